From an optimization exercise on the open Yosys and OpenROAD flow, aimed at small area, a short achievable clock period and few clock cycles per item; shortcuts taken in it are not production practice. At most, simulation tests tie the RTL to the original design; equivalence was not proved. Order is by start time. A run may have started before the one above it ended, and the first run may already hold edits. Not every run is shown, and edits may drop behaviour that the tests do not exercise. No functional check of the RTL was part of runs 5 and 8 to 10. No activity file was given, so power comes from the tool's default toggle rates.

==> flow/design.v <==
package swx_pkg;
  localparam int MAX_HALF_WINDOW = 15;
  localparam int HALF_BITS       = 4;
  localparam int RING_DEPTH      = 2 * MAX_HALF_WINDOW + 1;
  localparam int SLOT_BITS       = $clog2(RING_DEPTH + 1);
  localparam int PRICE_BITS      = 32;
  localparam int STAMP_BITS      = 64;
  localparam int VERDICT_BITS    = 2;
  localparam logic [VERDICT_BITS-1:0] VERDICT_REGULAR = 2'd0;
  localparam logic [VERDICT_BITS-1:0] VERDICT_MINIMA  = 2'd1;
  localparam logic [VERDICT_BITS-1:0] VERDICT_MAXIMA  = 2'd2;
  localparam logic KIND_TICK  = 1'b0;
  localparam logic KIND_CLEAR = 1'b1;
  typedef struct packed {
    logic start;
    logic cmp_en;
  } judge_ctrl_t;
endpackage
module swx_ram #(
  parameter int WIDTH = 32,
  parameter int DEPTH = 31
) (
  input  logic                     clk,
  input  logic                     we,
  input  logic [$clog2(DEPTH)-1:0] waddr,
  input  logic [WIDTH-1:0]         wdata,
  input  logic                     re,
  input  logic [$clog2(DEPTH)-1:0] raddr,
  output logic [WIDTH-1:0]         rdata
);
  logic [WIDTH-1:0] mem [DEPTH];
  always_ff @(posedge clk) begin
    if (we) begin
      mem[waddr] <= wdata;
    end
    if (re) begin
      rdata <= mem[raddr];
    end
  end
endmodule
module swx_judge
(
  input  logic                         clk,
  input  swx_pkg::judge_ctrl_t                  ctrl,
  input  logic signed [swx_pkg::PRICE_BITS-1:0] now,
  input  logic signed [swx_pkg::PRICE_BITS-1:0] past,
  output logic [swx_pkg::VERDICT_BITS-1:0]      verdict
);
  logic is_min;
  logic is_max;
  always_ff @(posedge clk) begin
    if (ctrl.start) begin
      is_min <= 1'b1;
      is_max <= 1'b1;
    end else if (ctrl.cmp_en) begin
      if (past < now) begin
        is_min <= 1'b0;
      end
      if (past > now) begin
        is_max <= 1'b0;
      end
    end
  end
  always_comb begin
    priority if (is_min) begin
      verdict = swx_pkg::VERDICT_MINIMA;
    end else if (is_max) begin
      verdict = swx_pkg::VERDICT_MAXIMA;
    end else begin
      verdict = swx_pkg::VERDICT_REGULAR;
    end
  end
endmodule
module sliding_window_extremum_detector
(
  input  logic                           clk,
  input  logic                           rst,
  input  logic                           in_valid,
  output logic                           in_ready,
  input  logic                           kind,
  input  logic signed [swx_pkg::PRICE_BITS-1:0]   price,
  input  logic signed [swx_pkg::STAMP_BITS-1:0]   stamp,
  output logic                           out_valid,
  input  logic                           out_ready,
  output logic [swx_pkg::VERDICT_BITS-1:0]        verdict,
  output logic signed [swx_pkg::PRICE_BITS-1:0]   price_out,
  output logic signed [swx_pkg::STAMP_BITS-1:0]   stamp_out,
  input  logic                           cfg_we,
  input  logic [swx_pkg::HALF_BITS-1:0]           cfg_data
);
  localparam int ADDR_BITS = $clog2(swx_pkg::RING_DEPTH);
  localparam logic [1:0] ST_IDLE   = 2'd0;
  localparam logic [1:0] ST_SCAN   = 2'd1;
  localparam logic [1:0] ST_DRAIN  = 2'd2;
  localparam logic [1:0] ST_FINISH = 2'd3;
  logic [1:0]                   state;
  logic [1:0]                   state_next;
  logic [swx_pkg::HALF_BITS-1:0]         half_window;
  logic [swx_pkg::SLOT_BITS-1:0]         fill;
  logic [swx_pkg::SLOT_BITS-1:0]         oldest;
  logic [swx_pkg::SLOT_BITS-1:0]         idx;
  logic                         cmp_pend;
  logic signed [swx_pkg::PRICE_BITS-1:0] price_hold;
  logic signed [swx_pkg::STAMP_BITS-1:0] stamp_hold;
  logic                         accept;
  logic                         tick;
  logic [swx_pkg::SLOT_BITS-1:0]         cap;
  logic [swx_pkg::SLOT_BITS-1:0]         fill_next;
  logic [swx_pkg::SLOT_BITS-1:0]         oldest_next;
  logic [swx_pkg::SLOT_BITS-1:0]         wslot;
  logic                         report;
  logic                         out_free;
  logic [swx_pkg::PRICE_BITS-1:0]        ram_rdata;
  logic signed [swx_pkg::PRICE_BITS-1:0] past_price;
  assign past_price = ram_rdata;
  logic [swx_pkg::VERDICT_BITS-1:0]      judged;
  logic [swx_pkg::HALF_BITS-1:0]         half_clamped;
  swx_pkg::judge_ctrl_t                  jctrl;
  assign in_ready = (state == ST_IDLE);
  assign accept   = in_valid && in_ready;
  assign tick     = accept && (kind == swx_pkg::KIND_TICK);
  assign out_free = !out_valid || out_ready;
  assign cap = {half_window, 1'b1};
  always_comb begin
    if (fill < cap) begin
      wslot       = fill;
      fill_next   = fill + 1'b1;
      oldest_next = oldest;
    end else begin
      wslot       = oldest;
      fill_next   = fill;
      oldest_next = (oldest + 1'b1 >= cap) ? '0 : oldest + 1'b1;
    end
  end
  assign report = (fill_next > swx_pkg::SLOT_BITS'(half_window));
  always_comb begin
    priority if (cfg_data == '0) begin
      half_clamped = swx_pkg::HALF_BITS'(1);
    end else if (cfg_data > swx_pkg::HALF_BITS'(swx_pkg::MAX_HALF_WINDOW)) begin
      half_clamped = swx_pkg::HALF_BITS'(swx_pkg::MAX_HALF_WINDOW);
    end else begin
      half_clamped = cfg_data;
    end
  end
  always_comb begin
    state_next = state;
    unique case (state)
      ST_IDLE: begin
        if (tick && report) begin
          state_next = ST_SCAN;
        end
      end
      ST_SCAN: begin
        if (idx == fill - 1'b1) begin
          state_next = ST_DRAIN;
        end
      end
      ST_DRAIN: begin
        state_next = ST_FINISH;
      end
      ST_FINISH: begin
        if (out_free) begin
          state_next = ST_IDLE;
        end
      end
      default: begin
        state_next = ST_IDLE;
      end
    endcase
  end
  always_ff @(posedge clk) begin
    if (rst) begin
      state       <= ST_IDLE;
      half_window <= swx_pkg::HALF_BITS'(1);
      fill        <= '0;
      oldest      <= '0;
      idx         <= '0;
      cmp_pend    <= 1'b0;
      out_valid   <= 1'b0;
    end else begin
      state    <= state_next;
      cmp_pend <= (state == ST_SCAN);
      if (cfg_we) begin
        half_window <= half_clamped;
        fill        <= '0;
        oldest      <= '0;
      end else if (accept && kind == swx_pkg::KIND_CLEAR) begin
        fill   <= '0;
        oldest <= '0;
      end else if (tick) begin
        fill   <= fill_next;
        oldest <= oldest_next;
      end
      if (state == ST_SCAN) begin
        idx <= idx + 1'b1;
      end else begin
        idx <= '0;
      end
      if (state == ST_FINISH && out_free) begin
        out_valid <= 1'b1;
      end else if (out_ready) begin
        out_valid <= 1'b0;
      end
    end
  end
  always_ff @(posedge clk) begin
    if (tick) begin
      price_hold <= price;
      stamp_hold <= stamp;
    end
    if (state == ST_FINISH && out_free) begin
      verdict   <= judged;
      price_out <= price_hold;
      stamp_out <= stamp_hold;
    end
  end
  swx_ram #(
    .WIDTH (swx_pkg::PRICE_BITS),
    .DEPTH (swx_pkg::RING_DEPTH)
  ) u_ring (
    .clk   (clk),
    .we    (tick),
    .waddr (wslot[ADDR_BITS-1:0]),
    .wdata (price),
    .re    (state == ST_SCAN),
    .raddr (idx[ADDR_BITS-1:0]),
    .rdata (ram_rdata)
  );
  assign jctrl.start  = tick;
  assign jctrl.cmp_en = cmp_pend;
  swx_judge u_judge (
    .clk     (clk),
    .ctrl    (jctrl),
    .now     (price_hold),
    .past    (past_price),
    .verdict (judged)
  );
endmodule
==> flow/constraint.sdc <==
create_clock -name core_clock -period 5.0 [get_ports {clk}]
set_input_delay 1.0000 -clock core_clock [delete_from_list [all_inputs] [get_ports {clk}]]
set_output_delay 1.0000 -clock core_clock [all_outputs]
set_load 0.01 [all_outputs]
==> flow/run.sh <==
#!/bin/bash
# synth_recipe.tcl (not shown) runs the flow's synth.tcl, then flattens the netlist and writes it again
# the make line also repeats each setting of config.mk as NAME=value (left out here)
make -C /OpenROAD-flow-scripts/flow DESIGN_CONFIG=/design/flow/config.mk WORK_HOME=/design/flow/orfs CLKGATE_MAP_FILE= SYNTH_SCRIPT=/design/flow/synth_recipe.tcl finish
==> flow/config.mk <==
export PLATFORM = sky130hd
export DESIGN_NAME = sliding_window_extremum_detector
export DESIGN_NICKNAME = sliding_window_extremum_detector
export VERILOG_FILES = /design/flow/design.v
export SDC_FILE = /design/flow/constraint.sdc
export NUM_CORES = 4
export LEC_CHECK = 0
export CAP_MARGIN = 20
export CORE_MARGIN = 2
export CORE_UTILIZATION = 40
export SLEW_MARGIN = 20
==> results of run 1 <==
## power by group through the flow
| stage | clock network, mW | logic [mW] | registers, mW |
|---|---|---|---|
| 2_1_floorplan | 0 | 0.953 | 12.0 |
| 5_1_grt | 10.0 | 1.71 | 11.8 |
| 6_report | 9.42 | 1.59 | 11.8 |
| 3_3_place_gp | 0 | 1.59 | 12.0 |
| 4_1_cts | 9.62 | 1.63 | 11.8 |
| 3_5_place_dp | 0 | 1.63 | 12.0 |
## how the worst max path moves through the flow
stage	startpoint	end	slack [ns]
floorplan	in_valid	u_ring.mem[13][0]$_DFFE_PP_	-0.18
global placement	in_valid	fill[4]$_SDFFE_PP0P_	0.81
detailed placement	in_valid	u_ring.mem[11][22]$_DFFE_PP_	0.76
CTS	fill[3]$_SDFFE_PP0P_	u_ring.mem[11][27]$_DFFE_PP_	1.05
global route	fill[3]$_SDFFE_PP0P_	u_ring.mem[11][20]$_DFFE_PP_	0.78
finish	fill[3]$_SDFFE_PP0P_	u_ring.mem[7][28]$_DFFE_PP_	0.99
## sequential cells by signal, summed over array words and instances, names as in the netlist
register,flops
idx,5
u_judge.is_max,1
price_hold,32
fill,5
price_out,32
u_ring.mem,992
state,2
half_window,4
stamp_hold,64
cmp_pend,1
verdict,2
oldest,5
out_valid,1
u_ring.rdata,32
u_judge.is_min,1
stamp_out,64
## Yosys cell counts, types with 3 or more instances
master and count:
inv_1 46, a21oi_1 17, buf_4 18, nand2b_1 3
nor4b_1 3, nor4_1 3, dfxtp_1 25, buf_1 14
buf_2 16, mux2_2 32, mux4_2 288, clkbuf_1 42
mux2i_1 37, nand4_1 14, ha_1 52, o21ai_0 44
and3_1 6, a41oi_1 4, nor2b_1 9, a31oi_1 6
nand3b_1 3, nor3b_1 4, edfxtp_1 1218, xor2_1 4
o211ai_1 3, nand2_1 58, nor2_1 52, nand3_1 14
o21ai_1 3, xnor2_1 14, nor3_1 5
## cell families (layout without fill, tap and decap cells)
| family | count (synthesis) | in the layout |
|---|---|---|
| DFF | 1243 | 1243 |
| muxes | 357 | 357 |
| and+or+nand+nor | 179 | 179 |
| buffers and inverters | 138 | 563 |
| AOI/OAI and AO/OA | 95 | 95 |
| adders and majority gates | 52 | 52 |
| xor gates and xnor gates | 18 | 18 |
## area by class of cell
| cell class | instances | area [µm²] |
|---|---|---|
| Fill cell | 9289 | 60600 |
| Multi-Input combinational cell | 701 | 9710 |
| Inverter | 46 | 175 |
| Sequential cell | 1243 | 37100 |
| Tap cell | 1524 | 1910 |
| Clock buffer | 160 | 3400 |
| Timing Repair Buffer | 289 | 2860 |
| Clock inverter | 68 | 758 |
## worst max-delay path: stages (launching register included)
cell and delay, ns:
dfxtp_1 0.65, ha_1 0.34, a21o_1 0.19, a221oi_2 0.34, buf_4 0.36, nand3_1 0.13
o21ai_0 0.12, nand2_1 0.44, nor2_4 0.79, buf_4 0.31
## layer usage
metal,vias up,track usage,routed length (µm)
met3,157,0.0326,7980
met1,11861,0.262,47400
li1,9358,-,-
met4,0,0.0483,1950
met5,-,0,0
met2,944,0.286,51800
## per-stage QoR
stage          power, mW  cell area (µm²)
2_1_floorplan       12.9            47200
3_3_place_gp        13.6            51800
3_5_place_dp        13.6            51800
4_1_cts             23.0            55900
5_1_grt             23.5            55900
6_report            22.8            55900
==> impl_metrics.ini, run 1 <==
[global_route]
antenna_found_initial = 5
grt_max_degree = 94
grt_pass1_vias = 22679
grt_pass1_wl_um = 160000
track_usage = 0.182
gr-total-overflow = 0

[logic_synthesis]
synthSimpleGateAreaFrac = 0.0180
yosys.area.top_type = edfxtp_1
synth_comb_area_leader = multiplexers
synthAdderAreaFrac = 0.0138
synth_ff_type = edfxtp_1
synth.top_cell.area_share = 0.776
seq_area_frac_synth = 0.786
synth_compound_area_frac = 0.0124
synth_xor_area_frac = 0.00334
ys_warn_count = 3
syn_inst = 2082
synth_edf_count = 1218
syn-num-nets = 2240
synthArstFlopShare = 0
avgSynthCellArea_um2 = 22.6
synthMuxAreaShare = 0.153
ys_top_cells_by_area = edfxtp_1, mux4_2, ha_1
synth_cell_type_count = 49
syn-cell-area_um2 = 47200
ys_ff_latch = 1243

[die]
core.rowCount = 125
start_util = 0.405
die-area_um2 = 121000
coreArea_um2 = 117000
die_y_um = 347
ios = 206
die_w_um = 347

[detailed_routing]
dr.pass1.iters = 5
drcViolationCount = 0
first_iter_violations = 2224
vias = 22320
post_drt_wl_per_cell_um = 27.1
antenna_left = 0
drt_wl_total_um = 109000
routed_via_density = 5.54

[critical_path]
reg2regPathDepth = 9
crit_fanout = 34
cp-end-kind = flop
rrSetupSlack_ns = 0.99
path_class = flop to flop
start_kind = flop
worstReg2RegStart = fill[3]$_SDFFE_PP0P_
r2r-end = u_ring.mem[7][28]$_DFFE_PP_
arrival_ns = 4.45
cp.required_ns = 5.44

[layout]
fin_util = 0.480
nets = 2569
areaGrowthSynthToFinish_pct = 18.5
final_common_cell = edfxtp_1
final_cells = 4031
antenna_cells = 0
final_layout_size_suffix_gt1_frac = 0.255
most-common-layout-cells = edfxtp_1, mux4_2, clkdlybuf4s50_1

[clocking]
cts_resized = 0
cts.sinks = 1243
cts_buffers = 130
cts.clk_slew.worst_paths_ns = 0.06
cts_hold_buf = 0
clock_latency_ns = 0.75
htree_num_levels = 4
post_cts_buffers = 0
cts_root_buf = clkbuf_16
cts_tree = done
cts_buffer_depth = 3

[power_and_ir_drop]
powerDensity_nw_per_um2 = 408
clock_power_share = 0.413
p_int_mw = 17.8
vdd_drop_max_uv = 343
power_switching_mw = 4.98
p_leak_nw = 17.2
switching_share = 0.219
combPwrFrac = 0.070
seqPwrFrac = 0.517

[place]
place.gp.congestion = 0.790
place_ws_ns = 0.762
io_buffer_count = 205
hpwl_um = 65400
dpl.cell_count = 3803

[sta]
maxSlewHeadroom = 0.250
fmax_mhz = 249
rsz0062_at_grt = false
drv_slew = 0
hold_violations = 0
worst_pin_slew_ns = 1.11
skew_ns = 0.0336
setup_tns_ns = 0
setup_viol = 0
finalWorstSetupSlack_ns = 0.991
period_needed_ns = 4.01
period_share = 0.802
holdWs_ns = 0.413

[hold_path]
hp-start = stamp_hold[49]$_DFFE_PP_
hold_depth = 0
hp-class = flop to flop
holdPathEnd = stamp_out[49]$_DFFE_PP_

[status]
status = finished clean

[flow_run]
cap_violations = 0
Testbench counts, summed over its fixed seeds: cycles 156,932, items 9,600.
==> inputs of run 2 (changes only) <==
==> flow/design.v (replaced) <==
package swx_pkg;
  localparam int MAX_HALF_WINDOW = 15;
  localparam int HALF_BITS       = 4;
  localparam int RING_DEPTH      = 2 * MAX_HALF_WINDOW + 1;
  localparam int SLOT_BITS       = $clog2(RING_DEPTH + 1);
  localparam int PRICE_BITS      = 32;
  localparam int STAMP_BITS      = 64;
  localparam int VERDICT_BITS    = 2;
  localparam logic [VERDICT_BITS-1:0] VERDICT_REGULAR = 2'd0;
  localparam logic [VERDICT_BITS-1:0] VERDICT_MINIMA  = 2'd1;
  localparam logic [VERDICT_BITS-1:0] VERDICT_MAXIMA  = 2'd2;
  localparam logic KIND_TICK  = 1'b0;
  localparam logic KIND_CLEAR = 1'b1;
  typedef struct packed {
    logic start;
    logic cmp_en;
  } judge_ctrl_t;
endpackage
module swx_ram #(
  parameter int WIDTH = 32,
  parameter int DEPTH = 31
) (
  input  logic                     clk,
  input  logic                     we,
  input  logic [$clog2(DEPTH)-1:0] waddr,
  input  logic [WIDTH-1:0]         wdata,
  input  logic                     re,
  input  logic [$clog2(DEPTH)-1:0] raddr,
  output logic [WIDTH-1:0]         rdata
);
  logic [WIDTH-1:0] mem [DEPTH];
  always_ff @(posedge clk) begin
    if (we) begin
      mem[waddr] <= wdata;
    end
    if (re) begin
      rdata <= mem[raddr];
    end
  end
endmodule
module swx_judge #(
  parameter int N = 30
) (
  input  logic signed [swx_pkg::PRICE_BITS-1:0]   now,
  input  logic [N*swx_pkg::PRICE_BITS-1:0]        past,
  input  logic [N-1:0]                            cmp_valid,
  output logic [swx_pkg::VERDICT_BITS-1:0]        verdict
);
  logic [N-1:0] lower;
  logic [N-1:0] higher;
  logic signed [swx_pkg::PRICE_BITS-1:0] held_price [N];
  always_comb begin
    for (int k = 0; k < N; k++) begin
      held_price[k] = past[k*swx_pkg::PRICE_BITS +: swx_pkg::PRICE_BITS];
      lower[k]      = cmp_valid[k] && (held_price[k] < now);
      higher[k]     = cmp_valid[k] && (held_price[k] > now);
    end
  end
  always_comb begin
    if (lower == '0) begin
      verdict = swx_pkg::VERDICT_MINIMA;
    end else if (higher == '0) begin
      verdict = swx_pkg::VERDICT_MAXIMA;
    end else begin
      verdict = swx_pkg::VERDICT_REGULAR;
    end
  end
endmodule
module sliding_window_extremum_detector
(
  input  logic                           clk,
  input  logic                           rst,
  input  logic                           in_valid,
  output logic                           in_ready,
  input  logic                           kind,
  input  logic signed [swx_pkg::PRICE_BITS-1:0]   price,
  input  logic signed [swx_pkg::STAMP_BITS-1:0]   stamp,
  output logic                           out_valid,
  input  logic                           out_ready,
  output logic [swx_pkg::VERDICT_BITS-1:0]        verdict,
  output logic signed [swx_pkg::PRICE_BITS-1:0]   price_out,
  output logic signed [swx_pkg::STAMP_BITS-1:0]   stamp_out,
  input  logic                           cfg_we,
  input  logic [swx_pkg::HALF_BITS-1:0]           cfg_data
);
  localparam int PB    = swx_pkg::PRICE_BITS;
  localparam int SB    = swx_pkg::STAMP_BITS;
  localparam int DEPTH = swx_pkg::RING_DEPTH;    
  logic [swx_pkg::HALF_BITS-1:0] half_window;
  logic [swx_pkg::HALF_BITS-1:0] half_clamped;
  logic [PB-1:0]                 win [DEPTH];     
  logic [DEPTH-1:0]              held;            
  logic [DEPTH-1:0]              cap_mask;        
  logic                          s1_valid;
  logic [SB-1:0]                 s1_stamp;
  logic                          sk_valid;
  logic [swx_pkg::VERDICT_BITS-1:0] sk_verdict;
  logic [PB-1:0]                 sk_price;
  logic [SB-1:0]                 sk_stamp;
  logic                          in_ready_r;
  logic                          accept;
  logic                          tick;
  logic                          clear;
  logic                          report;
  logic                          take;
  logic                          out_load;
  logic                          s1_to_out;
  logic                          s1_to_sk;
  logic                          sk_to_out;
  logic                          out_valid_n;
  logic                          sk_valid_n;
  logic                          s1_valid_n;
  logic [swx_pkg::VERDICT_BITS-1:0] judged;
  logic [(DEPTH-1)*PB-1:0]       past;
  assign in_ready = in_ready_r;
  assign accept   = in_valid && in_ready_r;
  assign tick     = accept && (kind == swx_pkg::KIND_TICK);
  assign clear    = accept && (kind == swx_pkg::KIND_CLEAR);
  assign take     = out_valid && out_ready;
  always_comb begin
    report = 1'b0;
    for (int k = 1; k <= swx_pkg::MAX_HALF_WINDOW; k++) begin
      if (int'(half_window) == k) begin
        report = held[k-1];
      end
    end
  end
  always_comb begin
    for (int k = 0; k < DEPTH; k++) begin
      cap_mask[k] = (k < 2 * int'(half_window) + 1);
    end
  end
  always_comb begin
    priority if (cfg_data == '0) begin
      half_clamped = swx_pkg::HALF_BITS'(1);
    end else if (cfg_data > swx_pkg::HALF_BITS'(swx_pkg::MAX_HALF_WINDOW)) begin
      half_clamped = swx_pkg::HALF_BITS'(swx_pkg::MAX_HALF_WINDOW);
    end else begin
      half_clamped = cfg_data;
    end
  end
  always_comb begin
    out_load  = !out_valid || out_ready;
    sk_to_out = out_load && sk_valid;
    s1_to_out = out_load && !sk_valid && s1_valid;
    s1_to_sk  = s1_valid && !s1_to_out && (!sk_valid || sk_to_out);
    out_valid_n = out_load ? (sk_valid || s1_valid) : 1'b1;
    sk_valid_n  = (sk_valid && !sk_to_out) || s1_to_sk;
    s1_valid_n  = (s1_valid && !s1_to_out && !s1_to_sk) || (tick && report);
  end
  always_ff @(posedge clk) begin
    if (rst) begin
      half_window <= swx_pkg::HALF_BITS'(1);
      held        <= '0;
      s1_valid    <= 1'b0;
      sk_valid    <= 1'b0;
      out_valid   <= 1'b0;
      in_ready_r  <= 1'b0;
    end else begin
      if (cfg_we) begin
        half_window <= half_clamped;
        held        <= '0;
      end else if (clear) begin
        held        <= '0;
      end else if (tick) begin
        held        <= {held[DEPTH-2:0], 1'b1} & cap_mask;
      end
      s1_valid   <= s1_valid_n;
      sk_valid   <= sk_valid_n;
      out_valid  <= out_valid_n;
      in_ready_r <= !s1_valid_n || !(out_valid_n && sk_valid_n);
    end
  end
  always_ff @(posedge clk) begin
    if (tick) begin
      win[0] <= price;
      for (int k = 1; k < DEPTH; k++) begin
        win[k] <= win[k-1];
      end
      s1_stamp <= stamp;
    end
    if (s1_to_sk) begin
      sk_verdict <= judged;
      sk_price   <= win[0];
      sk_stamp   <= s1_stamp;
    end
    if (sk_to_out) begin
      verdict   <= sk_verdict;
      price_out <= sk_price;
      stamp_out <= sk_stamp;
    end else if (s1_to_out) begin
      verdict   <= judged;
      price_out <= win[0];
      stamp_out <= s1_stamp;
    end
  end
  always_comb begin
    for (int k = 1; k < DEPTH; k++) begin
      past[(k-1)*PB +: PB] = win[k];
    end
  end
  swx_judge #(
    .N (DEPTH - 1)
  ) u_judge (
    .now       (win[0]),
    .past      (past),
    .cmp_valid (held[DEPTH-1:1]),
    .verdict   (judged)
  );
endmodule
==> impl_metrics.ini, run 2 <==
[layout]
final_common_cell = edfxtp_1
largest_register_ff_count = 992
nets = 5690
fill_cells = 13103
final_layout_size_suffix_gt1_frac = 0.0884
most-common-layout-cells = edfxtp_1, ha_1, a21oi_1
final_cells = 6774
regMostFlops = win
areaGrowthSynthToFinish_pct = 17.2
regArea_um2 = 38400
multi_input_area_um2 = 22700
fin_util = 0.474

[logic_synthesis]
yosysMostFrequentCell = edfxtp_1
ys_warn_count = 5
seq_area_frac_synth = 0.624
ys_ff_latch = 1291
synth_edf_count = 1252
synth.top_cell.area_share = 0.611
synth_ff_type = edfxtp_1
avgSynthCellArea_um2 = 14.7
syn-cell-area_um2 = 61500
syn-num-nets = 5246
synthArstFlopShare = 0
yosys.area.top_type = edfxtp_1
synth_cell_type_count = 71
syn_inst = 4180
ys_top_cells_by_area = edfxtp_1, ha_1, a21oi_1
synthTopCellsByCount = edfxtp_1, ha_1, a21oi_1, nand2_1, o21ai_0

[critical_path]
worstReg2RegStart = win[0][19]$_DFFE_PP_
path_class = flop to flop
crit_fanout = 13
r2r-end = verdict[1]$_DFFE_PP_
cp.required_ns = 5.55
cp-endpoint = verdict[1]$_DFFE_PP_
cp_slowest_cell = o21ai_0
cp-end-kind = flop
path_cells = clkinvlp_4 -> buf_4 -> ha_1 -> nand2_1 -> nor2_1 -> nor4bb_1 -> buf_4 -> nand2_1 -> o21ai_0 -> o22ai_1 -> nor4_1 -> nand4_1 -> o41ai_1
reg2regPathDepth = 13
crit_start = win[0][19]$_DFFE_PP_
arrival_ns = 5.28
rrSetupSlack_ns = 0.27
start_kind = flop
critPathMaxStageDelay_ns = 0.79

[detailed_routing]
drcViolationCount = 0
vias = 36691
dr.pass1.iters = 5
first_iter_violations = 2631
drt_wl_total_um = 138000
routed_via_density = 5.42
antenna_left = 0
post_drt_wl_per_cell_um = 20.4

[die]
die-area_um2 = 157000
die_y_um = 396
core.rowCount = 143
die_w_um = 396
ios = 206
start_util = 0.404
coreArea_um2 = 152000

[global_route]
grt_util_met2 = 0.309
grt_use_met3 = 0.0366
track_usage = 0.175
grt_pass1_wl_um = 211000
grt.busiest_layer = met2
grt_max_degree = 123
use_met1 = 0.213
grt_pass1_vias = 38164
gr-total-overflow = 0
antenna_found_initial = 5

[clocking]
cts.clk_slew.worst_paths_ns = 0.06
clock_latency_ns = 0.78
cts_tree = done
cts_buffer_depth = 3
cts_root_buf = clkbuf_16
cts.sinks = 1291
htree_num_levels = 4
post_cts_buffers = 0
cts_buffers = 142

[place]
io_buffer_count = 205
place.gp.congestion = 0.908
dpl.cell_count = 6510
hpwl_um = 102000

[sta]
skew_ns = 0.0313
period_needed_ns = 4.73
period_share = 0.946
worst_pin_slew_ns = 0.998
drv_slew = 0
maxSlewHeadroom = 0.328
fmax_mhz = 211
hold_violations = 0
rsz0062_at_grt = false
setup_viol = 0
setup_tns_ns = 0

[hold_path]
hp-class = flop to flop

[power_and_ir_drop]
powerDensity_nw_per_um2 = 333
p_leak_nw = 27.1
power.total_mw = 24.0
vdd_drop_max_uv = 350

[status]
status = finished clean

[flow_run]
cap_violations = 0
[run 2: cell count changes in the layout (fill, tap and decap cells not counted), sizes merged, moves of 45 or more]
cell / before / now
a21o: 2 / 90
a21oi: 17 / 368
ha: 52 / 960
inv: 52 / 97
mux4: 288 / 1
nand2: 58 / 275
nand3: 14 / 80
nand4: 14 / 165
nor2: 52 / 123
o21ai: 47 / 176
[run 2: area by class of cell]
class,count,share of cell area
Antenna cell,5,0.000174
Inverter,91,0.00489
Sequential cell,1291,0.532
Tap cell,2030,0.0352
Timing Repair Buffer,332,0.0481
Multi-Input combinational cell,2766,0.315
Clock inverter,84,0.0125
Clock buffer,175,0.0520
[run 2: per-layer routing]
metal	wire length [µm]	vias up	part of all wire
met5	13	-	0.000094
met4	3630	2	0.026
met3	6800	209	0.049
met2	69800	694	0.50
met1	58000	18068	0.42
li1	-	17718	-
[run 2: through the flow]
| stage | hold WS [ns] | worst slack, ns | cell area [µm²] |
|---|---|---|---|
| floorplan | 0.422 | 0.223 | 61500 |
| global placement | 0.424 | 0.315 | 67400 |
| detailed placement | 0.431 | 0.234 | 67400 |
| CTS | 0.429 | 0.158 | 72100 |
| global route | 0.438 | 0.0760 | 72100 |
| finish | 0.434 | 0.268 | 72100 |
[run 2: worst min-delay path by stage]
stage                                         to                   start  depth (start not counted)  slack [ns]
after floorplan            sk_stamp[0]$_DFFE_PP_   s1_stamp[0]$_DFFE_PP_                          0        0.42
after CTS                    win[3][0]$_DFFE_PP_     win[2][0]$_DFFE_PP_                          0        0.43
after global placement    sk_stamp[51]$_DFFE_PP_  s1_stamp[51]$_DFFE_PP_                          0        0.42
after detailed placement  sk_stamp[35]$_DFFE_PP_  s1_stamp[35]$_DFFE_PP_                          0        0.43
final                        win[3][0]$_DFFE_PP_     win[2][0]$_DFFE_PP_                          0        0.43
after global routing         win[3][0]$_DFFE_PP_     win[2][0]$_DFFE_PP_                          0        0.44
[run 2: what timing repair did]
item / in CTS / in global routing
hold buffers: 0 / 0
resized for setup: 0 / 2
setup endpoints to repair: 0 / 2
[run 2: logic make-up after synthesis]
kind of cell | synth area share
multiplexers | 0.0157
buffers and inverters | 0.00751
AO/OA/AOI/OAI | 0.0876
flip-flops | 0.624
XOR/XNOR | 0.00228
adder cells (fa/ha/maj) | 0.195
AND/OR/NAND/NOR | 0.0677
[run 2: report_power, final]
| group | switching (mW) | internal (mW) | total (mW) |
|---|---|---|---|
| sequential | 0.122 | 12.1 | 12.2 |
| combinational | 0.771 | 0.524 | 1.30 |
| clock | 4.43 | 6.06 | 10.5 |
| total | 5.32 | 18.7 | 24.0 |
[run 2: critical path, delay by kind of cell (launching register included)]
family	cells	cell delay, ns
buf+inv	3	0.94
simple gates	6	1.26
fa+ha+maj	1	0.30
compound gates	3	1.59
flops	1	0.40
Testbench counts for the RTL of run 2, summed over its fixed seeds: cycles 9,680, items 9,600.
==> inputs of run 3 (changes only) <==
--- a/flow/design.v
+++ b/flow/design.v
@@ -84,39 +84,22 @@
   input  logic [swx_pkg::HALF_BITS-1:0]           cfg_data
 );
   localparam int PB    = swx_pkg::PRICE_BITS;
-  localparam int SB    = swx_pkg::STAMP_BITS;
-  localparam int DEPTH = swx_pkg::RING_DEPTH;    
+  localparam int NPAST = 2 * swx_pkg::MAX_HALF_WINDOW;    
   logic [swx_pkg::HALF_BITS-1:0] half_window;
   logic [swx_pkg::HALF_BITS-1:0] half_clamped;
-  logic [PB-1:0]                 win [DEPTH];     
-  logic [DEPTH-1:0]              held;            
-  logic [DEPTH-1:0]              cap_mask;        
-  logic                          s1_valid;
-  logic [SB-1:0]                 s1_stamp;
-  logic                          sk_valid;
-  logic [swx_pkg::VERDICT_BITS-1:0] sk_verdict;
-  logic [PB-1:0]                 sk_price;
-  logic [SB-1:0]                 sk_stamp;
-  logic                          in_ready_r;
+  logic [PB-1:0]                 win [NPAST];     
+  logic [NPAST-1:0]              held;            
+  logic [NPAST-1:0]              cap_mask;        
   logic                          accept;
   logic                          tick;
   logic                          clear;
   logic                          report;
-  logic                          take;
-  logic                          out_load;
-  logic                          s1_to_out;
-  logic                          s1_to_sk;
-  logic                          sk_to_out;
-  logic                          out_valid_n;
-  logic                          sk_valid_n;
-  logic                          s1_valid_n;
   logic [swx_pkg::VERDICT_BITS-1:0] judged;
-  logic [(DEPTH-1)*PB-1:0]       past;
-  assign in_ready = in_ready_r;
-  assign accept   = in_valid && in_ready_r;
+  logic [NPAST*PB-1:0]           past;
+  assign in_ready = !out_valid || out_ready;
+  assign accept   = in_valid && in_ready;
   assign tick     = accept && (kind == swx_pkg::KIND_TICK);
   assign clear    = accept && (kind == swx_pkg::KIND_CLEAR);
-  assign take     = out_valid && out_ready;
   always_comb begin
     report = 1'b0;
     for (int k = 1; k <= swx_pkg::MAX_HALF_WINDOW; k++) begin
@@ -126,8 +109,8 @@
     end
   end
   always_comb begin
-    for (int k = 0; k < DEPTH; k++) begin
-      cap_mask[k] = (k < 2 * int'(half_window) + 1);
+    for (int k = 0; k < NPAST; k++) begin
+      cap_mask[k] = (k < 2 * int'(half_window));
     end
   end
   always_comb begin
@@ -139,23 +122,11 @@
       half_clamped = cfg_data;
     end
   end
-  always_comb begin
-    out_load  = !out_valid || out_ready;
-    sk_to_out = out_load && sk_valid;
-    s1_to_out = out_load && !sk_valid && s1_valid;
-    s1_to_sk  = s1_valid && !s1_to_out && (!sk_valid || sk_to_out);
-    out_valid_n = out_load ? (sk_valid || s1_valid) : 1'b1;
-    sk_valid_n  = (sk_valid && !sk_to_out) || s1_to_sk;
-    s1_valid_n  = (s1_valid && !s1_to_out && !s1_to_sk) || (tick && report);
-  end
   always_ff @(posedge clk) begin
     if (rst) begin
       half_window <= swx_pkg::HALF_BITS'(1);
       held        <= '0;
-      s1_valid    <= 1'b0;
-      sk_valid    <= 1'b0;
       out_valid   <= 1'b0;
-      in_ready_r  <= 1'b0;
     end else begin
       if (cfg_we) begin
         half_window <= half_clamped;
@@ -163,48 +134,39 @@
       end else if (clear) begin
         held        <= '0;
       end else if (tick) begin
-        held        <= {held[DEPTH-2:0], 1'b1} & cap_mask;
+        held        <= {held[NPAST-2:0], 1'b1} & cap_mask;
       end
-      s1_valid   <= s1_valid_n;
-      sk_valid   <= sk_valid_n;
-      out_valid  <= out_valid_n;
-      in_ready_r <= !s1_valid_n || !(out_valid_n && sk_valid_n);
+      if (tick && report) begin
+        out_valid <= 1'b1;
+      end else if (out_ready) begin
+        out_valid <= 1'b0;
+      end
     end
   end
   always_ff @(posedge clk) begin
     if (tick) begin
       win[0] <= price;
-      for (int k = 1; k < DEPTH; k++) begin
+      for (int k = 1; k < NPAST; k++) begin
         win[k] <= win[k-1];
       end
-      s1_stamp <= stamp;
     end
-    if (s1_to_sk) begin
-      sk_verdict <= judged;
-      sk_price   <= win[0];
-      sk_stamp   <= s1_stamp;
-    end
-    if (sk_to_out) begin
-      verdict   <= sk_verdict;
-      price_out <= sk_price;
-      stamp_out <= sk_stamp;
-    end else if (s1_to_out) begin
+    if (accept) begin
       verdict   <= judged;
-      price_out <= win[0];
-      stamp_out <= s1_stamp;
+      price_out <= price;
+      stamp_out <= stamp;
     end
   end
   always_comb begin
-    for (int k = 1; k < DEPTH; k++) begin
-      past[(k-1)*PB +: PB] = win[k];
+    for (int k = 0; k < NPAST; k++) begin
+      past[k*PB +: PB] = win[k];
     end
   end
   swx_judge #(
-    .N (DEPTH - 1)
+    .N (NPAST)
   ) u_judge (
-    .now       (win[0]),
+    .now       (price),
     .past      (past),
-    .cmp_valid (held[DEPTH-1:1]),
+    .cmp_valid (held),
     .verdict   (judged)
   );
 endmodule
==> impl_metrics.ini, run 3 <==
[status]
status = finished clean

[power_and_ir_drop]
power_switching_mw = 5.22
p_int_mw = 16.5
powerDensity_nw_per_um2 = 333
vdd_drop_max_uv = 302
p_leak_nw = 25.0
clock_power_share = 0.407
switching_share = 0.241
combPwrFrac = 0.104
seqPwrFrac = 0.489

[place]
place_ws_ns = -0.376
dpl_cell_area_um2 = 61300
place.gp.congestion = 0.947
hpwl_um = 101000
io_buffer_count = 205

[die]
die_w_um = 375
coreArea_um2 = 137000
die_y_um = 375
core.rowCount = 136
ios = 206
die-area_um2 = 140000
start_util = 0.401

[logic_synthesis]
synth_xor_area_frac = 0.000796
seq_area_frac_synth = 0.591
avgSynthCellArea_um2 = 14.2
ys_warn_count = 4
synthTopCellsByCount = edfxtp_1, ha_1, a21oi_1, nand2_1, nand4_1
synth_cell_type_count = 78
synthSimpleGateAreaFrac = 0.0774
synthArstFlopShare = 0
yosysMostFrequentCell = edfxtp_1
yosys.area.top_type = edfxtp_1
synth_edf_count = 1058
syn_inst = 3874
synthAdderAreaFrac = 0.218
syn-cell-area_um2 = 55000
synth_compound_area_frac = 0.100
synth_ff_type = edfxtp_1
synth.top_cell.area_share = 0.578
synthMuxAreaShare = 0.00455
syn-num-nets = 4940
ys_ff_latch = 1093
synth_comb_area_leader = adder cells
ys_top_cells_by_area = edfxtp_1, ha_1, a21oi_1

[critical_path]
path_cells = clkdlybuf4s50_1 -> inv_1 -> buf_12 -> ha_1 -> nand4_1 -> nor4_1 -> buf_4 -> a21boi_0 -> a2111oi_0 -> a32oi_1 -> a211oi_1 -> buf_4 -> o32ai_1 -> a311oi_1 -> and4_1 -> o211a_1
cp_slowest_cell = a2111oi_0
cpLargestDelayFamily = compound AO/OA/AOI/OAI gates
path_class = input pin to flop
crit_fanout = 30
path_buf_inv = 5
start_kind = input pin
crit_path_frequent_cell = buf_4
critPathMaxStageDelay_ns = 1.11
cp-end-kind = flop
cp.required_ns = 5.61
arrival_ns = 5.30

[sta]
drv_slew = 0
rsz0062_at_grt = false
finalWorstSetupSlack_ns = 0.304
maxSlewHeadroom = 0.0997
skew_ns = 0.0168
setup_viol = 0
period_needed_ns = 4.70
holdWs_ns = 0.445
period_share = 0.939
hold_violations = 0
worst_pin_slew_ns = 1.32
fmax_mhz = 213

[clocking]
cts_tree = done
cts_resized = 0
cts_hold_buf = 0
cts_root_buf = clkbuf_16
cts_buffers = 120
htree_num_levels = 3
cts.clk_slew.worst_paths_ns = 0.06
post_cts_buffers = 0
cts_buffer_depth = 3
clock_latency_ns = 0.73
cts.sinks = 1093

[layout]
final_common_cell = edfxtp_1
fin_area_um2 = 65200
regArea_um2 = 32500
largest_register_ff_count = 960
final_layout_size_suffix_gt1_frac = 0.0932
nets = 5461
fill_cells = 11848
most-common-layout-cells = edfxtp_1, ha_1, a21oi_1
largestRegisters = win: 960 flops, stamp_out: 64 flops, price_out: 32 flops
multi_input_area_um2 = 22100
regMostFlops = win
areaGrowthSynthToFinish_pct = 18.5

[global_route]
grt_util_met2 = 0.332
grt_max_degree = 85
grt.busiest_layer = met2
grt_pass1_wl_um = 201000
grt_use_met3 = 0.0372
antenna_found_initial = 2
gr-total-overflow = 0
track_usage = 0.186
use_met1 = 0.217
grt_pass1_vias = 36925

[detailed_routing]
routed_via_density = 5.58
drt_wl_total_um = 132000
dr.pass1.iters = 7
post_drt_wl_per_cell_um = 20.9
drcViolationCount = 0
vias = 35069
first_iter_violations = 2128
antenna_left = 0

[flow_run]
cap_violations = 0

[hold_path]
hp-class = flop to flop
## run 3: through the flow
| step | setup TNS (ns) | total power, mW | std cells | utilization |
|---|---|---|---|---|
| floorplan | 0 | 12.1 | 3874 | - |
| global placement | -0.555 | 13.0 | 6067 | 0.447 |
| detailed placement | -0.629 | 13.1 | 6067 | 0.447 |
| CTS | 0 | 22.0 | 6288 | 0.476 |
| global route | 0 | 22.6 | 6289 | 0.476 |
| finish | 0 | 21.7 | 6290 | 0.476 |
## run 3: kinds of logic after synthesis
group / Yosys count
flip-flops: 1093
adder cells (fa/ha/maj): 960
AO/OA/AOI/OAI: 847
AND/OR/NAND/NOR: 827
buffers and inverters: 119
multiplexers: 23
XOR/XNOR: 5
## run 3: layout make-up
| cell class | count | share of cell area |
|---|---|---|
| multi-input combinational | 2662 | 0.339 |
| timing repair buffer | 418 | 0.0632 |
| inverter | 100 | 0.00587 |
| antenna | 2 | 0.0000768 |
| tap | 1794 | 0.0344 |
| clock buffer | 140 | 0.0472 |
| clock inverter | 81 | 0.0122 |
| sequential | 1093 | 0.498 |
## run 3: path summary, 6_finish.rpt
kind,cells after the start,slack [ns],endpoint,start
worst max register to register,13,0.94,verdict[1]$_SDFFCE_PN0P_,win[28][11]$_DFFE_PP_
worst max-delay path,16,0.30,verdict[1]$_SDFFCE_PN0P_,price[9]
worst min register to register,0,0.45,win[25][0]$_DFFE_PP_,win[24][0]$_DFFE_PP_
worst min-delay path,0,0.45,win[25][0]$_DFFE_PP_,win[24][0]$_DFFE_PP_
## run 3: layer usage
metal  up-vias  routed length, µm
met5         -                  0
met4         0               4860
met3       240               7230
met2       797              66400
met1     17193              53100
li1      16839                  -
## run 3: power groups by stage
| stage | clock, mW | combinational, mW | sequential, mW |
|---|---|---|---|
| 6_report | 8.83 | 2.26 | 10.6 |
| 5_1_grt | 9.39 | 2.55 | 10.7 |
| 4_1_cts | 9.06 | 2.29 | 10.6 |
| 3_5_place_dp | 0 | 2.27 | 10.8 |
| 3_3_place_gp | 0 | 2.20 | 10.8 |
| 2_1_floorplan | 0 | 1.28 | 10.8 |
Testbench counts for the RTL of run 3, summed over its fixed seeds: cycles 9,652, items 9,600.
==> inputs of run 4 (changes only) <==
--- a/flow/config.mk
+++ b/flow/config.mk
@@ -5,7 +5,9 @@
 export SDC_FILE = /design/flow/constraint.sdc
 export NUM_CORES = 4
 export LEC_CHECK = 0
+export ABC_CLOCK_PERIOD_IN_PS = 2400
 export CAP_MARGIN = 20
 export CORE_MARGIN = 2
-export CORE_UTILIZATION = 40
+export CORE_UTILIZATION = 55
+export SETUP_SLACK_MARGIN = 2.6
 export SLEW_MARGIN = 20
==> impl_metrics.ini, run 4 <==
[logic_synthesis]
syn_inst = 3874
yosysMostFrequentCell = edfxtp_1
ys_top_cells_by_area = edfxtp_1, ha_1, a21oi_1
syn-num-nets = 4940
yosys.area.top_type = edfxtp_1
avgSynthCellArea_um2 = 14.2
synth_cell_type_count = 78
syn-cell-area_um2 = 55000
ys_warn_count = 4
synth_ff_type = edfxtp_1
ys_ff_latch = 1093
synth_edf_count = 1058
seq_area_frac_synth = 0.591
synthTopCellsByCount = edfxtp_1, ha_1, a21oi_1, nand2_1, nand4_1
synthArstFlopShare = 0
synth.top_cell.area_share = 0.578

[sta]
skew_ns = 0.0200
rsz0062_at_grt = true
fmax_mhz = 267
hold_violations = 0
holdWs_ns = 0.442
period_share = 0.749
period_needed_ns = 3.75
worst_pin_slew_ns = 1.03
drv_slew = 0
setup_viol = 0
maxSlewHeadroom = 0.307

[critical_path]
arrival_ns = 4.31
cp_slowest_cell = mux2i_2
cp-end-kind = flop
crit_fanout = 6
start_kind = input pin
crit_path_frequent_cell = buf_4
cp.required_ns = 5.57
path_buf_inv = 5
critPathMaxStageDelay_ns = 0.41
path_class = input pin to flop
path_cells = clkdlybuf4s15_2 -> inv_4 -> buf_6 -> buf_4 -> ha_1 -> nand4_1 -> nor2_1 -> a211oi_1 -> a21oi_2 -> a211oi_2 -> mux2i_2 -> o221ai_2 -> o21bai_1 -> nor4_2 -> buf_4 -> o211a_1
cpLargestDelayFamily = compound AO/OA/AOI/OAI gates

[global_route]
grt_pass1_wl_um = 208000
grt_use_met3 = 0.0394
grt_pass1_vias = 37039
antenna_found_initial = 2
gr-total-overflow = 0
track_usage = 0.270
grt.busiest_layer = met2
grt_util_met2 = 0.489
grt_max_degree = 104
use_met1 = 0.323

[power_and_ir_drop]
combPwrFrac = 0.114
seqPwrFrac = 0.476
power.total_mw = 22.3
p_int_mw = 17.0
clock_power_share = 0.411
p_leak_nw = 26.2
power_switching_mw = 5.33
switching_share = 0.238
vdd_drop_max_uv = 289
powerDensity_nw_per_um2 = 330

[die]
die_y_um = 320
core.rowCount = 115
die_w_um = 320
ios = 206
die-area_um2 = 103000
start_util = 0.557
coreArea_um2 = 98700

[clocking]
cts_root_buf = clkbuf_16
cts_buffers = 118
clock_latency_ns = 0.71
cts_buffer_depth = 3
cts.clk_slew.worst_paths_ns = 0.06
htree_num_levels = 3
cts.sinks = 1093
cts_tree = done

[status]
status = finished clean

[place]
hpwl_um = 103000
dpl_cell_area_um2 = 61000
place.gp.congestion = 0.955
io_buffer_count = 205

[layout]
most-common-layout-cells = edfxtp_1, ha_1, buf_4
areaGrowthSynthToFinish_pct = 23.2
fin_util = 0.686
largestRegisters = win: 960 flops, stamp_out: 64 flops, price_out: 32 flops
final_common_cell = edfxtp_1
final_layout_size_suffix_gt1_frac = 0.169
nets = 5603
largest_register_ff_count = 960
fin_area_um2 = 67700
regMostFlops = win

[detailed_routing]
first_iter_violations = 2357
vias = 35772
drt_wl_total_um = 140000
routed_via_density = 6.03
dr.pass1.iters = 8
post_drt_wl_per_cell_um = 23.5
antenna_left = 0
drcViolationCount = 0

[flow_run]
cap_violations = 0

[hold_path]
hp-class = flop to flop
-- run 4: changes by cell type in the layout (fill, tap and decap cells not counted), sizes merged --
cell	before	now
clkinv	58	53
clkinvlp	5	28
diode	2	1
inv	104	82
clkdlybuf4s50	204	72
dlygate4sd2	0	37
clkdlybuf4s15	0	70
clkbuf	140	152
buf	214	370
bufinv	14	20
bufbuf	0	4
-- run 4: what timing repair did --
action / 4_1_cts / 5_1_grt
hold endpoints to repair: 0 / 0
pin swaps: 91 / 43
setup endpoints to repair: 1033 / 252
gates resized for setup: 516 / 101
setup buffers: 76 / 21
gates cloned: 7 / 3
hold buffers: 0 / 0
-- run 4: worst register-to-register path: stages, from the launching register on --
cell and delay, ns:
edfxtp_1 0.40, ha_1 0.32, nand4_1 0.21, nor4_2 0.33, buf_4 0.20, nand3_2 0.09
o211ai_1 0.19, a41oi_1 0.06, buf_4 0.18, mux2i_4 0.20, a22oi_2 0.25, buf_4 0.17
o311a_4 0.20, nand4_1 0.10, o211a_1 0.23
-- run 4: kinds of logic after synthesis --
logic type | after synthesis | synth area share
AO/OA/AOI/OAI | 847 | 0.100
XOR/XNOR | 5 | 0.000796
adder cells (fa/ha/maj) | 960 | 0.218
multiplexers | 23 | 0.00455
buffers and inverters | 119 | 0.00812
flip-flops | 1093 | 0.591
AND/OR/NAND/NOR | 827 | 0.0774
-- run 4: final cells by class --
class,count,area [µm²]
repair buffers,559,5660
repair inverters,3,26.3
well taps,1287,1610
clock buffers,146,3180
diodes,1,2.50
fillers,6951,31000
multi-input cells,2662,23400
clock inverters,80,893
flip-flops and latches,1093,32500
inverters,100,487
-- run 4: routing by layer --
metal,part of all wire,vias up
met5,0.000093,-
met4,0.040,2
met1,0.40,17628
met3,0.048,228
li1,-,17106
met2,0.51,808
-- run 4: power groups by stage --
| stage | clock network [mW] | registers, mW | logic [mW] |
|---|---|---|---|
| 2_1_floorplan | 0 | 10.8 | 1.28 |
| 3_3_place_gp | 0 | 10.8 | 2.25 |
| 3_5_place_dp | 0 | 10.8 | 2.30 |
| 4_1_cts | 9.33 | 10.6 | 2.49 |
| 5_1_grt | 9.67 | 10.7 | 2.81 |
| 6_report | 9.17 | 10.6 | 2.54 |
-- run 4: path summary, 6_finish.rpt --
path,slack [ns],cells after the start,startpoint,to
worst min-delay path,0.44,0,win[5][0]$_DFFE_PP_,win[6][0]$_DFFE_PP_
worst max register to register,1.61,14,win[16][25]$_DFFE_PP_,verdict[1]$_SDFFCE_PN0P_
worst min register to register,0.44,0,win[5][0]$_DFFE_PP_,win[6][0]$_DFFE_PP_
worst max-delay path,1.25,16,price[25],verdict[1]$_SDFFCE_PN0P_
-- run 4: per-stage QoR --
step / setup TNS [ns] / setup slack, ns / std cells
after floorplan: 0 / 0.184 / 3874
after global placement: -0.899 / -0.495 / 5597
after detailed placement: -0.905 / -0.502 / 5597
after CTS: 0 / 1.36 / 5906
after global routing: 0 / 1.22 / 5930
final: 0 / 1.25 / 5931
==> inputs of run 5 (changes only) <==
--- a/flow/design.v
+++ b/flow/design.v
@@ -39,30 +39,29 @@
   end
 endmodule
 module swx_judge #(
-  parameter int N = 30
+  parameter int N = 30,
+  parameter int G = 6
 ) (
   input  logic signed [swx_pkg::PRICE_BITS-1:0]   now,
   input  logic [N*swx_pkg::PRICE_BITS-1:0]        past,
   input  logic [N-1:0]                            cmp_valid,
-  output logic [swx_pkg::VERDICT_BITS-1:0]        verdict
+  output logic [G-1:0]                            grp_lower,
+  output logic [G-1:0]                            grp_higher
 );
+  localparam int PB = swx_pkg::PRICE_BITS;
+  localparam int GS = N / G;
   logic [N-1:0] lower;
   logic [N-1:0] higher;
-  logic signed [swx_pkg::PRICE_BITS-1:0] held_price [N];
+  logic signed [PB-1:0] held_price [N];
   always_comb begin
     for (int k = 0; k < N; k++) begin
-      held_price[k] = past[k*swx_pkg::PRICE_BITS +: swx_pkg::PRICE_BITS];
+      held_price[k] = past[k*PB +: PB];
       lower[k]      = cmp_valid[k] && (held_price[k] < now);
       higher[k]     = cmp_valid[k] && (held_price[k] > now);
     end
-  end
-  always_comb begin
-    if (lower == '0) begin
-      verdict = swx_pkg::VERDICT_MINIMA;
-    end else if (higher == '0) begin
-      verdict = swx_pkg::VERDICT_MAXIMA;
-    end else begin
-      verdict = swx_pkg::VERDICT_REGULAR;
+    for (int g = 0; g < G; g++) begin
+      grp_lower[g]  = |lower[g*GS +: GS];
+      grp_higher[g] = |higher[g*GS +: GS];
     end
   end
 endmodule
@@ -83,20 +82,29 @@
   input  logic                           cfg_we,
   input  logic [swx_pkg::HALF_BITS-1:0]           cfg_data
 );
-  localparam int PB    = swx_pkg::PRICE_BITS;
-  localparam int NPAST = 2 * swx_pkg::MAX_HALF_WINDOW;    
+  localparam int PB     = swx_pkg::PRICE_BITS;
+  localparam int NPAST  = 2 * swx_pkg::MAX_HALF_WINDOW;    
+  localparam int GROUPS = 6;
   logic [swx_pkg::HALF_BITS-1:0] half_window;
   logic [swx_pkg::HALF_BITS-1:0] half_clamped;
   logic [PB-1:0]                 win [NPAST];     
   logic [NPAST-1:0]              held;            
   logic [NPAST-1:0]              cap_mask;        
+  logic                          s1_valid;
+  logic [swx_pkg::STAMP_BITS-1:0] s1_stamp;
+  logic [GROUPS-1:0]             s1_lower;
+  logic [GROUPS-1:0]             s1_higher;
+  logic                          s1_move;
   logic                          accept;
   logic                          tick;
   logic                          clear;
   logic                          report;
+  logic [GROUPS-1:0]             grp_lower;
+  logic [GROUPS-1:0]             grp_higher;
   logic [swx_pkg::VERDICT_BITS-1:0] judged;
   logic [NPAST*PB-1:0]           past;
-  assign in_ready = !out_valid || out_ready;
+  assign s1_move  = !out_valid || out_ready;
+  assign in_ready = !s1_valid || s1_move;
   assign accept   = in_valid && in_ready;
   assign tick     = accept && (kind == swx_pkg::KIND_TICK);
   assign clear    = accept && (kind == swx_pkg::KIND_CLEAR);
@@ -122,10 +130,20 @@
       half_clamped = cfg_data;
     end
   end
+  always_comb begin
+    if (s1_lower == '0) begin
+      judged = swx_pkg::VERDICT_MINIMA;
+    end else if (s1_higher == '0) begin
+      judged = swx_pkg::VERDICT_MAXIMA;
+    end else begin
+      judged = swx_pkg::VERDICT_REGULAR;
+    end
+  end
   always_ff @(posedge clk) begin
     if (rst) begin
       half_window <= swx_pkg::HALF_BITS'(1);
       held        <= '0;
+      s1_valid    <= 1'b0;
       out_valid   <= 1'b0;
     end else begin
       if (cfg_we) begin
@@ -136,10 +154,11 @@
       end else if (tick) begin
         held        <= {held[NPAST-2:0], 1'b1} & cap_mask;
       end
-      if (tick && report) begin
-        out_valid <= 1'b1;
-      end else if (out_ready) begin
-        out_valid <= 1'b0;
+      if (in_ready) begin
+        s1_valid <= tick && report;
+      end
+      if (s1_move) begin
+        out_valid <= s1_valid;
       end
     end
   end
@@ -150,10 +169,15 @@
         win[k] <= win[k-1];
       end
     end
-    if (accept) begin
+    if (in_ready) begin
+      s1_stamp  <= stamp;
+      s1_lower  <= grp_lower;
+      s1_higher <= grp_higher;
+    end
+    if (s1_move) begin
       verdict   <= judged;
-      price_out <= price;
-      stamp_out <= stamp;
+      price_out <= win[0];
+      stamp_out <= s1_stamp;
     end
   end
   always_comb begin
@@ -162,11 +186,13 @@
     end
   end
   swx_judge #(
-    .N (NPAST)
+    .N (NPAST),
+    .G (GROUPS)
   ) u_judge (
-    .now       (price),
-    .past      (past),
-    .cmp_valid (held),
-    .verdict   (judged)
+    .now        (price),
+    .past       (past),
+    .cmp_valid  (held),
+    .grp_lower  (grp_lower),
+    .grp_higher (grp_higher)
   );
 endmodule
==> impl_metrics.ini, run 5 <==
[status]
status = finished clean

[global_route]
antenna_found_initial = 4
grt_pass1_wl_um = 215000
grt_pass1_vias = 37578
gr-total-overflow = 0
track_usage = 0.272
grt_max_degree = 122

[hold_path]
hp-start = s1_stamp[29]$_DFFE_PN_
hp-class = flop to flop
hold_depth = 0
holdPathEnd = stamp_out[29]$_DFFE_PP_

[logic_synthesis]
syn_inst = 3950
syn-num-nets = 5016
synth.top_cell.area_share = 0.596
synth_ff_type = edfxtp_1
synthTopCellsByCount = edfxtp_1, ha_1, a21oi_1, nand2_1, nand4_1
ys_ff_latch = 1170
ys_top_cells_by_area = edfxtp_1, ha_1, a21oi_1
seq_area_frac_synth = 0.608
yosysMostFrequentCell = edfxtp_1
yosys.area.top_type = edfxtp_1
avgSynthCellArea_um2 = 14.5
synth_edf_count = 1134
ys_warn_count = 4
synth_cell_type_count = 72
syn-cell-area_um2 = 57200
synthArstFlopShare = 0

[critical_path]
start_kind = input pin
worstReg2RegStart = win[2][7]$_DFFE_PP_
crit_path_frequent_cell = buf_6
cpLargestDelayFamily = simple AND/OR/NAND/NOR gates
path_class = input pin to flop
path_cells = buf_6 -> clkinvlp_4 -> buf_6 -> buf_12 -> buf_16 -> ha_4 -> nand2_2 -> or3_4 -> or4_4 -> a21oi_2 -> nor4_1 -> mux2i_1 -> o22ai_1 -> a211o_1
r2r-end = s1_higher[0]$_DFFE_PN_
cp-end-kind = flop
path_buf_inv = 5
cp.required_ns = 5.49
reg2regPathDepth = 9
critPathMaxStageDelay_ns = 0.47
crit_fanout = 6
crit_start = price[31]
rrSetupSlack_ns = 1.95
cp_slowest_cell = or4_4
arrival_ns = 3.74

[power_and_ir_drop]
vdd_drop_max_uv = 345
seqPwrFrac = 0.485
power_switching_mw = 5.64
switching_share = 0.241
powerDensity_nw_per_um2 = 328
combPwrFrac = 0.113
p_leak_nw = 27.6
p_int_mw = 17.8
power.total_mw = 23.4
clock_power_share = 0.402

[detailed_routing]
drcViolationCount = 0
dr.pass1.iters = 5
vias = 36699
antenna_left = 0
drt_wl_total_um = 149000
routed_via_density = 6.05
first_iter_violations = 2706
post_drt_wl_per_cell_um = 24.5

[clocking]
cts_tree = done
htree_num_levels = 4
cts.sinks = 1170
clock_latency_ns = 0.75
cts_buffers = 131
cts_buffer_depth = 3
cts.clk_slew.worst_paths_ns = 0.06
cts_root_buf = clkbuf_16

[place]
io_buffer_count = 205
place_ws_ns = 0.0439
place.gp.congestion = 0.901
hpwl_um = 96400
dpl.cell_count = 5628

[die]
start_util = 0.553
coreArea_um2 = 103000
die_w_um = 326
core.rowCount = 118
ios = 206
die-area_um2 = 107000
die_y_um = 326

[sta]
skew_ns = 0.0236
setup_viol = 0
period_needed_ns = 3.25
fmax_mhz = 308
worst_pin_slew_ns = 1.01
rsz0062_at_grt = true
maxSlewHeadroom = 0.324
finalWorstSetupSlack_ns = 1.75
period_share = 0.650
hold_violations = 0
drv_slew = 0

[layout]
largest_register_ff_count = 960
most-common-layout-cells = edfxtp_1, ha_1, a21oi_1
areaGrowthSynthToFinish_pct = 25.0
antenna_cells = 0
largestRegisters = win: 960 flops, s1_stamp: 64 flops, stamp_out: 64 flops
final_common_cell = edfxtp_1
final_layout_size_suffix_gt1_frac = 0.205
regMostFlops = win
nets = 5649
final_cells = 6067

[flow_run]
cap_violations = 0
run 5: cell types whose count changed after synthesis, moves of 21 or more:
cell | previous run | this run
nor3_1 | 74 | 44
a21o_1 | 67 | 98
nor2_1 | 145 | 122
a21oi_1 | 253 | 332
edfxtp_1 | 1058 | 1134
nand3_1 | 73 | 116
a211oi_1 | 73 | 51
nand4_1 | 175 | 154
o21ai_0 | 169 | 129
run 5: logic make-up (layout without fill, tap and decap cells):
logic type                 count (synthesis)  count (layout)  synth area share
DFF                                     1170            1170             0.608
adders and majority gates                960             960             0.210
AOI/OAI and AO/OA                        846             846            0.0939
and+or+nand+nor                          823             824            0.0741
buffers and inverters                    123             859           0.00808
muxes                                     25              25           0.00486
xor gates and xnor gates                   3               3          0.000460
run 5: metrics by stage:
stage	area, µm²	hold WS (ns)	TNS [ns]	util
after floorplan	57800	0.400	0	-
after global placement	62600	0.400	-0.467	0.606
after detailed placement	62600	0.405	0	0.606
after CTS	70100	0.389	0	0.678
after global routing	71500	0.397	0	0.691
final	71500	0.412	0	0.691
run 5: how the worst max path moves through the flow:
stage	endpoint	slack, ns	cells after the start
global route	s1_higher[5]$_DFFE_PN_	1.71	13
detailed placement	s1_higher[2]$_DFFE_PN_	0.04	12
global placement	s1_higher[2]$_DFFE_PN_	-0.24	12
finish	s1_higher[3]$_DFFE_PN_	1.75	14
CTS	s1_higher[0]$_DFFE_PN_	1.76	11
floorplan	s1_valid$_SDFFE_PP0N_	0.15	9
run 5: per-layer routing:
layer,vias to the layer above,track usage,wire (µm)
li1,17297,-,-
met2,846,0.484,75800
met1,18286,0.325,60200
met3,268,0.0420,6530
met5,-,0,13
met4,2,0.124,6340
run 5: what timing repair did:
action                                  in CTS  in global routing
endpoints found under the setup margin    1099                214
setup buffers                              118                 49
gates cloned                                30                  5
pin swaps                                  107                115
resized for setup                          645                225
hold buffers                                 0                  0
run 5: power by group through the flow:
stage / Combinational [mW] / Sequential [mW] / Clock, mW
2_1_floorplan: 1.26 / 11.6 / 0
3_3_place_gp: 2.12 / 11.5 / 0
3_5_place_dp: 2.17 / 11.6 / 0
4_1_cts: 2.53 / 11.4 / 9.57
5_1_grt: 2.93 / 11.4 / 9.95
6_report: 2.66 / 11.4 / 9.42
run 5: worst reg2reg max path, stage by stage, from the launching register on:
cell and delay, ns:
edfxtp_1 0.43, ha_4 0.27, a211o_1 0.27, a21oi_2 0.13
o211ai_1 0.11, a211o_1 0.34, a221oi_2 0.32, mux2i_2 0.34
nor2_1 0.06, or4_1 0.51
run 5: area by class of cell:
type,count,area [µm²]
Multi-Input combinational cell,2658,24400
Timing Repair inverter,1,16.3
Sequential cell,1170,34800
Fill cell,7089,31900
Tap cell,1380,1730
Timing Repair Buffer,517,5810
Clock inverter,68,599
Clock buffer,169,3570
Inverter,104,527
==> inputs of run 6 (changes only) <==
--- a/flow/design.v
+++ b/flow/design.v
@@ -39,29 +39,32 @@
   end
 endmodule
 module swx_judge #(
-  parameter int N = 30,
-  parameter int G = 6
+  parameter int N = 30
 ) (
   input  logic signed [swx_pkg::PRICE_BITS-1:0]   now,
   input  logic [N*swx_pkg::PRICE_BITS-1:0]        past,
   input  logic [N-1:0]                            cmp_valid,
-  output logic [G-1:0]                            grp_lower,
-  output logic [G-1:0]                            grp_higher
+  output logic [N-1:0]                            hi_lower,
+  output logic [N-1:0]                            hi_higher,
+  output logic [N-1:0]                            lo_lower,
+  output logic [N-1:0]                            lo_higher
 );
   localparam int PB = swx_pkg::PRICE_BITS;
-  localparam int GS = N / G;
-  logic [N-1:0] lower;
-  logic [N-1:0] higher;
-  logic signed [PB-1:0] held_price [N];
+  localparam int HB = PB / 2;
+  logic signed [HB-1:0] now_hi;
+  logic        [HB-1:0] now_lo;
+  logic signed [HB-1:0] x_hi [N];
+  logic        [HB-1:0] x_lo [N];
+  assign now_hi = now[PB-1:HB];
+  assign now_lo = now[HB-1:0];
   always_comb begin
     for (int k = 0; k < N; k++) begin
-      held_price[k] = past[k*PB +: PB];
-      lower[k]      = cmp_valid[k] && (held_price[k] < now);
-      higher[k]     = cmp_valid[k] && (held_price[k] > now);
-    end
-    for (int g = 0; g < G; g++) begin
-      grp_lower[g]  = |lower[g*GS +: GS];
-      grp_higher[g] = |higher[g*GS +: GS];
+      x_hi[k]      = past[k*PB+HB +: HB];
+      x_lo[k]      = past[k*PB +: HB];
+      hi_lower[k]  = cmp_valid[k] && (x_hi[k] < now_hi);
+      hi_higher[k] = cmp_valid[k] && (x_hi[k] > now_hi);
+      lo_lower[k]  = cmp_valid[k] && (x_lo[k] < now_lo);
+      lo_higher[k] = cmp_valid[k] && (x_lo[k] > now_lo);
     end
   end
 endmodule
@@ -82,9 +85,8 @@
   input  logic                           cfg_we,
   input  logic [swx_pkg::HALF_BITS-1:0]           cfg_data
 );
-  localparam int PB     = swx_pkg::PRICE_BITS;
-  localparam int NPAST  = 2 * swx_pkg::MAX_HALF_WINDOW;    
-  localparam int GROUPS = 6;
+  localparam int PB    = swx_pkg::PRICE_BITS;
+  localparam int NPAST = 2 * swx_pkg::MAX_HALF_WINDOW;    
   logic [swx_pkg::HALF_BITS-1:0] half_window;
   logic [swx_pkg::HALF_BITS-1:0] half_clamped;
   logic [PB-1:0]                 win [NPAST];     
@@ -92,15 +94,21 @@
   logic [NPAST-1:0]              cap_mask;        
   logic                          s1_valid;
   logic [swx_pkg::STAMP_BITS-1:0] s1_stamp;
-  logic [GROUPS-1:0]             s1_lower;
-  logic [GROUPS-1:0]             s1_higher;
+  logic [NPAST-1:0]              s1_hi_lower;
+  logic [NPAST-1:0]              s1_hi_higher;
+  logic [NPAST-1:0]              s1_lo_lower;
+  logic [NPAST-1:0]              s1_lo_higher;
   logic                          s1_move;
   logic                          accept;
   logic                          tick;
   logic                          clear;
   logic                          report;
-  logic [GROUPS-1:0]             grp_lower;
-  logic [GROUPS-1:0]             grp_higher;
+  logic [NPAST-1:0]              hi_lower;
+  logic [NPAST-1:0]              hi_higher;
+  logic [NPAST-1:0]              lo_lower;
+  logic [NPAST-1:0]              lo_higher;
+  logic [NPAST-1:0]              lower;
+  logic [NPAST-1:0]              higher;
   logic [swx_pkg::VERDICT_BITS-1:0] judged;
   logic [NPAST*PB-1:0]           past;
   assign s1_move  = !out_valid || out_ready;
@@ -130,10 +138,12 @@
       half_clamped = cfg_data;
     end
   end
-  always_comb begin
-    if (s1_lower == '0) begin
+  assign lower  = s1_hi_lower  | (~s1_hi_higher & s1_lo_lower);
+  assign higher = s1_hi_higher | (~s1_hi_lower  & s1_lo_higher);
+  always_comb begin
+    if (lower == '0) begin
       judged = swx_pkg::VERDICT_MINIMA;
-    end else if (s1_higher == '0) begin
+    end else if (higher == '0) begin
       judged = swx_pkg::VERDICT_MAXIMA;
     end else begin
       judged = swx_pkg::VERDICT_REGULAR;
@@ -170,9 +180,11 @@
       end
     end
     if (in_ready) begin
-      s1_stamp  <= stamp;
-      s1_lower  <= grp_lower;
-      s1_higher <= grp_higher;
+      s1_stamp     <= stamp;
+      s1_hi_lower  <= hi_lower;
+      s1_hi_higher <= hi_higher;
+      s1_lo_lower  <= lo_lower;
+      s1_lo_higher <= lo_higher;
     end
     if (s1_move) begin
       verdict   <= judged;
@@ -186,13 +198,14 @@
     end
   end
   swx_judge #(
-    .N (NPAST),
-    .G (GROUPS)
+    .N (NPAST)
   ) u_judge (
-    .now        (price),
-    .past       (past),
-    .cmp_valid  (held),
-    .grp_lower  (grp_lower),
-    .grp_higher (grp_higher)
+    .now       (price),
+    .past      (past),
+    .cmp_valid (held),
+    .hi_lower  (hi_lower),
+    .hi_higher (hi_higher),
+    .lo_lower  (lo_lower),
+    .lo_higher (lo_higher)
   );
 endmodule
==> impl_metrics.ini, run 6 <==
[status]
status = finished clean

[detailed_routing]
routed_via_density = 6.10
dr.pass1.iters = 5
antenna_left = 0
first_iter_violations = 3139
post_drt_wl_per_cell_um = 25.2
drt_wl_total_um = 164000
drcViolationCount = 0
vias = 39674

[clocking]
cts_buffer_depth = 3
cts_root_buf = clkbuf_16
cts_hold_buf = 0
cts_buffers = 142
clock_latency_ns = 0.76
cts.sinks = 1278
cts_tree = done
cts.clk_slew.worst_paths_ns = 0.06
htree_num_levels = 4

[layout]
largestRegisters = win: 960 flops, s1_stamp: 64 flops, stamp_out: 64 flops
largest_register_ff_count = 960
most-common-layout-cells = edfxtp_1, ha_1, a21oi_1
areaGrowthSynthToFinish_pct = 25.7
regMostFlops = win
fin_util = 0.698
fill_cells = 7575
nets = 5966
final_common_cell = edfxtp_1
final_layout_size_suffix_gt1_frac = 0.222

[logic_synthesis]
synth_edf_count = 1242
synthArstFlopShare = 0
yosysMostFrequentCell = edfxtp_1
synth_cell_type_count = 79
ys_warn_count = 5
seq_area_frac_synth = 0.618
yosys.area.top_type = edfxtp_1
syn_inst = 4291
syn-num-nets = 5357
avgSynthCellArea_um2 = 14.3
syn-cell-area_um2 = 61500
synth.top_cell.area_share = 0.606
ys_ff_latch = 1278
ys_top_cells_by_area = edfxtp_1, ha_1, a21oi_1
synth_ff_type = edfxtp_1
synthTopCellsByCount = edfxtp_1, ha_1, a21oi_1, inv_1, nand2_1

[critical_path]
cp.required_ns = 5.50
reg2regPathDepth = 8
path_class = input pin to flop
arrival_ns = 3.01
crit_start = price[29]
worstReg2RegStart = s1_valid$_SDFFE_PP0N_
crit_fanout = 5
start_kind = input pin
cp-end-kind = flop
r2r-end = s1_valid$_SDFFE_PP0N_
rrSetupSlack_ns = 2.65

[die]
die-area_um2 = 115000
ios = 206
core.rowCount = 122
die_w_um = 338
start_util = 0.555
coreArea_um2 = 111000
die_y_um = 338

[sta]
rsz0062_at_grt = true
drv_slew = 0
maxSlewHeadroom = 0.380
worst_pin_slew_ns = 0.930
period_needed_ns = 2.51
fmax_mhz = 398
period_share = 0.502
skew_ns = 0.0216
hold_violations = 0
setup_viol = 0
holdWs_ns = 0.416

[power_and_ir_drop]
vdd_drop_max_uv = 287
powerDensity_nw_per_um2 = 331
p_leak_nw = 29.6

[hold_path]
hp-start = s1_stamp[16]$_DFFE_PN_
holdPathEnd = stamp_out[16]$_DFFE_PP_
hold_depth = 0
hp-class = flop to flop

[place]
io_buffer_count = 205
hpwl_um = 105000
place.gp.congestion = 1.00

[global_route]
grt_pass1_wl_um = 236000
grt_pass1_vias = 40930
track_usage = 0.274
grt_max_degree = 125
gr-total-overflow = 0
antenna_found_initial = 3

[flow_run]
cap_violations = 0
==> run 6: kinds of logic (layout without fill, tap and decap cells) <==
family	Yosys count	in the layout	share of synthesized area
and+or+nand+nor	946	946	0.0798
AOI/OAI and AO/OA	840	840	0.0892
buffers and inverters	259	984	0.0165
other	0	1	0
DFF	1278	1278	0.618
xor gates and xnor gates	1	1	0.000142
adders and majority gates	960	960	0.195
muxes	7	7	0.00118
==> run 6: per-layer routing <==
metal | up-vias | GRT usage | wire length [µm]
met3 | 248 | 0.0460 | 10500
met2 | 1049 | 0.475 | 81200
li1 | 18368 | - | -
met1 | 20009 | 0.354 | 67900
met5 | - | 0 | 0
met4 | 0 | 0.0806 | 4120
==> run 6: what timing repair did <==
action,CTS,global route
setup buffers,114,30
pin swaps,145,198
endpoints found under the setup margin,1097,410
gates resized for setup,942,354
cloned,28,14
==> run 6: worst max path at each step <==
stage                                 endpoint  depth (start not counted)
finish              s1_hi_higher[16]$_DFFE_PN_                         11
global route         s1_hi_lower[18]$_DFFE_PN_                         10
CTS                 s1_hi_higher[16]$_DFFE_PN_                         11
detailed placement   s1_hi_higher[6]$_DFFE_PN_                          9
global placement     s1_lo_higher[8]$_DFFE_PN_                          8
floorplan                  win[0][0]$_DFFE_PP_                          6
==> run 6: per-stage QoR <==
| step | setup TNS [ns] | instances | area [µm²] | power, mW | setup WS, ns |
|---|---|---|---|---|---|
| floorplan | -684.21 | 4291 | 61600 | 13.8 | -0.707 |
| global placement | 0 | 6057 | 66300 | 14.6 | 0.483 |
| detailed placement | 0 | 6058 | 66300 | 14.7 | 0.655 |
| CTS | 0 | 6460 | 75000 | 25.4 | 2.53 |
| global route | 0 | 6504 | 77400 | 26.5 | 2.49 |
| finish | 0 | 6505 | 77400 | 25.6 | 2.49 |
==> run 6: cell type report <==
type / count / area, µm² / area share
timing repair buffer: 479 / 5550 / 0.0717
multi-input combinational: 2754 / 26200 / 0.339
antenna: 1 / 2.50 / 0.0000323
inverter: 238 / 1030 / 0.0134
tap: 1488 / 1860 / 0.0241
timing repair inverter: 7 / 61.3 / 0.000793
sequential: 1278 / 38000 / 0.492
clock buffer: 179 / 3780 / 0.0489
clock inverter: 81 / 798 / 0.0103
==> run 6: where the power goes <==
group	internal [mW]	leakage [nW]	switching (mW)	total, mW
logic	1.28	14.8	1.58	2.86
registers	12.1	12.5	0.212	12.4
clock network	6.05	2.25	4.31	10.4
total	19.5	29.6	6.10	25.6
==> run 6: worst max-delay path, stage by stage <==
cell	delay, ns
buf_12	0.08
clkinvlp_4	0.12
buf_12	0.16
clkbuf_16	0.17
ha_4	0.29
nand3_4	0.08
or3_4	0.39
a21oi_2	0.13
o21ai_2	0.08
mux2_4	0.34
o311a_1	0.14
Testbench counts for the RTL of run 6, summed over its fixed seeds: cycles 9,680, items 9,600.
==> inputs of run 7 (changes only) <==
==> flow/config.mk (replaced) <==
export PLATFORM = sky130hd
export DESIGN_NAME = sliding_window_extremum_detector
export DESIGN_NICKNAME = sliding_window_extremum_detector
export VERILOG_FILES = /design/flow/design.v
export SDC_FILE = /design/flow/constraint.sdc
export NUM_CORES = 4
export LEC_CHECK = 0
export CAP_MARGIN = 10
export CORE_MARGIN = 2
export CORE_UTILIZATION = 60
export SETUP_SLACK_MARGIN = 2.3
export SLEW_MARGIN = 10
==> impl_metrics.ini, run 7 <==
[logic_synthesis]
ys_top_cells_by_area = edfxtp_1, ha_1, a21oi_1
synth_cell_type_count = 79
yosys.area.top_type = edfxtp_1
syn-num-nets = 5357
synth_ff_type = edfxtp_1
ys_warn_count = 5
synth.top_cell.area_share = 0.606
syn-cell-area_um2 = 61500
ys_ff_latch = 1278
synth_edf_count = 1242
syn_inst = 4291
synthTopCellsByCount = edfxtp_1, ha_1, a21oi_1, inv_1, nand2_1
synthArstFlopShare = 0
yosysMostFrequentCell = edfxtp_1
seq_area_frac_synth = 0.618
avgSynthCellArea_um2 = 14.3

[power_and_ir_drop]
vdd_drop_max_uv = 346
p_leak_nw = 28.6
powerDensity_nw_per_um2 = 342

[clocking]
cts.sinks = 1278
htree_num_levels = 4
cts_hold_buf = 0
cts.clk_slew.worst_paths_ns = 0.06
cts_buffer_depth = 3
cts_buffers = 141
clock_latency_ns = 0.75
cts_tree = done
cts_root_buf = clkbuf_16

[critical_path]
cp.required_ns = 5.59
worstReg2RegStart = s1_hi_higher[26]$_DFFE_PN_
rrSetupSlack_ns = 2.24
arrival_ns = 3.34
r2r-end = verdict[1]$_SDFFCE_PN0P_
start_kind = flop
reg2regPathDepth = 5
path_class = flop to flop
crit_fanout = 2
cp-end-kind = flop
crit_start = s1_hi_higher[26]$_DFFE_PN_

[layout]
fill_cells = 6814
final_layout_size_suffix_gt1_frac = 0.119
regMostFlops = win
fin_area_um2 = 73000
nets = 5907
final_common_cell = edfxtp_1
areaGrowthSynthToFinish_pct = 18.6
fin_util = 0.717
largestRegisters = win: 960 flops, s1_stamp: 64 flops, stamp_out: 64 flops
most-common-layout-cells = edfxtp_1, ha_1, a21oi_1
antenna_cells = 0
largest_register_ff_count = 960

[detailed_routing]
routed_via_density = 6.15
post_drt_wl_per_cell_um = 23.7
drt_wl_total_um = 150000
dr.pass1.iters = 6
vias = 38910
drcViolationCount = 0
antenna_left = 0
first_iter_violations = 3126

[flow_run]
cap_violations = 0

[sta]
setup_viol = 0
maxSlewHeadroom = 0.337
fmax_mhz = 363
setup_tns_ns = 0
rsz0062_at_grt = true
worst_pin_slew_ns = 0.986
finalWorstSetupSlack_ns = 2.24
skew_ns = 0.0237
drv_slew = 0
period_needed_ns = 2.76
period_share = 0.551
hold_violations = 0

[die]
die_y_um = 324
coreArea_um2 = 102000
core.rowCount = 117
start_util = 0.605
ios = 206
die-area_um2 = 105000
die_w_um = 324

[hold_path]
hp-start = s1_stamp[62]$_DFFE_PN_
hp-class = flop to flop
holdPathEnd = stamp_out[62]$_DFFE_PP_
hold_depth = 0

[place]
io_buffer_count = 205
place.gp.congestion = 0.986
place_ws_ns = 0.449
dpl_cell_area_um2 = 66100
hpwl_um = 102000

[global_route]
grt_pass1_wl_um = 222000
antenna_found_initial = 2
track_usage = 0.283
grt_max_degree = 125
grt_pass1_vias = 40033
gr-total-overflow = 0

[status]
status = finished clean
-- run 7: worst max path at each step --
stage                                             to  slack [ns]  depth (start not counted)
after floorplan                  win[0][0]$_DFFE_PP_       -0.71                          6
after global placement    s1_lo_higher[23]$_DFFE_PN_        0.54                          9
after detailed placement  s1_lo_higher[23]$_DFFE_PN_        0.45                          9
after CTS                               price_out[8]        2.30                          1
after global routing      s1_hi_higher[17]$_DFFE_PN_        2.24                         10
final                       verdict[1]$_SDFFCE_PN0P_        2.24                          5
-- run 7: repair_timing --
action,in CTS,in global routing
gates resized for setup,227,115
setup buffers,99,8
cloned,17,2
hold endpoints to repair,0,0
endpoints found under the setup margin,538,127
pin swaps,25,20
-- run 7: cells by family (layout without fill, tap and decap cells) --
family,count (synthesis),in the layout,synth area share
multiplexers,7,7,0.00118
AO/OA/AOI/OAI,840,840,0.0892
AND/OR/NAND/NOR,946,946,0.0798
XOR/XNOR,1,1,0.000142
buffers and inverters,259,922,0.0165
flip-flops,1278,1278,0.618
adder cells (fa/ha/maj),960,960,0.195
-- run 7: layer usage --
metal	track usage	up-vias	routed length, µm
li1	-	18237	-
met3	0.0548	209	9490
met4	0.0824	0	3640
met2	0.493	1027	75400
met5	0	-	0
met1	0.360	19437	61000
-- run 7: worst max-delay path, stage by stage, from the launching register on --
cell and delay [ns]:
edfxtp_1 0.55, nor4_1 0.90, nand4_1 0.26, nor3_1 0.57
nand4_1 0.17, nor3_1 0.15
-- run 7: final cells by class --
class,instances,area (µm²),area share
Sequential cell,1278,38000,0.521
Timing Repair Buffer,419,4380,0.0601
Inverter,238,1020,0.0140
Timing Repair inverter,9,67.6,0.000926
Clock buffer,192,3970,0.0544
Clock inverter,64,537,0.00736
Multi-Input combinational cell,2754,23200,0.319
Tap cell,1368,1710,0.0235
-- run 7: stage by stage --
step                power (mW)  std cells  hold slack (ns)
finish                    24.9       6322            0.409
global route              25.8       6322            0.424
CTS                       25.0       6312            0.416
detailed placement        14.7       5940            0.405
global placement          14.6       5940            0.400
floorplan                 13.8       4291            0.400
-- run 7: where the power goes --
group          total [mW]  switching, mW  internal, mW
Combinational        2.41           1.37          1.03
Clock                10.2           4.17          6.01
Sequential           12.3          0.192          12.2
Total                24.9           5.74          19.2
==> inputs of run 8 (changes only) <==
--- a/flow/design.v
+++ b/flow/design.v
@@ -43,7 +43,6 @@
 ) (
   input  logic signed [swx_pkg::PRICE_BITS-1:0]   now,
   input  logic [N*swx_pkg::PRICE_BITS-1:0]        past,
-  input  logic [N-1:0]                            cmp_valid,
   output logic [N-1:0]                            hi_lower,
   output logic [N-1:0]                            hi_higher,
   output logic [N-1:0]                            lo_lower,
@@ -61,10 +60,10 @@
     for (int k = 0; k < N; k++) begin
       x_hi[k]      = past[k*PB+HB +: HB];
       x_lo[k]      = past[k*PB +: HB];
-      hi_lower[k]  = cmp_valid[k] && (x_hi[k] < now_hi);
-      hi_higher[k] = cmp_valid[k] && (x_hi[k] > now_hi);
-      lo_lower[k]  = cmp_valid[k] && (x_lo[k] < now_lo);
-      lo_higher[k] = cmp_valid[k] && (x_lo[k] > now_lo);
+      hi_lower[k]  = x_hi[k] < now_hi;
+      hi_higher[k] = x_hi[k] > now_hi;
+      lo_lower[k]  = x_lo[k] < now_lo;
+      lo_higher[k] = x_lo[k] > now_lo;
     end
   end
 endmodule
@@ -90,14 +89,16 @@
   logic [swx_pkg::HALF_BITS-1:0] half_window;
   logic [swx_pkg::HALF_BITS-1:0] half_clamped;
   logic [PB-1:0]                 win [NPAST];     
-  logic [NPAST-1:0]              held;            
+  logic [NPAST:0]                count;
   logic [NPAST-1:0]              cap_mask;        
   logic                          s1_valid;
+  logic                          s1_fresh;        
   logic [swx_pkg::STAMP_BITS-1:0] s1_stamp;
-  logic [NPAST-1:0]              s1_hi_lower;
-  logic [NPAST-1:0]              s1_hi_higher;
-  logic [NPAST-1:0]              s1_lo_lower;
-  logic [NPAST-1:0]              s1_lo_higher;
+  logic [swx_pkg::VERDICT_BITS-1:0] s1_kept;
+  logic [NPAST-1:0]              cmp_hi_lower;
+  logic [NPAST-1:0]              cmp_hi_higher;
+  logic [NPAST-1:0]              cmp_lo_lower;
+  logic [NPAST-1:0]              cmp_lo_higher;
   logic                          s1_move;
   logic                          accept;
   logic                          tick;
@@ -107,9 +108,11 @@
   logic [NPAST-1:0]              hi_higher;
   logic [NPAST-1:0]              lo_lower;
   logic [NPAST-1:0]              lo_higher;
+  logic [NPAST-1:0]              held;
   logic [NPAST-1:0]              lower;
   logic [NPAST-1:0]              higher;
   logic [swx_pkg::VERDICT_BITS-1:0] judged;
+  logic [swx_pkg::VERDICT_BITS-1:0] s1_verdict;
   logic [NPAST*PB-1:0]           past;
   assign s1_move  = !out_valid || out_ready;
   assign in_ready = !s1_valid || s1_move;
@@ -120,7 +123,7 @@
     report = 1'b0;
     for (int k = 1; k <= swx_pkg::MAX_HALF_WINDOW; k++) begin
       if (int'(half_window) == k) begin
-        report = held[k-1];
+        report = count[k-1];
       end
     end
   end
@@ -138,8 +141,9 @@
       half_clamped = cfg_data;
     end
   end
-  assign lower  = s1_hi_lower  | (~s1_hi_higher & s1_lo_lower);
-  assign higher = s1_hi_higher | (~s1_hi_lower  & s1_lo_higher);
+  assign held   = count[NPAST:1] & cap_mask;
+  assign lower  = held & (cmp_hi_lower  | (~cmp_hi_higher & cmp_lo_lower));
+  assign higher = held & (cmp_hi_higher | (~cmp_hi_lower  & cmp_lo_higher));
   always_comb begin
     if (lower == '0) begin
       judged = swx_pkg::VERDICT_MINIMA;
@@ -149,24 +153,27 @@
       judged = swx_pkg::VERDICT_REGULAR;
     end
   end
+  assign s1_verdict = s1_fresh ? judged : s1_kept;
   always_ff @(posedge clk) begin
     if (rst) begin
       half_window <= swx_pkg::HALF_BITS'(1);
-      held        <= '0;
+      count       <= '0;
       s1_valid    <= 1'b0;
+      s1_fresh    <= 1'b0;
       out_valid   <= 1'b0;
     end else begin
       if (cfg_we) begin
         half_window <= half_clamped;
-        held        <= '0;
+        count       <= '0;
       end else if (clear) begin
-        held        <= '0;
+        count       <= '0;
       end else if (tick) begin
-        held        <= {held[NPAST-2:0], 1'b1} & cap_mask;
+        count       <= {count[NPAST-1:0], 1'b1};
       end
       if (in_ready) begin
         s1_valid <= tick && report;
       end
+      s1_fresh <= in_ready;
       if (s1_move) begin
         out_valid <= s1_valid;
       end
@@ -179,15 +186,16 @@
         win[k] <= win[k-1];
       end
     end
+    cmp_hi_lower  <= hi_lower;
+    cmp_hi_higher <= hi_higher;
+    cmp_lo_lower  <= lo_lower;
+    cmp_lo_higher <= lo_higher;
+    s1_kept       <= s1_verdict;
     if (in_ready) begin
-      s1_stamp     <= stamp;
-      s1_hi_lower  <= hi_lower;
-      s1_hi_higher <= hi_higher;
-      s1_lo_lower  <= lo_lower;
-      s1_lo_higher <= lo_higher;
+      s1_stamp <= stamp;
     end
     if (s1_move) begin
-      verdict   <= judged;
+      verdict   <= s1_verdict;
       price_out <= win[0];
       stamp_out <= s1_stamp;
     end
@@ -202,7 +210,6 @@
   ) u_judge (
     .now       (price),
     .past      (past),
-    .cmp_valid (held),
     .hi_lower  (hi_lower),
     .hi_higher (hi_higher),
     .lo_lower  (lo_lower),
--- a/flow/config.mk
+++ b/flow/config.mk
@@ -8,5 +8,5 @@
 export CAP_MARGIN = 10
 export CORE_MARGIN = 2
 export CORE_UTILIZATION = 60
-export SETUP_SLACK_MARGIN = 2.3
+export SETUP_SLACK_MARGIN = 2.6
 export SLEW_MARGIN = 10
==> impl_metrics.ini, run 8 <==
[logic_synthesis]
ys_ff_latch = 1282
synth_cell_type_count = 60
syn-num-nets = 5273
yosysMostFrequentCell = edfxtp_1
synthArstFlopShare = 0
synth.top_cell.area_share = 0.561
synth_edf_count = 1122
synthTopCellsByCount = edfxtp_1, ha_1, a21oi_1, o21ai_0, nand2_1
yosys.area.top_type = edfxtp_1
ys_top_cells_by_area = edfxtp_1, ha_1, dfxtp_1
ys_warn_count = 5
syn_inst = 4207
avgSynthCellArea_um2 = 14.3
seq_area_frac_synth = 0.614
syn-cell-area_um2 = 60100
synth_ff_type = edfxtp_1

[detailed_routing]
antenna_left = 0
post_drt_wl_per_cell_um = 22.0
drcViolationCount = 0
routed_via_density = 6.00
vias = 37273
dr.pass1.iters = 6
drt_wl_total_um = 137000
first_iter_violations = 2660

[flow_run]
cap_violations = 0

[layout]
regMostFlops = win
multi_input_area_um2 = 23600
most-common-layout-cells = edfxtp_1, ha_1, a21oi_1
final_common_cell = edfxtp_1
nets = 5867
areaGrowthSynthToFinish_pct = 20.0
largest_register_ff_count = 960
fill_cells = 6620
regArea_um2 = 36900
final_cells = 6214
largestRegisters = win: 960 flops, s1_stamp: 64 flops, stamp_out: 64 flops
final_layout_size_suffix_gt1_frac = 0.161

[power_and_ir_drop]
vdd_drop_max_uv = 285
p_leak_nw = 28.7
power.total_mw = 25.2
powerDensity_nw_per_um2 = 350

[die]
ios = 206
die_w_um = 320
die-area_um2 = 103000
die_y_um = 320
coreArea_um2 = 99700
start_util = 0.602
core.rowCount = 116

[hold_path]
hold_depth = 0
holdPathEnd = stamp_out[46]$_DFFE_PP_
hp-start = s1_stamp[46]$_DFFE_PN_
hp-class = flop to flop

[critical_path]
cpLargestDelayFamily = simple AND/OR/NAND/NOR gates
cp_slowest_cell = nor2b_4
path_cells = buf_2 -> nor2b_4 -> nand2_8 -> buf_6
cp.required_ns = 4.00
worstReg2RegStart = half_window[1]$_SDFFE_PP0P_
critPathMaxStageDelay_ns = 0.20
path_class = input pin to output pin
path_buf_inv = 2
arrival_ns = 1.63
crit_fanout = 2
reg2regPathDepth = 7
rrSetupSlack_ns = 2.53
cp-end-kind = output pin
r2r-end = verdict[1]$_DFFE_PP_
start_kind = input pin

[sta]
worst_pin_slew_ns = 1.23
period_needed_ns = 2.63
maxSlewHeadroom = 0.170
period_share = 0.525
setup_tns_ns = 0
skew_ns = 0.0180
hold_violations = 0
rsz0062_at_grt = true
drv_slew = 0
fmax_mhz = 381
setup_viol = 0

[clocking]
cts.clk_slew.worst_paths_ns = 0.06
clock_latency_ns = 0.75
cts_tree = done
cts.sinks = 1282
htree_num_levels = 4
cts_buffers = 142
cts_root_buf = clkbuf_16
cts_hold_buf = 0
cts_buffer_depth = 3

[global_route]
antenna_found_initial = 3
gr-total-overflow = 0
grt_pass1_wl_um = 205000
grt_max_degree = 120
grt_pass1_vias = 39153
track_usage = 0.264

[place]
io_buffer_count = 205
hpwl_um = 93600
dpl.cell_count = 5791
place.gp.congestion = 0.965

[status]
status = finished clean
==> run 8: changes by cell type after synthesis, sizes merged, moves of 28 or more <==
cell | previous run | this run
dfxtp | 36 | 160
edfxtp | 1242 | 1122
o21ai | 151 | 248
inv | 237 | 141
nand3 | 116 | 50
nor2b | 77 | 132
o21a | 41 | 85
a2111oi | 42 | 5
a21o | 81 | 113
and3 | 45 | 17
==> run 8: cell type report <==
cell class                      count  area share
Timing Repair Buffer              462      0.0639
Clock inverter                     55     0.00715
Multi-Input combinational cell   2765       0.328
Inverter                          141     0.00922
Tap cell                         1298      0.0225
Antenna cell                        1   0.0000347
Clock buffer                      203      0.0566
Sequential cell                  1282       0.512
Timing Repair inverter              7    0.000747
==> run 8: metrics by stage <==
step | area (µm²) | utilization | worst slack [ns] | hold WS (ns)
6_report | 72100 | 0.723 | 2.37 | 0.415
5_1_grt | 72100 | 0.723 | 2.34 | 0.421
4_1_cts | 71200 | 0.714 | 2.35 | 0.414
3_5_place_dp | 64600 | 0.648 | 0.978 | 0.405
3_3_place_gp | 64600 | 0.648 | 1.12 | 0.400
2_1_floorplan | 60100 | - | 0.374 | 0.400
==> run 8: power by group <==
group	total [mW]	internal [mW]	switching (mW)
registers	12.5	12.2	0.304
clock network	10.3	6.17	4.14
logic	2.46	1.10	1.35
total	25.2	19.4	5.80
==> run 8: cell families (layout without fill, tap and decap cells) <==
kind of cell	Yosys count	in the layout	synth area share
compound gates	916	916	0.0958
fa+ha+maj	960	960	0.200
buf+inv	161	868	0.0107
flops	1282	1282	0.614
mux	19	19	0.00381
other cells	0	1	0
simple gates	869	870	0.0755
==> run 8: worst max path at each step <==
| stage | from | end | slack [ns] | cells past startpoint |
|---|---|---|---|---|
| 6_report | out_ready | in_ready | 2.37 | 4 |
| 5_1_grt | out_valid$_SDFFE_PP0P_ | in_ready | 2.34 | 3 |
| 3_3_place_gp | price[8] | cmp_lo_higher[19]$_DFF_P_ | 1.12 | 10 |
| 2_1_floorplan | out_ready | win[0][0]$_DFFE_PP_ | 0.37 | 7 |
| 4_1_cts | out_valid$_SDFFE_PP0P_ | in_ready | 2.35 | 3 |
| 3_5_place_dp | price[8] | cmp_lo_higher[19]$_DFF_P_ | 0.98 | 10 |
==> run 8: repair_timing <==
item | CTS | global route
resized for setup | 558 | 191
setup buffers | 109 | 35
endpoints found under the hold margin | 0 | 0
endpoints found under the setup margin | 948 | 558
pin swaps | 43 | 72
gates cloned | 15 | 5
==> run 8: metal layers <==
metal / vias up / track usage / routed length, µm
met4: 4 / 0.0798 / 3240
met5: - / 0.0165 / 250
met3: 184 / 0.0618 / 7830
met2: 762 / 0.472 / 70200
li1: 17863 / - / -
met1: 18460 / 0.314 / 55300
==> run 8: worst reg2reg max path, delay by kind of cell (launching register included) <==
| kind | cells | cell delay (ns) |
|---|---|---|
| compound gates | 3 | 0.88 |
| flops | 1 | 0.34 |
| simple gates | 3 | 0.81 |
| buf+inv | 1 | 0.15 |
==> inputs of run 9 (changes only) <==
--- a/flow/config.mk
+++ b/flow/config.mk
@@ -5,8 +5,9 @@
 export SDC_FILE = /design/flow/constraint.sdc
 export NUM_CORES = 4
 export LEC_CHECK = 0
-export CAP_MARGIN = 10
+export ABC_CLOCK_PERIOD_IN_PS = 2400
+export CAP_MARGIN = 20
 export CORE_MARGIN = 2
-export CORE_UTILIZATION = 60
+export CORE_UTILIZATION = 55
 export SETUP_SLACK_MARGIN = 2.6
-export SLEW_MARGIN = 10
+export SLEW_MARGIN = 20
==> impl_metrics.ini, run 9 <==
[layout]
final_common_cell = edfxtp_1
largestRegisters = win: 960 flops, s1_stamp: 64 flops, stamp_out: 64 flops
multi_input_area_um2 = 23700
regArea_um2 = 36900
final_layout_size_suffix_gt1_frac = 0.159
fin_area_um2 = 72300
nets = 5837
largest_register_ff_count = 960
most-common-layout-cells = edfxtp_1, ha_1, a21oi_1
regMostFlops = win
fill_cells = 7864
areaGrowthSynthToFinish_pct = 20.4

[sta]
setup_tns_ns = 0
setup_viol = 0
holdWs_ns = 0.409
fmax_mhz = 385
worst_pin_slew_ns = 1.29
drv_slew = 0
period_share = 0.520
maxSlewHeadroom = 0.128
finalWorstSetupSlack_ns = 2.40
skew_ns = 0.0200
rsz0062_at_grt = true
period_needed_ns = 2.60
hold_violations = 0

[place]
hpwl_um = 94900
place_ws_ns = 1.04
dpl_cell_area_um2 = 64700
place.gp.congestion = 0.895
io_buffer_count = 205

[detailed_routing]
vias = 36785
post_drt_wl_per_cell_um = 21.9
drcViolationCount = 0
first_iter_violations = 2355
dr.pass1.iters = 7
antenna_left = 0
routed_via_density = 5.83
drt_wl_total_um = 138000

[die]
ios = 206
die_y_um = 334
core.rowCount = 121
coreArea_um2 = 109000
die_w_um = 334
start_util = 0.553
die-area_um2 = 112000

[critical_path]
r2r-end = verdict[1]$_DFFE_PP_
start_kind = input pin
path_cells = buf_2 -> nor2b_4 -> nand2_8 -> buf_6
worstReg2RegStart = half_window[1]$_SDFFE_PP0P_
cp-end-kind = output pin
path_class = input pin to output pin
cp.required_ns = 4.00
rrSetupSlack_ns = 2.59
cp_slowest_cell = nor2b_4
arrival_ns = 1.60
crit_fanout = 3
reg2regPathDepth = 7
critPathMaxStageDelay_ns = 0.17

[flow_run]
cap_violations = 0

[global_route]
track_usage = 0.244
antenna_found_initial = 3
grt_pass1_wl_um = 206000
grt_pass1_vias = 38600
grt_max_degree = 126
gr-total-overflow = 0

[logic_synthesis]
ys_top_cells_by_area = edfxtp_1, ha_1, dfxtp_1
syn_inst = 4207
syn-cell-area_um2 = 60100
synthArstFlopShare = 0
seq_area_frac_synth = 0.614
ys_warn_count = 5
synth_cell_type_count = 60
ys_ff_latch = 1282
synth_edf_count = 1122
avgSynthCellArea_um2 = 14.3
synth.top_cell.area_share = 0.561
syn-num-nets = 5273
yosys.area.top_type = edfxtp_1
synth_ff_type = edfxtp_1
synthTopCellsByCount = edfxtp_1, ha_1, a21oi_1, o21ai_0, nand2_1
yosysMostFrequentCell = edfxtp_1

[power_and_ir_drop]
vdd_drop_max_uv = 309
p_leak_nw = 28.6
powerDensity_nw_per_um2 = 351
power.total_mw = 25.4

[status]
status = finished clean

[clocking]
cts.sinks = 1282
clock_latency_ns = 0.75
cts_tree = done
cts.clk_slew.worst_paths_ns = 0.06
cts_root_buf = clkbuf_16
cts_buffer_depth = 3
htree_num_levels = 4
cts_buffers = 142

[hold_path]
hp-start = s1_stamp[50]$_DFFE_PN_
hp-class = flop to flop
holdPathEnd = stamp_out[50]$_DFFE_PP_
hold_depth = 0
==> run 9: logic make-up (layout without fill, tap and decap cells) <==
| family | after synthesis | after routing | share of synthesized area |
|---|---|---|---|
| other cells | 0 | 1 | 0 |
| mux | 19 | 19 | 0.00381 |
| fa+ha+maj | 960 | 960 | 0.200 |
| compound gates | 916 | 916 | 0.0958 |
| buf+inv | 161 | 844 | 0.0107 |
| flops | 1282 | 1282 | 0.614 |
| simple gates | 869 | 869 | 0.0755 |
==> run 9: through the flow <==
stage | instances | utilization
3_3_place_gp | 5898 | 0.596
2_1_floorplan | 4207 | -
6_report | 6305 | 0.666
4_1_cts | 6286 | 0.658
3_5_place_dp | 5899 | 0.596
5_1_grt | 6304 | 0.666
==> run 9: layer usage <==
metal  share of wire  track usage  wire length (µm)  vias to the layer above
met5        0.000094            0                13                        -
met4           0.024       0.0753              3330                        2
met3           0.044       0.0459              6140                      209
met2            0.51        0.437             70500                      608
met1            0.42        0.297             58300                    18183
li1                -            -                 -                    17783
==> run 9: how the worst max path moves through the flow <==
stage | start | end | slack [ns]
CTS | out_valid$_SDFFE_PP0P_ | in_ready | 2.37
floorplan | out_ready | win[0][0]$_DFFE_PP_ | 0.37
finish | out_ready | in_ready | 2.40
detailed placement | price[20] | cmp_hi_higher[5]$_DFF_P_ | 1.04
global placement | price[26] | cmp_hi_higher[28]$_DFF_P_ | 1.14
global route | out_valid$_SDFFE_PP0P_ | in_ready | 2.38
==> run 9: power by group <==
part | internal, mW | leakage [nW] | switching (mW)
logic | 1.10 | 14.2 | 1.35
clock network | 6.26 | 2.30 | 4.22
registers | 12.2 | 12.1 | 0.302
total | 19.5 | 28.6 | 5.87
==> run 9: timing repair <==
action,CTS,global route
setup endpoints to repair,1018,515
setup buffers,109,13
pin swaps,43,52
gates cloned,15,5
hold buffers,0,0
resized for setup,581,196
==> run 9: critical path: cells and delay by family <==
family,cells,cell delay [ns]
buf+inv,2,0.27
simple gates,2,0.30
==> run 9: layout make-up <==
| cell class | instances | share of cell area |
|---|---|---|
| clock inverter | 66 | 0.00888 |
| timing repair inverter | 5 | 0.000519 |
| sequential | 1282 | 0.510 |
| timing repair buffer | 435 | 0.0635 |
| antenna | 1 | 0.0000346 |
| multi-input combinational | 2764 | 0.327 |
| inverter | 141 | 0.00919 |
| tap | 1414 | 0.0245 |
| clock buffer | 197 | 0.0559 |
==> inputs of run 10 (changes only) <==
--- a/flow/design.v
+++ b/flow/design.v
@@ -91,6 +91,7 @@
   logic [PB-1:0]                 win [NPAST];     
   logic [NPAST:0]                count;
   logic [NPAST-1:0]              cap_mask;        
+  logic [NPAST-1:0]              cap_clamped;     
   logic                          s1_valid;
   logic                          s1_fresh;        
   logic [swx_pkg::STAMP_BITS-1:0] s1_stamp;
@@ -100,6 +101,9 @@
   logic [NPAST-1:0]              cmp_lo_lower;
   logic [NPAST-1:0]              cmp_lo_higher;
   logic                          s1_move;
+  logic                          s1_free;         
+  logic                          s1_valid_n;
+  logic                          out_valid_n;
   logic                          accept;
   logic                          tick;
   logic                          clear;
@@ -115,7 +119,7 @@
   logic [swx_pkg::VERDICT_BITS-1:0] s1_verdict;
   logic [NPAST*PB-1:0]           past;
   assign s1_move  = !out_valid || out_ready;
-  assign in_ready = !s1_valid || s1_move;
+  assign in_ready = s1_free || out_ready;
   assign accept   = in_valid && in_ready;
   assign tick     = accept && (kind == swx_pkg::KIND_TICK);
   assign clear    = accept && (kind == swx_pkg::KIND_CLEAR);
@@ -129,7 +133,7 @@
   end
   always_comb begin
     for (int k = 0; k < NPAST; k++) begin
-      cap_mask[k] = (k < 2 * int'(half_window));
+      cap_clamped[k] = (k < 2 * int'(half_clamped));
     end
   end
   always_comb begin
@@ -154,29 +158,31 @@
     end
   end
   assign s1_verdict = s1_fresh ? judged : s1_kept;
+  assign s1_valid_n  = in_ready ? (tick && report) : s1_valid;
+  assign out_valid_n = s1_move ? s1_valid : out_valid;
   always_ff @(posedge clk) begin
     if (rst) begin
       half_window <= swx_pkg::HALF_BITS'(1);
+      cap_mask    <= NPAST'(3);
       count       <= '0;
       s1_valid    <= 1'b0;
       s1_fresh    <= 1'b0;
+      s1_free     <= 1'b1;
       out_valid   <= 1'b0;
     end else begin
       if (cfg_we) begin
         half_window <= half_clamped;
+        cap_mask    <= cap_clamped;
         count       <= '0;
       end else if (clear) begin
         count       <= '0;
       end else if (tick) begin
         count       <= {count[NPAST-1:0], 1'b1};
       end
-      if (in_ready) begin
-        s1_valid <= tick && report;
-      end
-      s1_fresh <= in_ready;
-      if (s1_move) begin
-        out_valid <= s1_valid;
-      end
+      s1_valid  <= s1_valid_n;
+      out_valid <= out_valid_n;
+      s1_free   <= !(s1_valid_n && out_valid_n);
+      s1_fresh  <= in_ready;
     end
   end
   always_ff @(posedge clk) begin
==> impl_metrics.ini, run 10 <==
[status]
status = finished clean

[critical_path]
arrival_ns = 1.66
crit_fanout = 2
path_class = input pin to output pin
rrSetupSlack_ns = 2.43
start_kind = input pin
cp.required_ns = 4.00
cp-end-kind = output pin

[layout]
most-common-layout-cells = edfxtp_1, ha_1, a21oi_1
areaGrowthSynthToFinish_pct = 21.9
largest_register_ff_count = 960
final_common_cell = edfxtp_1
regMostFlops = win
final_cells = 6242
antenna_cells = 0
final_layout_size_suffix_gt1_frac = 0.173
largestRegisters = win: 960 flops, s1_stamp: 64 flops, stamp_out: 64 flops
nets = 5786

[power_and_ir_drop]
combPwrFrac = 0.104
switching_share = 0.234
p_leak_nw = 28.8
p_int_mw = 19.3
power_switching_mw = 5.88
power.total_mw = 25.1
clock_power_share = 0.396
vdd_drop_max_uv = 287
seqPwrFrac = 0.500
powerDensity_nw_per_um2 = 340

[logic_synthesis]
synth.top_cell.area_share = 0.556
syn_inst = 4167
ys_ff_latch = 1297
synth_comb_area_leader = adder cells
synthArstFlopShare = 0
synth_cell_type_count = 53
synthAdderAreaFrac = 0.198
yosysMostFrequentCell = edfxtp_1
synthSimpleGateAreaFrac = 0.0719
synthTopCellsByCount = edfxtp_1, ha_1, a21oi_1, nand4_1, dfxtp_1
synthMuxAreaShare = 0.00349
syn-num-nets = 5233
yosys.area.top_type = edfxtp_1
seq_area_frac_synth = 0.614
synth_compound_area_frac = 0.101
synth_ff_type = edfxtp_1
synth_edf_count = 1122
synth_xor_area_frac = 0
syn-cell-area_um2 = 60600
avgSynthCellArea_um2 = 14.5
ys_top_cells_by_area = edfxtp_1, ha_1, dfxtp_1
ys_warn_count = 5

[detailed_routing]
vias = 37327
post_drt_wl_per_cell_um = 23.0
drcViolationCount = 0
antenna_left = 0
routed_via_density = 5.98
dr.pass1.iters = 6
drt_wl_total_um = 143000
first_iter_violations = 2220

[clocking]
cts.sinks = 1297
cts_root_buf = clkbuf_16
cts_tree = done
cts_buffer_depth = 3
cts.clk_slew.worst_paths_ns = 0.06
clock_latency_ns = 0.73
cts_buffers = 141
htree_num_levels = 4

[global_route]
gr-total-overflow = 0
antenna_found_initial = 1
grt_pass1_wl_um = 210000
grt_max_degree = 133
grt_pass1_vias = 38755
track_usage = 0.248

[sta]
hold_violations = 0
fmax_mhz = 376
skew_ns = 0.0166
finalWorstSetupSlack_ns = 2.34
maxSlewHeadroom = 0.337
drv_slew = 0
setup_tns_ns = 0
worst_pin_slew_ns = 0.989
rsz0062_at_grt = true
period_share = 0.531
period_needed_ns = 2.66
setup_viol = 0

[die]
start_util = 0.556
die_w_um = 336
coreArea_um2 = 109000
die_y_um = 336
ios = 206
die-area_um2 = 113000
core.rowCount = 121

[place]
io_buffer_count = 205
place.gp.congestion = 0.885
dpl.cell_count = 5867
hpwl_um = 98400
place_ws_ns = 0.861

[hold_path]
hp-class = flop to flop

[flow_run]
cap_violations = 0
[run 10: cell count changes in the layout (fill, tap and decap cells not counted), moves of 28 or more]
cell and change:
o21ai_0 -117, a21o_1 +36, nand2_1 -101, clkdlybuf4s15_1 +48, o211ai_1 +81, nand4_1 +38, ha_4 +41, buf_2 -28
nor3_1 +28, ha_1 -42, nor3b_1 +28
[run 10: metrics by stage]
stage,utilization,hold WS (ns),cell area [µm²]
5_1_grt,0.678,0.413,73900
6_report,0.678,0.406,73900
3_5_place_dp,0.599,0.405,65300
2_1_floorplan,-,0.400,60600
3_3_place_gp,0.599,0.401,65300
4_1_cts,0.662,0.411,72200
[run 10: path summary, 6_finish.rpt]
| kind | startpoint | cells after the start | endpoint |
|---|---|---|---|
| setup / recovery | out_ready | 5 | in_ready |
| hold / removal | s1_stamp[30]$_DFFE_PN_ | 0 | stamp_out[30]$_DFFE_PN_ |
| setup reg to reg | cmp_lo_lower[7]$_DFF_P_ | 6 | verdict[1]$_DFFE_PN_ |
| hold reg to reg | s1_stamp[30]$_DFFE_PN_ | 0 | stamp_out[30]$_DFFE_PN_ |
[run 10: timing repair]
action / 4_1_cts / 5_1_grt
resized for setup: 597 / 271
setup buffers: 79 / 25
pin swaps: 76 / 121
gates cloned: 12 / 8
setup endpoints to repair: 754 / 121
hold buffers: 0 / 0
[run 10: critical path: stages]
cell and delay, ns:
buf_8 0.11, nor2_4 0.15, clkinvlp_4 0.14, buf_12 0.14
buf_6 0.11
[run 10: final cells by class]
class	count	area (µm²)
clock inverter	57	414
sequential	1297	37200
clock buffer	194	3960
inverter	162	716
multi-input combinational	2685	25100
timing repair inverter	2	15.0
tap	1414	1770
timing repair buffer	431	4680
fill	7627	35100
[run 10: logic make-up (layout without fill, tap and decap cells)]
family | count (synthesis) | after routing
flops | 1297 | 1297
fa+ha+maj | 960 | 960
compound gates | 901 | 901
simple gates | 807 | 807
buf+inv | 185 | 846
mux | 17 | 17
[run 10: routing by layer]
layer	part of all wire	global-route usage	wire length, µm
met5	0	0	0
met2	0.49	0.428	70100
met1	0.43	0.311	61000
met3	0.051	0.0453	7290
met4	0.034	0.0931	4940
[run 10: power groups by stage]
stage | Combinational [mW] | Clock (mW) | Sequential (mW)
after floorplan | 1.34 | 0 | 12.8
after global placement | 2.09 | 0 | 12.8
after detailed placement | 2.16 | 0 | 12.8
after CTS | 2.44 | 10.1 | 12.6
after global routing | 2.89 | 10.5 | 12.6
final | 2.60 | 9.95 | 12.6
==> inputs of run 11 (changes only) <==
--- a/flow/design.v
+++ b/flow/design.v
@@ -102,6 +102,8 @@
   logic [NPAST-1:0]              cmp_lo_higher;
   logic                          s1_move;
   logic                          s1_free;         
+  logic                          s1_busy;         
+  logic                          take;            
   logic                          s1_valid_n;
   logic                          out_valid_n;
   logic                          accept;
@@ -120,9 +122,10 @@
   logic [NPAST*PB-1:0]           past;
   assign s1_move  = !out_valid || out_ready;
   assign in_ready = s1_free || out_ready;
-  assign accept   = in_valid && in_ready;
-  assign tick     = accept && (kind == swx_pkg::KIND_TICK);
-  assign clear    = accept && (kind == swx_pkg::KIND_CLEAR);
+  assign take     = in_valid && (!s1_busy || out_ready);
+  assign accept   = take;
+  assign tick     = take && (kind == swx_pkg::KIND_TICK);
+  assign clear    = take && (kind == swx_pkg::KIND_CLEAR);
   always_comb begin
     report = 1'b0;
     for (int k = 1; k <= swx_pkg::MAX_HALF_WINDOW; k++) begin
@@ -158,7 +161,7 @@
     end
   end
   assign s1_verdict = s1_fresh ? judged : s1_kept;
-  assign s1_valid_n  = in_ready ? (tick && report) : s1_valid;
+  assign s1_valid_n  = (!s1_busy || out_ready) ? (tick && report) : s1_valid;
   assign out_valid_n = s1_move ? s1_valid : out_valid;
   always_ff @(posedge clk) begin
     if (rst) begin
@@ -168,6 +171,7 @@
       s1_valid    <= 1'b0;
       s1_fresh    <= 1'b0;
       s1_free     <= 1'b1;
+      s1_busy     <= 1'b0;
       out_valid   <= 1'b0;
     end else begin
       if (cfg_we) begin
@@ -182,11 +186,12 @@
       s1_valid  <= s1_valid_n;
       out_valid <= out_valid_n;
       s1_free   <= !(s1_valid_n && out_valid_n);
-      s1_fresh  <= in_ready;
+      s1_busy   <= s1_valid_n && out_valid_n;
+      s1_fresh  <= !s1_busy || out_ready;
     end
   end
   always_ff @(posedge clk) begin
-    if (tick) begin
+    if (take) begin
       win[0] <= price;
       for (int k = 1; k < NPAST; k++) begin
         win[k] <= win[k-1];
@@ -197,7 +202,7 @@
     cmp_lo_lower  <= lo_lower;
     cmp_lo_higher <= lo_higher;
     s1_kept       <= s1_verdict;
-    if (in_ready) begin
+    if (!s1_busy || out_ready) begin
       s1_stamp <= stamp;
     end
     if (s1_move) begin
--- a/flow/config.mk
+++ b/flow/config.mk
@@ -5,9 +5,10 @@
 export SDC_FILE = /design/flow/constraint.sdc
 export NUM_CORES = 4
 export LEC_CHECK = 0
-export ABC_CLOCK_PERIOD_IN_PS = 2400
 export CAP_MARGIN = 20
 export CORE_MARGIN = 2
 export CORE_UTILIZATION = 55
+export CTS_CLUSTER_DIAMETER = 80
+export CTS_CLUSTER_SIZE = 24
 export SETUP_SLACK_MARGIN = 2.6
 export SLEW_MARGIN = 20
==> impl_metrics.ini, run 11 <==
[clocking]
cts_tree = done
cts_buffers = 66
cts.clk_slew.worst_paths_ns = 0.09
cts_buffer_depth = 3
cts_root_buf = clkbuf_16
htree_num_levels = 3
cts_hold_buf = 0
clock_latency_ns = 0.68
cts.sinks = 1298

[critical_path]
arrival_ns = 3.03
path_class = input pin to flop
crit_fanout = 8
cp_slowest_cell = a2111oi_4
path_buf_inv = 6
critPathMaxStageDelay_ns = 0.31
cp-end-kind = flop
path_cells = buf_8 -> clkinvlp_4 -> buf_12 -> buf_12 -> buf_16 -> buf_12 -> ha_4 -> nor2b_1 -> o21a_1 -> o2111ai_2 -> a31oi_2 -> a2111oi_4 -> a21oi_1
start_kind = input pin
cp.required_ns = 5.54
crit_path_frequent_cell = buf_12
cpLargestDelayFamily = compound AO/OA/AOI/OAI gates

[logic_synthesis]
synthTopCellsByCount = edfxtp_1, ha_1, a21oi_1, dfxtp_1, nand4_1
synth_compound_area_frac = 0.105
syn_inst = 4180
synth_xor_area_frac = 0
synthMuxAreaShare = 0.00288
seq_area_frac_synth = 0.612
ys_warn_count = 5
syn-cell-area_um2 = 60800
ys_ff_latch = 1298
yosys.area.top_type = edfxtp_1
yosysMostFrequentCell = edfxtp_1
synth_comb_area_leader = adder cells
synth_ff_type = edfxtp_1
syn-num-nets = 5246
synth_cell_type_count = 55
ys_top_cells_by_area = edfxtp_1, ha_1, dfxtp_1
synthSimpleGateAreaFrac = 0.0702
avgSynthCellArea_um2 = 14.5
synth.top_cell.area_share = 0.554
synthAdderAreaFrac = 0.198
synth_edf_count = 1122
synthArstFlopShare = 0

[global_route]
antenna_found_initial = 4
grt_max_degree = 66
track_usage = 0.244
grt_pass1_wl_um = 208000
grt_pass1_vias = 38165
gr-total-overflow = 0

[die]
die_w_um = 337
die_y_um = 337
die-area_um2 = 113000
ios = 206
coreArea_um2 = 109000
start_util = 0.556
core.rowCount = 121

[detailed_routing]
dr.pass1.iters = 5
routed_via_density = 5.94
vias = 37038
drcViolationCount = 0
post_drt_wl_per_cell_um = 22.9
drt_wl_total_um = 143000
antenna_left = 0
first_iter_violations = 2416

[power_and_ir_drop]
powerDensity_nw_per_um2 = 307
vdd_drop_max_uv = 257
p_leak_nw = 28.6

[sta]
skew_ns = 0.0305
drv_slew = 0
worst_pin_slew_ns = 0.937
finalWorstSetupSlack_ns = 2.51
holdWs_ns = 0.424
setup_tns_ns = 0
maxSlewHeadroom = 0.375
fmax_mhz = 401
rsz0062_at_grt = true
period_share = 0.498
hold_violations = 0
period_needed_ns = 2.49
setup_viol = 0

[place]
io_buffer_count = 205
hpwl_um = 100000
dpl_cell_area_um2 = 66100
place.gp.congestion = 0.864
place_ws_ns = 0.767

[layout]
fill_cells = 7741
areaGrowthSynthToFinish_pct = 20.6
final_common_cell = edfxtp_1
most-common-layout-cells = edfxtp_1, ha_1, a21oi_1
fin_area_um2 = 73300
largest_register_ff_count = 960
regMostFlops = win
fin_util = 0.671
antenna_cells = 0
nets = 5774
largestRegisters = win: 960 flops, s1_stamp: 64 flops, stamp_out: 64 flops
final_layout_size_suffix_gt1_frac = 0.174

[hold_path]
hp-class = flop to flop

[status]
status = finished clean

[flow_run]
cap_violations = 0
-- run 11: cell count changes after synthesis, sizes merged, moves of 5 or more --
cell / change
nand4: -18
nand2: +17
nor4: -13
o21ai: +9
nor2: -8
o22ai: +7
nand3: +6
inv: +5
or4: +5
-- run 11: metrics by stage --
stage / instances / power, mW
2_1_floorplan: 4180 / 14.8
3_3_place_gp: 5955 / 15.7
3_5_place_dp: 5955 / 15.8
4_1_cts: 6191 / 22.5
5_1_grt: 6236 / 23.4
6_report: 6236 / 22.5
-- run 11: report_power, final --
part	internal, mW	switching, mW
sequential	12.5	0.430
clock	2.94	3.51
combinational	1.47	1.70
-- run 11: cell families (layout without fill, tap and decap cells) --
logic type | after synthesis | count (layout)
DFF | 1298 | 1298
adders and majority gates | 960 | 960
AOI/OAI and AO/OA | 920 | 920
and+or+nand+nor | 795 | 795
buffers and inverters | 191 | 771
muxes | 16 | 16
-- run 11: path summary, 6_finish.rpt --
check | endpoint | cells past startpoint | slack [ns] | startpoint
max | cmp_lo_higher[16]$_DFF_P_ | 13 | 2.51 | price[1]
min | stamp_out[59]$_DFFE_PN_ | 0 | 0.42 | s1_stamp[59]$_DFFE_PN_
max reg2reg | verdict[1]$_DFFE_PN_ | 6 | 2.53 | cmp_lo_lower[12]$_DFF_P_
min reg2reg | stamp_out[59]$_DFFE_PN_ | 0 | 0.42 | s1_stamp[59]$_DFFE_PN_
-- run 11: what timing repair did --
action | 4_1_cts | 5_1_grt
pin swaps | 95 | 142
setup buffers | 107 | 35
cloned | 9 | 10
setup endpoints to repair | 1258 | 550
resized for setup | 546 | 277
-- run 11: area by class of cell --
type / instances / area (µm²) / area share
Sequential cell: 1298 / 37200 / 0.508
Clock inverter: 12 / 128 / 0.00174
Timing Repair Buffer: 484 / 5390 / 0.0735
Clock buffer: 108 / 2020 / 0.0276
Inverter: 167 / 739 / 0.0101
Tap cell: 1476 / 1850 / 0.0252
Multi-Input combinational cell: 2691 / 26000 / 0.354
-- run 11: per-layer routing --
layer  up-vias  share of wire  track usage
met5         -              0            0
met4         0          0.025       0.0677
met3       171          0.045       0.0402
met2       645           0.49        0.427
met1     18514           0.44        0.313
li1      17708              -            -
Testbench counts for the RTL of run 11, summed over its fixed seeds: cycles 9,680, items 9,600.
==> inputs of run 12 (changes only) <==
--- a/flow/config.mk
+++ b/flow/config.mk
@@ -8,7 +8,6 @@
 export CAP_MARGIN = 20
 export CORE_MARGIN = 2
 export CORE_UTILIZATION = 55
-export CTS_CLUSTER_DIAMETER = 80
-export CTS_CLUSTER_SIZE = 24
 export SETUP_SLACK_MARGIN = 2.6
 export SLEW_MARGIN = 20
+export TNS_END_PERCENT = 5
==> impl_metrics.ini, run 12 <==
[global_route]
grt_use_met3 = 0.0449
antenna_found_initial = 1
grt_pass1_vias = 38675
grt_pass1_wl_um = 209000
grt_max_degree = 98
grt_util_met2 = 0.429
use_met1 = 0.306
gr-total-overflow = 0
grt.busiest_layer = met2
track_usage = 0.244

[power_and_ir_drop]
powerDensity_nw_per_um2 = 360
power.total_mw = 26.5
p_leak_nw = 29.3
vdd_drop_max_uv = 312

[critical_path]
cp-end-kind = flop
reg2regPathDepth = 6
start_kind = flop
cp.required_ns = 5.58
cp_slowest_cell = or4_1
worstReg2RegStart = cmp_hi_lower[11]$_DFF_P_
path_class = flop to flop
r2r-end = verdict[1]$_DFFE_PN_
path_cells = nor2b_1 -> o211ai_1 -> o2111ai_2 -> or4_1 -> nor3_2 -> a32o_2
crit_fanout = 2
rrSetupSlack_ns = 2.36
arrival_ns = 3.23
critPathMaxStageDelay_ns = 0.59

[die]
ios = 206
start_util = 0.556
die_w_um = 337
die_y_um = 337
core.rowCount = 121
die-area_um2 = 113000
coreArea_um2 = 109000

[clocking]
cts.sinks = 1298
htree_num_levels = 4
cts_buffers = 142
cts_tree = done
clock_latency_ns = 0.74
cts.clk_slew.worst_paths_ns = 0.06
cts_root_buf = clkbuf_16
cts_hold_buf = 0
cts_buffer_depth = 3

[sta]
worst_pin_slew_ns = 1.01
holdWs_ns = 0.416
drv_slew = 0
maxSlewHeadroom = 0.326
skew_ns = 0.0204
period_needed_ns = 2.64
setup_viol = 0
period_share = 0.529
hold_violations = 0
fmax_mhz = 378
setup_tns_ns = 0
rsz0062_at_grt = true
finalWorstSetupSlack_ns = 2.36

[layout]
areaGrowthSynthToFinish_pct = 21.1
final_layout_size_suffix_gt1_frac = 0.152
largest_register_ff_count = 960
largestRegisters = win: 960 flops, s1_stamp: 64 flops, stamp_out: 64 flops
final_common_cell = edfxtp_1
fin_util = 0.674
nets = 5806
fin_area_um2 = 73700
final_cells = 6334
regMostFlops = win
most-common-layout-cells = edfxtp_1, ha_1, a21oi_1

[detailed_routing]
first_iter_violations = 2320
dr.pass1.iters = 6
routed_via_density = 5.85
vias = 37032
post_drt_wl_per_cell_um = 21.8
drcViolationCount = 0
antenna_left = 0
drt_wl_total_um = 138000

[logic_synthesis]
seq_area_frac_synth = 0.612
synthTopCellsByCount = edfxtp_1, ha_1, a21oi_1, dfxtp_1, nand4_1
yosys.area.top_type = edfxtp_1
synth.top_cell.area_share = 0.554
synth_cell_type_count = 55
ys_warn_count = 5
synth_ff_type = edfxtp_1
ys_top_cells_by_area = edfxtp_1, ha_1, dfxtp_1
syn-cell-area_um2 = 60800
ys_ff_latch = 1298
syn_inst = 4180
synth_edf_count = 1122
avgSynthCellArea_um2 = 14.5
syn-num-nets = 5246
synthArstFlopShare = 0
yosysMostFrequentCell = edfxtp_1

[hold_path]
hp-class = flop to flop
holdPathEnd = stamp_out[4]$_DFFE_PN_
hp-start = s1_stamp[4]$_DFFE_PN_
hold_depth = 0

[place]
dpl.cell_count = 5945
place.gp.congestion = 0.923
io_buffer_count = 205
dpl_cell_area_um2 = 65600
place_ws_ns = 0.865
hpwl_um = 97900

[status]
status = finished clean

[flow_run]
cap_violations = 0
==> run 12: cell counts after synthesis <==
Identical to the previous run, type by type.
==> run 12: kinds of logic after synthesis <==
| group | after synthesis | share of synthesized area |
|---|---|---|
| DFF | 1298 | 0.612 |
| adders and majority gates | 960 | 0.198 |
| AOI/OAI and AO/OA | 920 | 0.105 |
| and+or+nand+nor | 795 | 0.0702 |
| buffers and inverters | 191 | 0.0119 |
| muxes | 16 | 0.00288 |
==> run 12: critical path, delay by kind of cell (launching register included) <==
family	cells	cell delay, ns
compound gates	3	1.27
flops	1	0.37
simple gates	3	0.84
==> run 12: power breakdown <==
part | switching [mW] | internal [mW] | leakage [nW] | total (mW)
clock network | 4.22 | 6.47 | 2.33 | 10.7
registers | 0.415 | 12.5 | 12.6 | 12.9
logic | 1.59 | 1.31 | 14.4 | 2.90
==> run 12: area by class of cell <==
type	count	area, µm²
Tap cell	1476	1850
Sequential cell	1298	37200
Timing Repair Buffer	440	4460
Multi-Input combinational cell	2691	24600
Fill cell	7869	35600
Antenna cell	2	5.00
Inverter	167	743
Clock inverter	49	568
Clock buffer	211	4230
==> run 12: what timing repair did <==
action | in CTS | in global routing
pin swaps | 81 | 57
setup buffers | 97 | 22
setup endpoints to repair | 1242 | 600
resized for setup | 437 | 145
gates cloned | 6 | 2
==> run 12: how the worst max path moves through the flow <==
stage / to / slack, ns / depth (start not counted) / from
floorplan: win[0][0]$_DFFE_PP_ / -12.37 / 5 / out_ready
global placement: cmp_hi_higher[0]$_DFF_P_ / 0.85 / 10 / price[29]
detailed placement: cmp_hi_higher[0]$_DFF_P_ / 0.86 / 10 / price[29]
CTS: verdict[1]$_DFFE_PN_ / 2.48 / 6 / cmp_hi_lower[11]$_DFF_P_
global route: verdict[1]$_DFFE_PN_ / 2.36 / 6 / cmp_lo_lower[28]$_DFF_P_
finish: verdict[1]$_DFFE_PN_ / 2.36 / 6 / cmp_hi_lower[11]$_DFF_P_
==> run 12: per-layer routing <==
metal	share of wire	up-vias
met2	0.51	668
li1	-	17844
met1	0.43	18318
met4	0.024	0
met3	0.045	202
met5	0	-
==> inputs of run 13 (changes only) <==
--- a/flow/config.mk
+++ b/flow/config.mk
@@ -8,6 +8,8 @@
 export CAP_MARGIN = 20
 export CORE_MARGIN = 2
 export CORE_UTILIZATION = 55
+export CTS_CLUSTER_DIAMETER = 80
+export CTS_CLUSTER_SIZE = 24
 export SETUP_SLACK_MARGIN = 2.6
 export SLEW_MARGIN = 20
 export TNS_END_PERCENT = 5
==> impl_metrics.ini, run 13 <==
[global_route]
grt_pass1_vias = 37876
track_usage = 0.240
grt_max_degree = 98
antenna_found_initial = 0
grt_pass1_wl_um = 207000
gr-total-overflow = 0

[critical_path]
path_depth = 3
cp-endpoint = in_ready
start_kind = input pin
rrSetupSlack_ns = 2.43
path_class = input pin to output pin
cp_slowest_cell = or2_2
cpLargestDelayFamily = buffers and inverters
cp.required_ns = 4.00
arrival_ns = 1.59
crit_start = out_ready
reg2regPathDepth = 6
crit_fanout = 3
critPathMaxStageDelay_ns = 0.29
path_buf_inv = 2
r2r-end = verdict[1]$_DFFE_PN_
path_cells = buf_4 -> or2_2 -> buf_2
cp-end-kind = output pin
worstReg2RegStart = cmp_lo_lower[28]$_DFF_P_

[die]
die-area_um2 = 113000
start_util = 0.556
core.rowCount = 121
coreArea_um2 = 109000
die_y_um = 337
ios = 206
die_w_um = 337

[detailed_routing]
post_drt_wl_per_cell_um = 21.9
antenna_left = 0
first_iter_violations = 2181
dr.pass1.iters = 5
drcViolationCount = 0
routed_via_density = 5.87
vias = 36330
drt_wl_total_um = 135000

[clocking]
cts_tree = done
cts.clk_slew.worst_paths_ns = 0.09
cts_buffer_depth = 3
htree_num_levels = 3
clock_latency_ns = 0.66
cts_hold_buf = 0
cts.sinks = 1298
cts_root_buf = clkbuf_16
cts_buffers = 68

[flow_run]
cap_violations = 0

[logic_synthesis]
synth_cell_type_count = 55
synth_ff_type = edfxtp_1
syn-num-nets = 5246
ys_ff_latch = 1298
avgSynthCellArea_um2 = 14.5
seq_area_frac_synth = 0.612
synthTopCellsByCount = edfxtp_1, ha_1, a21oi_1, dfxtp_1, nand4_1
yosysMostFrequentCell = edfxtp_1
ys_top_cells_by_area = edfxtp_1, ha_1, dfxtp_1
syn-cell-area_um2 = 60800
synth_xor_area_frac = 0
synthArstFlopShare = 0
synthAdderAreaFrac = 0.198
synth_edf_count = 1122
synth.top_cell.area_share = 0.554
synthMuxAreaShare = 0.00288
synth_compound_area_frac = 0.105
syn_inst = 4180
yosys.area.top_type = edfxtp_1
synthSimpleGateAreaFrac = 0.0702
synth_comb_area_leader = adder cells
ys_warn_count = 5

[place]
dpl_cell_area_um2 = 65600
place.gp.congestion = 0.923
dpl.cell_count = 5945
hpwl_um = 97900
io_buffer_count = 205

[sta]
period_share = 0.518
setup_viol = 0
maxSlewHeadroom = 0.363
drv_slew = 0
skew_ns = 0.0222
rsz0062_at_grt = true
hold_violations = 0
setup_tns_ns = 0
period_needed_ns = 2.59
fmax_mhz = 386
holdWs_ns = 0.417
worst_pin_slew_ns = 0.956

[power_and_ir_drop]
p_leak_nw = 28.2
power.total_mw = 22.4
powerDensity_nw_per_um2 = 313
vdd_drop_max_uv = 274

[layout]
most-common-layout-cells = edfxtp_1, ha_1, a21oi_1
final_common_cell = edfxtp_1
final_layout_size_suffix_gt1_frac = 0.137
regMostFlops = win
largestRegisters = win: 960 flops, s1_stamp: 64 flops, stamp_out: 64 flops
fin_area_um2 = 71300
nets = 5726
areaGrowthSynthToFinish_pct = 17.3
final_cells = 6191
largest_register_ff_count = 960

[hold_path]
hp-class = flop to flop

[status]
status = finished clean
## run 13: cell types whose count changed in the layout (fill, tap and decap cells not counted), moves of 12 or more
cell	before	now
nor2_2	6	18
clkinv_1	13	0
clkdlybuf4s50_1	74	141
dlymetal6s2s_1	2	28
clkinv_2	14	1
clkbuf_16	158	76
nor2_1	155	142
clkbuf_1	43	28
dlygate4sd2_1	105	15
## run 13: routing by layer
layer | routed length [µm] | share of wire | GRT usage
met4 | 2800 | 0.021 | 0.0540
met1 | 58500 | 0.43 | 0.308
met5 | 0 | 0 | 0
met2 | 68700 | 0.51 | 0.428
met3 | 5440 | 0.040 | 0.0357
## run 13: cell families after synthesis
logic type / Yosys count
buffers and inverters: 191
DFF: 1298
muxes: 16
adders and majority gates: 960
AOI/OAI and AO/OA: 920
and+or+nand+nor: 795
## run 13: final cells by class
type | count | area, µm²
diodes | 2 | 5.00
fillers | 8052 | 38000
repair buffers | 434 | 4670
multi-input cells | 2691 | 24600
clock inverters | 12 | 140
well taps | 1476 | 1850
clock buffers | 111 | 2090
inverters | 167 | 741
flip-flops and latches | 1298 | 37200
## run 13: power breakdown
group | internal, mW | total [mW] | switching (mW)
registers | 12.5 | 12.9 | 0.415
clock network | 2.99 | 6.52 | 3.53
logic | 1.34 | 2.92 | 1.59
## run 13: per-stage QoR
stage | util | worst slack (ns)
3_3_place_gp | 0.600 | 0.851
5_1_grt | 0.653 | 2.36
4_1_cts | 0.648 | 2.38
6_report | 0.653 | 2.41
3_5_place_dp | 0.600 | 0.865
2_1_floorplan | - | -12.37
## run 13: repair_timing
item                                    4_1_cts  5_1_grt
resized for setup                           417       99
gates cloned                                  6        0
endpoints found under the setup margin     1306      713
pin swaps                                   114       32
setup buffers                               102       13
## run 13: how the worst min path moves through the flow
stage / start / end / slack, ns / cells after the start
global route: s1_stamp[46]$_DFFE_PN_ / stamp_out[46]$_DFFE_PN_ / 0.43 / 0
CTS: s1_stamp[24]$_DFFE_PN_ / stamp_out[24]$_DFFE_PN_ / 0.42 / 0
global placement: s1_stamp[26]$_DFFE_PN_ / stamp_out[26]$_DFFE_PN_ / 0.40 / 0
detailed placement: s1_stamp[48]$_DFFE_PN_ / stamp_out[48]$_DFFE_PN_ / 0.40 / 0
finish: s1_stamp[24]$_DFFE_PN_ / stamp_out[24]$_DFFE_PN_ / 0.42 / 0
floorplan: s1_stamp[0]$_DFFE_PN_ / stamp_out[0]$_DFFE_PN_ / 0.40 / 0
==> inputs of run 14 (changes only) <==
--- a/flow/config.mk
+++ b/flow/config.mk
@@ -5,11 +5,9 @@
 export SDC_FILE = /design/flow/constraint.sdc
 export NUM_CORES = 4
 export LEC_CHECK = 0
+export ABC_CLOCK_PERIOD_IN_PS = 2400
 export CAP_MARGIN = 20
 export CORE_MARGIN = 2
 export CORE_UTILIZATION = 55
-export CTS_CLUSTER_DIAMETER = 80
-export CTS_CLUSTER_SIZE = 24
 export SETUP_SLACK_MARGIN = 2.6
 export SLEW_MARGIN = 20
-export TNS_END_PERCENT = 5
==> impl_metrics.ini, run 14 <==
[status]
status = finished clean

[global_route]
track_usage = 0.249
grt_pass1_vias = 39063
grt_pass1_wl_um = 212000
antenna_found_initial = 3
grt_max_degree = 66
gr-total-overflow = 0

[clocking]
cts.sinks = 1298
cts_tree = done
cts_buffer_depth = 3
cts.clk_slew.worst_paths_ns = 0.06
htree_num_levels = 4
cts_root_buf = clkbuf_16
cts_buffers = 143
clock_latency_ns = 0.75

[sta]
drv_slew = 0
period_needed_ns = 2.44
period_share = 0.487
rsz0062_at_grt = true
worst_pin_slew_ns = 0.934
skew_ns = 0.0190
maxSlewHeadroom = 0.377
setup_tns_ns = 0
fmax_mhz = 410
setup_viol = 0
hold_violations = 0

[critical_path]
cp_slowest_cell = o211ai_1
cp-endpoint = verdict[1]$_DFFE_PN_
crit_start = cmp_lo_lower[12]$_DFF_P_
critPathMaxStageDelay_ns = 0.44
rrSetupSlack_ns = 2.56
arrival_ns = 2.92
cp.required_ns = 5.49
path_class = flop to flop
crit_fanout = 2
cpLargestDelayFamily = simple AND/OR/NAND/NOR gates
reg2regPathDepth = 6
cp-end-kind = flop
r2r-end = verdict[1]$_DFFE_PN_
path_buf_inv = 0
start_kind = flop
path_cells = nor2b_1 -> o211ai_1 -> nand4_1 -> nor4_2 -> nand2_1 -> a32o_2
worstReg2RegStart = cmp_lo_lower[12]$_DFF_P_
path_depth = 6

[layout]
largestRegisters = win: 960 flops, s1_stamp: 64 flops, stamp_out: 64 flops
nets = 5830
fill_cells = 7641
regMostFlops = win
antenna_cells = 0
final_common_cell = edfxtp_1
largest_register_ff_count = 960
final_layout_size_suffix_gt1_frac = 0.182
areaGrowthSynthToFinish_pct = 22.4
most-common-layout-cells = edfxtp_1, ha_1, a21oi_1
final_cells = 6353

[logic_synthesis]
seq_area_frac_synth = 0.612
synthArstFlopShare = 0
synth_edf_count = 1122
ys_top_cells_by_area = edfxtp_1, ha_1, dfxtp_1
yosysMostFrequentCell = edfxtp_1
syn-cell-area_um2 = 60800
avgSynthCellArea_um2 = 14.5
synth.top_cell.area_share = 0.554
synth_ff_type = edfxtp_1
ys_ff_latch = 1298
syn_inst = 4180
syn-num-nets = 5246
synthTopCellsByCount = edfxtp_1, ha_1, a21oi_1, dfxtp_1, nand4_1
synth_cell_type_count = 55
yosys.area.top_type = edfxtp_1
ys_warn_count = 5

[place]
place.gp.congestion = 0.864
dpl.cell_count = 5955
io_buffer_count = 205
hpwl_um = 100000

[detailed_routing]
routed_via_density = 5.88
antenna_left = 0
dr.pass1.iters = 6
first_iter_violations = 2400
vias = 37385
drcViolationCount = 0
drt_wl_total_um = 144000
post_drt_wl_per_cell_um = 22.6

[power_and_ir_drop]
power.total_mw = 26.6
powerDensity_nw_per_um2 = 358
vdd_drop_max_uv = 343
p_leak_nw = 29.5

[die]
ios = 206
start_util = 0.556
die_y_um = 337
die_w_um = 337
core.rowCount = 121
die-area_um2 = 113000
coreArea_um2 = 109000

[flow_run]
cap_violations = 0

[hold_path]
hp-class = flop to flop
-- run 14: timing repair --
action | 4_1_cts | 5_1_grt
pin swaps | 91 | 94
endpoints found under the setup margin | 1060 | 166
gates cloned | 7 | 8
resized for setup | 651 | 184
hold buffers | 0 | 0
setup buffers | 93 | 32
-- run 14: cell type report --
| type | count | area, µm² | area share |
|---|---|---|---|
| Sequential cell | 1298 | 37200 | 0.500 |
| Multi-Input combinational cell | 2691 | 25000 | 0.335 |
| Timing Repair Buffer | 463 | 4890 | 0.0657 |
| Clock buffer | 201 | 4160 | 0.0559 |
| Tap cell | 1476 | 1850 | 0.0248 |
| Inverter | 167 | 742 | 0.00997 |
| Clock inverter | 57 | 592 | 0.00795 |
-- run 14: how the worst min path moves through the flow --
| stage | startpoint | endpoint | slack, ns | cells after the start |
|---|---|---|---|---|
| after floorplan | s1_stamp[0]$_DFFE_PN_ | stamp_out[0]$_DFFE_PN_ | 0.40 | 0 |
| after global placement | s1_stamp[55]$_DFFE_PN_ | stamp_out[55]$_DFFE_PN_ | 0.40 | 0 |
| after detailed placement | s1_stamp[16]$_DFFE_PN_ | stamp_out[16]$_DFFE_PN_ | 0.41 | 0 |
| after CTS | price[24] | win[0][24]$_DFFE_PP_ | 0.41 | 1 |
| after global routing | price[25] | win[0][25]$_DFFE_PP_ | 0.40 | 1 |
| final | s1_stamp[30]$_DFFE_PN_ | stamp_out[30]$_DFFE_PN_ | 0.41 | 0 |
-- run 14: report_power, final --
part / internal (mW) / switching, mW / leakage [nW] / total [mW]
Sequential: 12.5 / 0.422 / 12.6 / 12.9
Clock: 6.40 / 4.25 / 2.33 / 10.7
Combinational: 1.38 / 1.65 / 14.6 / 3.03
-- run 14: worst register-to-register path, stage by stage, from the launching register on --
cell and delay (ns):
dfxtp_1 0.35, nor2b_1 0.15, o211ai_1 0.44, nand4_1 0.38
nor4_2 0.40, nand2_1 0.13, a32o_2 0.33
-- run 14: per-layer routing --
layer	global-route usage	up-vias	part of all wire
li1	-	17900	-
met1	0.313	18536	0.44
met2	0.431	713	0.49
met3	0.0427	234	0.045
met4	0.0919	2	0.031
met5	0.0102	-	0.0011
-- run 14: kinds of logic (layout without fill, tap and decap cells) --
group / Yosys count / in the layout / synth area share
AND/OR/NAND/NOR: 795 / 795 / 0.0702
flip-flops: 1298 / 1298 / 0.612
multiplexers: 16 / 16 / 0.00288
buffers and inverters: 191 / 888 / 0.0119
adder cells (fa/ha/maj): 960 / 960 / 0.198
AO/OA/AOI/OAI: 920 / 920 / 0.105
-- run 14: through the flow --
stage,area (µm²),hold slack [ns],setup WS [ns],utilization
final,74400,0.411,2.56,0.681
after global routing,74400,0.404,2.51,0.681
after CTS,73300,0.413,2.55,0.671
after detailed placement,66100,0.405,0.767,0.604
after global placement,66100,0.400,0.770,0.604
after floorplan,61100,0.400,-12.37,-
==> inputs of run 15 (changes only) <==
--- a/flow/config.mk
+++ b/flow/config.mk
@@ -5,9 +5,8 @@
 export SDC_FILE = /design/flow/constraint.sdc
 export NUM_CORES = 4
 export LEC_CHECK = 0
-export ABC_CLOCK_PERIOD_IN_PS = 2400
 export CAP_MARGIN = 20
 export CORE_MARGIN = 2
-export CORE_UTILIZATION = 55
+export CORE_UTILIZATION = 70
 export SETUP_SLACK_MARGIN = 2.6
 export SLEW_MARGIN = 20
==> impl_metrics.ini, run 15 <==
[global_route]
grt_max_degree = 101
gr-total-overflow = 0
grt_pass1_vias = 40878
grt_pass1_wl_um = 224000
antenna_found_initial = 3
track_usage = 0.330

[clocking]
cts.clk_slew.worst_paths_ns = 0.06
cts.sinks = 1298
clock_latency_ns = 0.74
cts_tree = done
htree_num_levels = 4
cts_buffers = 135
cts_buffer_depth = 3
cts_root_buf = clkbuf_16

[flow_run]
cap_violations = 0

[logic_synthesis]
synthAdderAreaFrac = 0.198
ys_top_cells_by_area = edfxtp_1, ha_1, dfxtp_1
syn-num-nets = 5246
synthArstFlopShare = 0
synth_ff_type = edfxtp_1
seq_area_frac_synth = 0.612
yosysMostFrequentCell = edfxtp_1
synth_xor_area_frac = 0
syn_inst = 4180
synth_compound_area_frac = 0.105
ys_ff_latch = 1298
synthMuxAreaShare = 0.00288
synth.top_cell.area_share = 0.554
synth_comb_area_leader = adder cells
syn-cell-area_um2 = 60800
avgSynthCellArea_um2 = 14.5
synth_cell_type_count = 55
yosys.area.top_type = edfxtp_1
synthSimpleGateAreaFrac = 0.0702
synth_edf_count = 1122
ys_warn_count = 5
synthTopCellsByCount = edfxtp_1, ha_1, a21oi_1, dfxtp_1, nand4_1

[sta]
hold_violations = 0
period_share = 0.521
maxSlewHeadroom = 0.324
skew_ns = 0.0287
period_needed_ns = 2.60
worst_pin_slew_ns = 1.01
setup_viol = 0
fmax_mhz = 384
rsz0062_at_grt = true
holdWs_ns = 0.414
drv_slew = 0
setup_tns_ns = 0

[detailed_routing]
routed_via_density = 6.54
dr.pass1.iters = 5
drt_wl_total_um = 154000
drcViolationCount = 0
antenna_left = 0
post_drt_wl_per_cell_um = 25.7
first_iter_violations = 3704
vias = 39295

[hold_path]
hp-class = flop to flop

[critical_path]
start_kind = input pin
cpLargestDelayFamily = compound AO/OA/AOI/OAI gates
critPathMaxStageDelay_ns = 0.38
cp_slowest_cell = a2111oi_4
crit_fanout = 7
path_class = input pin to flop
rrSetupSlack_ns = 2.43
path_cells = buf_8 -> clkinvlp_4 -> buf_12 -> buf_6 -> buf_6 -> ha_4 -> a21o_1 -> a21o_1 -> a2111oi_4 -> nor3_2 -> a2111oi_2 -> buf_4 -> a21oi_2
arrival_ns = 3.22
cp.required_ns = 5.62
path_buf_inv = 6
cp-end-kind = flop

[layout]
areaGrowthSynthToFinish_pct = 21.3
final_layout_size_suffix_gt1_frac = 0.178
largest_register_ff_count = 960
antenna_cells = 0
regMostFlops = win
nets = 5803
most-common-layout-cells = edfxtp_1, ha_1, a21oi_1
largestRegisters = win: 960 flops, s1_stamp: 64 flops, stamp_out: 64 flops
final_common_cell = edfxtp_1
fill_cells = 3979

[die]
ios = 206
coreArea_um2 = 86500
core.rowCount = 108
die_y_um = 299
die_w_um = 299
die-area_um2 = 89200
start_util = 0.703

[status]
status = finished clean

[power_and_ir_drop]
power.total_mw = 26.6
p_leak_nw = 29.3
vdd_drop_max_uv = 336
powerDensity_nw_per_um2 = 360

[place]
place.gp.congestion = 1.10
hpwl_um = 96000
io_buffer_count = 205
==> run 15: kinds of logic (layout without fill, tap and decap cells) <==
family | count (synthesis) | after routing
AO/OA/AOI/OAI | 920 | 920
AND/OR/NAND/NOR | 795 | 795
multiplexers | 16 | 16
adder cells (fa/ha/maj) | 960 | 960
flip-flops | 1298 | 1298
buffers and inverters | 191 | 860
==> run 15: worst reg2reg max path: cells and delay by family, from the launching register on <==
family / cells / cell delay [ns]
and+or+nand+nor: 3 / 0.79
AOI/OAI and AO/OA: 3 / 1.25
DFF: 1 / 0.37
==> run 15: report_power, final <==
part	switching (mW)	internal (mW)	total, mW
registers	0.459	12.5	13.0
logic	1.77	1.40	3.17
clock network	4.24	6.19	10.4
total	6.47	20.1	26.6
==> run 15: final timing paths <==
path,startpoint,end,cells after the start
setup / recovery,price[9],cmp_lo_higher[0]$_DFF_P_,13
hold / removal,s1_stamp[25]$_DFFE_PN_,stamp_out[25]$_DFFE_PN_,0
setup reg to reg,cmp_hi_lower[11]$_DFF_P_,verdict[1]$_DFFE_PN_,6
hold reg to reg,s1_stamp[25]$_DFFE_PN_,stamp_out[25]$_DFFE_PN_,0
==> run 15: per-layer routing <==
| layer | track usage | routed length, µm | up-vias |
|---|---|---|---|
| met5 | 0 | 13 | - |
| met4 | 0.138 | 6380 | 2 |
| met3 | 0.0660 | 10100 | 363 |
| met2 | 0.580 | 79600 | 1524 |
| met1 | 0.398 | 58000 | 19555 |
| li1 | - | - | 17851 |
==> run 15: area by class of cell <==
cell class,instances,area [µm²],area share
Timing Repair inverter,4,30.0,0.000407
Clock buffer,184,3840,0.0521
Sequential cell,1298,37200,0.505
Tap cell,1155,1450,0.0196
Clock inverter,65,764,0.0104
Timing Repair Buffer,440,4670,0.0634
Inverter,167,739,0.0100
Multi-Input combinational cell,2691,25000,0.340
==> run 15: repair_timing <==
item	in CTS	in global routing
setup endpoints to repair	1188	141
hold endpoints to repair	0	0
hold buffers	0	0
setup buffers	109	23
pin swaps	74	98
cloned	11	3
gates resized for setup	586	229
==> run 15: metrics by stage <==
step	cell area, µm²	setup slack [ns]	cells	utilization
6_report	73700	2.40	6004	0.853
5_1_grt	73700	2.33	6004	0.853
4_1_cts	72600	2.56	5978	0.840
3_5_place_dp	65300	0.782	5609	0.756
3_3_place_gp	65300	0.862	5609	0.756
2_1_floorplan	61100	-12.37	4180	-
==> inputs of run 16 (changes only) <==
--- a/flow/config.mk
+++ b/flow/config.mk
@@ -7,6 +7,6 @@
 export LEC_CHECK = 0
 export CAP_MARGIN = 20
 export CORE_MARGIN = 2
-export CORE_UTILIZATION = 70
+export CORE_UTILIZATION = 45
 export SETUP_SLACK_MARGIN = 2.6
 export SLEW_MARGIN = 20
==> impl_metrics.ini, run 16 <==
[logic_synthesis]
synthTopCellsByCount = edfxtp_1, ha_1, a21oi_1, dfxtp_1, nand4_1
yosys.area.top_type = edfxtp_1
synthSimpleGateAreaFrac = 0.0702
synth_ff_type = edfxtp_1
synthAdderAreaFrac = 0.198
syn-num-nets = 5246
synth_edf_count = 1122
avgSynthCellArea_um2 = 14.5
synth_xor_area_frac = 0
ys_top_cells_by_area = edfxtp_1, ha_1, dfxtp_1
syn_inst = 4180
synth_cell_type_count = 55
synth_comb_area_leader = adder cells
synthMuxAreaShare = 0.00288
ys_ff_latch = 1298
synth.top_cell.area_share = 0.554
seq_area_frac_synth = 0.612
ys_warn_count = 5
syn-cell-area_um2 = 60800
synthArstFlopShare = 0
yosysMostFrequentCell = edfxtp_1
synth_compound_area_frac = 0.105

[sta]
rsz0062_at_grt = true
period_needed_ns = 2.55
setup_tns_ns = 0
period_share = 0.510
maxSlewHeadroom = 0.337
worst_pin_slew_ns = 0.995
skew_ns = 0.0258
hold_violations = 0
setup_viol = 0
drv_slew = 0
fmax_mhz = 392

[clocking]
cts_root_buf = clkbuf_16
clock_latency_ns = 0.78
htree_num_levels = 4
cts.sinks = 1298
cts_hold_buf = 0
cts_tree = done
cts_buffers = 144
cts.clk_slew.worst_paths_ns = 0.06
cts_buffer_depth = 3

[global_route]
grt_max_degree = 84
grt_pass1_vias = 39521
gr-total-overflow = 0
antenna_found_initial = 1
grt_pass1_wl_um = 217000
track_usage = 0.208

[power_and_ir_drop]
clock_power_share = 0.399
switching_share = 0.243
seqPwrFrac = 0.486
powerDensity_nw_per_um2 = 356
combPwrFrac = 0.115
p_leak_nw = 29.5
power_switching_mw = 6.47
vdd_drop_max_uv = 296
p_int_mw = 20.2
power.total_mw = 26.6

[layout]
regMostFlops = win
nets = 5819
areaGrowthSynthToFinish_pct = 23.0
fin_area_um2 = 74800
fill_cells = 10724
fin_util = 0.559
most-common-layout-cells = edfxtp_1, ha_1, a21oi_1
largestRegisters = win: 960 flops, s1_stamp: 64 flops, stamp_out: 64 flops
final_common_cell = edfxtp_1
largest_register_ff_count = 960
final_layout_size_suffix_gt1_frac = 0.193

[die]
coreArea_um2 = 134000
die_w_um = 372
die-area_um2 = 138000
start_util = 0.455
ios = 206
core.rowCount = 134
die_y_um = 372

[hold_path]
hp-class = flop to flop
holdPathEnd = stamp_out[40]$_DFFE_PN_
hold_depth = 0
hp-start = s1_stamp[40]$_DFFE_PN_

[detailed_routing]
drcViolationCount = 0
vias = 37331
post_drt_wl_per_cell_um = 22.0
antenna_left = 0
dr.pass1.iters = 7
first_iter_violations = 2176
drt_wl_total_um = 146000
routed_via_density = 5.62

[place]
io_buffer_count = 205
hpwl_um = 99900
place.gp.congestion = 0.831
dpl_cell_area_um2 = 66200

[status]
status = finished clean

[critical_path]
crit_fanout = 2
worstReg2RegStart = cmp_lo_higher[11]$_DFF_P_
reg2regPathDepth = 6
start_kind = flop
r2r-end = verdict[1]$_DFFE_PN_
cp.required_ns = 5.62
arrival_ns = 3.17
cp-end-kind = flop
path_class = flop to flop
rrSetupSlack_ns = 2.45

[flow_run]
cap_violations = 0
run 16: cell counts after synthesis:
Identical to the previous run, type by type.
run 16: cell type report:
cell class	count	area [µm²]	share of cell area
repair inverters	2	15.0	0.000201
flip-flops and latches	1298	37200	0.498
inverters	167	742	0.00992
diodes	1	2.50	0.0000334
clock inverters	63	657	0.00878
well taps	1768	2210	0.0296
clock buffers	202	4070	0.0544
repair buffers	449	4510	0.0603
multi-input cells	2691	25400	0.339
run 16: worst max-delay path, stage by stage (launching register included):
cell	delay, ns
dfxtp_2	0.33
nor2b_4	0.11
o211ai_1	0.52
o2111ai_2	0.40
or4_4	0.58
nor3_4	0.19
a32o_2	0.26
run 16: metrics by stage:
| stage | cells | setup slack (ns) | hold WS (ns) |
|---|---|---|---|
| finish | 6641 | 2.45 | 0.415 |
| global placement | 6222 | 0.812 | 0.400 |
| CTS | 6606 | 2.30 | 0.379 |
| global route | 6640 | 2.45 | 0.380 |
| floorplan | 4180 | -12.37 | 0.400 |
| detailed placement | 6222 | 0.778 | 0.405 |
run 16: timing repair:
action                                  4_1_cts  5_1_grt
pin swaps                                    61      102
resized for setup                           759      241
endpoints found under the setup margin     1188      102
setup buffers                               108       29
gates cloned                                 11        5
endpoints found under the hold margin         0        0
run 16: how the worst max path moves through the flow:
stage | from | endpoint | cells after the start
final | cmp_lo_higher[11]$_DFF_P_ | verdict[1]$_DFFE_PN_ | 6
after global routing | cmp_lo_higher[11]$_DFF_P_ | verdict[1]$_DFFE_PN_ | 6
after CTS | out_ready | in_ready | 3
after detailed placement | price[20] | cmp_hi_higher[22]$_DFF_P_ | 10
after global placement | price[20] | cmp_hi_higher[22]$_DFF_P_ | 10
after floorplan | out_ready | win[0][0]$_DFFE_PP_ | 5
run 16: logic make-up after synthesis:
family	after synthesis
AOI/OAI and AO/OA	920
adders and majority gates	960
buffers and inverters	191
DFF	1298
muxes	16
and+or+nand+nor	795
run 16: power groups by stage:
| stage | Clock, mW | Combinational, mW | Sequential (mW) |
|---|---|---|---|
| after floorplan | 0 | 1.64 | 13.2 |
| after global placement | 0 | 2.51 | 13.1 |
| after detailed placement | 0 | 2.59 | 13.2 |
| after CTS | 10.9 | 2.89 | 12.9 |
| after global routing | 11.3 | 3.41 | 13.0 |
| final | 10.6 | 3.05 | 12.9 |
run 16: metal layers:
layer	GRT usage	share of wire	up-vias
met4	0.0558	0.021	0
li1	-	-	17892
met5	0	0	-
met1	0.262	0.43	18636
met2	0.368	0.50	616
met3	0.0378	0.044	187
==> inputs of run 17 (changes only) <==
--- a/flow/config.mk
+++ b/flow/config.mk
@@ -7,6 +7,6 @@
 export LEC_CHECK = 0
 export CAP_MARGIN = 20
 export CORE_MARGIN = 2
-export CORE_UTILIZATION = 45
-export SETUP_SLACK_MARGIN = 2.6
+export CORE_UTILIZATION = 55
+export SETUP_SLACK_MARGIN = 2.9
 export SLEW_MARGIN = 20
==> impl_metrics.ini, run 17 <==
[die]
coreArea_um2 = 109000
start_util = 0.556
ios = 206
die-area_um2 = 113000
die_w_um = 337
die_y_um = 337
core.rowCount = 121

[layout]
most-common-layout-cells = edfxtp_1, ha_1, ha_4
nets = 5950
multi_input_area_um2 = 28800
regArea_um2 = 37200
final_common_cell = edfxtp_1
regMostFlops = win
largest_register_ff_count = 960
areaGrowthSynthToFinish_pct = 31.4
largestRegisters = win: 960 flops, s1_stamp: 64 flops, stamp_out: 64 flops
antenna_cells = 0
fin_area_um2 = 79900
fill_cells = 6930
final_layout_size_suffix_gt1_frac = 0.291
fin_util = 0.731

[sta]
setup_tns_ns = 0
setup_viol = 0
finalWorstSetupSlack_ns = 2.35
drv_slew = 0
maxSlewHeadroom = 0.289
period_share = 0.530
worst_pin_slew_ns = 1.06
hold_violations = 0
fmax_mhz = 378
period_needed_ns = 2.65
skew_ns = 0.0239
rsz0062_at_grt = true

[logic_synthesis]
synthSimpleGateAreaFrac = 0.0702
seq_area_frac_synth = 0.612
synthArstFlopShare = 0
synth_comb_area_leader = adder cells
ys_ff_latch = 1298
yosys.area.top_type = edfxtp_1
synth_edf_count = 1122
syn_inst = 4180
synth_cell_type_count = 55
synth_xor_area_frac = 0
synth_compound_area_frac = 0.105
syn-num-nets = 5246
avgSynthCellArea_um2 = 14.5
synthTopCellsByCount = edfxtp_1, ha_1, a21oi_1, dfxtp_1, nand4_1
syn-cell-area_um2 = 60800
synth_ff_type = edfxtp_1
synthAdderAreaFrac = 0.198
ys_top_cells_by_area = edfxtp_1, ha_1, dfxtp_1
synthMuxAreaShare = 0.00288
yosysMostFrequentCell = edfxtp_1
ys_warn_count = 5
synth.top_cell.area_share = 0.554

[global_route]
grt_pass1_wl_um = 224000
gr-total-overflow = 0
grt_max_degree = 81
track_usage = 0.263
antenna_found_initial = 1
grt_pass1_vias = 40503

[clocking]
cts_buffer_depth = 3
cts_tree = done
cts.clk_slew.worst_paths_ns = 0.06
htree_num_levels = 4
clock_latency_ns = 0.75
cts_buffers = 143
cts.sinks = 1298
cts_root_buf = clkbuf_16
cts_hold_buf = 0

[detailed_routing]
routed_via_density = 5.92
first_iter_violations = 2363
dr.pass1.iters = 5
antenna_left = 0
drcViolationCount = 0
vias = 38335
drt_wl_total_um = 150000
post_drt_wl_per_cell_um = 23.1

[power_and_ir_drop]
vdd_drop_max_uv = 289
powerDensity_nw_per_um2 = 342
p_leak_nw = 30.7

[place]
dpl_cell_area_um2 = 65700
place.gp.congestion = 0.928
io_buffer_count = 205
hpwl_um = 98700
place_ws_ns = 0.881

[critical_path]
arrival_ns = 3.14
crit_fanout = 2
cp-end-kind = flop
path_class = flop to flop
reg2regPathDepth = 6
cp.required_ns = 5.50
start_kind = flop

[flow_run]
cap_violations = 0

[hold_path]
hold_depth = 0
hp-class = flop to flop

[status]
status = finished clean
## run 17: power breakdown
| part | leakage, nW | total, mW | internal [mW] | switching (mW) |
|---|---|---|---|---|
| Combinational | 15.7 | 3.62 | 1.75 | 1.87 |
| Clock | 2.38 | 10.7 | 6.48 | 4.26 |
| Sequential | 12.6 | 13.0 | 12.5 | 0.465 |
## run 17: cell type report
type	instances	area share
clock buffer	206	0.0528
clock inverter	59	0.00755
inverter	167	0.00948
multi-input combinational	2691	0.360
sequential	1298	0.466
tap	1476	0.0231
timing repair buffer	581	0.0809
timing repair inverter	2	0.000188
## run 17: metal layers
layer,up-vias,track usage,share of wire
li1,18174,-,-
met1,19179,0.335,0.43
met2,762,0.459,0.50
met3,220,0.0456,0.045
met4,0,0.0776,0.026
met5,-,0,0
## run 17: repair_timing
item,in CTS,in global routing
gates cloned,25,2
resized for setup,1450,220
endpoints found under the setup margin,1349,675
setup buffers,200,42
pin swaps,403,230
## run 17: final timing paths
kind,slack [ns],start,endpoint
setup / recovery,2.35,cmp_lo_lower[28]$_DFF_P_,verdict[1]$_DFFE_PN_
hold / removal,0.41,s1_stamp[59]$_DFFE_PN_,stamp_out[59]$_DFFE_PN_
setup reg to reg,2.35,cmp_lo_lower[28]$_DFF_P_,verdict[1]$_DFFE_PN_
hold reg to reg,0.41,s1_stamp[59]$_DFFE_PN_,stamp_out[59]$_DFFE_PN_
## run 17: cells by family after synthesis
| kind of cell | Yosys count |
|---|---|
| compound gates | 920 |
| fa+ha+maj | 960 |
| buf+inv | 191 |
| flops | 1298 |
| mux | 16 |
| simple gates | 795 |
## run 17: worst max-delay path: stages (launching register included)
cell,delay [ns]
dfxtp_2,0.33
nor2b_4,0.12
o211ai_1,0.83
o2111ai_2,0.33
nor4_2,0.32
nand2_1,0.16
a32o_2,0.30
## run 17: through the flow
| stage | hold WS [ns] | total power [mW] | std cells |
|---|---|---|---|
| 6_report | 0.414 | 27.3 | 6480 |
| 5_1_grt | 0.403 | 28.4 | 6480 |
| 4_1_cts | 0.384 | 27.3 | 6436 |
| 3_5_place_dp | 0.405 | 15.7 | 5946 |
| 3_3_place_gp | 0.400 | 15.6 | 5946 |
| 2_1_floorplan | 0.400 | 14.8 | 4180 |
==> inputs of run 18 (changes only) <==
==> flow/flow/run.sh (new file) <==
#!/bin/bash
set -o pipefail
export CTS_ARGS="-sink_clustering_enable -repair_clock_nets -dont_use_dummy_load"
bash standard.sh finish > standard.log 2>&1
==> flow/standard.sh (new file) <==
#!/bin/bash
# synth_recipe.tcl (not shown) runs the flow's synth.tcl, then flattens the netlist and writes it again
# the make line also repeats each setting of config.mk as NAME=value (left out here)
make -C /OpenROAD-flow-scripts/flow DESIGN_CONFIG=/design/flow/config.mk WORK_HOME=/design/flow/orfs CLKGATE_MAP_FILE= SYNTH_SCRIPT=/design/flow/synth_recipe.tcl "${@:-finish}"
--- a/flow/config.mk
+++ b/flow/config.mk
@@ -8,5 +8,5 @@
 export CAP_MARGIN = 20
 export CORE_MARGIN = 2
 export CORE_UTILIZATION = 55
-export SETUP_SLACK_MARGIN = 2.9
+export SETUP_SLACK_MARGIN = 2.6
 export SLEW_MARGIN = 20
removed: flow/run.sh
==> impl_metrics.ini, run 18 <==
[sta]
period_needed_ns = 2.47
hold_violations = 0
period_share = 0.494
finalWorstSetupSlack_ns = 2.53
fmax_mhz = 405
drv_slew = 0
maxSlewHeadroom = 0.378
setup_tns_ns = 0
worst_pin_slew_ns = 0.932
skew_ns = 0.0509
rsz0062_at_grt = true
holdWs_ns = 0.411
setup_viol = 0

[logic_synthesis]
yosys.area.top_type = edfxtp_1
syn-cell-area_um2 = 60800
synthArstFlopShare = 0
ys_top_cells_by_area = edfxtp_1, ha_1, dfxtp_1
synth.top_cell.area_share = 0.554
syn-num-nets = 5246
synth_edf_count = 1122
avgSynthCellArea_um2 = 14.5
synth_cell_type_count = 55
synthTopCellsByCount = edfxtp_1, ha_1, a21oi_1, dfxtp_1, nand4_1
synth_ff_type = edfxtp_1
yosysMostFrequentCell = edfxtp_1
ys_warn_count = 5
seq_area_frac_synth = 0.612
syn_inst = 4180
ys_ff_latch = 1298

[layout]
nets = 5814
largestRegisters = win: 960 flops, s1_stamp: 64 flops, stamp_out: 64 flops
regMostFlops = win
final_common_cell = edfxtp_1
final_layout_size_suffix_gt1_frac = 0.173
fin_util = 0.670
largest_register_ff_count = 960
most-common-layout-cells = edfxtp_1, ha_1, a21oi_1
antenna_cells = 0
areaGrowthSynthToFinish_pct = 20.4

[hold_path]
hp-class = flop to flop

[die]
die-area_um2 = 113000
ios = 206
core.rowCount = 121
coreArea_um2 = 109000
die_w_um = 337
start_util = 0.556
die_y_um = 337

[critical_path]
reg2regPathDepth = 6
cp_slowest_cell = o211ai_1
arrival_ns = 2.94
cpLargestDelayFamily = simple AND/OR/NAND/NOR gates
cp-end-kind = flop
crit_fanout = 2
path_cells = nor2b_1 -> o211ai_1 -> nand4_1 -> nor4_2 -> nand2_1 -> a32o_2
start_kind = flop
worstReg2RegStart = cmp_lo_lower[12]$_DFF_P_
cp-endpoint = verdict[1]$_DFFE_PN_
path_depth = 6
crit_start = cmp_lo_lower[12]$_DFF_P_
critPathMaxStageDelay_ns = 0.45
path_buf_inv = 0
cp.required_ns = 5.47
path_class = flop to flop
rrSetupSlack_ns = 2.53
r2r-end = verdict[1]$_DFFE_PN_

[clocking]
cts.clk_slew.worst_paths_ns = 0.06
cts_tree = done
cts_hold_buf = 0
htree_num_levels = 4
cts.sinks = 1298
clock_latency_ns = 0.75
cts_root_buf = clkbuf_16
cts_buffer_depth = 3
cts_buffers = 143

[global_route]
grt.busiest_layer = met2
gr-total-overflow = 0
grt_pass1_wl_um = 210000
use_met1 = 0.312
antenna_found_initial = 6
grt_pass1_vias = 38660
grt_max_degree = 66
grt_util_met2 = 0.429
grt_use_met3 = 0.0401
track_usage = 0.246

[flow_run]
cap_violations = 0

[power_and_ir_drop]
seqPwrFrac = 0.522
switching_share = 0.239
p_int_mw = 18.9
p_leak_nw = 28.9
powerDensity_nw_per_um2 = 339
power_switching_mw = 5.93
vdd_drop_max_uv = 369
clock_power_share = 0.357
combPwrFrac = 0.122

[place]
hpwl_um = 100000
place_ws_ns = 0.767
io_buffer_count = 205
place.gp.congestion = 0.864

[detailed_routing]
post_drt_wl_per_cell_um = 22.8
routed_via_density = 5.95
antenna_left = 0
vias = 37015
drcViolationCount = 0
first_iter_violations = 2330
drt_wl_total_um = 142000
dr.pass1.iters = 5

[status]
status = finished clean
## run 18: layout make-up
class / count / area (µm²)
Sequential cell: 1298 / 37200
Fill cell: 7774 / 36100
Multi-Input combinational cell: 2691 / 25100
Timing Repair Buffer: 447 / 4780
Clock buffer: 143 / 3580
Tap cell: 1476 / 1850
Inverter: 167 / 738
## run 18: per-layer routing
layer,up-vias,routed length [µm]
met5,-,13
met3,218,6060
met2,674,70000
met4,2,3880
li1,17762,-
met1,18359,62100
## run 18: cell families after synthesis
group	Yosys count	share of synthesized area
adder cells (fa/ha/maj)	960	0.198
multiplexers	16	0.00288
buffers and inverters	191	0.0119
AND/OR/NAND/NOR	795	0.0702
AO/OA/AOI/OAI	920	0.105
flip-flops	1298	0.612
## run 18: what timing repair did
action,CTS,global route
gates resized for setup,627,205
pin swaps,87,102
endpoints found under the setup margin,1100,128
setup buffers,91,20
cloned,6,7
## run 18: how the worst min path moves through the flow
stage	from	endpoint	slack (ns)	cells past startpoint
CTS	price[9]	win[0][9]$_DFFE_PP_	0.40	1
floorplan	s1_stamp[0]$_DFFE_PN_	stamp_out[0]$_DFFE_PN_	0.40	0
finish	s1_stamp[51]$_DFFE_PN_	stamp_out[51]$_DFFE_PN_	0.41	0
detailed placement	s1_stamp[16]$_DFFE_PN_	stamp_out[16]$_DFFE_PN_	0.41	0
global route	price[25]	win[0][25]$_DFFE_PP_	0.41	1
global placement	s1_stamp[55]$_DFFE_PN_	stamp_out[55]$_DFFE_PN_	0.40	0
## run 18: stage by stage
step	cells	instance area [µm²]	total power [mW]
after floorplan	4180	61100	14.8
after global placement	5955	66100	15.7
after detailed placement	5955	66100	15.8
after CTS	6195	72100	24.9
after global routing	6222	73200	25.8
final	6222	73200	24.8
## run 18: power by group through the flow
stage,combinational (mW),clock (mW),sequential [mW]
final,3.02,8.85,12.9
after global routing,3.38,9.42,13.0
after CTS,2.89,9.05,12.9
after detailed placement,2.61,0,13.2
after global placement,2.52,0,13.1
after floorplan,1.64,0,13.2
==> inputs of run 19 (changes only) <==
==> flow/run.sh (new file) <==
#!/bin/bash
# synth_recipe.tcl (not shown) runs the flow's synth.tcl, then flattens the netlist and writes it again
# the make line also repeats each setting of config.mk as NAME=value (left out here)
make -C /OpenROAD-flow-scripts/flow DESIGN_CONFIG=/design/flow/config.mk WORK_HOME=/design/flow/orfs CLKGATE_MAP_FILE= SYNTH_SCRIPT=/design/flow/synth_recipe.tcl finish
--- a/flow/config.mk
+++ b/flow/config.mk
@@ -8,5 +8,5 @@
 export CAP_MARGIN = 20
 export CORE_MARGIN = 2
 export CORE_UTILIZATION = 55
-export SETUP_SLACK_MARGIN = 2.6
+export SETUP_SLACK_MARGIN = 2.7
 export SLEW_MARGIN = 20
removed: flow/flow/run.sh
removed: flow/standard.sh
==> impl_metrics.ini, run 19 <==
[status]
status = finished clean

[clocking]
cts_buffers = 143
cts_tree = done
htree_num_levels = 4
cts.clk_slew.worst_paths_ns = 0.06
cts.sinks = 1298
cts_buffer_depth = 3
cts_root_buf = clkbuf_16
clock_latency_ns = 0.76

[place]
place.gp.congestion = 0.864
dpl.cell_count = 5955
hpwl_um = 100000
io_buffer_count = 205

[sta]
rsz0062_at_grt = true
skew_ns = 0.0208
fmax_mhz = 408
setup_viol = 0
maxSlewHeadroom = 0.376
holdWs_ns = 0.411
setup_tns_ns = 0
drv_slew = 0
period_needed_ns = 2.45
period_share = 0.490
hold_violations = 0
worst_pin_slew_ns = 0.936

[layout]
final_cells = 6399
antenna_cells = 0
largestRegisters = win: 960 flops, s1_stamp: 64 flops, stamp_out: 64 flops
regMostFlops = win
largest_register_ff_count = 960
most-common-layout-cells = edfxtp_1, ha_1, a21oi_1
final_layout_size_suffix_gt1_frac = 0.225
areaGrowthSynthToFinish_pct = 25.5
final_common_cell = edfxtp_1
nets = 5876

[die]
ios = 206
die_y_um = 337
start_util = 0.556
core.rowCount = 121
coreArea_um2 = 109000
die_w_um = 337
die-area_um2 = 113000

[logic_synthesis]
seq_area_frac_synth = 0.612
synthTopCellsByCount = edfxtp_1, ha_1, a21oi_1, dfxtp_1, nand4_1
syn_inst = 4180
syn-cell-area_um2 = 60800
synthAdderAreaFrac = 0.198
synth.top_cell.area_share = 0.554
synth_cell_type_count = 55
synth_ff_type = edfxtp_1
ys_top_cells_by_area = edfxtp_1, ha_1, dfxtp_1
yosysMostFrequentCell = edfxtp_1
syn-num-nets = 5246
synthMuxAreaShare = 0.00288
yosys.area.top_type = edfxtp_1
ys_ff_latch = 1298
synth_xor_area_frac = 0
avgSynthCellArea_um2 = 14.5
ys_warn_count = 5
synth_edf_count = 1122
synthArstFlopShare = 0
synth_comb_area_leader = adder cells
synthSimpleGateAreaFrac = 0.0702
synth_compound_area_frac = 0.105

[critical_path]
critPathMaxStageDelay_ns = 0.45
worstReg2RegStart = cmp_lo_lower[12]$_DFF_P_
crit_fanout = 2
cp.required_ns = 5.49
rrSetupSlack_ns = 2.55
arrival_ns = 2.94
path_class = flop to flop
reg2regPathDepth = 6
start_kind = flop
cp-end-kind = flop
r2r-end = verdict[1]$_DFFE_PN_
cp_slowest_cell = o211ai_1
path_cells = nor2b_1 -> o211ai_1 -> nand4_1 -> nor4_2 -> nand2_1 -> a32o_2

[hold_path]
holdPathEnd = stamp_out[30]$_DFFE_PN_
hold_depth = 0
hp-start = s1_stamp[30]$_DFFE_PN_
hp-class = flop to flop

[power_and_ir_drop]
p_leak_nw = 30.0
powerDensity_nw_per_um2 = 352
vdd_drop_max_uv = 338
power.total_mw = 26.9

[detailed_routing]
drcViolationCount = 0
first_iter_violations = 2600
drt_wl_total_um = 147000
post_drt_wl_per_cell_um = 23.0
vias = 37902
antenna_left = 0
dr.pass1.iters = 5
routed_via_density = 5.92

[global_route]
antenna_found_initial = 4
track_usage = 0.252
grt_max_degree = 66
grt_pass1_wl_um = 214000
grt_pass1_vias = 39308
gr-total-overflow = 0

[flow_run]
cap_violations = 0
run 19: cell types whose count changed in the layout (fill, tap and decap cells not counted), sizes merged:
| cell | before | now |
|---|---|---|
| buf | 276 | 402 |
| clkdlybuf4s15 | 57 | 5 |
| clkbuf | 170 | 219 |
| clkinv | 0 | 40 |
| bufinv | 0 | 12 |
| inv | 140 | 143 |
| bufbuf | 4 | 6 |
| clkdlybuf4s50 | 73 | 71 |
| clkinvlp | 27 | 29 |
| dlygate4sd2 | 6 | 4 |
| dlymetal6s2s | 4 | 3 |
run 19: how the worst max path moves through the flow:
stage	startpoint	endpoint	slack (ns)	cells past startpoint
3_5_place_dp	price[28]	cmp_hi_higher[0]$_DFF_P_	0.77	9
2_1_floorplan	out_ready	win[0][0]$_DFFE_PP_	-12.37	5
4_1_cts	s1_free$_SDFF_PP1_	in_ready	2.55	2
6_report	cmp_lo_lower[12]$_DFF_P_	verdict[1]$_DFFE_PN_	2.55	6
3_3_place_gp	price[28]	cmp_hi_higher[0]$_DFF_P_	0.77	9
5_1_grt	price[9]	cmp_lo_higher[15]$_DFF_P_	2.52	12
run 19: area by class of cell:
cell class	instances	area, µm²
Tap cell	1476	1850
Multi-Input combinational cell	2691	26400
Sequential cell	1298	37200
Clock inverter	57	592
Timing Repair Buffer	509	5360
Fill cell	7395	33000
Inverter	167	742
Clock buffer	201	4160
run 19: cells by family after synthesis:
family          Yosys count
flops                  1298
fa+ha+maj               960
compound gates          920
simple gates            795
buf+inv                 191
mux                      16
run 19: through the flow:
step / util / cell area [µm²] / worst slack [ns]
2_1_floorplan: - / 61100 / -12.37
3_3_place_gp: 0.604 / 66100 / 0.770
3_5_place_dp: 0.604 / 66100 / 0.767
4_1_cts: 0.675 / 73800 / 2.55
5_1_grt: 0.698 / 76300 / 2.52
6_report: 0.698 / 76300 / 2.55
run 19: worst max-delay path, delay by kind of cell (launching register included):
family / cells / cell delay [ns]
AOI/OAI and AO/OA: 2 / 0.76
and+or+nand+nor: 4 / 1.08
DFF: 1 / 0.34
run 19: report_power, final:
group | total (mW) | internal, mW | switching [mW]
clock network | 10.7 | 6.40 | 4.26
logic | 3.25 | 1.51 | 1.75
registers | 13.0 | 12.5 | 0.436
run 19: timing repair:
action                                  4_1_cts  5_1_grt
cloned                                       10       12
hold buffers                                  0        0
gates resized for setup                     875      304
hold endpoints to repair                      0        0
pin swaps                                   142      210
setup buffers                               111       53
endpoints found under the setup margin     1289      754
run 19: metal layers:
metal  part of all wire  vias to the layer above  GRT usage
met2               0.48                      778      0.434
met1               0.44                    18866      0.320
met3              0.048                      242     0.0427
met5             0.0011                        -     0.0102
li1                   -                    18014          -
met4              0.031                        2     0.0903
==> inputs of run 20 (changes only) <==
--- a/flow/design.v
+++ b/flow/design.v
@@ -44,9 +44,9 @@
   input  logic signed [swx_pkg::PRICE_BITS-1:0]   now,
   input  logic [N*swx_pkg::PRICE_BITS-1:0]        past,
   output logic [N-1:0]                            hi_lower,
-  output logic [N-1:0]                            hi_higher,
+  output logic [N-1:0]                            hi_equal,
   output logic [N-1:0]                            lo_lower,
-  output logic [N-1:0]                            lo_higher
+  output logic [N-1:0]                            lo_equal
 );
   localparam int PB = swx_pkg::PRICE_BITS;
   localparam int HB = PB / 2;
@@ -61,9 +61,9 @@
       x_hi[k]      = past[k*PB+HB +: HB];
       x_lo[k]      = past[k*PB +: HB];
       hi_lower[k]  = x_hi[k] < now_hi;
-      hi_higher[k] = x_hi[k] > now_hi;
+      hi_equal[k]  = x_hi[k] == now_hi;
       lo_lower[k]  = x_lo[k] < now_lo;
-      lo_higher[k] = x_lo[k] > now_lo;
+      lo_equal[k]  = x_lo[k] == now_lo;
     end
   end
 endmodule
@@ -97,9 +97,9 @@
   logic [swx_pkg::STAMP_BITS-1:0] s1_stamp;
   logic [swx_pkg::VERDICT_BITS-1:0] s1_kept;
   logic [NPAST-1:0]              cmp_hi_lower;
-  logic [NPAST-1:0]              cmp_hi_higher;
+  logic [NPAST-1:0]              cmp_hi_equal;
   logic [NPAST-1:0]              cmp_lo_lower;
-  logic [NPAST-1:0]              cmp_lo_higher;
+  logic [NPAST-1:0]              cmp_lo_equal;
   logic                          s1_move;
   logic                          s1_free;         
   logic                          s1_busy;         
@@ -111,9 +111,9 @@
   logic                          clear;
   logic                          report;
   logic [NPAST-1:0]              hi_lower;
-  logic [NPAST-1:0]              hi_higher;
+  logic [NPAST-1:0]              hi_equal;
   logic [NPAST-1:0]              lo_lower;
-  logic [NPAST-1:0]              lo_higher;
+  logic [NPAST-1:0]              lo_equal;
   logic [NPAST-1:0]              held;
   logic [NPAST-1:0]              lower;
   logic [NPAST-1:0]              higher;
@@ -149,8 +149,9 @@
     end
   end
   assign held   = count[NPAST:1] & cap_mask;
-  assign lower  = held & (cmp_hi_lower  | (~cmp_hi_higher & cmp_lo_lower));
-  assign higher = held & (cmp_hi_higher | (~cmp_hi_lower  & cmp_lo_higher));
+  assign lower  = held & (cmp_hi_lower | (cmp_hi_equal & cmp_lo_lower));
+  assign higher = held & (~(cmp_hi_lower | cmp_hi_equal) |
+                          (cmp_hi_equal & ~(cmp_lo_lower | cmp_lo_equal)));
   always_comb begin
     if (lower == '0) begin
       judged = swx_pkg::VERDICT_MINIMA;
@@ -197,10 +198,10 @@
         win[k] <= win[k-1];
       end
     end
-    cmp_hi_lower  <= hi_lower;
-    cmp_hi_higher <= hi_higher;
-    cmp_lo_lower  <= lo_lower;
-    cmp_lo_higher <= lo_higher;
+    cmp_hi_lower <= hi_lower;
+    cmp_hi_equal <= hi_equal;
+    cmp_lo_lower <= lo_lower;
+    cmp_lo_equal <= lo_equal;
     s1_kept       <= s1_verdict;
     if (!s1_busy || out_ready) begin
       s1_stamp <= stamp;
@@ -221,9 +222,9 @@
   ) u_judge (
     .now       (price),
     .past      (past),
-    .hi_lower  (hi_lower),
-    .hi_higher (hi_higher),
-    .lo_lower  (lo_lower),
-    .lo_higher (lo_higher)
+    .hi_lower (hi_lower),
+    .hi_equal (hi_equal),
+    .lo_lower (lo_lower),
+    .lo_equal (lo_equal)
   );
 endmodule
--- a/flow/config.mk
+++ b/flow/config.mk
@@ -5,8 +5,9 @@
 export SDC_FILE = /design/flow/constraint.sdc
 export NUM_CORES = 4
 export LEC_CHECK = 0
+export ABC_CLOCK_PERIOD_IN_PS = 2400
 export CAP_MARGIN = 20
 export CORE_MARGIN = 2
 export CORE_UTILIZATION = 55
-export SETUP_SLACK_MARGIN = 2.7
+export SETUP_SLACK_MARGIN = 2.6
 export SLEW_MARGIN = 20
==> impl_metrics.ini, run 20 <==
[clocking]
cts.clk_slew.worst_paths_ns = 0.06
htree_num_levels = 4
cts_root_buf = clkbuf_16
clock_latency_ns = 0.74
cts_buffer_depth = 3
cts_buffers = 142
cts_tree = done
cts.sinks = 1298

[critical_path]
arrival_ns = 1.45
cpLargestDelayFamily = simple AND/OR/NAND/NOR gates
cp-end-kind = output pin
path_cells = buf_8 -> or2_4 -> buf_6
start_kind = input pin
crit_fanout = 3
path_class = input pin to output pin
path_buf_inv = 2
critPathMaxStageDelay_ns = 0.23
cp.required_ns = 4.00
cp_slowest_cell = or2_4

[hold_path]
hp-class = flop to flop

[logic_synthesis]
synth_ff_type = edfxtp_1
syn_inst = 4203
synthMuxAreaShare = 0.00543
syn-cell-area_um2 = 60300
synth_comb_area_leader = adder cells
yosysMostFrequentCell = edfxtp_1
ys_warn_count = 5
synth.top_cell.area_share = 0.558
synth_compound_area_frac = 0.0931
synth_xor_area_frac = 0
syn-num-nets = 5269
seq_area_frac_synth = 0.617
avgSynthCellArea_um2 = 14.4
synthTopCellsByCount = edfxtp_1, ha_1, a21oi_1, nor2_1, dfxtp_1
ys_ff_latch = 1298
synthAdderAreaFrac = 0.199
yosys.area.top_type = edfxtp_1
ys_top_cells_by_area = edfxtp_1, ha_1, dfxtp_1
synthArstFlopShare = 0
synth_cell_type_count = 46
synthSimpleGateAreaFrac = 0.0775
synth_edf_count = 1122

[flow_run]
cap_violations = 0

[detailed_routing]
vias = 36625
post_drt_wl_per_cell_um = 21.5
antenna_left = 0
drt_wl_total_um = 134000
routed_via_density = 5.88
first_iter_violations = 2195
dr.pass1.iters = 5
drcViolationCount = 0

[global_route]
grt_max_degree = 100
track_usage = 0.235
grt_pass1_wl_um = 201000
gr-total-overflow = 0
grt_pass1_vias = 38096
antenna_found_initial = 2

[die]
core.rowCount = 121
die_y_um = 335
ios = 206
start_util = 0.554
coreArea_um2 = 109000
die-area_um2 = 112000
die_w_um = 335

[sta]
period_needed_ns = 2.45
rsz0062_at_grt = true
fmax_mhz = 408
skew_ns = 0.0156
maxSlewHeadroom = 0.330
holdWs_ns = 0.410
setup_viol = 0
drv_slew = 0
period_share = 0.490
worst_pin_slew_ns = 1.01
setup_tns_ns = 0
hold_violations = 0

[power_and_ir_drop]
vdd_drop_max_uv = 278
p_leak_nw = 28.6
powerDensity_nw_per_um2 = 360

[layout]
largestRegisters = win: 960 flops, s1_stamp: 64 flops, stamp_out: 64 flops
nets = 5765
final_common_cell = edfxtp_1
areaGrowthSynthToFinish_pct = 18.7
fill_cells = 7931
antenna_cells = 0
regMostFlops = win
most-common-layout-cells = edfxtp_1, ha_1, a21oi_1
final_layout_size_suffix_gt1_frac = 0.128
largest_register_ff_count = 960

[place]
place.gp.congestion = 0.869
io_buffer_count = 205
hpwl_um = 92900

[status]
status = finished clean
## run 20: changes by cell type in the layout (fill, tap and decap cells not counted), moves of 56 or more
cell / delta
ha_1: +110
ha_4: -110
nor2_1: +65
buf_2: -63
a21oi_1: +62
buf_4: -61
inv_1: -59
nand2_1: +56
## run 20: worst paths after layout
kind                                start                      end  slack [ns]  cells after the start
hold reg to reg    s1_stamp[55]$_DFFE_PN_  stamp_out[55]$_DFFE_PN_        0.41                      0
hold / removal     s1_stamp[55]$_DFFE_PN_  stamp_out[55]$_DFFE_PN_        0.41                      0
setup reg to reg  cmp_lo_lower[2]$_DFF_P_     verdict[1]$_DFFE_PN_        2.62                      6
setup / recovery                out_ready                 in_ready        2.55                      3
## run 20: kinds of logic after synthesis
kind of cell / Yosys count
flops: 1298
fa+ha+maj: 960
simple gates: 914
compound gates: 874
buf+inv: 128
mux: 29
## run 20: final cells by class
type,count,area [µm²],area share
Multi-Input combinational cell,2777,23600,0.330
Clock buffer,202,4140,0.0578
Timing Repair Buffer,370,3870,0.0540
Timing Repair inverter,6,45.0,0.000629
Tap cell,1414,1770,0.0247
Inverter,104,488,0.00682
Sequential cell,1298,37200,0.520
Clock inverter,58,463,0.00647
## run 20: metal layers
metal | wire, µm | share of wire | up-vias | track usage
li1 | - | - | 17698 | -
met1 | 57200 | 0.43 | 18116 | 0.288
met2 | 67100 | 0.50 | 621 | 0.417
met3 | 6130 | 0.046 | 190 | 0.0458
met4 | 3310 | 0.025 | 0 | 0.0724
met5 | 0 | 0 | - | 0
## run 20: stage by stage
stage / setup slack, ns / cell area, µm² / utilization / instances / total power [mW]
floorplan: -12.37 / 60400 / - / 4203 / 14.7
global placement: 1.15 / 64900 / 0.596 / 5877 / 15.4
detailed placement: 1.12 / 64900 / 0.596 / 5877 / 15.5
CTS: 2.53 / 71000 / 0.653 / 6215 / 26.0
global route: 2.51 / 71600 / 0.658 / 6229 / 26.9
finish: 2.55 / 71600 / 0.658 / 6229 / 25.8
## run 20: power breakdown
group / internal (mW) / switching, mW
Combinational: 1.17 / 1.52
Sequential: 12.5 / 0.355
Clock: 6.11 / 4.18
## run 20: timing repair
action                                   CTS  global route
gates resized for setup                  495           124
setup buffers                             68            10
hold buffers                               0             0
endpoints found under the setup margin  1150           158
pin swaps                                 34            39
gates cloned                              10             4
Testbench counts for the RTL of run 20, summed over its fixed seeds: cycles 9,680, items 9,600.
==> inputs of run 21 (changes only) <==
==> flow/flow/run.sh (new file) <==
#!/bin/bash
set -o pipefail
export CTS_ARGS="-sink_clustering_enable -repair_clock_nets -dont_use_dummy_load"
bash standard.sh finish > standard.log 2>&1
==> flow/standard.sh (new file) <==
#!/bin/bash
# synth_recipe.tcl (not shown) runs the flow's synth.tcl, then flattens the netlist and writes it again
# the make line also repeats each setting of config.mk as NAME=value (left out here)
make -C /OpenROAD-flow-scripts/flow DESIGN_CONFIG=/design/flow/config.mk WORK_HOME=/design/flow/orfs CLKGATE_MAP_FILE= SYNTH_SCRIPT=/design/flow/synth_recipe.tcl "${@:-finish}"
--- a/flow/config.mk
+++ b/flow/config.mk
@@ -5,7 +5,6 @@
 export SDC_FILE = /design/flow/constraint.sdc
 export NUM_CORES = 4
 export LEC_CHECK = 0
-export ABC_CLOCK_PERIOD_IN_PS = 2400
 export CAP_MARGIN = 20
 export CORE_MARGIN = 2
 export CORE_UTILIZATION = 55
removed: flow/run.sh
==> impl_metrics.ini, run 21 <==
[critical_path]
crit_fanout = 3
start_kind = input pin
path_class = input pin to output pin
cp-end-kind = output pin
cp.required_ns = 4.00
arrival_ns = 1.43
reg2regPathDepth = 6
worstReg2RegStart = cmp_lo_lower[0]$_DFF_P_
r2r-end = verdict[1]$_DFFE_PN_
rrSetupSlack_ns = 2.67

[detailed_routing]
antenna_left = 0
routed_via_density = 5.94
drt_wl_total_um = 133000
vias = 36286
drcViolationCount = 0
first_iter_violations = 1984
post_drt_wl_per_cell_um = 21.7
dr.pass1.iters = 5

[logic_synthesis]
synthTopCellsByCount = edfxtp_1, ha_1, a21oi_1, nor2_1, dfxtp_1
syn-num-nets = 5269
synth.top_cell.area_share = 0.558
yosysMostFrequentCell = edfxtp_1
ys_ff_latch = 1298
synth_cell_type_count = 46
synth_edf_count = 1122
syn_inst = 4203
seq_area_frac_synth = 0.617
ys_top_cells_by_area = edfxtp_1, ha_1, dfxtp_1
synthArstFlopShare = 0
yosys.area.top_type = edfxtp_1
avgSynthCellArea_um2 = 14.4
syn-cell-area_um2 = 60300
ys_warn_count = 5
synth_ff_type = edfxtp_1

[sta]
worst_pin_slew_ns = 0.989
setup_tns_ns = 0
setup_viol = 0
drv_slew = 0
maxSlewHeadroom = 0.340
fmax_mhz = 411
skew_ns = 0.0281
rsz0062_at_grt = true
period_share = 0.487
period_needed_ns = 2.43
finalWorstSetupSlack_ns = 2.57
hold_violations = 0

[clocking]
cts.sinks = 1298
htree_num_levels = 4
cts_buffers = 142
cts_hold_buf = 0
clock_latency_ns = 0.74
cts.clk_slew.worst_paths_ns = 0.06
cts_root_buf = clkbuf_16
cts_buffer_depth = 3
cts_tree = done

[hold_path]
hp-class = flop to flop
holdPathEnd = stamp_out[24]$_DFFE_PN_
hold_depth = 0
hp-start = s1_stamp[24]$_DFFE_PN_

[layout]
antenna_cells = 0
largest_register_ff_count = 960
areaGrowthSynthToFinish_pct = 16.9
nets = 5761
final_layout_size_suffix_gt1_frac = 0.114
largestRegisters = win: 960 flops, s1_stamp: 64 flops, stamp_out: 64 flops
final_common_cell = edfxtp_1
fin_area_um2 = 70500
most-common-layout-cells = edfxtp_1, ha_1, a21oi_1
regMostFlops = win
fill_cells = 8029
fin_util = 0.648

[die]
coreArea_um2 = 109000
ios = 206
die_w_um = 335
die-area_um2 = 112000
core.rowCount = 121
die_y_um = 335
start_util = 0.554

[power_and_ir_drop]
vdd_drop_max_uv = 272
powerDensity_nw_per_um2 = 344
p_leak_nw = 28.1

[flow_run]
cap_violations = 0

[place]
place.gp.congestion = 0.869
hpwl_um = 92900
dpl_cell_area_um2 = 64900
place_ws_ns = 1.12
io_buffer_count = 205

[global_route]
gr-total-overflow = 0
grt_pass1_vias = 37735
antenna_found_initial = 2
grt_max_degree = 100
track_usage = 0.233
grt_pass1_wl_um = 200000

[status]
status = finished clean
==> run 21: cell counts after synthesis <==
Identical to the previous run, type by type.
==> run 21: routing by layer <==
layer  vias to the layer above  track usage  wire length [µm]
li1                      17552            -                 -
met1                     17930        0.285             56400
met2                       600        0.414             66400
met3                       204       0.0449              6320
met4                         0       0.0751              3680
met5                         -            0                 0
==> run 21: logic make-up after synthesis <==
kind of cell	Yosys count	share of synthesized area
compound gates	874	0.0931
fa+ha+maj	960	0.199
buf+inv	128	0.00809
flops	1298	0.617
mux	29	0.00543
simple gates	914	0.0775
==> run 21: worst max-delay path by stage <==
stage                         start                  endpoint  slack, ns  cells past startpoint
after floorplan           out_ready       win[0][0]$_DFFE_PP_     -12.37                      5
after global placement    price[18]  cmp_hi_lower[10]$_DFF_P_       1.15                      9
after detailed placement  price[18]  cmp_hi_lower[10]$_DFF_P_       1.12                      9
after CTS                 out_ready                  in_ready       2.45                      3
after global routing       price[4]  cmp_lo_lower[26]$_DFF_P_       2.54                      8
final                     out_ready                  in_ready       2.57                      3
==> run 21: repair_timing <==
| action | 4_1_cts | 5_1_grt |
|---|---|---|
| pin swaps | 22 | 35 |
| endpoints found under the setup margin | 1172 | 217 |
| setup buffers | 59 | 13 |
| gates cloned | 10 | 6 |
| resized for setup | 431 | 144 |
==> run 21: final cells by class <==
class / count / area [µm²] / share of cell area
timing repair inverter: 6 / 45.0 / 0.000638
timing repair buffer: 366 / 3910 / 0.0555
tap: 1414 / 1770 / 0.0251
sequential: 1298 / 37200 / 0.528
clock buffer: 142 / 3550 / 0.0504
multi-input combinational: 2777 / 23600 / 0.334
inverter: 104 / 490 / 0.00695
==> run 21: per-stage QoR <==
| stage | total power [mW] | instances | hold slack [ns] |
|---|---|---|---|
| 6_report | 24.3 | 6107 | 0.407 |
| 5_1_grt | 25.3 | 6107 | 0.413 |
| 4_1_cts | 24.4 | 6088 | 0.410 |
| 3_5_place_dp | 15.5 | 5877 | 0.405 |
| 3_3_place_gp | 15.4 | 5877 | 0.400 |
| 2_1_floorplan | 14.7 | 4203 | 0.400 |
==> run 21: power breakdown <==
group / total [mW] / internal, mW / leakage (nW) / switching [mW]
Sequential: 12.8 / 12.5 / 12.6 / 0.353
Combinational: 2.69 / 1.17 / 13.8 / 1.52
Clock: 8.76 / 4.96 / 1.75 / 3.80
Total: 24.3 / 18.6 / 28.1 / 5.67
==> run 21: worst max-delay path: stages <==
cell and delay [ns]:
buf_8 0.10, or2_4 0.22, buf_6 0.12
==> inputs of run 22 (changes only) <==
--- a/flow/config.mk
+++ b/flow/config.mk
@@ -8,5 +8,6 @@
 export CAP_MARGIN = 20
 export CORE_MARGIN = 2
 export CORE_UTILIZATION = 55
+export PLACE_DENSITY = 0.7
 export SETUP_SLACK_MARGIN = 2.6
 export SLEW_MARGIN = 20
==> impl_metrics.ini, run 22 <==
[critical_path]
start_kind = input pin
crit_start = out_ready
arrival_ns = 1.46
r2r-end = verdict[1]$_DFFE_PN_
path_class = input pin to output pin
crit_fanout = 3
cp-end-kind = output pin
cp.required_ns = 4.00
cp-endpoint = in_ready
reg2regPathDepth = 6
rrSetupSlack_ns = 2.69
worstReg2RegStart = cmp_hi_equal[0]$_DFF_P_

[layout]
nets = 5764
largest_register_ff_count = 960
most-common-layout-cells = edfxtp_1, ha_1, a21oi_1
areaGrowthSynthToFinish_pct = 16.4
regMostFlops = win
final_cells = 6111
final_layout_size_suffix_gt1_frac = 0.116
largestRegisters = win: 960 flops, s1_stamp: 64 flops, stamp_out: 64 flops
final_common_cell = edfxtp_1

[logic_synthesis]
synthMuxAreaShare = 0.00543
syn-cell-area_um2 = 60300
syn-num-nets = 5269
yosysMostFrequentCell = edfxtp_1
seq_area_frac_synth = 0.617
synthSimpleGateAreaFrac = 0.0775
synthAdderAreaFrac = 0.199
synth_compound_area_frac = 0.0931
synth_comb_area_leader = adder cells
synth_ff_type = edfxtp_1
synthArstFlopShare = 0
ys_ff_latch = 1298
ys_warn_count = 5
syn_inst = 4203
ys_top_cells_by_area = edfxtp_1, ha_1, dfxtp_1
yosys.area.top_type = edfxtp_1
synth_edf_count = 1122
synth.top_cell.area_share = 0.558
synth_cell_type_count = 46
avgSynthCellArea_um2 = 14.4
synth_xor_area_frac = 0
synthTopCellsByCount = edfxtp_1, ha_1, a21oi_1, nor2_1, dfxtp_1

[place]
hpwl_um = 92700
place.gp.congestion = 0.919
io_buffer_count = 205
dpl.cell_count = 5872
place_ws_ns = 1.14

[clocking]
cts_buffer_depth = 3
clock_latency_ns = 0.76
cts_buffers = 140
cts.sinks = 1298
cts.clk_slew.worst_paths_ns = 0.06
cts_root_buf = clkbuf_16
htree_num_levels = 4
cts_tree = done

[global_route]
gr-total-overflow = 0
grt_pass1_wl_um = 204000
grt_max_degree = 96
track_usage = 0.238
antenna_found_initial = 3
grt_pass1_vias = 38606

[sta]
drv_slew = 0
fmax_mhz = 406
finalWorstSetupSlack_ns = 2.54
setup_tns_ns = 0
hold_violations = 0
skew_ns = 0.0482
setup_viol = 0
maxSlewHeadroom = 0.354
worst_pin_slew_ns = 0.966
period_needed_ns = 2.46
period_share = 0.492
rsz0062_at_grt = true

[die]
die_w_um = 335
coreArea_um2 = 109000
start_util = 0.554
core.rowCount = 121
die_y_um = 335
die-area_um2 = 112000
ios = 206

[detailed_routing]
drt_wl_total_um = 136000
dr.pass1.iters = 5
post_drt_wl_per_cell_um = 22.2
vias = 36542
routed_via_density = 5.98
first_iter_violations = 2504
antenna_left = 0
drcViolationCount = 0

[hold_path]
hp-class = flop to flop
hold_depth = 0

[status]
status = finished clean

[power_and_ir_drop]
vdd_drop_max_uv = 343
p_leak_nw = 28.1
powerDensity_nw_per_um2 = 345

[flow_run]
cap_violations = 0
[run 22: cell counts after synthesis]
Identical to the previous run, type by type.
[run 22: metrics by stage]
step           power, mW  utilization  area [µm²]  hold slack [ns]
2_1_floorplan       14.7            -       60400            0.400
3_3_place_gp        15.4        0.595       64800            0.400
3_5_place_dp        15.5        0.595       64800            0.405
4_1_cts             24.3        0.639       69600            0.410
5_1_grt             25.2        0.645       70300            0.410
6_report            24.2        0.645       70300            0.408
[run 22: power breakdown]
group	internal, mW	total (mW)	switching (mW)	leakage [nW]
logic	1.17	2.70	1.53	13.8
registers	12.5	12.8	0.367	12.6
clock network	4.89	8.69	3.80	1.73
total	18.5	24.2	5.69	28.1
[run 22: worst max-delay path, cell delays in order]
cell,delay (ns)
buf_8,0.10
or2_4,0.22
buf_6,0.13
[run 22: worst min-delay path by stage]
| stage | from | to | slack (ns) |
|---|---|---|---|
| global route | s1_stamp[60]$_DFFE_PN_ | stamp_out[60]$_DFFE_PN_ | 0.41 |
| CTS | s1_stamp[53]$_DFFE_PN_ | stamp_out[53]$_DFFE_PN_ | 0.41 |
| finish | s1_stamp[53]$_DFFE_PN_ | stamp_out[53]$_DFFE_PN_ | 0.41 |
| floorplan | s1_stamp[0]$_DFFE_PN_ | stamp_out[0]$_DFFE_PN_ | 0.40 |
| global placement | s1_stamp[46]$_DFFE_PN_ | stamp_out[46]$_DFFE_PN_ | 0.40 |
| detailed placement | s1_stamp[16]$_DFFE_PN_ | stamp_out[16]$_DFFE_PN_ | 0.40 |
[run 22: metal layers]
metal  global-route usage  part of all wire  routed length (µm)  vias to the layer above
met3               0.0569             0.060                8160                      211
met1                0.285              0.41               56100                    17979
li1                     -                 -                   -                    17584
met4               0.0763             0.027                3640                        4
met5                    0           0.00022                  30                        -
met2                0.420              0.50               67800                      764
[run 22: what timing repair did]
item                       4_1_cts  5_1_grt
setup buffers                   56       19
resized for setup              501      124
pin swaps                       15       31
cloned                          13       10
hold buffers                     0        0
setup endpoints to repair     1179      893
[run 22: area by class of cell]
type | count | area, µm²
Clock buffer | 140 | 3500
Tap cell | 1414 | 1770
Timing Repair inverter | 5 | 35.0
Fill cell | 7829 | 38600
Timing Repair Buffer | 371 | 3870
Inverter | 104 | 487
Multi-Input combinational cell | 2778 | 23400
Sequential cell | 1298 | 37200
Antenna cell | 1 | 2.50
[run 22: cell families after synthesis]
group / Yosys count
flip-flops: 1298
buffers and inverters: 128
AO/OA/AOI/OAI: 874
adder cells (fa/ha/maj): 960
multiplexers: 29
AND/OR/NAND/NOR: 914
==> inputs of run 23 (changes only) <==
==> flow/flow/run.sh (replaced) <==
#!/bin/bash
set -o pipefail
export CTS_ARGS="-sink_clustering_enable -repair_clock_nets -dont_use_dummy_load -root_buf sky130_fd_sc_hd__clkbuf_16 -sink_clustering_buffer sky130_fd_sc_hd__clkbuf_8 -buf_list {sky130_fd_sc_hd__clkbuf_8 sky130_fd_sc_hd__clkbuf_16}"
bash standard.sh finish > standard.log 2>&1
==> impl_metrics.ini, run 23 <==
[power_and_ir_drop]
vdd_drop_max_uv = 228
powerDensity_nw_per_um2 = 333
power.total_mw = 23.3
p_leak_nw = 27.9

[logic_synthesis]
synthArstFlopShare = 0
syn_inst = 4203
syn-cell-area_um2 = 60300
synth_cell_type_count = 46
seq_area_frac_synth = 0.617
synthTopCellsByCount = edfxtp_1, ha_1, a21oi_1, nor2_1, dfxtp_1
ys_top_cells_by_area = edfxtp_1, ha_1, dfxtp_1
yosys.area.top_type = edfxtp_1
synth_ff_type = edfxtp_1
ys_warn_count = 5
avgSynthCellArea_um2 = 14.4
synth_edf_count = 1122
synth.top_cell.area_share = 0.558
yosysMostFrequentCell = edfxtp_1
ys_ff_latch = 1298
syn-num-nets = 5269

[layout]
final_cells = 6174
final_layout_size_suffix_gt1_frac = 0.125
regMostFlops = win
fin_util = 0.642
largest_register_ff_count = 960
most-common-layout-cells = edfxtp_1, ha_1, a21oi_1
largestRegisters = win: 960 flops, s1_stamp: 64 flops, stamp_out: 64 flops
multi_input_area_um2 = 23500
areaGrowthSynthToFinish_pct = 15.9
final_common_cell = edfxtp_1
nets = 5827
fill_cells = 7866
regArea_um2 = 37200

[status]
status = finished clean

[die]
die-area_um2 = 112000
die_w_um = 335
coreArea_um2 = 109000
die_y_um = 335
start_util = 0.554
ios = 206
core.rowCount = 121

[detailed_routing]
drcViolationCount = 0
post_drt_wl_per_cell_um = 21.8
dr.pass1.iters = 5
first_iter_violations = 2259
drt_wl_total_um = 135000
antenna_left = 0
vias = 36864
routed_via_density = 5.97

[critical_path]
r2r-end = win[29][14]$_DFFE_PP_
path_class = input pin to flop
cp.required_ns = 5.34
cp-end-kind = flop
arrival_ns = 2.84
start_kind = input pin
crit_fanout = 130
rrSetupSlack_ns = 2.69
reg2regPathDepth = 6
worstReg2RegStart = s1_busy$_SDFF_PP0_

[clocking]
cts.clk_slew.worst_paths_ns = 0.06
htree_num_levels = 4
cts_buffer_depth = 3
cts.sinks = 1298
clock_latency_ns = 0.75
cts_root_buf = clkbuf_16
cts_buffers = 211
cts_tree = done

[hold_path]
holdPathEnd = stamp_out[28]$_DFFE_PN_
hold_depth = 0
hp-start = s1_stamp[28]$_DFFE_PN_
hp-class = flop to flop

[sta]
period_needed_ns = 2.50
worst_pin_slew_ns = 0.988
drv_slew = 0
setup_viol = 0
setup_tns_ns = 0
maxSlewHeadroom = 0.340
hold_violations = 0
skew_ns = 0.0714
period_share = 0.501
fmax_mhz = 399
rsz0062_at_grt = true

[place]
place.gp.congestion = 0.919
io_buffer_count = 205
dpl.cell_count = 5872
hpwl_um = 92700

[global_route]
antenna_found_initial = 4
track_usage = 0.239
gr-total-overflow = 0
grt_pass1_vias = 39166
grt_pass1_wl_um = 205000
grt_max_degree = 133

[flow_run]
cap_violations = 0
run 23: final cells by class:
cell class                 count  area share
timing repair inverter         5    0.000501
tap                         1414      0.0253
inverter                     104     0.00685
timing repair buffer         363      0.0546
multi-input combinational   2778       0.336
clock buffer                 211      0.0443
antenna                        1   0.0000358
sequential                  1298       0.532
run 23: worst max-delay path by stage:
stage / startpoint / to / slack, ns / depth (start not counted)
after floorplan: out_ready / win[0][0]$_DFFE_PP_ / -12.37 / 5
after global placement: out_ready / win[29][24]$_DFFE_PP_ / 1.20 / 7
after detailed placement: out_ready / win[29][24]$_DFFE_PP_ / 1.14 / 7
after CTS: price[5] / cmp_lo_lower[25]$_DFF_P_ / 2.45 / 8
after global routing: price[15] / cmp_lo_lower[25]$_DFF_P_ / 2.48 / 9
final: in_valid / win[29][14]$_DFFE_PP_ / 2.50 / 5
run 23: metrics by stage:
stage | setup WS (ns) | hold WS, ns | instance area (µm²)
floorplan | -12.37 | 0.400 | 60400
global placement | 1.20 | 0.400 | 64800
detailed placement | 1.14 | 0.405 | 64800
CTS | 2.45 | 0.407 | 69400
global route | 2.48 | 0.411 | 69900
finish | 2.50 | 0.405 | 69900
run 23: worst max-delay path: stages:
cell and delay, ns:
clkdlybuf4s15_1 0.46, nand2_8 0.27, clkinvlp_4 0.16, buf_4 0.29, buf_16 0.43
run 23: report_power, final:
part           internal [mW]  switching, mW  total (mW)
clock network           4.01           3.76        7.77
registers               12.5          0.368        12.8
logic                   1.17           1.52        2.69
run 23: cell families after synthesis:
logic type	count (synthesis)	synth area share
DFF	1298	0.617
adders and majority gates	960	0.199
and+or+nand+nor	914	0.0775
AOI/OAI and AO/OA	874	0.0931
buffers and inverters	128	0.00809
muxes	29	0.00543
run 23: timing repair:
item                                     CTS  global route
hold buffers                               0             0
setup buffers                             61            12
cloned                                    14             3
pin swaps                                 20            26
resized for setup                        428           157
endpoints found under the setup margin  1179           585
run 23: routing by layer:
| layer | vias to the layer above | global-route usage | routed length [µm] |
|---|---|---|---|
| met1 | 18098 | 0.289 | 55700 |
| met5 | - | 0.00868 | 159 |
| li1 | 17684 | - | - |
| met4 | 6 | 0.0856 | 3990 |
| met3 | 266 | 0.0582 | 8170 |
| met2 | 810 | 0.416 | 66900 |
==> inputs of run 24 (changes only) <==
==> flow/flow/run.sh (replaced) <==
#!/bin/bash
set -o pipefail
export CTS_ARGS="-sink_clustering_enable -repair_clock_nets -dont_use_dummy_load -sink_clustering_size 16 -sink_clustering_max_diameter 60 -root_buf sky130_fd_sc_hd__clkbuf_16 -sink_clustering_buffer sky130_fd_sc_hd__clkbuf_8 -buf_list {sky130_fd_sc_hd__clkbuf_8 sky130_fd_sc_hd__clkbuf_16}"
bash standard.sh finish > standard.log 2>&1
--- a/flow/config.mk
+++ b/flow/config.mk
@@ -8,6 +8,5 @@
 export CAP_MARGIN = 20
 export CORE_MARGIN = 2
 export CORE_UTILIZATION = 55
-export PLACE_DENSITY = 0.7
 export SETUP_SLACK_MARGIN = 2.6
 export SLEW_MARGIN = 20
==> impl_metrics.ini, run 24 <==
[status]
status = finished clean

[die]
die_w_um = 335
start_util = 0.554
coreArea_um2 = 109000
die-area_um2 = 112000
core.rowCount = 121
ios = 206
die_y_um = 335

[global_route]
use_met1 = 0.286
grt_use_met3 = 0.0409
grt.busiest_layer = met2
gr-total-overflow = 0
track_usage = 0.231
grt_max_degree = 100
grt_pass1_wl_um = 198000
antenna_found_initial = 2
grt_util_met2 = 0.414
grt_pass1_vias = 37541

[logic_synthesis]
synth_edf_count = 1122
yosysMostFrequentCell = edfxtp_1
seq_area_frac_synth = 0.617
ys_top_cells_by_area = edfxtp_1, ha_1, dfxtp_1
synthArstFlopShare = 0
yosys.area.top_type = edfxtp_1
synth_ff_type = edfxtp_1
ys_ff_latch = 1298
ys_warn_count = 5
synth_cell_type_count = 46
syn_inst = 4203
synth.top_cell.area_share = 0.558
synthTopCellsByCount = edfxtp_1, ha_1, a21oi_1, nor2_1, dfxtp_1
avgSynthCellArea_um2 = 14.4
syn-cell-area_um2 = 60300
syn-num-nets = 5269

[flow_run]
cap_violations = 0

[critical_path]
path_buf_inv = 0
path_class = flop to flop
start_kind = flop
path_depth = 6
critPathMaxStageDelay_ns = 0.67
path_cells = nor2_1 -> a21oi_2 -> o22ai_1 -> nor4_1 -> nand3_1 -> o22ai_2
arrival_ns = 2.89
rrSetupSlack_ns = 2.54
cp.required_ns = 5.42
cpLargestDelayFamily = simple AND/OR/NAND/NOR gates
reg2regPathDepth = 6
cp-endpoint = verdict[1]$_DFFE_PN_
r2r-end = verdict[1]$_DFFE_PN_
cp_slowest_cell = nor4_1
crit_fanout = 2
crit_start = cmp_hi_lower[4]$_DFF_P_
worstReg2RegStart = cmp_hi_lower[4]$_DFF_P_
cp-end-kind = flop

[layout]
largest_register_ff_count = 960
regMostFlops = win
largestRegisters = win: 960 flops, s1_stamp: 64 flops, stamp_out: 64 flops
nets = 5740
regArea_um2 = 37200
multi_input_area_um2 = 23700
fin_util = 0.635
antenna_cells = 0
areaGrowthSynthToFinish_pct = 14.6
fin_area_um2 = 69200
most-common-layout-cells = edfxtp_1, ha_1, a21oi_1
final_layout_size_suffix_gt1_frac = 0.106
final_common_cell = edfxtp_1
fill_cells = 8241

[clocking]
cts.sinks = 1298
cts_tree = done
cts_buffer_depth = 3
cts.clk_slew.worst_paths_ns = 0.08
cts_buffers = 117
cts_hold_buf = 0
htree_num_levels = 3
cts_root_buf = clkbuf_16
clock_latency_ns = 0.68

[detailed_routing]
antenna_left = 0
routed_via_density = 5.95
first_iter_violations = 2150
dr.pass1.iters = 8
drcViolationCount = 0
drt_wl_total_um = 133000
post_drt_wl_per_cell_um = 21.9
vias = 36190

[place]
place.gp.congestion = 0.869
hpwl_um = 92900
io_buffer_count = 205
dpl_cell_area_um2 = 64900
place_ws_ns = 1.12

[sta]
setup_tns_ns = 0
period_share = 0.492
setup_viol = 0
hold_violations = 0
rsz0062_at_grt = true
skew_ns = 0.0415
drv_slew = 0
worst_pin_slew_ns = 1.01
finalWorstSetupSlack_ns = 2.54
fmax_mhz = 406
maxSlewHeadroom = 0.328
period_needed_ns = 2.46

[power_and_ir_drop]
vdd_drop_max_uv = 269
powerDensity_nw_per_um2 = 306
p_leak_nw = 27.5

[hold_path]
hold_depth = 0
hp-class = flop to flop
hp-start = s1_stamp[6]$_DFFE_PN_
-- run 24: cell counts after synthesis --
Identical to the previous run, type by type.
-- run 24: per-stage QoR --
stage / power, mW / cells / hold WS, ns
6_report: 21.2 / 6086 / 0.394
5_1_grt: 22.1 / 6086 / 0.395
4_1_cts: 21.3 / 6065 / 0.396
3_5_place_dp: 15.5 / 5877 / 0.405
3_3_place_gp: 15.4 / 5877 / 0.400
2_1_floorplan: 14.7 / 4203 / 0.400
-- run 24: worst min-delay path by stage --
stage                              end  slack (ns)
2_1_floorplan   stamp_out[0]$_DFFE_PN_        0.40
3_3_place_gp   stamp_out[15]$_DFFE_PN_        0.40
3_5_place_dp   stamp_out[15]$_DFFE_PN_        0.40
4_1_cts         stamp_out[6]$_DFFE_PN_        0.40
5_1_grt        stamp_out[44]$_DFFE_PN_        0.40
6_report        stamp_out[6]$_DFFE_PN_        0.39
-- run 24: repair_timing --
| item | 4_1_cts | 5_1_grt |
|---|---|---|
| endpoints found under the setup margin | 1173 | 476 |
| setup buffers | 59 | 12 |
| gates resized for setup | 328 | 172 |
| gates cloned | 12 | 9 |
| pin swaps | 30 | 35 |
| hold endpoints to repair | 0 | 0 |
-- run 24: routing by layer --
| metal | wire length (µm) | vias up | part of all wire |
|---|---|---|---|
| met3 | 6050 | 163 | 0.045 |
| li1 | - | 17472 | - |
| met2 | 66900 | 560 | 0.50 |
| met4 | 2890 | 0 | 0.022 |
| met1 | 57500 | 17995 | 0.43 |
| met5 | 0 | - | 0 |
-- run 24: final cells by class --
cell class,count,area share
timing repair inverter,6,0.000651
inverter,104,0.00716
multi-input combinational,2777,0.343
timing repair buffer,370,0.0604
sequential,1298,0.538
tap,1414,0.0256
clock buffer,117,0.0248
-- run 24: logic make-up (layout without fill, tap and decap cells) --
family,after synthesis,count (layout),synth area share
flops,1298,1298,0.617
buf+inv,128,597,0.00809
mux,29,29,0.00543
compound gates,874,874,0.0931
simple gates,914,914,0.0775
fa+ha+maj,960,960,0.199
-- run 24: power by group --
group / total [mW] / switching, mW / internal [mW] / leakage (nW)
combinational: 2.75 / 1.54 / 1.20 / 14.0
sequential: 12.8 / 0.350 / 12.4 / 12.6
clock: 5.63 / 3.37 / 2.26 / 0.887
total: 21.2 / 5.26 / 15.9 / 27.5
-- run 24: worst register-to-register path, cell delays in order (launching register included) --
cell,delay [ns]
dfxtp_1,0.39
nor2_1,0.07
a21oi_2,0.38
o22ai_1,0.17
nor4_1,0.67
nand3_1,0.18
o22ai_2,0.36
==> inputs of run 25 (changes only) <==
==> flow/flow/run.sh (replaced) <==
#!/bin/bash
set -o pipefail
export CTS_ARGS="-sink_clustering_enable -repair_clock_nets -dont_use_dummy_load -root_buf sky130_fd_sc_hd__clkbuf_16 -sink_clustering_buffer sky130_fd_sc_hd__clkbuf_8 -buf_list {sky130_fd_sc_hd__clkbuf_8 sky130_fd_sc_hd__clkbuf_16}"
bash standard.sh finish > standard.log 2>&1
==> impl_metrics.ini, run 25 <==
[logic_synthesis]
avgSynthCellArea_um2 = 14.4
synth.top_cell.area_share = 0.558
synth_cell_type_count = 46
synthTopCellsByCount = edfxtp_1, ha_1, a21oi_1, nor2_1, dfxtp_1
synth_xor_area_frac = 0
syn-num-nets = 5269
synth_ff_type = edfxtp_1
yosys.area.top_type = edfxtp_1
syn_inst = 4203
ys_warn_count = 5
yosysMostFrequentCell = edfxtp_1
seq_area_frac_synth = 0.617
synth_edf_count = 1122
ys_ff_latch = 1298
synthArstFlopShare = 0
synth_comb_area_leader = adder cells
synthSimpleGateAreaFrac = 0.0775
synthMuxAreaShare = 0.00543
ys_top_cells_by_area = edfxtp_1, ha_1, dfxtp_1
synthAdderAreaFrac = 0.199
syn-cell-area_um2 = 60300
synth_compound_area_frac = 0.0931

[sta]
maxSlewHeadroom = 0.328
fmax_mhz = 411
holdWs_ns = 0.412
rsz0062_at_grt = true
setup_tns_ns = 0
drv_slew = 0
period_needed_ns = 2.43
skew_ns = 0.0429
setup_viol = 0
worst_pin_slew_ns = 1.01
hold_violations = 0
period_share = 0.487
finalWorstSetupSlack_ns = 2.57

[detailed_routing]
post_drt_wl_per_cell_um = 21.7
first_iter_violations = 2069
vias = 36619
drcViolationCount = 0
antenna_left = 0
drt_wl_total_um = 134000
dr.pass1.iters = 5
routed_via_density = 5.92

[global_route]
antenna_found_initial = 2
grt_pass1_wl_um = 201000
gr-total-overflow = 0
grt_pass1_vias = 38383
track_usage = 0.234
grt_max_degree = 100

[status]
status = finished clean

[layout]
fin_area_um2 = 70300
areaGrowthSynthToFinish_pct = 16.6
regMostFlops = win
multi_input_area_um2 = 23700
final_common_cell = edfxtp_1
antenna_cells = 0
fin_util = 0.646
nets = 5837
regArea_um2 = 37200
largestRegisters = win: 960 flops, s1_stamp: 64 flops, stamp_out: 64 flops
final_layout_size_suffix_gt1_frac = 0.132
fill_cells = 8069
most-common-layout-cells = edfxtp_1, ha_1, a21oi_1
largest_register_ff_count = 960

[place]
place.gp.congestion = 0.869
hpwl_um = 92900
io_buffer_count = 205
place_ws_ns = 1.12
dpl_cell_area_um2 = 64900

[critical_path]
path_class = input pin to output pin
cp.required_ns = 4.00
arrival_ns = 1.43
rrSetupSlack_ns = 2.67
start_kind = input pin
crit_fanout = 3
cp-end-kind = output pin

[clocking]
cts_buffers = 212
cts.sinks = 1298
cts_root_buf = clkbuf_16
cts.clk_slew.worst_paths_ns = 0.05
cts_tree = done
cts_hold_buf = 0
htree_num_levels = 4
cts_buffer_depth = 3
clock_latency_ns = 0.73

[die]
ios = 206
coreArea_um2 = 109000
die_y_um = 335
start_util = 0.554
die_w_um = 335
core.rowCount = 121
die-area_um2 = 112000

[power_and_ir_drop]
p_leak_nw = 28.0
powerDensity_nw_per_um2 = 332
vdd_drop_max_uv = 245

[hold_path]
hp-class = flop to flop

[flow_run]
cap_violations = 0
[run 25: cell counts after synthesis]
No cell type changed its count.
[run 25: through the flow]
stage,power [mW],instances
finish,23.3,6183
floorplan,14.7,4203
global route,24.4,6183
CTS,23.5,6161
detailed placement,15.5,5877
global placement,15.4,5877
[run 25: worst paths after layout]
check                          startpoint  depth (start not counted)                      end
setup / recovery                out_ready                          3                 in_ready
hold / removal     s1_stamp[26]$_DFFE_PN_                          0  stamp_out[26]$_DFFE_PN_
setup reg to reg  cmp_lo_lower[0]$_DFF_P_                          6     verdict[1]$_DFFE_PN_
hold reg to reg    s1_stamp[26]$_DFFE_PN_                          0  stamp_out[26]$_DFFE_PN_
[run 25: power by group]
group | switching (mW) | internal, mW
sequential | 0.352 | 12.5
combinational | 1.54 | 1.18
clock | 3.76 | 4.03
[run 25: layout make-up]
cell class	count	share of cell area
flip-flops and latches	1298	0.529
well taps	1414	0.0252
inverters	104	0.00692
clock buffers	212	0.0442
repair buffers	372	0.0563
multi-input cells	2777	0.338
repair inverters	6	0.000640
[run 25: per-layer routing]
metal,track usage,vias up,share of wire
li1,-,17691,-
met1,0.284,18034,0.43
met2,0.415,661,0.50
met3,0.0488,233,0.046
met4,0.0800,0,0.027
met5,0,-,0
[run 25: repair_timing]
action                                 4_1_cts  5_1_grt
resized for setup                          430      171
endpoints found under the hold margin        0        0
cloned                                       9        5
setup buffers                               63       17
setup endpoints to repair                 1170      320
pin swaps                                   20       40
[run 25: critical path: stages]
cell   delay [ns]
buf_8        0.10
or2_4        0.22
buf_6        0.12
[run 25: kinds of logic after synthesis]
family / Yosys count
adder cells (fa/ha/maj): 960
AO/OA/AOI/OAI: 874
buffers and inverters: 128
AND/OR/NAND/NOR: 914
flip-flops: 1298
multiplexers: 29
==> inputs of run 26 (changes only) <==
--- a/flow/config.mk
+++ b/flow/config.mk
@@ -7,6 +7,6 @@
 export LEC_CHECK = 0
 export CAP_MARGIN = 20
 export CORE_MARGIN = 2
-export CORE_UTILIZATION = 55
+export CORE_UTILIZATION = 50
 export SETUP_SLACK_MARGIN = 2.6
 export SLEW_MARGIN = 20
==> impl_metrics.ini, run 26 <==
[status]
status = finished clean

[logic_synthesis]
ys_ff_latch = 1298
ys_warn_count = 5
syn-num-nets = 5269
avgSynthCellArea_um2 = 14.4
synth.top_cell.area_share = 0.558
synth_cell_type_count = 46
seq_area_frac_synth = 0.617
synth_edf_count = 1122
synthTopCellsByCount = edfxtp_1, ha_1, a21oi_1, nor2_1, dfxtp_1
synthArstFlopShare = 0
syn_inst = 4203
syn-cell-area_um2 = 60300
yosys.area.top_type = edfxtp_1
ys_top_cells_by_area = edfxtp_1, ha_1, dfxtp_1
synth_ff_type = edfxtp_1
yosysMostFrequentCell = edfxtp_1

[layout]
multi_input_area_um2 = 23400
nets = 5826
largest_register_ff_count = 960
final_layout_size_suffix_gt1_frac = 0.129
antenna_cells = 0
regMostFlops = win
areaGrowthSynthToFinish_pct = 15.4
final_common_cell = edfxtp_1
fill_cells = 9525
regArea_um2 = 37200
largestRegisters = win: 960 flops, s1_stamp: 64 flops, stamp_out: 64 flops
most-common-layout-cells = edfxtp_1, ha_1, a21oi_1

[global_route]
gr-total-overflow = 0
antenna_found_initial = 8
grt_max_degree = 109
track_usage = 0.218
grt_pass1_wl_um = 204000
grt_pass1_vias = 38648

[clocking]
cts_buffers = 216
cts.clk_slew.worst_paths_ns = 0.05
cts_tree = done
cts_root_buf = clkbuf_16
cts_hold_buf = 0
cts_buffer_depth = 3
cts.sinks = 1298
clock_latency_ns = 0.77
htree_num_levels = 4

[die]
die_y_um = 351
start_util = 0.504
core.rowCount = 127
coreArea_um2 = 120000
die_w_um = 351
die-area_um2 = 123000
ios = 206

[hold_path]
hp-class = flop to flop

[critical_path]
r2r-end = verdict[1]$_DFFE_PN_
cp.required_ns = 4.00
reg2regPathDepth = 6
start_kind = input pin
cp-endpoint = in_ready
rrSetupSlack_ns = 2.69
crit_fanout = 3
crit_start = out_ready
worstReg2RegStart = cmp_lo_lower[0]$_DFF_P_
path_class = input pin to output pin
arrival_ns = 1.46
cp-end-kind = output pin

[detailed_routing]
post_drt_wl_per_cell_um = 21.2
drt_wl_total_um = 135000
routed_via_density = 5.74
antenna_left = 0
first_iter_violations = 2162
wl_met3_um = 7880
wl_met2_um = 67100
routedLengthMet1_um = 55800
dr.max_layer_used = met5
vias = 36578
drcViolationCount = 0
dr.pass1.iters = 6

[place]
hpwl_um = 94600
io_buffer_count = 205
place.gp.congestion = 1.02

[power_and_ir_drop]
powerDensity_nw_per_um2 = 336
power.total_mw = 23.4
p_leak_nw = 27.8
vdd_drop_max_uv = 343

[flow_run]
cap_violations = 0

[sta]
fmax_mhz = 406
drv_slew = 0
maxSlewHeadroom = 0.381
skew_ns = 0.0407
hold_violations = 0
rsz0062_at_grt = true
worst_pin_slew_ns = 0.926
period_needed_ns = 2.46
setup_viol = 0
holdWs_ns = 0.399
setup_tns_ns = 0
period_share = 0.493
[run 26: final cells by class]
cell class                 instances  share of cell area
clock buffer                     216              0.0455
inverter                         104             0.00751
multi-input combinational       2777               0.336
sequential                      1298               0.535
tap                             1612              0.0290
timing repair buffer             357              0.0463
timing repair inverter             6            0.000683
[run 26: power breakdown]
group | leakage [nW] | internal, mW | total (mW) | switching [mW]
clock | 1.64 | 4.09 | 7.92 | 3.83
combinational | 13.6 | 1.12 | 2.64 | 1.52
sequential | 12.6 | 12.5 | 12.8 | 0.354
total | 27.8 | 17.7 | 23.4 | 5.70
[run 26: worst min path at each step]
stage	endpoint	slack (ns)	depth (start not counted)	start
3_5_place_dp	stamp_out[20]$_DFFE_PN_	0.40	0	s1_stamp[20]$_DFFE_PN_
2_1_floorplan	stamp_out[0]$_DFFE_PN_	0.40	0	s1_stamp[0]$_DFFE_PN_
5_1_grt	stamp_out[31]$_DFFE_PN_	0.40	0	s1_stamp[31]$_DFFE_PN_
6_report	stamp_out[31]$_DFFE_PN_	0.40	0	s1_stamp[31]$_DFFE_PN_
4_1_cts	win[0][17]$_DFFE_PP_	0.37	1	price[17]
3_3_place_gp	stamp_out[33]$_DFFE_PN_	0.40	0	s1_stamp[33]$_DFFE_PN_
[run 26: kinds of logic (layout without fill, tap and decap cells)]
logic type | Yosys count | in the layout | share of synthesized area
AOI/OAI and AO/OA | 874 | 874 | 0.0931
adders and majority gates | 960 | 960 | 0.199
buffers and inverters | 128 | 683 | 0.00809
DFF | 1298 | 1298 | 0.617
muxes | 29 | 29 | 0.00543
and+or+nand+nor | 914 | 914 | 0.0775
[run 26: routing by layer]
layer	up-vias	track usage
met5	-	0
met4	14	0.0772
met3	263	0.0563
met2	755	0.383
met1	17868	0.258
li1	17678	-
[run 26: critical path: stages]
cell	delay, ns
buf_8	0.12
or2_4	0.22
buf_6	0.12
[run 26: repair_timing]
action                     4_1_cts  5_1_grt
hold endpoints to repair         0        0
gates cloned                     6        3
gates resized for setup        578       94
pin swaps                       11       21
setup buffers                   63        3
setup endpoints to repair     1213       78
[run 26: metrics by stage]
| step | cell area [µm²] | utilization | instances | setup WS [ns] |
|---|---|---|---|---|
| global placement | 65100 | 0.543 | 6078 | 1.11 |
| global route | 69600 | 0.581 | 6370 | 2.52 |
| detailed placement | 65100 | 0.543 | 6079 | 1.09 |
| CTS | 69200 | 0.577 | 6364 | 2.50 |
| finish | 69600 | 0.581 | 6370 | 2.54 |
| floorplan | 60400 | - | 4203 | -12.37 |
==> inputs of run 27 (changes only) <==
--- a/flow/config.mk
+++ b/flow/config.mk
@@ -8,5 +8,5 @@
 export CAP_MARGIN = 20
 export CORE_MARGIN = 2
 export CORE_UTILIZATION = 50
-export SETUP_SLACK_MARGIN = 2.6
+export SETUP_SLACK_MARGIN = 2.5
 export SLEW_MARGIN = 20
==> impl_metrics.ini, run 27 <==
[status]
status = finished clean

[layout]
largestRegisters = win: 960 flops, s1_stamp: 64 flops, stamp_out: 64 flops
final_common_cell = edfxtp_1
final_layout_size_suffix_gt1_frac = 0.102
regMostFlops = win
largest_register_ff_count = 960
most-common-layout-cells = edfxtp_1, ha_1, a21oi_1
multi_input_area_um2 = 23200
areaGrowthSynthToFinish_pct = 15.4
nets = 5825
fill_cells = 9532
regArea_um2 = 37200
final_cells = 6370

[logic_synthesis]
synth_comb_area_leader = adder cells
ys_ff_latch = 1298
syn-num-nets = 5269
syn_inst = 4203
synthArstFlopShare = 0
yosysMostFrequentCell = edfxtp_1
synthMuxAreaShare = 0.00543
synth_edf_count = 1122
synthSimpleGateAreaFrac = 0.0775
yosys.area.top_type = edfxtp_1
synth.top_cell.area_share = 0.558
synth_ff_type = edfxtp_1
synthAdderAreaFrac = 0.199
avgSynthCellArea_um2 = 14.4
synthTopCellsByCount = edfxtp_1, ha_1, a21oi_1, nor2_1, dfxtp_1
seq_area_frac_synth = 0.617
synth_cell_type_count = 46
ys_top_cells_by_area = edfxtp_1, ha_1, dfxtp_1
syn-cell-area_um2 = 60300
ys_warn_count = 5
synth_compound_area_frac = 0.0931
synth_xor_area_frac = 0

[detailed_routing]
vias = 36581
routed_via_density = 5.74
drt_wl_total_um = 134000
post_drt_wl_per_cell_um = 21.0
first_iter_violations = 2206
dr.pass1.iters = 5
antenna_left = 0
drcViolationCount = 0

[flow_run]
cap_violations = 0

[sta]
rsz0062_at_grt = true
skew_ns = 0.0394
drv_slew = 0
period_share = 0.504
fmax_mhz = 397
hold_violations = 0
worst_pin_slew_ns = 0.927
setup_viol = 0
maxSlewHeadroom = 0.381
period_needed_ns = 2.52
holdWs_ns = 0.400
setup_tns_ns = 0

[global_route]
grt_use_met3 = 0.0562
grt.busiest_layer = met2
track_usage = 0.216
grt_pass1_vias = 38552
grt_pass1_wl_um = 202000
gr-total-overflow = 0
grt_max_degree = 109
grt_util_met2 = 0.381
use_met1 = 0.252
antenna_found_initial = 8

[clocking]
cts_root_buf = clkbuf_16
cts.clk_slew.worst_paths_ns = 0.05
cts_hold_buf = 0
cts.sinks = 1298
cts_tree = done
cts_buffer_depth = 3
cts_buffers = 216
htree_num_levels = 4
clock_latency_ns = 0.76

[die]
ios = 206
coreArea_um2 = 120000
die_y_um = 351
start_util = 0.504
die_w_um = 351
die-area_um2 = 123000
core.rowCount = 127

[place]
dpl.cell_count = 6079
io_buffer_count = 205
place.gp.congestion = 1.02
hpwl_um = 94600

[power_and_ir_drop]
powerDensity_nw_per_um2 = 335
p_leak_nw = 27.8
vdd_drop_max_uv = 342

[critical_path]
path_buf_inv = 2
cp_slowest_cell = or2_4
path_class = input pin to output pin
start_kind = input pin
cp.required_ns = 4.00
arrival_ns = 1.52
path_cells = buf_4 -> or2_4 -> buf_6
crit_fanout = 3
cpLargestDelayFamily = buffers and inverters
critPathMaxStageDelay_ns = 0.25
cp-end-kind = output pin

[hold_path]
hp-class = flop to flop
[run 27: kinds of logic after synthesis]
family                     after synthesis
AOI/OAI and AO/OA                      874
adders and majority gates              960
buffers and inverters                  128
DFF                                   1298
muxes                                   29
and+or+nand+nor                        914
[run 27: area by class of cell]
class / count / share of cell area
Tap cell: 1612 / 0.0290
Inverter: 104 / 0.00713
Multi-Input combinational cell: 2777 / 0.333
Sequential cell: 1298 / 0.535
Timing Repair inverter: 5 / 0.000557
Antenna cell: 1 / 0.0000359
Timing Repair Buffer: 357 / 0.0503
Clock buffer: 216 / 0.0454
[run 27: power breakdown]
group | internal (mW) | switching [mW]
sequential | 12.5 | 0.352
clock | 4.09 | 3.82
combinational | 1.11 | 1.50
[run 27: path summary, 6_finish.rpt]
kind,slack (ns),endpoint,depth (start not counted),from
setup / recovery,2.48,in_ready,3,out_ready
hold / removal,0.40,stamp_out[31]$_DFFE_PN_,0,s1_stamp[31]$_DFFE_PN_
setup reg to reg,2.64,verdict[1]$_DFFE_PN_,6,cmp_lo_lower[0]$_DFF_P_
hold reg to reg,0.40,stamp_out[31]$_DFFE_PN_,0,s1_stamp[31]$_DFFE_PN_
[run 27: through the flow]
| step | setup slack [ns] | total power, mW | utilization | instance area, µm² |
|---|---|---|---|---|
| global route | 2.47 | 24.4 | 0.581 | 69600 |
| finish | 2.48 | 23.3 | 0.581 | 69600 |
| global placement | 1.11 | 15.4 | 0.543 | 65100 |
| detailed placement | 1.09 | 15.5 | 0.543 | 65100 |
| CTS | 2.28 | 23.6 | 0.577 | 69100 |
| floorplan | -12.37 | 14.7 | - | 60400 |
[run 27: timing repair]
action                      CTS  global route
setup endpoints to repair  1153           222
pin swaps                     8            17
setup buffers                52            15
resized for setup           260            88
gates cloned                  4             3
[run 27: routing by layer]
layer | part of all wire | up-vias
li1 | - | 17675
met1 | 0.41 | 17897
met2 | 0.50 | 750
met3 | 0.059 | 249
met4 | 0.028 | 10
met5 | 0.00060 | -

## separate check: timing with driven ports
The flow's constraints put no driver on any port. The routed layouts listed below were extracted and timed again, unchanged, in two steps.
Step 1 (the two cells are an assumption about what drives the block):
set clk [get_ports {clk}]
set_driving_cell -lib_cell sky130_fd_sc_hd__clkbuf_16 $clk
set_driving_cell -lib_cell sky130_fd_sc_hd__buf_2 [delete_from_list [all_inputs] $clk]
Step 2 moves the port delays by t, midway between the first and last clock arrival at a register: inputs arrive t later, outputs are due t later. That takes back most of the time a late clock gives input paths.
Three values: no drivers, after step 1, after step 2; two values: the first two.
run	shift t [ns]	slack for setup (ns)	slew at the worst register clock pin (ns)	cell pins on the clock port's net
run 1	0.806	0.991 / 0.991 / 0.816	0.06 / 0.06	1
run 2	0.841	0.268 / 0.268 / 0.268	0.07 / 0.07	1
run 3	0.800	0.304 / 0.345 / -0.455	0.07 / 0.07	1
run 4	0.777	1.255 / 1.304 / 0.527	0.07 / 0.07	1
run 5	0.807	1.748 / 1.784 / 0.977	0.06 / 0.06	1
run 6	0.825	2.488 / 2.481 / 1.673	0.06 / 0.06	1
run 7	0.816	2.244 / 2.244 / 1.550	0.06 / 0.06	1
run 8	0.817	2.373 / 2.317 / 1.830	0.06 / 0.06	1
run 9	0.815	2.400 / 2.357 / 1.829	0.06 / 0.06	1
run 10	0.804	2.343 / 2.302 / 1.861	0.06 / 0.06	1
run 11	0.738	2.508 / 2.515 / 1.796	0.11 / 0.11	1
run 12	0.804	2.355 / 2.355 / 1.644	0.06 / 0.06	1
run 13	0.728	2.410 / 2.375 / 1.739	0.11 / 0.11	1
run 14	0.820	2.564 / 2.516 / 1.814	0.06 / 0.06	1
run 15	0.802	2.397 / 2.412 / 1.610	0.07 / 0.07	1
run 16	0.841	2.451 / 2.438 / 1.764	0.06 / 0.06	1
run 17	0.810	2.352 / 2.352 / 1.808	0.06 / 0.06	1
run 18	0.794	2.528 / 2.515 / 1.833	0.06 / 0.06	1
run 19	0.822	2.552 / 2.515 / 1.764	0.06 / 0.06	1
run 20	0.800	2.548 / 2.499 / 1.828	0.06 / 0.06	1
run 21	0.790	2.566 / 2.517 / 1.844	0.06 / 0.06	1
run 22	0.798	2.539 / 2.477 / 1.834	0.06 / 0.06	1
run 23	0.791	2.495 / 2.475 / 1.690	0.06 / 0.06	1
run 24	0.725	2.538 / 2.513 / 1.954	0.10 / 0.10	1
run 25	0.782	2.566 / 2.517 / 1.870	0.06 / 0.06	1
run 26	0.821	2.536 / 2.480 / 1.810	0.06 / 0.06	1
run 27	0.822	2.480 / 2.450 / 1.748	0.06 / 0.06	1
With both steps, setup timing fails in run 3, where it was met with ideal ports. The setup slack of run 6, which loses most, moves by -0.007 ns with the drivers and by -0.815 ns with both steps.
